From an optimization exercise on the open Yosys and OpenROAD flow, aimed at small area; shortcuts taken in it are not production practice.
RTL that was checked went through simulation tests only; none was proved equivalent to the original.
The runs stand in the order in which they began. Some may have run side by side, so a run need not build on the results above it, and the first need not be the original design.
The series may have gaps, and a smaller design here may also do less where the tests do not look.
Function not checked in run 11: the RTL went through the layout flow alone.

==> flow/design.v <==
`timescale 1ns/1ps
package ntp_frame_pkg;
  typedef logic [63:0]  rx_word_t;
  typedef logic [15:0]  word_cnt_t;
  typedef logic [31:0]  keyid_t;
  typedef logic [159:0] ntp_digest_t;
  typedef logic [383:0] ntp_header_t;
  typedef enum logic [1:0] {
    IP_NONE,
    IP_V4,
    IP_V6
  } ip_ver_e;
  typedef struct packed {
    logic     valid;
    rx_word_t data;
  } rx_beat_t;
  typedef struct packed {
    logic     valid;
    rx_word_t data;
  } aligned_word_t;
  typedef struct packed {
    ip_ver_e     ip_ver;
    ntp_header_t header;
    keyid_t      keyid;
    ntp_digest_t digest;
    logic        complete;
  } ntp_rx_record_t;
endpackage
`timescale 1ns/1ps
package keymem_pkg;
  typedef logic [31:0]  key_word_t;
  typedef logic [2:0]   key_index_t;
  typedef logic [159:0] auth_key_t;
  typedef struct packed {
    logic   get;
    logic [31:0] keyid;   
  } keymem_req_t;
  typedef struct packed {
    logic       ready;
    logic       key_valid;
    key_index_t key_word;
    key_word_t  key_data;
  } keymem_rsp_t;
  typedef enum logic [2:0] {
    KEY_IDLE,
    KEY_REQUEST,
    KEY_COLLECT,
    KEY_SUCCESS,
    KEY_ERROR
  } key_fsm_e;
endpackage
`timescale 1ns/1ps
module rx_ip_aligner
(
  input  logic          i_clk,
  input  logic          i_areset,
  input  logic          i_rx_reset,
  input  ntp_frame_pkg::rx_beat_t      i_rx,
  output ntp_frame_pkg::ip_ver_e       o_ip_ver,
  output ntp_frame_pkg::aligned_word_t o_aligned
);
  localparam int RX_W = 64;   
  localparam int V4_TAIL = 48;
  localparam int V6_TAIL = 16;
  localparam ntp_frame_pkg::word_cnt_t V4_START = 16'(5);
  localparam ntp_frame_pkg::word_cnt_t V6_START = 16'(7);
  ntp_frame_pkg::word_cnt_t rx_cnt;
  ntp_frame_pkg::ip_ver_e   ip_ver;
  logic                     v4_take;
  logic                     v4_prev_valid;
  logic [V4_TAIL-1:0]       v4_prev_tail;
  logic [RX_W-V4_TAIL-1:0]  v4_head;
  logic                     v4_cur_valid;
  ntp_frame_pkg::rx_word_t                 v4_cur;
  logic                     v6_take;
  logic                     v6_prev_valid;
  logic [V6_TAIL-1:0]       v6_prev_tail;
  logic [RX_W-V6_TAIL-1:0]  v6_head;
  logic                     v6_cur_valid;
  ntp_frame_pkg::rx_word_t                 v6_cur;
  assign v4_take = i_rx.valid && (ip_ver == ntp_frame_pkg::IP_V4) && (rx_cnt >= V4_START);
  assign v6_take = i_rx.valid && (ip_ver == ntp_frame_pkg::IP_V6) && (rx_cnt >= V6_START);
  assign v4_head = i_rx.valid ? i_rx.data[RX_W-1 -: RX_W-V4_TAIL] : '0;
  assign v6_head = i_rx.valid ? i_rx.data[RX_W-1 -: RX_W-V6_TAIL] : '0;
  always_ff @(posedge i_clk or posedge i_areset) begin
    if (i_areset) begin
      rx_cnt <= '0;
      ip_ver <= ntp_frame_pkg::IP_NONE;
    end else if (i_rx_reset) begin
      rx_cnt <= '0;
      ip_ver <= ntp_frame_pkg::IP_NONE;
    end else if (i_rx.valid) begin
      if (rx_cnt != 16'hFFFF)
        rx_cnt <= rx_cnt + 1'b1;
      if (rx_cnt == 16'(1)) begin
        case (i_rx.data[31:16])
          16'h0800: ip_ver <= ntp_frame_pkg::IP_V4;
          16'h86DD: ip_ver <= ntp_frame_pkg::IP_V6;
          default:         ip_ver <= ntp_frame_pkg::IP_NONE;
        endcase
      end
    end
  end
  always_ff @(posedge i_clk or posedge i_areset) begin
    if (i_areset) begin
      v4_prev_valid <= 1'b0;
      v4_cur_valid  <= 1'b0;
      v6_prev_valid <= 1'b0;
      v6_cur_valid  <= 1'b0;
    end else if (i_rx_reset) begin
      v4_prev_valid <= 1'b0;
      v4_cur_valid  <= 1'b0;
      v6_prev_valid <= 1'b0;
      v6_cur_valid  <= 1'b0;
    end else begin
      v4_prev_valid <= v4_take;
      v4_cur_valid  <= v4_prev_valid;
      v6_prev_valid <= v6_take;
      v6_cur_valid  <= v6_prev_valid;
    end
  end
  always_ff @(posedge i_clk) begin
    if (v4_take)
      v4_prev_tail <= i_rx.data[V4_TAIL-1:0];
    if (v4_prev_valid)
      v4_cur <= {v4_prev_tail, v4_head};
    if (v6_take)
      v6_prev_tail <= i_rx.data[V6_TAIL-1:0];
    if (v6_prev_valid)
      v6_cur <= {v6_prev_tail, v6_head};
  end
  always_comb begin
    o_aligned = '0;
    case (ip_ver)
      ntp_frame_pkg::IP_V4: begin
        o_aligned.valid = v4_cur_valid;
        o_aligned.data  = v4_cur;
      end
      ntp_frame_pkg::IP_V6: begin
        o_aligned.valid = v6_cur_valid;
        o_aligned.data  = v6_cur;
      end
      default: ;
    endcase
  end
  assign o_ip_ver = ip_ver;
endmodule
`timescale 1ns/1ps
module ntp_field_capture
(
  input  logic           i_clk,
  input  logic           i_areset,
  input  logic           i_rx_reset,
  input  ntp_frame_pkg::ip_ver_e        i_ip_ver,
  input  ntp_frame_pkg::aligned_word_t  i_aligned,
  output ntp_frame_pkg::ntp_rx_record_t o_record
);
  localparam int RX_W = 64;   
  localparam ntp_frame_pkg::word_cnt_t KEYID_WORD   = 16'(6);
  localparam ntp_frame_pkg::word_cnt_t DIG_MID_WORD = KEYID_WORD + 16'(1);
  localparam ntp_frame_pkg::word_cnt_t DIG_LOW_WORD = KEYID_WORD + 16'(2);
  ntp_frame_pkg::word_cnt_t   ntp_cnt;
  logic [2:0]  hdr_slot;
  ntp_frame_pkg::ntp_header_t header;
  ntp_frame_pkg::keyid_t      keyid;
  ntp_frame_pkg::ntp_digest_t digest;
  logic        complete;
  assign hdr_slot = 3'(6 - 1) - ntp_cnt[2:0];
  always_ff @(posedge i_clk or posedge i_areset) begin
    if (i_areset) begin
      ntp_cnt  <= '0;
      header   <= '0;
      keyid    <= '0;
      digest   <= '0;
      complete <= 1'b0;
    end else if (i_rx_reset) begin
      ntp_cnt  <= '0;
      header   <= '0;
      keyid    <= '0;
      digest   <= '0;
      complete <= 1'b0;
    end else if (i_aligned.valid) begin
      if (ntp_cnt != 16'hFFFF)
        ntp_cnt <= ntp_cnt + 1'b1;
      if (ntp_cnt < KEYID_WORD) begin
        header[hdr_slot*RX_W +: RX_W] <= i_aligned.data;
      end else if (ntp_cnt == KEYID_WORD) begin
        keyid          <= i_aligned.data[63:32];
        digest[159:128] <= i_aligned.data[31:0];
      end else if (ntp_cnt == DIG_MID_WORD) begin
        digest[127:64] <= i_aligned.data;
      end else if (ntp_cnt == DIG_LOW_WORD) begin
        digest[63:0] <= i_aligned.data;
        complete     <= 1'b1;
      end
    end
  end
  always_comb begin
    o_record.ip_ver   = i_ip_ver;
    o_record.header   = header;
    o_record.keyid    = keyid;
    o_record.digest   = digest;
    o_record.complete = complete;
  end
endmodule
`timescale 1ns/1ps
module key_fetch
(
  input  logic        i_clk,
  input  logic        i_areset,
  input  logic        i_auth_start,
  input  ntp_frame_pkg::keyid_t      i_keyid,
  input  keymem_pkg::keymem_rsp_t i_keymem,
  output logic        o_ready,
  output logic        o_key_ok,
  output keymem_pkg::auth_key_t   o_key,
  output keymem_pkg::keymem_req_t o_keymem
);
  localparam int KEY_W = 32;   
  localparam logic [5-1:0] ALL_SEEN = '1;
  keymem_pkg::key_fsm_e                  state;
  logic                      ready_reg;
  logic                      key_ok_reg;
  ntp_frame_pkg::keyid_t                    keyid_reg;
  keymem_pkg::auth_key_t                 key_reg;
  logic [5-1:0] seen;
  logic [5-1:0] seen_next;
  logic                      start_ok;
  logic                      get;
  logic                      word_in;
  assign start_ok = i_auth_start && ready_reg;
  assign get      = (state == keymem_pkg::KEY_REQUEST) && i_keymem.ready;
  assign word_in  = (state == keymem_pkg::KEY_COLLECT) && i_keymem.key_valid &&
                    (i_keymem.key_word < 5);
  always_comb begin
    seen_next = seen;
    if (word_in)
      seen_next[i_keymem.key_word] = 1'b1;
  end
  always_ff @(posedge i_clk or posedge i_areset) begin
    if (i_areset) begin
      state      <= keymem_pkg::KEY_IDLE;
      ready_reg  <= 1'b1;
      key_ok_reg <= 1'b0;
      seen       <= '0;
    end else begin
      case (state)
        keymem_pkg::KEY_IDLE:
          if (start_ok) begin
            ready_reg <= 1'b0;
            state     <= keymem_pkg::KEY_REQUEST;
          end
        keymem_pkg::KEY_REQUEST:
          if (get) begin
            key_ok_reg <= 1'b0;
            seen       <= '0;
            state      <= keymem_pkg::KEY_COLLECT;
          end
        keymem_pkg::KEY_COLLECT: begin
          seen <= seen_next;
          if (seen_next == ALL_SEEN)
            state <= keymem_pkg::KEY_SUCCESS;
          else if (i_keymem.ready && !i_keymem.key_valid)
            state <= keymem_pkg::KEY_ERROR;  
        end
        keymem_pkg::KEY_SUCCESS: begin
          key_ok_reg <= 1'b1;
          ready_reg  <= 1'b1;
          state      <= keymem_pkg::KEY_IDLE;
        end
        keymem_pkg::KEY_ERROR: begin
          key_ok_reg <= 1'b0;
          ready_reg  <= 1'b1;
          state      <= keymem_pkg::KEY_IDLE;
        end
        default: begin
          ready_reg <= 1'b1;
          state     <= keymem_pkg::KEY_IDLE;
        end
      endcase
    end
  end
  always_ff @(posedge i_clk) begin
    if (start_ok)
      keyid_reg <= i_keyid;
    if (word_in)
      key_reg[i_keymem.key_word*KEY_W +: KEY_W] <= i_keymem.key_data;
  end
  assign o_ready        = ready_reg;
  assign o_key_ok       = key_ok_reg;
  assign o_key          = key_reg;
  assign o_keymem.get   = get;
  assign o_keymem.keyid = keyid_reg;
endmodule
`timescale 1ns/1ps
module ntp_auth_top
(
  input  logic           i_clk,
  input  logic           i_areset,
  input  logic           i_rx_reset,
  input  ntp_frame_pkg::rx_beat_t       i_rx,
  input  logic           i_auth_start,
  input  keymem_pkg::keymem_rsp_t    i_keymem,
  output ntp_frame_pkg::ntp_rx_record_t o_rx_record,
  output logic           o_ready,
  output logic           o_key_ok,
  output keymem_pkg::auth_key_t      o_key,
  output keymem_pkg::keymem_req_t    o_keymem
);
  ntp_frame_pkg::ip_ver_e       ip_ver;
  ntp_frame_pkg::aligned_word_t aligned;
  rx_ip_aligner u_aligner (
    .i_clk      (i_clk),
    .i_areset   (i_areset),
    .i_rx_reset (i_rx_reset),
    .i_rx       (i_rx),
    .o_ip_ver   (ip_ver),
    .o_aligned  (aligned)
  );
  ntp_field_capture u_capture (
    .i_clk      (i_clk),
    .i_areset   (i_areset),
    .i_rx_reset (i_rx_reset),
    .i_ip_ver   (ip_ver),
    .i_aligned  (aligned),
    .o_record   (o_rx_record)
  );
  key_fetch u_key_fetch (
    .i_clk        (i_clk),
    .i_areset     (i_areset),
    .i_auth_start (i_auth_start),
    .i_keyid      (o_rx_record.keyid),
    .i_keymem     (i_keymem),
    .o_ready      (o_ready),
    .o_key_ok     (o_key_ok),
    .o_key        (o_key),
    .o_keymem     (o_keymem)
  );
endmodule
`timescale 1ns/1ps
module ntp_auth
(
  input  logic           i_clk,
  input  logic           i_areset,
  input  logic           i_rx_reset,
  input  logic           i_rx_valid,
  input  logic [63:0]    i_rx_data,
  input  logic           i_auth_start,
  input  logic           i_keymem_ready,
  input  logic           i_keymem_key_valid,
  input  logic [2:0]     i_keymem_key_word,
  input  logic [31:0]    i_keymem_key_data,
  output logic [1:0]     o_rx_ip_ver,
  output logic [383:0]   o_rx_header,
  output logic [31:0]    o_rx_keyid,
  output logic [159:0]   o_rx_digest,
  output logic           o_rx_complete,
  output logic           o_ready,
  output logic           o_key_ok,
  output logic [159:0]   o_key,
  output logic           o_keymem_get,
  output logic [31:0]    o_keymem_keyid
);
  ntp_frame_pkg::rx_beat_t       rx;
  keymem_pkg::keymem_rsp_t    keymem_rsp;
  ntp_frame_pkg::ntp_rx_record_t rec;
  keymem_pkg::keymem_req_t    keymem_req;
  assign rx.valid             = i_rx_valid;
  assign rx.data              = i_rx_data;
  assign keymem_rsp.ready     = i_keymem_ready;
  assign keymem_rsp.key_valid = i_keymem_key_valid;
  assign keymem_rsp.key_word  = i_keymem_key_word;
  assign keymem_rsp.key_data  = i_keymem_key_data;
  ntp_auth_top u_top (
    .i_clk        (i_clk),
    .i_areset     (i_areset),
    .i_rx_reset   (i_rx_reset),
    .i_rx         (rx),
    .i_auth_start (i_auth_start),
    .i_keymem     (keymem_rsp),
    .o_rx_record  (rec),
    .o_ready      (o_ready),
    .o_key_ok     (o_key_ok),
    .o_key        (o_key),
    .o_keymem     (keymem_req)
  );
  assign o_rx_ip_ver    = rec.ip_ver;
  assign o_rx_header    = rec.header;
  assign o_rx_keyid     = rec.keyid;
  assign o_rx_digest    = rec.digest;
  assign o_rx_complete  = rec.complete;
  assign o_keymem_get   = keymem_req.get;
  assign o_keymem_keyid = keymem_req.keyid;
endmodule
==> flow/run.sh <==
#!/bin/bash
# synth_recipe.tcl (not shown) runs the flow's synth.tcl, then flattens the netlist and writes it again
# the make line also repeats each setting of config.mk as NAME=value (left out here)
make -C /OpenROAD-flow-scripts/flow DESIGN_CONFIG=/design/flow/config.mk WORK_HOME=/design/flow/orfs CLKGATE_MAP_FILE= SYNTH_SCRIPT=/design/flow/synth_recipe.tcl finish
==> flow/config.mk <==
export PLATFORM = sky130hd
export DESIGN_NAME = ntp_auth
export DESIGN_NICKNAME = ntp_auth
export VERILOG_FILES = /design/flow/design.v
export SDC_FILE = /design/flow/constraint.sdc
export NUM_CORES = 4
export LEC_CHECK = 0
export CAP_MARGIN = 20
export CORE_MARGIN = 2
export CORE_UTILIZATION = 40
export SLEW_MARGIN = 20
==> flow/constraint.sdc <==
create_clock -name core_clock -period 5.0 [get_ports {i_clk}]
set_input_delay 1.0000 -clock core_clock [delete_from_list [all_inputs] [get_ports {i_clk}]]
set_output_delay 1.0000 -clock core_clock [all_outputs]
set_load 0.01 [all_outputs]
==> results_dict.tcl, run 1 <==
set metrics [dict create \
    status "complete, no violations" \
    setup.worst_path.start "i_keymem_ready" \
    grt_pass1_vias 28400 \
    setup.worst_path.end_class "output pin" \
    dr_wl_met2_mm 75.6 \
    m1WireLength_mm 58.4 \
    cts_max_path_buffers 3 \
    gp_congestion 0.846 \
    cts.reportedPaths.clkPinSlew_ps 60 \
    drv_cap 0 \
    syn_area_mm2 0.0389 \
    dpl_worst_slack_ps 1070 \
    path_buf_inv 3 \
    drt_iter0_markers 3062 \
    insertion_delay_ps 720 \
    hold_path.class "reg -> reg" \
    rr_worst_depth 6 \
    crit_fanout 7 \
    cts_buffers 107 \
    crit_family "buffers and inverters" \
    crit_chain "clkdlybuf4s50_1 > nand3_1 > or2_2 > inv_1 > clkdlybuf4s50_1" \
    start_util 0.403 \
    via_count 29700 \
    post_cts_resized 0 \
    totalWireLength_mm 154 \
    setup_violations 0 \
    place_hpwl_mm 105 \
    antenna_found_initial 34 \
    fp.dieH_um 316 \
    synth_cell_type_count 56 \
    fin_crit_sh 0.734 \
    drc_errors 0 \
    grt_use_total 0.299 \
    largest_register_ffs 384 \
    grt_overflow 0 \
    yosysTopAreaCellShare 0.402 \
    top_layer "met5" \
    finalClockSkew_ps 45.7 \
    r2r_end "u_top.u_capture.header[214]" \
    r2r_setup_slack_ps 1440 \
    endpoint "o_keymem_get" \
    finalCriticalPeriod_ps 3670 \
    die_w_um 316 \
    grt_pass1_wl_mm 216 \
    slew_headroom 0.240 \
    core-area_mm2 0.0966 \
    tightest_slew_ps 1130 \
    cts_tree "built" \
    slew_violations 0 \
    netlist_instances 2913 \
    rows 114 \
    synthTopCellsByArea "dfrtp_1 40%, edfxtp_1 30%, a22o_1 8.1%" \
    grt_max_degree 154 \
    synth-edff-count 384 \
    critPathLaunchType "input pin" \
    rsz0062_at_grt "false" \
    synth_nets 3040 \
    vias_per_cell 5.81 \
    crit_path_max_incr_delay_ps 610 \
    post-cts-setup-buffers 0 \
    critical_path_depth 5 \
    io_pins 880 \
    yosysWarnings 3 \
    cts.sinks 1009 \
    worst_slack_ps 1330 \
    die_area_mm2 0.0997 \
    drtAntennaViolNets 0 \
    final_nets 3852 \
    wl_met3_mm 12.7 \
    htreeDepth 3 \
    crit_top_cell "clkdlybuf4s50_1" \
    wl_per_cell_um 30.0 \
    synth_largest_area_cell "dfrtp_1" \
    ys_async_sr_fraction 0.619 \
    ys.flop_type "dfrtp_1" \
    timing.rr.start "u_top.u_capture.ntp_cnt[0]" \
    syn_to_final_growth_pct 35.8 \
    dr.pass1.iters 6 \
    synth.avg_cell_area_um2 13.3 \
    crit_required_ps 4000 \
    slowest_stage "clkdlybuf4s50_1" \
    synth.ff_latch_count 1009 \
    yosysSeqAreaShare 0.699 \
    worstSetupPathType "in -> out" \
    cts_hold_buf 0 \
    drive_gt1_frac 0.0830 \
    io_buffers 879 \
    worstPathArrival_ps 2670 \
    max_freq_mhz 273 \
    root_buffer "clkbuf_16" \
    finalHoldViolCount 0 \
]
## per-layer routing
layer	vias up	track usage
met5	-	0
met4	20	0.134
met3	309	0.0824
met2	1433	0.491
met1	15400	0.370
li1	12600	-
## cell usage after synthesis, drive strengths merged (3+ instances only)
library cell	number
o211ai	6
a41oi	5
nand4	11
a32o	128
edfxtp	384
nor2b	4
nand3	6
nor4	18
dfrtp	624
nor2	109
nor4b	5
nor3	81
and2	57
ha	21
a211oi	4
nand4b	3
a21o	3
a21oi	202
o21ai	8
clkbuf	201
and3	10
inv	23
buf	39
or3	3
a22o	416
nand2b	3
o2111ai	3
and4	8
xnor2	14
a22oi	66
or4	4
a31oi	8
nand2	407
xor2	10
## cells in the final DEF, fill, tap and decap left out, drive strengths merged, types with 18 or more instances in the layout
cell type      netlist  routed
buf                 39      65
nand2              407     407
clkdlybuf4s50        0     877
nor2               109     109
diode                0      23
a21oi              202     202
inv                 23      25
ha                  21      21
clkbuf             201     149
a32o               128     128
clkinv               0      43
a22o               416     416
and2                57      57
nor3                81      81
nor4                18      18
a22oi               66      66
dfrtp              624     624
edfxtp             384     384
## stage by stage
step / TNS [ps] / hold WS, ps / utilization / std cells / instance area [µm²]
4_1_cts: 0 / 398 / 0.546 / 5092 / 52700
6_report: 0 / 399 / 0.547 / 5117 / 52800
5_1_grt: 0 / 407 / 0.547 / 5115 / 52800
2_1_floorplan: -2830150 / 400 / - / 2913 / 38900
3_5_place_dp: 0 / 405 / 0.509 / 4890 / 49200
3_3_place_gp: 0 / 400 / 0.509 / 4890 / 49200
## cell type report
cell class,count,area (µm²)
fill,8073,43800
timing repair buffer,943,9460
clock inverter,54,492
inverter,23,90.1
antenna,23,57.6
multi-input combinational,1641,10900
sequential,1009,27200
tap,1276,1600
clock buffer,148,3050
## logic make-up (layout without fill, tap and decap cells)
family,after synthesis,after routing,share of synthesized area
DFF,1009,1009,0.699
AOI/OAI and AO/OA,855,855,0.175
and+or+nand+nor,737,737,0.0857
buffers and inverters,263,1168,0.0269
xor gates and xnor gates,24,24,0.00541
adders and majority gates,21,21,0.00676
muxes,4,4,0.00109
other,0,23,0
## worst reg2reg max path: cells and delay by family, from the launching register on
kind	cells	cell delay, ps
adder cells (fa/ha/maj)	1	410
AND/OR/NAND/NOR	3	1740
AO/OA/AOI/OAI	1	260
flip-flops	1	680
buffers and inverters	1	410
## worst min path at each step
stage,slack (ps),from,cells past startpoint,to
6_report,400,u_top.u_aligner.v4_prev_tail[30],0,u_top.u_aligner.v4_cur[46]
5_1_grt,410,u_top.u_aligner.v4_prev_tail[30],0,u_top.u_aligner.v4_cur[46]
4_1_cts,400,u_top.u_aligner.v4_prev_tail[30],0,u_top.u_aligner.v4_cur[46]
3_5_place_dp,400,u_top.u_aligner.v4_prev_tail[2],0,u_top.u_aligner.v4_cur[18]
3_3_place_gp,400,u_top.u_aligner.v4_prev_tail[32],0,u_top.u_aligner.v4_cur[48]
2_1_floorplan,400,u_top.u_aligner.v4_prev_tail[0],0,u_top.u_aligner.v4_cur[16]
Power of run 1 is not shown: the default activity estimate is doubtful for this run.
==> run 2, diff against run 1 <==
==> flow/design.v (replaced) <==
`timescale 1ns/1ps
package ntp_frame_pkg;
  typedef logic [63:0]  rx_word_t;
  typedef logic [15:0]  word_cnt_t;
  typedef logic [31:0]  keyid_t;
  typedef logic [159:0] ntp_digest_t;
  typedef logic [383:0] ntp_header_t;
  typedef enum logic [1:0] {
    IP_NONE,
    IP_V4,
    IP_V6
  } ip_ver_e;
  typedef struct packed {
    logic     valid;
    rx_word_t data;
  } rx_beat_t;
  typedef struct packed {
    logic     valid;
    rx_word_t data;
  } aligned_word_t;
  typedef struct packed {
    ip_ver_e     ip_ver;
    ntp_header_t header;
    keyid_t      keyid;
    ntp_digest_t digest;
    logic        complete;
  } ntp_rx_record_t;
endpackage
`timescale 1ns/1ps
package keymem_pkg;
  typedef logic [31:0]  key_word_t;
  typedef logic [2:0]   key_index_t;
  typedef logic [159:0] auth_key_t;
  typedef struct packed {
    logic   get;
    logic [31:0] keyid;   
  } keymem_req_t;
  typedef struct packed {
    logic       ready;
    logic       key_valid;
    key_index_t key_word;
    key_word_t  key_data;
  } keymem_rsp_t;
  typedef enum logic [2:0] {
    KEY_IDLE,
    KEY_REQUEST,
    KEY_COLLECT,
    KEY_SUCCESS,
    KEY_ERROR
  } key_fsm_e;
endpackage
`timescale 1ns/1ps
module ntp_auth
(
  input  logic           i_clk,
  input  logic           i_areset,
  input  logic           i_rx_reset,
  input  logic           i_rx_valid,
  input  logic [63:0]    i_rx_data,
  input  logic           i_auth_start,
  input  logic           i_keymem_ready,
  input  logic           i_keymem_key_valid,
  input  logic [2:0]     i_keymem_key_word,
  input  logic [31:0]    i_keymem_key_data,
  output logic [1:0]     o_rx_ip_ver,
  output logic [383:0]   o_rx_header,
  output logic [31:0]    o_rx_keyid,
  output logic [159:0]   o_rx_digest,
  output logic           o_rx_complete,
  output logic           o_ready,
  output logic           o_key_ok,
  output logic [159:0]   o_key,
  output logic           o_keymem_get,
  output logic [31:0]    o_keymem_keyid
);
  logic [3:0]   cnt;
  logic [1:0]   ip_ver;      
  logic         prev_take;   
  logic         complete;
  logic [575:0] rec;
  logic         v4, v6;
  logic         take;
  logic [63:0]  head;
  assign v4   = ip_ver[0];
  assign v6   = ip_ver[1];
  assign take = i_rx_valid && !i_rx_reset && (v4 || v6) &&
                (cnt >= 4'd5) && (cnt <= 4'd13);
  assign head = i_rx_valid ? i_rx_data : 64'd0;
  always_ff @(posedge i_clk or posedge i_areset) begin
    if (i_areset) begin
      cnt       <= '0;
      ip_ver    <= 2'd0;
      prev_take <= 1'b0;
      complete  <= 1'b0;
    end else if (i_rx_reset) begin
      cnt       <= '0;
      ip_ver    <= 2'd0;
      prev_take <= 1'b0;
      complete  <= 1'b0;
    end else begin
      prev_take <= take;
      complete  <= (cnt == 4'd14) && (v4 || v6) && !prev_take;
      if (i_rx_valid) begin
        if (cnt == 4'd1 && !v6) begin
          case (i_rx_data[31:16])
            16'h0800: begin ip_ver <= 2'd1; cnt <= 4'd2; end
            16'h86DD: begin ip_ver <= 2'd2; cnt <= 4'd0; end
            default:  cnt <= 4'd2;
          endcase
        end else if (cnt != 4'd14) begin
          cnt <= cnt + 4'd1;
        end
      end
    end
  end
  always_ff @(posedge i_clk) begin
    if (take) begin
      rec[575:112] <= rec[511:48];
      rec[111:80]  <= v4 ? rec[47:16] : (prev_take ? i_rx_data[63:32] : 32'd0);
      rec[79:64]   <= prev_take ? (v4 ? i_rx_data[63:48] : i_rx_data[31:16]) : 16'd0;
      rec[63:48]   <= v4 ? i_rx_data[47:32] : i_rx_data[15:0];
    end
    if (v4 ? take : prev_take)
      rec[47:16]   <= v4 ? i_rx_data[31:0] : head[63:32];
    if (prev_take)
      rec[15:0]    <= v4 ? head[63:48] : head[31:16];
  end
  assign o_rx_ip_ver   = ip_ver;
  assign o_rx_header   = rec[575:192];
  assign o_rx_keyid    = rec[191:160];
  assign o_rx_digest   = rec[159:0];
  assign o_rx_complete = complete;
  logic [1:0]   state;
  logic         key_ok;
  logic [4:0]   seen;
  logic [4:0]   hit;
  logic [4:0]   seen_next;
  logic [31:0]  keyid;
  logic [159:0] key;
  logic         st_idle, st_req, st_col, st_fin;
  assign st_idle = (state == 2'd0);
  assign st_req  = (state == 2'd1);
  assign st_col  = (state == 2'd3);
  assign st_fin  = (state == 2'd2);
  always_comb begin
    hit = '0;
    if (i_keymem_key_valid && i_keymem_key_word < 3'd5)
      hit[i_keymem_key_word] = 1'b1;
  end
  assign seen_next = seen | hit;
  always_ff @(posedge i_clk or posedge i_areset) begin
    if (i_areset) begin
      state  <= 2'd0;
      key_ok <= 1'b0;
    end else begin
      case (state)
        2'd0: if (i_auth_start) state <= 2'd1;
        2'd1: if (i_keymem_ready) begin
                state  <= 2'd3;
                key_ok <= 1'b0;
              end
        2'd3: if (&seen_next || (i_keymem_ready && !i_keymem_key_valid))
                state <= 2'd2;
        default: begin
                state  <= 2'd0;
                key_ok <= &seen;
              end
      endcase
    end
  end
  always_ff @(posedge i_clk) begin
    seen <= st_req ? 5'd0 : seen_next;
    if (st_idle)
      keyid <= rec[191:160];
    for (int n = 0; n < 5; n++)
      if (st_col && hit[n])
        key[n*32 +: 32] <= i_keymem_key_data;
  end
  assign o_ready        = st_idle;
  assign o_key_ok       = key_ok;
  assign o_key          = key;
  assign o_keymem_get   = st_req && i_keymem_ready;
  assign o_keymem_keyid = keyid;
endmodule
==> run 2 against run 1 <==
Register-to-register slack better by 670 ps. Fmax up 6.2%. Critical path type is now reg -> out. Still clean on timing, DRC and antenna. Hold slack better by 43 ps. Sequential share of layout area rose by 9.9 points. Design area fell by 28%.
==> results_dict.tcl, run 2 <==
set metrics [dict create \
    r2r_end "rec[44]" \
    post_cts_resized 0 \
    totalWireLength_mm 90.6 \
    finalCriticalPeriod_ps 3450 \
    rsz0062_at_grt "false" \
    drtAntennaViolNets 0 \
    cts.sinks 784 \
    fp.dieH_um 257 \
    drc_errors 0 \
    crit_fanout 10 \
    antenna_found_initial 4 \
    start_util 0.405 \
    worstPathArrival_ps 2450 \
    grt_overflow 0 \
    finish.instance_area_mm2 0.0382 \
    final_common_cell "clkdlybuf4s50_1" \
    grt_max_degree 116 \
    yosys.area_share.simple 0.0309 \
    r2r_setup_slack_ps 2110 \
    crit_chain "inv_1 > ha_1 > and2_1 > clkdlybuf4s50_1" \
    endpoint "o_keymem_get" \
    vias_per_cell 4.93 \
    worst_slack_ps 1550 \
    wl_per_cell_um 30.5 \
    final_nets 2173 \
    setup_violations 0 \
    die_w_um 257 \
    synth.ff_latch_count 784 \
    place_inst 2819 \
    top_usage_layer "met2" \
    critPathLaunchType "flop" \
    synthMuxAreaShare 0.0145 \
    syn_to_final_growth_pct 49.5 \
    io_buffers 879 \
    crit_family "buffers and inverters" \
    slew_headroom 0.330 \
    path_buf_inv 2 \
    synth-edff-count 768 \
    drive_gt1_frac 0.0770 \
    setup.worst_path.start "state[1]" \
    die_area_mm2 0.0659 \
    grt_pass1_vias 14600 \
    ys.flop_type "edfxtp_1" \
    io_pins 880 \
    post-cts-setup-buffers 0 \
    top_register "rec" \
    core-area_mm2 0.0631 \
    grtUsageMet1 0.324 \
    timing.rr.start "ip_ver[0]" \
    yosysSeqAreaShare 0.918 \
    syn_area_mm2 0.0255 \
    cts_buffers 81 \
    use_met3 0.103 \
    largest_register_ffs 576 \
    rr_worst_depth 2 \
    ys_async_sr_fraction 0.0140 \
    finalHoldViolCount 0 \
    synth_compound_area_frac 0.0245 \
    finalClockSkew_ps 21.9 \
    synthTopCellsByArea "edfxtp_1 90%, a22o_1 1.1%, dfrtp_1 1.1%" \
    tightest_slew_ps 1000 \
    met2_usage 0.452 \
    htreeDepth 3 \
    synth_xor_area_frac 0.000343 \
    rows 92 \
    synth.avg_cell_area_um2 23.0 \
    root_buffer "clkbuf_16" \
    cts_tree "built" \
    worstSetupPathType "reg -> out" \
    status "complete, no violations" \
    yosysWarnings 1 \
    drt_iter0_markers 1355 \
    grt_pass1_wl_mm 123 \
    insertion_delay_ps 610 \
    netlist_instances 1112 \
    gp_congestion 0.890 \
    holdCritStartpoint "rec[483]" \
    placed_area_mm2 0.0355 \
    synth_nets 1229 \
    synthAdderAreaFrac 0.00539 \
    yosysTopAreaCellShare 0.903 \
    fin_hold_ws_ps 442 \
    synth_cell_type_count 50 \
    instances_no_fill 2969 \
    final_cell_mix "879 x clkdlybuf4s50_1, 768 x edfxtp_1, 84 x clkbuf_16" \
    setup.worst_path.end_class "output pin" \
    critical_path_depth 4 \
    n_fill_cell 4687 \
    crit_path_max_incr_delay_ps 670 \
    max_freq_mhz 290 \
    cts_hold_buf 0 \
    place_hpwl_mm 70.1 \
    synth_largest_area_cell "edfxtp_1" \
    via_count 14600 \
    slowest_stage "clkdlybuf4s50_1" \
    cts_max_path_buffers 3 \
    hold_path.class "reg -> reg" \
    cts.reportedPaths.clkPinSlew_ps 60 \
    synth_comb_area_leader "simple AND/OR/NAND/NOR gates" \
    dpl_worst_slack_ps 1420 \
    drv_cap 0 \
    dr.pass1.iters 8 \
    synth.most_common_cell "edfxtp_1" \
    crit_required_ps 4000 \
    synth_common_cells "768 x edfxtp_1, 70 x nand2_1, 34 x nor2b_1" \
    fin_crit_sh 0.691 \
    slew_violations 0 \
    grt_use_total 0.271 \
]
-- run 2: how the worst min path moves through the flow --
stage	endpoint	cells after the start	slack (ps)
after floorplan	seen[2]	2	440
after global placement	rec[531]	0	430
after detailed placement	rec[526]	0	430
after CTS	rec[376]	0	450
after global routing	rec[269]	0	440
final	rec[547]	0	440
-- run 2: worst register-to-register path: cells and delay by family, from the launching register on --
kind	cells	cell delay (ps)
DFF	1	840
buffers and inverters	1	770
AOI/OAI and AO/OA	1	880
-- run 2: final cells by class --
class	instances	area [µm²]	area share
flip-flops and latches	784	23400	0.614
repair buffers	890	8940	0.234
clock buffers	101	2170	0.0567
multi-input cells	288	1980	0.0519
well taps	846	1060	0.0277
clock inverters	43	533	0.0140
inverters	11	41.3	0.00108
diodes	6	15.0	0.000393
-- run 2: stage by stage --
| step | util | TNS [ps] |
|---|---|---|
| detailed placement | 0.562 | 0 |
| floorplan | - | -5154870 |
| finish | 0.605 | 0 |
| CTS | 0.605 | 0 |
| global route | 0.605 | 0 |
| global placement | 0.562 | 0 |
-- run 2: cell families (layout without fill, tap and decap cells) --
kind of cell / Yosys count / in the layout
DFF: 784 / 784
other: 0 / 6
xor gates and xnor gates: 1 / 1
and+or+nand+nor: 153 / 153
adders and majority gates: 11 / 11
AOI/OAI and AO/OA: 88 / 88
buffers and inverters: 40 / 1045
muxes: 35 / 35
-- run 2: metal layers --
metal / vias up / share of wire
met1: 7547 / 0.37
met3: 114 / 0.10
met4: 0 / 0.029
li1: 6272 / -
met2: 702 / 0.50
met5: - / 0
Power of run 2 is not shown: the default activity estimate is doubtful for this run.
==> run 3, diff against run 2 <==
==> flow/flow/run.sh (new file) <==
#!/bin/bash
# Standard layout, with plain buf_1 cells as the port buffers.
bash standard.sh "BUFFER_PORTS_ARGS=-buffer_cell sky130_fd_sc_hd__buf_1" finish > standard_flow.log 2>&1
==> flow/standard.sh (new file) <==
#!/bin/bash
# synth_recipe.tcl (not shown) runs the flow's synth.tcl, then flattens the netlist and writes it again
# the make line also repeats each setting of config.mk as NAME=value (left out here)
make -C /OpenROAD-flow-scripts/flow DESIGN_CONFIG=/design/flow/config.mk WORK_HOME=/design/flow/orfs CLKGATE_MAP_FILE= SYNTH_SCRIPT=/design/flow/synth_recipe.tcl "${@:-finish}"
removed: flow/run.sh
==> run 3 against run 2 <==
Still clean on timing, DRC and antenna. Routed wire length fell by 6.5%. Sequential share of layout area up 11 points. Die area unchanged. First-iteration DRC count grew 14%.
==> results_dict.tcl, run 3 <==
set metrics [dict create \
    io_buffers 879 \
    place_hpwl_mm 65.1 \
    via_count 14800 \
    post-cts-setup-buffers 0 \
    synth.ff_latch_count 784 \
    cts_max_path_buffers 3 \
    finalClockSkew_ps 36.6 \
    synth_nets 1229 \
    yosysSeqAreaShare 0.918 \
    fin_crit_sh 0.685 \
    htreeDepth 3 \
    finalHoldViolCount 0 \
    die_w_um 257 \
    final_common_cell "buf_1" \
    rr_worst_depth 4 \
    slew_violations 0 \
    setup.worst_path.end_class "output pin" \
    gp_congestion 0.945 \
    vias_per_cell 4.99 \
    hold_path.class "in -> async" \
    grt_overflow 0 \
    grt_pass1_wl_mm 115 \
    dr.pass1.iters 5 \
    grt_pass1_vias 14500 \
    crit_family "buffers and inverters" \
    max_freq_mhz 292 \
    cts_buffers 79 \
    rows 92 \
    io_pins 880 \
    slew_headroom 0.284 \
    synth_largest_area_cell "edfxtp_1" \
    cts.sinks 784 \
    ys_async_sr_fraction 0.0140 \
    finish.instance_area_mm2 0.0325 \
    insertion_delay_ps 630 \
    placed_area_mm2 0.0300 \
    die_area_mm2 0.0659 \
    r2r_setup_slack_ps 2090 \
    yosysTopAreaCellShare 0.903 \
    synth_common_cells "768 x edfxtp_1, 70 x nand2_1, 34 x nor2b_1" \
    netlist_instances 1112 \
    syn_area_mm2 0.0255 \
    drc_errors 0 \
    synth.avg_cell_area_um2 23.0 \
    crit_path_max_incr_delay_ps 800 \
    core-area_mm2 0.0631 \
    post_cts_resized 0 \
    fp.dieH_um 257 \
    wl_per_cell_um 28.5 \
    crit_chain "buf_4 > buf_1" \
    synth_cell_type_count 50 \
    cts_tree "built" \
    timing.rr.start "ip_ver[0]" \
    rsz0062_at_grt "false" \
    finalCriticalPeriod_ps 3430 \
    final_cell_mix "879 x buf_1, 768 x edfxtp_1, 80 x clkbuf_16" \
    synthTopCellsByArea "edfxtp_1 90%, a22o_1 1.1%, dfrtp_1 1.1%" \
    grt_use_total 0.250 \
    tightest_slew_ps 1070 \
    top_register "rec" \
    syn_to_final_growth_pct 27.4 \
    setup_violations 0 \
    drt_iter0_markers 1551 \
    start_util 0.405 \
    grt_max_degree 182 \
    synth.most_common_cell "edfxtp_1" \
    crit_required_ps 4000 \
    root_buffer "clkbuf_16" \
    synth-edff-count 768 \
    drv_cap 0 \
    ys.flop_type "edfxtp_1" \
    r2r_end "rec[500]" \
    worstPathArrival_ps 2430 \
    critPathLaunchType "flop" \
    status "complete, no violations" \
    yosysWarnings 1 \
    drtAntennaViolNets 0 \
    final_nets 2174 \
    worstSetupPathType "reg -> out" \
    drive_gt1_frac 0.0765 \
    cts.reportedPaths.clkPinSlew_ps 60 \
    largest_register_ffs 576 \
    slowest_stage "dfrtp_4" \
    path_buf_inv 2 \
    crit_fanout 85 \
    totalWireLength_mm 84.7 \
    antenna_found_initial 6 \
    cts_hold_buf 0 \
]
[run 3: final cells by class]
type / count / area (µm²)
tap: 846 / 1060
antenna: 4 / 10.0
inverter: 11 / 41.3
timing repair buffer: 893 / 3450
clock buffer: 97 / 2070
sequential: 784 / 23400
multi-input combinational: 288 / 1980
clock inverter: 46 / 473
fill: 5282 / 30600
[run 3: per-layer routing]
layer  global-route usage  vias to the layer above  wire, µm
met4               0.0937                        0      2910
met2                0.395                      790     40400
met1                0.317                     7579     32800
met3               0.0899                      138      8560
met5                    0                        -         0
li1                     -                     6296         -
[run 3: worst max path at each step]
stage               start              to  slack (ps)  cells past startpoint
5_1_grt         ip_ver[0]  o_rx_ip_ver[0]        1400                      2
3_3_place_gp   i_rx_valid        rec[529]        1750                      6
6_report        ip_ver[0]  o_rx_ip_ver[0]        1570                      2
3_5_place_dp   i_rx_valid        rec[408]        1670                      6
2_1_floorplan  i_rx_valid         rec[16]       -9980                      4
4_1_cts         ip_ver[0]  o_rx_ip_ver[0]        1520                      2
[run 3: per-stage QoR]
step                setup slack (ps)  hold slack, ps   TNS, ps  cells  utilization
detailed placement              1670             429         0   2822        0.475
floorplan                      -9980             438  -5154870   1112            -
CTS                             1520             408         0   2965        0.515
global route                    1400             447         0   2968        0.516
global placement                1750             428         0   2822        0.475
finish                          1570             427         0   2969        0.516
[run 3: kinds of logic after synthesis]
kind of cell | Yosys count | synth area share
buffers and inverters | 40 | 0.00652
AND/OR/NAND/NOR | 153 | 0.0309
AO/OA/AOI/OAI | 88 | 0.0245
adder cells (fa/ha/maj) | 11 | 0.00539
multiplexers | 35 | 0.0145
flip-flops | 784 | 0.918
XOR/XNOR | 1 | 0.000343
[run 3: worst reg2reg max path, delay by kind of cell (launching register included)]
kind,cells,cell delay (ps)
simple gates,1,390
flops,1,800
buf+inv,2,1180
compound gates,1,180
Power of run 3 is not shown: the default activity estimate is doubtful for this run.
==> run 4, diff against run 3 <==
==> flow/flow/run.sh (replaced) <==
#!/bin/bash
# Standard layout, with plain buf_1 cells as the port buffers and a clock
# tree of clkbuf_8 cells without dummy loads.
bash standard.sh "BUFFER_PORTS_ARGS=-buffer_cell sky130_fd_sc_hd__buf_1" \
  "CTS_ARGS=-sink_clustering_enable -repair_clock_nets -dont_use_dummy_load -buf_list sky130_fd_sc_hd__clkbuf_8" \
  finish > standard_flow.log 2>&1
==> run 4 against run 3 <==
Still clean. Design area down 2.7%. Critical path depth unchanged. Hold slack worse by 130 ps. Critical path type unchanged.
==> results_dict.tcl, run 4 <==
set metrics [dict create \
    synth.avg_cell_area_um2 23.0 \
    fin_crit_sh 0.694 \
    hold_path.class "in -> async" \
    die_area_mm2 0.0659 \
    antenna_found_initial 8 \
    slew_violations 0 \
    top_register "rec" \
    setup.worst_path.end_class "output pin" \
    drv_cap 0 \
    ys.flop_type "edfxtp_1" \
    yosysSeqAreaShare 0.918 \
    synth.most_common_cell "edfxtp_1" \
    wl_met3_mm 9.06 \
    yosysWarnings 1 \
    wl_per_cell_um 28.5 \
    finish.instance_area_mm2 0.0317 \
    drtAntennaViolNets 0 \
    crit_path_max_incr_delay_ps 810 \
    fin_hold_ws_ps 296 \
    place_hpwl_mm 65.1 \
    drive_gt1_frac 0.0806 \
    final_common_cell "buf_1" \
    final_nets 2215 \
    synth_largest_area_cell "edfxtp_1" \
    n_fill_cell 5370 \
    cts_max_path_buffers 3 \
    grt_pass1_wl_mm 115 \
    post-cts-setup-buffers 0 \
    cts.reportedPaths.clkPinSlew_ps 60 \
    timing.rr.start "ip_ver[0]" \
    via_count 14800 \
    crit_fanout 85 \
    gp_congestion 0.945 \
    dr_wl_met2_mm 39.9 \
    finalClockSkew_ps 108 \
    root_buffer "clkbuf_8" \
    status "complete, no violations" \
    top_layer "met4" \
    grt_use_total 0.250 \
    rsz0062_at_grt "false" \
    worstPathArrival_ps 2470 \
    cts_tree "built" \
    final_cell_mix "879 x buf_1, 768 x edfxtp_1, 120 x clkbuf_8" \
    rows 92 \
    die_w_um 257 \
    place_inst 2822 \
    finalCriticalPeriod_ps 3470 \
    cts_hold_buf 0 \
    tightest_slew_ps 1080 \
    placed_area_mm2 0.0300 \
    core-area_mm2 0.0631 \
    synth.ff_latch_count 784 \
    critPathLaunchType "flop" \
    yosysTopAreaCellShare 0.903 \
    max_freq_mhz 288 \
    synth_common_cells "768 x edfxtp_1, 70 x nand2_1, 34 x nor2b_1" \
    synth_nets 1229 \
    totalWireLength_mm 84.2 \
    finalHoldViolCount 0 \
    dr.pass1.iters 5 \
    io_buffers 879 \
    drt_iter0_markers 1476 \
    grt_pass1_vias 14600 \
    r2r_setup_slack_ps 2120 \
    ys_async_sr_fraction 0.0140 \
    grt_max_degree 182 \
    crit_chain "buf_4 > buf_1" \
    largest_register_ffs 576 \
    cts.sinks 784 \
    slowest_stage "dfrtp_4" \
    crit_required_ps 4000 \
    rr_worst_depth 4 \
    path_buf_inv 2 \
    netlist_instances 1112 \
    instances_no_fill 2951 \
    io_pins 880 \
    synth_cell_type_count 50 \
    syn_to_final_growth_pct 24.0 \
    finish.utilization 0.502 \
    drc_errors 0 \
    syn_area_mm2 0.0255 \
    r2r_end "rec[59]" \
    cts_buffers 120 \
    crit_family "buffers and inverters" \
    m1WireLength_mm 32.3 \
    post_cts_resized 0 \
    insertion_delay_ps 740 \
    start_util 0.405 \
    grt_overflow 0 \
    synthTopCellsByArea "edfxtp_1 90%, a22o_1 1.1%, dfrtp_1 1.1%" \
    setup_violations 0 \
    fp.dieH_um 257 \
    vias_per_cell 5.00 \
    slew_headroom 0.279 \
    worstSetupPathType "reg -> out" \
    synth-edff-count 768 \
    htreeDepth 3 \
]
[run 4: cell counts after synthesis]
No cell type changed its count.
[run 4: worst max path at each step]
| stage | slack, ps | cells past startpoint | from | end |
|---|---|---|---|---|
| finish | 1530 | 2 | ip_ver[0] | o_rx_ip_ver[0] |
| global route | 1340 | 2 | ip_ver[0] | o_rx_ip_ver[0] |
| CTS | 1450 | 2 | ip_ver[0] | o_rx_ip_ver[0] |
| detailed placement | 1670 | 6 | i_rx_valid | rec[408] |
| global placement | 1750 | 6 | i_rx_valid | rec[529] |
| floorplan | -9980 | 4 | i_rx_valid | rec[16] |
[run 4: cell type report]
| cell class | instances | area, µm² | share of cell area |
|---|---|---|---|
| clock buffer | 120 | 1650 | 0.0522 |
| inverter | 11 | 41.3 | 0.00130 |
| multi-input combinational | 288 | 1980 | 0.0625 |
| tap | 846 | 1060 | 0.0334 |
| sequential | 784 | 23400 | 0.741 |
| timing repair buffer | 893 | 3450 | 0.109 |
| antenna | 9 | 22.5 | 0.000712 |
[run 4: routing by layer]
metal  vias to the layer above  track usage
met5                         -            0
met4                         0       0.0930
met3                       153       0.0966
met2                       862        0.391
met1                      7449        0.316
li1                       6288            -
[run 4: per-stage QoR]
stage          worst slack (ps)  setup TNS, ps
4_1_cts                    1450              0
6_report                   1530              0
3_5_place_dp               1670              0
2_1_floorplan             -9980       -5154870
5_1_grt                    1340              0
3_3_place_gp               1750              0
[run 4: cell families after synthesis]
kind of cell | synth area share
and+or+nand+nor | 0.0309
muxes | 0.0145
adders and majority gates | 0.00539
AOI/OAI and AO/OA | 0.0245
buffers and inverters | 0.00652
xor gates and xnor gates | 0.000343
DFF | 0.918
Power of run 4 is not shown: the default activity estimate is doubtful for this run.
==> run 5, diff against run 4 <==
==> flow/flow/run.sh (replaced) <==
#!/bin/bash
bash standard.sh "BUFFER_PORTS_ARGS=-buffer_cell sky130_fd_sc_hd__buf_1" \
  "CTS_ARGS=-sink_clustering_enable -repair_clock_nets -dont_use_dummy_load -buf_list sky130_fd_sc_hd__clkbuf_8 -sink_clustering_size 14 -sink_clustering_max_diameter 60" \
  finish > standard_flow.log 2>&1
--- a/flow/config.mk
+++ b/flow/config.mk
@@ -5,6 +5,7 @@
 export SDC_FILE = /design/flow/constraint.sdc
 export NUM_CORES = 4
 export LEC_CHECK = 0
+export ABC_AREA = 1
 export CAP_MARGIN = 20
 export CORE_MARGIN = 2
 export CORE_UTILIZATION = 40
==> run 5 against run 4 <==
Register-to-register slack worse by 580 ps. Non-clock buffer count up 2. Via count up 2.3%.
==> results_dict.tcl, run 5 <==
set metrics [dict create \
    vias_per_cell 5.02 \
    drt_iter0_markers 1740 \
    ys.flop_type "edfxtp_1" \
    dpl_worst_slack_ps 1470 \
    slew_headroom 0.295 \
    grt_pass1_vias 14700 \
    syn_to_final_growth_pct 21.4 \
    top_register "rec" \
    htreeDepth 3 \
    status "complete, no violations" \
    hold_path.class "in -> async" \
    crit_path_max_incr_delay_ps 720 \
    worstSetupPathType "reg -> reg" \
    final_nets 2277 \
    synthTopCellsByArea "edfxtp_1 91%, nand2_1 1.6%, o21ai_0 1.5%" \
    cts.reportedPaths.clkPinSlew_ps 100 \
    place_hpwl_mm 68.9 \
    die_area_mm2 0.0657 \
    synth_largest_area_cell "edfxtp_1" \
    dr.pass1.iters 5 \
    root_buffer "clkbuf_8" \
    yosysTopAreaCellShare 0.905 \
    crit_chain "inv_2 > nand2_1 > nand2_4 > nor4_4 > buf_12 > buf_4" \
    antenna_found_initial 9 \
    slew_violations 0 \
    grt_use_total 0.262 \
    crit_family "buffers and inverters" \
    synth_cell_type_count 31 \
    slowest_stage "dfrtp_4" \
    cts_max_path_buffers 3 \
    netlist_instances 1218 \
    critPathLaunchType "flop" \
    yosysSeqAreaShare 0.920 \
    tightest_slew_ps 1060 \
    via_count 15100 \
    grt_pass1_wl_mm 118 \
    finalHoldViolCount 0 \
    post-cts-setup-buffers 0 \
    synth.avg_cell_area_um2 20.9 \
    worst_slack_ps 1540 \
    drv_cap 0 \
    synth_nets 1335 \
    core-area_mm2 0.0630 \
    fp.dieH_um 256 \
    yosysWarnings 1 \
    finish.utilization 0.491 \
    rsz0062_at_grt "false" \
    fin_crit_sh 0.692 \
    totalWireLength_mm 88.2 \
    finalClockSkew_ps 75.4 \
    drtAntennaViolNets 0 \
    grt_overflow 0 \
    worstPathArrival_ps 3800 \
    final_common_cell "buf_1" \
    setup.worst_path.end_class "flop" \
    cts_buffers 69 \
    cts.sinks 784 \
    fin_hold_ws_ps 383 \
    io_pins 880 \
    final_cell_mix "879 x buf_1, 768 x edfxtp_1, 105 x nand2_1" \
    cts_tree "built" \
    insertion_delay_ps 670 \
    crit_fanout 127 \
    synth.ff_latch_count 784 \
    gp_congestion 0.968 \
    ys_async_sr_fraction 0.0140 \
    wl_per_cell_um 29.3 \
    n_fill_cell 5454 \
    die_w_um 256 \
    setup_violations 0 \
    start_util 0.405 \
    syn_area_mm2 0.0255 \
    synth-edff-count 768 \
    largest_register_ffs 576 \
    synth.most_common_cell "edfxtp_1" \
    drc_errors 0 \
    finalCriticalPeriod_ps 3460 \
    drive_gt1_frac 0.0561 \
    io_buffers 879 \
    crit_required_ps 5340 \
    post_cts_resized 0 \
    max_freq_mhz 289 \
    grt_max_degree 160 \
    synth_common_cells "768 x edfxtp_1, 108 x nand2_1, 78 x inv_1" \
    rows 92 \
    path_buf_inv 3 \
    cts_hold_buf 0 \
]
## run 5: path summary, 6_finish.rpt
kind | from | cells after the start | to | slack [ps]
max in group asynchronous | i_areset | 2 | state[0] | 4190
setup / recovery | ip_ver[0] | 6 | rec[467] | 1540
setup reg to reg | ip_ver[0] | 6 | rec[467] | 1540
min in group core_clock | rec[246] | 0 | rec[310] | 420
hold reg to reg | rec[246] | 0 | rec[310] | 420
hold / removal | i_areset | 2 | state[1] | 380
## run 5: cell type report
class | instances | area [µm²] | area share
Clock buffer | 69 | 950 | 0.0307
Multi-Input combinational cell | 323 | 1650 | 0.0532
Timing Repair Buffer | 895 | 3470 | 0.112
Inverter | 87 | 355 | 0.0115
Tap cell | 846 | 1060 | 0.0342
Sequential cell | 784 | 23400 | 0.758
Antenna cell | 5 | 12.5 | 0.000404
## run 5: routing by layer
layer	wire length, µm	vias to the layer above	share of wire	GRT usage
met3	12400	123	0.14	0.141
li1	-	6401	-	-
met2	41200	857	0.47	0.408
met4	2280	2	0.026	0.0731
met1	32300	7708	0.37	0.316
met5	12	-	0.00014	0
## run 5: kinds of logic (layout without fill, tap and decap cells)
group           after synthesis  in the layout  synth area share
compound gates              113            113            0.0237
fa+ha+maj                    11             11           0.00540
buf+inv                     111           1051            0.0168
flops                       784            784             0.920
other cells                   0              5                 0
simple gates                199            199            0.0340
## run 5: worst reg2reg max path, cell delays in order (launching register included)
cell     delay (ps)
dfrtp_4         720
inv_2           390
nand2_1         220
nand2_4          80
nor4_4          590
buf_12          530
buf_4           610
## run 5: stage by stage
stage,area (µm²),instances,TNS (ps)
floorplan,25500,1218,-7437640
global placement,30000,2935,0
detailed placement,30000,2935,0
CTS,30900,3004,0
global route,30900,3008,0
finish,30900,3009,0
Power of run 5 is not shown: the default activity estimate is doubtful for this run.
==> run 6, diff against run 5 <==
==> flow/flow/run.sh (replaced) <==
#!/bin/bash
bash standard.sh "BUFFER_PORTS_ARGS=-buffer_cell sky130_fd_sc_hd__buf_1" \
  "CTS_ARGS=-sink_clustering_enable -repair_clock_nets -dont_use_dummy_load -buf_list sky130_fd_sc_hd__clkbuf_16 -sink_clustering_size 24 -sink_clustering_max_diameter 70" \
  finish > standard_flow.log 2>&1
==> run 6 against run 5 <==
Clock skew is 4.8 ps lower. First-iteration DRC count fell by 2.1%. Flip-flop and latch count did not move. Synthesized cell count unchanged. Hold slack gained 53 ps. Critical endpoint is now rec[572]. Still clean. Utilization is 0.24 points higher.
==> results_dict.tcl, run 6 <==
set metrics [dict create \
    cts_max_path_buffers 3 \
    crit_path_max_incr_delay_ps 720 \
    cts_tree "built" \
    root_buffer "clkbuf_16" \
    fin_crit_sh 0.693 \
    synth_compound_area_frac 0.0237 \
    drt_iter0_markers 1704 \
    wl_per_cell_um 29.3 \
    io_pins 880 \
    synth-edff-count 768 \
    yosysTopAreaCellShare 0.905 \
    rsz0062_at_grt "false" \
    yosysSeqAreaShare 0.920 \
    drive_gt1_frac 0.0450 \
    cts.sinks 784 \
    ys.flop_type "edfxtp_1" \
    synth_largest_area_cell "edfxtp_1" \
    antenna_found_initial 10 \
    synthMuxAreaShare 0 \
    htreeDepth 2 \
    synth_xor_area_frac 0 \
    fp.dieH_um 256 \
    cts.reportedPaths.clkPinSlew_ps 90 \
    drv_cap 0 \
    endpoint "rec[572]" \
    r2r_end "rec[572]" \
    synth.ff_latch_count 784 \
    yosys.area_share.simple 0.0340 \
    setup.worst_path.end_class "flop" \
    finish.instance_area_mm2 0.0311 \
    grt_use_total 0.259 \
    grt_pass1_wl_mm 117 \
    top_register "rec" \
    final_nets 2252 \
    crit_required_ps 5260 \
    die_area_mm2 0.0657 \
    ys_async_sr_fraction 0.0140 \
    post_cts_resized 0 \
    synth_cell_type_count 31 \
    drtAntennaViolNets 0 \
    place_hpwl_mm 68.9 \
    synth_comb_area_leader "simple AND/OR/NAND/NOR gates" \
    worstPathArrival_ps 3720 \
    vias_per_cell 5.02 \
    netlist_instances 1218 \
    insertion_delay_ps 600 \
    grt_overflow 0 \
    syn_area_mm2 0.0255 \
    slew_headroom 0.303 \
    timing.rr.start "ip_ver[0]" \
    synthAdderAreaFrac 0.00540 \
    final_common_cell "buf_1" \
    yosysWarnings 1 \
    die_w_um 256 \
    synth_common_cells "768 x edfxtp_1, 108 x nand2_1, 78 x inv_1" \
    worstSetupPathType "reg -> reg" \
    cts_buffers 44 \
    multi_input_area_mm2 0.00165 \
    post-cts-setup-buffers 0 \
    hold_path.class "in -> async" \
    finalClockSkew_ps 70.6 \
    largest_register_ffs 576 \
    core-area_mm2 0.0630 \
    max_freq_mhz 289 \
    critPathLaunchType "flop" \
    gp_congestion 0.968 \
    finalHoldViolCount 0 \
    slowest_stage "dfrtp_4" \
    grt_max_degree 160 \
    rr_worst_depth 6 \
    final_cell_mix "879 x buf_1, 768 x edfxtp_1, 105 x nand2_1" \
    synth.avg_cell_area_um2 20.9 \
    regArea_mm2 0.0234 \
    setup_violations 0 \
    drc_errors 0 \
    via_count 15000 \
    tightest_slew_ps 1040 \
    slew_violations 0 \
    rows 92 \
    synth_nets 1335 \
    crit_family "buffers and inverters" \
    crit_chain "inv_2 > nand2_1 > nand2_4 > nor4_4 > buf_12 > buf_4" \
    status "complete, no violations" \
    dr.pass1.iters 5 \
    io_buffers 879 \
    setup.worst_path.start "ip_ver[0]" \
    critical_path_depth 6 \
    grt_pass1_vias 14500 \
    start_util 0.405 \
    finalCriticalPeriod_ps 3470 \
    path_buf_inv 3 \
    syn_to_final_growth_pct 22.0 \
    synthTopCellsByArea "edfxtp_1 91%, nand2_1 1.6%, o21ai_0 1.5%" \
    placed_area_mm2 0.0300 \
    totalWireLength_mm 87.4 \
    n_fill_cell 5443 \
    crit_fanout 127 \
    synth.most_common_cell "edfxtp_1" \
    cts_hold_buf 0 \
    r2r_setup_slack_ps 1530 \
]
==> run 6: cell count changes in the layout (fill, tap and decap cells not counted), sizes merged <==
cell,change
clkbuf,-25
diode,-1
==> run 6: final cells by class <==
cell class | instances | share of cell area
multi-input cells | 323 | 0.0530
inverters | 87 | 0.0114
flip-flops and latches | 784 | 0.754
repair buffers | 895 | 0.112
well taps | 846 | 0.0341
clock buffers | 44 | 0.0354
diodes | 4 | 0.000322
==> run 6: metal layers <==
layer	track usage	wire (µm)
met1	0.316	32300
met2	0.407	41000
met3	0.131	11800
met4	0.0707	2230
met5	0	12
==> run 6: stage by stage <==
step / TNS, ps / std cells / utilization / worst slack, ps / hold slack (ps)
2_1_floorplan: -7437640 / 1218 / - / -14130 / 451
3_3_place_gp: 0 / 2935 / 0.476 / 1500 / 429
3_5_place_dp: 0 / 2935 / 0.476 / 1470 / 429
4_1_cts: 0 / 2979 / 0.493 / 1550 / 441
5_1_grt: 0 / 2983 / 0.494 / 1360 / 445
6_report: 0 / 2983 / 0.494 / 1530 / 436
==> run 6: cell families (layout without fill, tap and decap cells) <==
kind of cell | count (synthesis) | in the layout
AO/OA/AOI/OAI | 113 | 113
AND/OR/NAND/NOR | 199 | 199
buffers and inverters | 111 | 1026
adder cells (fa/ha/maj) | 11 | 11
other | 0 | 4
flip-flops | 784 | 784
==> run 6: worst min path at each step <==
stage,start,to,slack (ps),cells past startpoint
floorplan,seen[2],seen[2],450,2
CTS,rec[104],rec[168],440,0
finish,i_areset,cnt[0],440,2
global placement,rec[104],rec[168],430,0
global route,rec[104],rec[168],440,0
detailed placement,rec[406],rec[470],430,0
Power of run 6 is not shown: the default activity estimate is doubtful for this run.
==> run 7, diff against run 6 <==
==> flow/flow/run.sh (replaced) <==
#!/bin/bash
bash standard.sh "BUFFER_PORTS_ARGS=-buffer_cell sky130_fd_sc_hd__buf_1" \
  "CTS_ARGS=-sink_clustering_enable -repair_clock_nets -dont_use_dummy_load -buf_list sky130_fd_sc_hd__clkbuf_8 -sink_clustering_size 14 -sink_clustering_max_diameter 60" \
  finish > standard_flow.log 2>&1
--- a/flow/config.mk
+++ b/flow/config.mk
@@ -8,5 +8,6 @@
 export ABC_AREA = 1
 export CAP_MARGIN = 20
 export CORE_MARGIN = 2
-export CORE_UTILIZATION = 40
+export CORE_UTILIZATION = 60
+export PLACE_DENSITY = 0.7
 export SLEW_MARGIN = 20
==> run 7 against run 6 <==
The run now fails in I/O pin placement. Area after synthesis unchanged. Synthesized cell count unchanged.
==> results_dict.tcl, run 7 <==
set metrics [dict create \
    status "did not finish" \
    lastStage "I/O pin placement" \
    error "[ERROR PPL-0024] Number of IO pins (880) exceeds maximum number of available positions (754). Increase the die perimeter from 840.20um to 1196.80um." \
    synth.avg_cell_area_um2 20.9 \
    netlist_instances 1218 \
    ys.flop_type "edfxtp_1" \
    synth_cell_type_count 31 \
    rows 75 \
    yosysTopAreaCellShare 0.905 \
    syn_area_mm2 0.0255 \
    synth_common_cells "768 x edfxtp_1, 108 x nand2_1, 78 x inv_1" \
    start_util 0.607 \
    synth_nets 1335 \
    synthTopCellsByArea "edfxtp_1 91%, nand2_1 1.6%, o21ai_0 1.5%" \
    synth_largest_area_cell "edfxtp_1" \
    ys_async_sr_fraction 0.0140 \
    synth.most_common_cell "edfxtp_1" \
    fp.dieH_um 210 \
    yosysSeqAreaShare 0.920 \
    die_w_um 210 \
    yosysWarnings 1 \
    synth-edff-count 768 \
    synth.ff_latch_count 784 \
]
==> run 7: kinds of logic after synthesis <==
family,synth area share
AO/OA/AOI/OAI,0.0237
AND/OR/NAND/NOR,0.0340
flip-flops,0.920
buffers and inverters,0.0168
adder cells (fa/ha/maj),0.00540
==> run 8, diff against run 7 <==
==> flow/flow/run.sh (replaced) <==
#!/bin/bash
bash standard.sh "BUFFER_PORTS_ARGS=-buffer_cell sky130_fd_sc_hd__buf_1" \
  "CTS_ARGS=-sink_clustering_enable -repair_clock_nets -dont_use_dummy_load -buf_list sky130_fd_sc_hd__clkbuf_8 -sink_clustering_size 20 -sink_clustering_max_diameter 50" \
  finish > standard_flow.log 2>&1
==> run 8 against run 7 <==
The run again fails in I/O pin placement. Area after synthesis did not move. Synthesized cell count did not move.
==> results_dict.tcl, run 8 <==
set metrics [dict create \
    syn_area_mm2 0.0255 \
    yosysSeqAreaShare 0.920 \
    synth.ff_latch_count 784 \
    yosysWarnings 1 \
    synthTopCellsByArea "edfxtp_1 91%, nand2_1 1.6%, o21ai_0 1.5%" \
    synth_common_cells "768 x edfxtp_1, 108 x nand2_1, 78 x inv_1" \
    fp.dieH_um 210 \
    lastStage "I/O pin placement" \
    error "[ERROR PPL-0024] Number of IO pins (880) exceeds maximum number of available positions (754). Increase the die perimeter from 840.20um to 1196.80um." \
    start_util 0.607 \
    synth.most_common_cell "edfxtp_1" \
    netlist_instances 1218 \
    synth-edff-count 768 \
    synth.avg_cell_area_um2 20.9 \
    die_w_um 210 \
    ys_async_sr_fraction 0.0140 \
    synth_nets 1335 \
    synth_largest_area_cell "edfxtp_1" \
    rows 75 \
    status "did not finish" \
    yosysTopAreaCellShare 0.905 \
    synth_cell_type_count 31 \
    ys.flop_type "edfxtp_1" \
]
run 8: cell counts after synthesis:
Identical to the previous run, type by type.
run 8: cell families after synthesis:
kind of cell    after synthesis  share of synthesized area
buf+inv                     111                     0.0168
fa+ha+maj                    11                    0.00540
compound gates              113                     0.0237
simple gates                199                     0.0340
flops                       784                      0.920
==> run 9, diff against run 8 <==
==> flow/flow/run.sh (replaced) <==
#!/bin/bash
# The standard layout (standard.sh, unchanged synthesis), with two changes
# to how the layout is made:
#  - the port buffers that global placement inserts are buf_1 cells
#  - the clock tree uses clkbuf_8 cells in clusters of up to 14 sinks within
#    60 um, without dummy loads
# make's output goes to standard_flow.log; each ORFS step keeps its own log
# under orfs/logs/.
bash standard.sh "BUFFER_PORTS_ARGS=-buffer_cell sky130_fd_sc_hd__buf_1" \
  "CTS_ARGS=-sink_clustering_enable -repair_clock_nets -dont_use_dummy_load -buf_list sky130_fd_sc_hd__clkbuf_8 -sink_clustering_size 14 -sink_clustering_max_diameter 60" \
  finish > standard_flow.log 2>&1
--- a/flow/config.mk
+++ b/flow/config.mk
@@ -8,6 +8,5 @@
 export ABC_AREA = 1
 export CAP_MARGIN = 20
 export CORE_MARGIN = 2
-export CORE_UTILIZATION = 60
-export PLACE_DENSITY = 0.7
+export CORE_UTILIZATION = 40
 export SLEW_MARGIN = 20
==> run 9 against run 8 <==
Now clean on timing, DRC and antenna. Area after synthesis unchanged. Synthesized cell count is the same.
==> results_dict.tcl, run 9 <==
set metrics [dict create \
    largest_register_ffs 576 \
    final_common_cell "buf_1" \
    io_pins 880 \
    crit_fanout 127 \
    insertion_delay_ps 670 \
    top_usage_layer "met2" \
    instances_no_fill 3009 \
    cts_hold_buf 0 \
    via_count 15100 \
    rsz0062_at_grt "false" \
    gp_congestion 0.968 \
    setup.worst_path.end_class "flop" \
    dr.pass1.iters 5 \
    rows 92 \
    worstPathArrival_ps 3800 \
    ys_async_sr_fraction 0.0140 \
    r2r_setup_slack_ps 1540 \
    use_met3 0.141 \
    finalClockSkew_ps 75.4 \
    htreeDepth 3 \
    dpl_worst_slack_ps 1470 \
    grt_overflow 0 \
    synthAdderAreaFrac 0.00540 \
    cts.sinks 784 \
    status "complete, no violations" \
    ys.flop_type "edfxtp_1" \
    wl_per_cell_um 29.3 \
    yosys.area_share.simple 0.0340 \
    cts.reportedPaths.clkPinSlew_ps 100 \
    r2r_end "rec[467]" \
    syn_to_final_growth_pct 21.4 \
    start_util 0.405 \
    yosysWarnings 1 \
    post-cts-setup-buffers 0 \
    hold_path.class "in -> async" \
    die_area_mm2 0.0657 \
    drive_gt1_frac 0.0561 \
    netlist_instances 1218 \
    finish.utilization 0.491 \
    die_w_um 256 \
    fin_hold_ws_ps 383 \
    grt_pass1_vias 14700 \
    synth.ff_latch_count 784 \
    finalCriticalPeriod_ps 3460 \
    place_inst 2935 \
    grt_max_degree 160 \
    final_nets 2277 \
    rr_worst_depth 6 \
    drv_cap 0 \
    synth.most_common_cell "edfxtp_1" \
    drt_iter0_markers 1740 \
    n_fill_cell 5454 \
    yosysSeqAreaShare 0.920 \
    synth_common_cells "768 x edfxtp_1, 108 x nand2_1, 78 x inv_1" \
    slew_violations 0 \
    slew_headroom 0.295 \
    syn_area_mm2 0.0255 \
    io_buffers 879 \
    post_cts_resized 0 \
    root_buffer "clkbuf_8" \
    crit_required_ps 5340 \
    synth.avg_cell_area_um2 20.9 \
    cts_tree "built" \
    place_hpwl_mm 68.9 \
    drtAntennaViolNets 0 \
    synth_compound_area_frac 0.0237 \
    finalHoldViolCount 0 \
    synth_largest_area_cell "edfxtp_1" \
    core-area_mm2 0.0630 \
    critPathLaunchType "flop" \
    final_cell_mix "879 x buf_1, 768 x edfxtp_1, 105 x nand2_1" \
    synthTopCellsByArea "edfxtp_1 91%, nand2_1 1.6%, o21ai_0 1.5%" \
    grt_pass1_wl_mm 118 \
    setup_violations 0 \
    synth_nets 1335 \
    max_freq_mhz 289 \
    synth_comb_area_leader "simple AND/OR/NAND/NOR gates" \
    synthMuxAreaShare 0 \
    grtUsageMet1 0.316 \
    fp.dieH_um 256 \
    worstSetupPathType "reg -> reg" \
    grt_use_total 0.262 \
    cts_buffers 69 \
    fin_crit_sh 0.692 \
    timing.rr.start "ip_ver[0]" \
    cts_max_path_buffers 3 \
    synth-edff-count 768 \
    synth_cell_type_count 31 \
    drc_errors 0 \
    tightest_slew_ps 1060 \
    met2_usage 0.408 \
    yosysTopAreaCellShare 0.905 \
    vias_per_cell 5.02 \
    antenna_found_initial 9 \
    totalWireLength_mm 88.2 \
    synth_xor_area_frac 0 \
    top_register "rec" \
    worst_slack_ps 1540 \
]
-- run 9: cell counts after synthesis --
No cell type changed its count.
-- run 9: cell families (layout without fill, tap and decap cells) --
group	count (synthesis)	in the layout
flip-flops	784	784
AND/OR/NAND/NOR	199	199
AO/OA/AOI/OAI	113	113
buffers and inverters	111	1051
adder cells (fa/ha/maj)	11	11
other	0	5
-- run 9: worst max-delay path, cell delays in order (launching register included) --
cell and delay, ps:
dfrtp_4 720, inv_2 380, nand2_1 220, nand2_4 80, nor4_4 590, buf_12 530
buf_4 460
-- run 9: layer usage --
| metal | routed length (µm) | up-vias |
|---|---|---|
| met1 | 32300 | 7708 |
| met5 | 12 | - |
| met4 | 2280 | 2 |
| met2 | 41200 | 857 |
| met3 | 12400 | 123 |
| li1 | - | 6401 |
-- run 9: layout make-up --
class	instances	area, µm²	area share
clock buffers	69	950	0.0307
well taps	846	1060	0.0342
diodes	5	12.5	0.000404
inverters	87	355	0.0115
repair buffers	895	3470	0.112
flip-flops and latches	784	23400	0.758
multi-input cells	323	1650	0.0532
-- run 9: through the flow --
stage / area [µm²] / setup TNS, ps
2_1_floorplan: 25500 / -7437640
3_3_place_gp: 30000 / 0
3_5_place_dp: 30000 / 0
4_1_cts: 30900 / 0
5_1_grt: 30900 / 0
6_report: 30900 / 0
-- run 9: how the worst max path moves through the flow --
stage                    start        to  slack, ps  cells after the start
floorplan           i_rx_reset   rec[16]     -14130                      5
global placement    i_rx_reset  rec[509]       1500                      6
detailed placement  i_rx_reset  rec[509]       1470                      6
CTS                  ip_ver[0]  rec[253]       1560                      6
global route         ip_ver[0]  rec[467]       1370                      6
finish               ip_ver[0]  rec[467]       1540                      6
Power of run 9 is not shown: the default activity estimate is doubtful for this run.
==> run 10, diff against run 9 <==
==> flow/flow/run.sh (replaced) <==
#!/bin/bash
bash standard.sh "BUFFER_PORTS_ARGS=-buffer_cell sky130_fd_sc_hd__buf_1" \
  "CTS_ARGS=-sink_clustering_enable -repair_clock_nets -dont_use_dummy_load -buf_list sky130_fd_sc_hd__clkbuf_8 -sink_clustering_size 18 -sink_clustering_max_diameter 45" \
  finish > standard_flow.log 2>&1
==> run 10 against run 9 <==
Still clean on timing, DRC and antenna. Utilization increased by 0.38 points. Fmax increased by 0.28%. Cell count increased by 0.66%. Non-clock buffer count unchanged. First-iteration DRC count decreased by 4.0%. Hold slack got worse by 31 ps. Die area unchanged. Area after synthesis unchanged. Synthesized cell count unchanged. Critical path type unchanged. Critical endpoint is now rec[275].
==> results_dict.tcl, run 10 <==
set metrics [dict create \
    root_buffer "clkbuf_8" \
    dr.pass1.iters 6 \
    final_cell_mix "879 x buf_1, 768 x edfxtp_1, 105 x nand2_1" \
    synth.ff_latch_count 784 \
    drt_iter0_markers 1671 \
    cts_buffers 86 \
    regArea_mm2 0.0234 \
    via_count 15200 \
    synth_cell_type_count 31 \
    antenna_found_initial 12 \
    tns_ps 0 \
    syn_area_mm2 0.0255 \
    path_buf_inv 3 \
    synth-edff-count 768 \
    htreeDepth 3 \
    rows 92 \
    synth_xor_area_frac 0 \
    wl_met3_mm 13.1 \
    crit_chain "inv_2 > nand2_1 > nand2_4 > nor4_4 > buf_12 > buf_4" \
    synth.avg_cell_area_um2 20.9 \
    cts.reportedPaths.clkPinSlew_ps 110 \
    finalCriticalPeriod_ps 3450 \
    place_hpwl_mm 68.9 \
    yosysSeqAreaShare 0.920 \
    io_buffers 879 \
    dr_wl_met2_mm 40.8 \
    synth_nets 1335 \
    top_register "rec" \
    crit_path_max_incr_delay_ps 710 \
    synth_compound_area_frac 0.0237 \
    totalWireLength_mm 88.2 \
    grt_use_total 0.262 \
    instances_no_fill 3029 \
    fin_crit_sh 0.690 \
    finalClockSkew_ps 128 \
    crit_required_ps 5290 \
    cts.sinks 784 \
    yosysWarnings 1 \
    setup_violations 0 \
    tightest_slew_ps 1070 \
    place_inst 2935 \
    wl_per_cell_um 29.1 \
    post_cts_resized 0 \
    finalHoldViolCount 0 \
    post-cts-setup-buffers 0 \
    synthTopCellsByArea "edfxtp_1 91%, nand2_1 1.6%, o21ai_0 1.5%" \
    synth.most_common_cell "edfxtp_1" \
    worstSetupPathType "reg -> reg" \
    grt_pass1_wl_mm 118 \
    m1WireLength_mm 31.3 \
    core-area_mm2 0.0630 \
    grt_max_degree 160 \
    grt_pass1_vias 14800 \
    fp.dieH_um 256 \
    synth_largest_area_cell "edfxtp_1" \
    synth_comb_area_leader "simple AND/OR/NAND/NOR gates" \
    status "complete, no violations" \
    cts_tree "built" \
    die_w_um 256 \
    synth_common_cells "768 x edfxtp_1, 108 x nand2_1, 78 x inv_1" \
    slew_headroom 0.283 \
    cts_hold_buf 0 \
    drive_gt1_frac 0.0634 \
    final_nets 2294 \
    slowest_stage "dfrtp_4" \
    setup.worst_path.end_class "flop" \
    fin_hold_ws_ps 352 \
    multi_input_area_mm2 0.00165 \
    io_pins 880 \
    synthAdderAreaFrac 0.00540 \
    final_common_cell "buf_1" \
    yosys.area_share.simple 0.0340 \
    drtAntennaViolNets 0 \
    yosysTopAreaCellShare 0.905 \
    crit_family "buffers and inverters" \
    drc_errors 0 \
    worstPathArrival_ps 3740 \
    vias_per_cell 5.01 \
    rsz0062_at_grt "false" \
    grt_overflow 0 \
    gp_congestion 0.968 \
    max_freq_mhz 290 \
    ys_async_sr_fraction 0.0140 \
    insertion_delay_ps 720 \
    ys.flop_type "edfxtp_1" \
    netlist_instances 1218 \
    top_layer "met5" \
    critPathLaunchType "flop" \
    syn_to_final_growth_pct 22.4 \
    start_util 0.405 \
    drv_cap 0 \
    die_area_mm2 0.0657 \
    largest_register_ffs 576 \
    n_fill_cell 5445 \
    synthMuxAreaShare 0 \
    hold_path.class "reg -> reg" \
    cts_max_path_buffers 3 \
    slew_violations 0 \
    crit_fanout 127 \
]
[run 10: cell counts after synthesis]
No cell type changed its count.
[run 10: stage by stage]
step / util / area [µm²] / worst slack (ps)
final: 0.495 / 31200 / 1550
after global routing: 0.495 / 31200 / 1340
after detailed placement: 0.476 / 30000 / 1470
after global placement: 0.476 / 30000 / 1500
after floorplan: - / 25500 / -14130
after CTS: 0.495 / 31200 / 1520
[run 10: cell families (layout without fill, tap and decap cells)]
| family | Yosys count | count (layout) |
|---|---|---|
| other | 0 | 8 |
| DFF | 784 | 784 |
| adders and majority gates | 11 | 11 |
| AOI/OAI and AO/OA | 113 | 113 |
| buffers and inverters | 111 | 1068 |
| and+or+nand+nor | 199 | 199 |
[run 10: layout make-up]
class | count | share of cell area
Antenna cell | 8 | 0.000642
Clock buffer | 86 | 0.0380
Inverter | 87 | 0.0114
Multi-Input combinational cell | 323 | 0.0528
Sequential cell | 784 | 0.752
Tap cell | 846 | 0.0340
Timing Repair Buffer | 895 | 0.111
[run 10: layer usage]
metal  vias up  GRT usage
li1       6447          -
met1      7704      0.307
met2       888      0.401
met3       140      0.148
met4         2     0.0980
met5         -          0
[run 10: path summary, 6_finish.rpt]
kind                           start       end  slack (ps)  cells after the start
max reg2reg                ip_ver[0]  rec[275]        1550                      6
min                         rec[338]  rec[402]         350                      0
max                        ip_ver[0]  rec[275]        1550                      6
max in group asynchronous   i_areset  state[0]        4180                      2
min reg2reg                 rec[338]  rec[402]         350                      0
min in group asynchronous   i_areset    cnt[0]         390                      2
Power of run 10 is not shown: the default activity estimate is doubtful for this run.
==> run 11, diff against run 10 <==
--- a/flow/design.v
+++ b/flow/design.v
@@ -80,12 +80,10 @@
   logic [575:0] rec;
   logic         v4, v6;
   logic         take;
-  logic [63:0]  head;
   assign v4   = ip_ver[0];
   assign v6   = ip_ver[1];
   assign take = i_rx_valid && !i_rx_reset && (v4 || v6) &&
                 (cnt >= 4'd5) && (cnt <= 4'd13);
-  assign head = i_rx_valid ? i_rx_data : 64'd0;
   always_ff @(posedge i_clk or posedge i_areset) begin
     if (i_areset) begin
       cnt       <= '0;
@@ -113,17 +111,23 @@
       end
     end
   end
+  logic         v4_pt, v6_pt, v4_hd, v6_hd, low_en;
+  assign v4_pt  = v4 && prev_take;
+  assign v6_pt  = v6 && prev_take;
+  assign v4_hd  = v4 && i_rx_valid;
+  assign v6_hd  = v6 && i_rx_valid;
+  assign low_en = (v4 && take) || v6_pt;
   always_ff @(posedge i_clk) begin
     if (take) begin
       rec[575:112] <= rec[511:48];
-      rec[111:80]  <= v4 ? rec[47:16] : (prev_take ? i_rx_data[63:32] : 32'd0);
-      rec[79:64]   <= prev_take ? (v4 ? i_rx_data[63:48] : i_rx_data[31:16]) : 16'd0;
-      rec[63:48]   <= v4 ? i_rx_data[47:32] : i_rx_data[15:0];
+      rec[111:80]  <= ({32{v4}}    & rec[47:16])        | ({32{v6_pt}} & i_rx_data[63:32]);
+      rec[79:64]   <= ({16{v4_pt}} & i_rx_data[63:48])  | ({16{v6_pt}} & i_rx_data[31:16]);
+      rec[63:48]   <= ({16{v4}}    & i_rx_data[47:32])  | ({16{v6}}    & i_rx_data[15:0]);
     end
-    if (v4 ? take : prev_take)
-      rec[47:16]   <= v4 ? i_rx_data[31:0] : head[63:32];
+    if (low_en)
+      rec[47:16]   <= ({32{v4}}    & i_rx_data[31:0])   | ({32{v6_hd}} & i_rx_data[63:32]);
     if (prev_take)
-      rec[15:0]    <= v4 ? head[63:48] : head[31:16];
+      rec[15:0]    <= ({16{v4_hd}} & i_rx_data[63:48])  | ({16{v6_hd}} & i_rx_data[31:16]);
   end
   assign o_rx_ip_ver   = ip_ver;
   assign o_rx_header   = rec[575:192];
==> flow/flow/run.sh (replaced) <==
#!/bin/bash
bash standard.sh "BUFFER_PORTS_ARGS=-buffer_cell sky130_fd_sc_hd__buf_1" \
  "CTS_ARGS=-sink_clustering_enable -repair_clock_nets -dont_use_dummy_load -buf_list sky130_fd_sc_hd__clkbuf_8 -sink_clustering_size 14 -sink_clustering_max_diameter 60" \
  finish > standard_flow.log 2>&1
--- a/flow/config.mk
+++ b/flow/config.mk
@@ -5,8 +5,8 @@
 export SDC_FILE = /design/flow/constraint.sdc
 export NUM_CORES = 4
 export LEC_CHECK = 0
-export ABC_AREA = 1
 export CAP_MARGIN = 20
 export CORE_MARGIN = 2
 export CORE_UTILIZATION = 40
+export PLACE_DENSITY = 0.85
 export SLEW_MARGIN = 20
==> run 11 against run 10 <==
Highest routed layer unchanged. Non-clock buffer count stayed put. Sequential share of layout area is 1.1 points higher. First-iteration DRC count is 43% higher. Global-route usage is 4.5 points higher. Flip-flop and latch count stayed put. Critical path type is now reg -> out. Hold slack better by 65 ps.
==> results_dict.tcl, run 11 <==
set metrics [dict create \
    drtAntennaViolNets 0 \
    instances_no_fill 2823 \
    slew_violations 0 \
    hold_path.class "in -> async" \
    setup_violations 0 \
    drc_errors 0 \
    grt_pass1_wl_mm 133 \
    cts.sinks 784 \
    grt_overflow 0 \
    synth_nets 1154 \
    cts_max_path_buffers 3 \
    drv_cap 0 \
    final_cell_mix "879 x buf_1, 768 x edfxtp_1, 112 x a22o_1" \
    syn_area_mm2 0.0253 \
    fin_crit_sh 0.634 \
    start_util 0.403 \
    place_hpwl_mm 81.9 \
    post_cts_resized 0 \
    totalWireLength_mm 103 \
    die_w_um 256 \
    synth.avg_cell_area_um2 24.4 \
    drt_iter0_markers 2387 \
    synth_common_cells "768 x edfxtp_1, 112 x a22o_1, 19 x clkbuf_1" \
    place_inst 2749 \
    htreeDepth 3 \
    core-area_mm2 0.0629 \
    synth_largest_area_cell "edfxtp_1" \
    worstSetupPathType "reg -> out" \
    cts_buffers 71 \
    r2r_end "rec[41]" \
    rows 92 \
    post-cts-setup-buffers 0 \
    status "complete, no violations" \
    fp.dieH_um 256 \
    synth.ff_latch_count 784 \
    synthTopCellsByArea "edfxtp_1 91%, a22o_1 3.9%, dfrtp_1 1.1%" \
    crit_required_ps 4000 \
    vias_per_cell 5.46 \
    endpoint "o_rx_ip_ver[0]" \
    finish.utilization 0.489 \
    antenna_found_initial 24 \
    yosysWarnings 1 \
    crit_fanout 43 \
    io_buffers 879 \
    n_fill_cell 5279 \
    largest_register_ffs 576 \
    slew_headroom 0.271 \
    worstPathArrival_ps 2170 \
    grt_pass1_vias 14300 \
    grt_max_degree 141 \
    synth_cell_type_count 47 \
    r2r_setup_slack_ps 1840 \
    cts.reportedPaths.clkPinSlew_ps 90 \
    dr.pass1.iters 6 \
    finalHoldViolCount 0 \
    rr_worst_depth 4 \
    gp_congestion 1.10 \
    grt_use_total 0.307 \
    root_buffer "clkbuf_8" \
    netlist_instances 1037 \
    finalClockSkew_ps 81.5 \
    via_count 15400 \
    top_register "rec" \
    die_area_mm2 0.0654 \
    insertion_delay_ps 650 \
    setup.worst_path.end_class "output pin" \
    rsz0062_at_grt "false" \
    final_common_cell "buf_1" \
    cts_hold_buf 0 \
    yosysTopAreaCellShare 0.910 \
    synth-edff-count 768 \
    max_freq_mhz 315 \
    ys_async_sr_fraction 0.0140 \
    cts_tree "built" \
    timing.rr.start "ip_ver[1]" \
    tns_ps 0 \
    ys.flop_type "edfxtp_1" \
    final_nets 2093 \
    drive_gt1_frac 0.0537 \
    setup.worst_path.start "ip_ver[0]" \
    tightest_slew_ps 1090 \
    io_pins 880 \
    synth.most_common_cell "edfxtp_1" \
    finalCriticalPeriod_ps 3170 \
    wl_per_cell_um 36.5 \
    yosysSeqAreaShare 0.925 \
    syn_to_final_growth_pct 21.4 \
    critPathLaunchType "flop" \
]
[run 11: changes by cell type after synthesis, moves of 6 or more]
cell	delta
a22o_1	+112
inv_1	-67
inv_2	-7
nand2_1	-99
nand2_2	-10
nand3_1	-6
nor2_1	-28
o21ai_0	-74
o22ai_1	-23
[run 11: worst min-delay path by stage]
stage,from,to
after CTS,i_areset,complete
after global routing,i_areset,cnt[2]
after detailed placement,rec[147],rec[211]
after global placement,rec[211],rec[275]
after floorplan,seen[2],seen[2]
final,i_areset,cnt[2]
[run 11: final cells by class]
cell class | instances | area (µm²) | area share
tap | 846 | 1060 | 0.0344
timing repair buffer | 895 | 3460 | 0.112
sequential | 784 | 23400 | 0.762
clock buffer | 71 | 977 | 0.0318
multi-input combinational | 213 | 1760 | 0.0573
antenna | 3 | 7.51 | 0.000244
inverter | 11 | 41.3 | 0.00134
[run 11: per-stage QoR]
stage	cell area [µm²]	hold slack, ps	worst slack [ps]
2_1_floorplan	25400	438	-9960
3_3_place_gp	29800	429	1690
3_5_place_dp	29800	432	1650
4_1_cts	30700	380	1790
5_1_grt	30700	403	1700
6_report	30700	417	1830
[run 11: kinds of logic after synthesis]
logic type / after synthesis / synth area share
AOI/OAI and AO/OA: 133 / 0.0454
and+or+nand+nor: 63 / 0.0151
xor gates and xnor gates: 2 / 0.000692
adders and majority gates: 11 / 0.00543
buffers and inverters: 40 / 0.00652
DFF: 784 / 0.925
muxes: 4 / 0.00158
[run 11: worst max-delay path, cell delays in order (launching register included)]
cell	delay, ps
dfrtp_2	400
buf_4	410
buf_4	520
buf_1	200
[run 11: layer usage]
layer	vias to the layer above	wire [µm]	global-route usage
li1	6044	-	-
met5	-	27	0
met1	7995	41000	0.425
met3	137	14800	0.139
met4	4	1900	0.0569
met2	1234	45300	0.454
Power of run 11 is not shown: the default activity estimate is doubtful for this run.
==> run 12, diff against run 11 <==
--- a/flow/design.v
+++ b/flow/design.v
@@ -134,42 +134,36 @@
   assign o_rx_keyid    = rec[191:160];
   assign o_rx_digest   = rec[159:0];
   assign o_rx_complete = complete;
-  logic [1:0]   state;
+  logic         s0, s1;
   logic         key_ok;
   logic [4:0]   seen;
   logic [4:0]   hit;
   logic [4:0]   seen_next;
   logic [31:0]  keyid;
   logic [159:0] key;
-  logic         st_idle, st_req, st_col, st_fin;
-  assign st_idle = (state == 2'd0);
-  assign st_req  = (state == 2'd1);
-  assign st_col  = (state == 2'd3);
-  assign st_fin  = (state == 2'd2);
+  logic         st_idle, st_req, st_col, st_fin, col_end;
+  assign st_idle = !s1 && !s0;
+  assign st_req  = !s1 &&  s0;
+  assign st_col  =  s1 &&  s0;
+  assign st_fin  =  s1 && !s0;
   always_comb begin
-    hit = '0;
-    if (i_keymem_key_valid && i_keymem_key_word < 3'd5)
-      hit[i_keymem_key_word] = 1'b1;
+    for (int n = 0; n < 5; n++)
+      hit[n] = i_keymem_key_valid && (i_keymem_key_word == 3'(n));
   end
   assign seen_next = seen | hit;
+  assign col_end   = &seen_next || (i_keymem_ready && !i_keymem_key_valid);
   always_ff @(posedge i_clk or posedge i_areset) begin
     if (i_areset) begin
-      state  <= 2'd0;
+      s0     <= 1'b0;
+      s1     <= 1'b0;
       key_ok <= 1'b0;
     end else begin
-      case (state)
-        2'd0: if (i_auth_start) state <= 2'd1;
-        2'd1: if (i_keymem_ready) begin
-                state  <= 2'd3;
-                key_ok <= 1'b0;
-              end
-        2'd3: if (&seen_next || (i_keymem_ready && !i_keymem_key_valid))
-                state <= 2'd2;
-        default: begin
-                state  <= 2'd0;
-                key_ok <= &seen;
-              end
-      endcase
+      s0 <= s1 ? (s0 && !col_end) : (s0 || i_auth_start);
+      s1 <= s0 ? (s1 || i_keymem_ready) : 1'b0;
+      if (st_req && i_keymem_ready)
+        key_ok <= 1'b0;
+      else if (st_fin)
+        key_ok <= &seen;
     end
   end
   always_ff @(posedge i_clk) begin
==> run 12 against run 11 <==
Cell count fell by 0.81%. Largest cell class unchanged. First-iteration DRC count up 1.8%. Clock skew is 7.6 ps lower. Critical path type is now reg -> reg.
==> results_dict.tcl, run 12 <==
set metrics [dict create \
    drive_gt1_frac 0.0511 \
    final_cell_mix "879 x buf_1, 768 x edfxtp_1, 112 x a22o_1" \
    totalWireLength_mm 97.1 \
    yosysTopAreaCellShare 0.916 \
    vias_per_cell 5.44 \
    largest_register_ffs 576 \
    tightest_slew_ps 1090 \
    netlist_instances 1026 \
    multi_input_area_mm2 0.00163 \
    crit_fanout 105 \
    status "complete, no violations" \
    place_hpwl_mm 77.0 \
    crit_chain "o21bai_4 > nor3_4 > buf_12 > buf_4" \
    synth_cell_type_count 44 \
    synth-edff-count 768 \
    gp_congestion 0.998 \
    dpl_worst_slack_ps 1640 \
    drt_iter0_markers 2431 \
    r2r_end "rec[427]" \
    hold_path.class "in -> async" \
    rsz0062_at_grt "false" \
    worstPathArrival_ps 3430 \
    r2r_setup_slack_ps 1840 \
    synthTopCellsByArea "edfxtp_1 92%, a22o_1 3.9%, dfrtp_1 1.1%" \
    grt_pass1_vias 14000 \
    tns_ps 0 \
    rr_worst_depth 4 \
    grt_use_total 0.287 \
    die_w_um 255 \
    ys.flop_type "edfxtp_1" \
    root_buffer "clkbuf_8" \
    setup.worst_path.start "ip_ver[1]" \
    post_cts_resized 0 \
    top_register "rec" \
    io_pins 880 \
    synth.avg_cell_area_um2 24.5 \
    via_count 15200 \
    finalCriticalPeriod_ps 3160 \
    dr.pass1.iters 6 \
    worstSetupPathType "reg -> reg" \
    synth.most_common_cell "edfxtp_1" \
    critPathLaunchType "flop" \
    antenna_found_initial 13 \
    cts.reportedPaths.clkPinSlew_ps 100 \
    drtAntennaViolNets 0 \
    drv_cap 0 \
    slew_headroom 0.273 \
    grt_overflow 0 \
    yosysSeqAreaShare 0.931 \
    yosysWarnings 1 \
    timing.rr.start "ip_ver[1]" \
    fin_crit_sh 0.633 \
    setup_violations 0 \
    insertion_delay_ps 650 \
    crit_required_ps 5260 \
    finalClockSkew_ps 73.9 \
    syn_area_mm2 0.0252 \
    die_area_mm2 0.0650 \
    finalHoldViolCount 0 \
    regArea_mm2 0.0234 \
    slowest_stage "dfrtp_1" \
    synth_nets 1136 \
    path_buf_inv 2 \
    cts.sinks 784 \
    start_util 0.407 \
    grt_pass1_wl_mm 123 \
    max_freq_mhz 316 \
    post-cts-setup-buffers 0 \
    synth_largest_area_cell "edfxtp_1" \
    wl_per_cell_um 34.7 \
    finish.utilization 0.494 \
    htreeDepth 3 \
    io_buffers 879 \
    final_common_cell "buf_1" \
    drc_errors 0 \
    synth.ff_latch_count 784 \
    rows 91 \
    crit_family "buffers and inverters" \
    cts_tree "built" \
    final_nets 2069 \
    setup.worst_path.end_class "flop" \
    worst_slack_ps 1840 \
    slew_violations 0 \
    ys_async_sr_fraction 0.0140 \
    cts_max_path_buffers 3 \
    fp.dieH_um 255 \
    syn_to_final_growth_pct 21.4 \
    synth_common_cells "768 x edfxtp_1, 112 x a22o_1, 20 x nor2_1" \
    grt_max_degree 116 \
    n_fill_cell 5078 \
    cts_buffers 69 \
    core-area_mm2 0.0619 \
    cts_hold_buf 0 \
    crit_path_max_incr_delay_ps 1060 \
]
==> run 12: cell families (layout without fill, tap and decap cells) <==
group,Yosys count,after routing,share of synthesized area
AOI/OAI and AO/OA,134,134,0.0449
adders and majority gates,4,4,0.00199
buffers and inverters,38,969,0.00720
DFF,784,784,0.931
muxes,2,2,0.000795
other,0,6,0
and+or+nand+nor,64,64,0.0144
==> run 12: worst register-to-register path, delay by kind of cell (launching register included) <==
family                 cells  cell delay [ps]
and+or+nand+nor            1              230
AOI/OAI and AO/OA          1              170
DFF                        1             1060
buffers and inverters      2             1290
==> run 12: area by class of cell <==
cell class | count | area share
Multi-Input combinational cell | 204 | 0.0532
Inverter | 7 | 0.000859
Tap cell | 837 | 0.0343
Timing Repair Buffer | 893 | 0.113
Clock buffer | 69 | 0.0311
Sequential cell | 784 | 0.767
Antenna cell | 6 | 0.000491
==> run 12: worst max path at each step <==
stage	cells past startpoint	to
finish	4	rec[427]
global route	4	rec[300]
CTS	4	rec[329]
detailed placement	5	key[71]
global placement	5	rec[524]
floorplan	3	rec[16]
==> run 12: through the flow <==
step                      instances  hold slack [ps]  area [µm²]
after floorplan                1026              462       25200
after global placement         2725              430       29600
after detailed placement       2725              430       29600
after CTS                      2794              276       30600
after global routing           2795              308       30600
final                          2800              320       30600
==> run 12: metal layers <==
| metal | GRT usage | wire [µm] | vias up |
|---|---|---|---|
| met5 | 0 | 41 | - |
| met2 | 0.389 | 40700 | 1211 |
| met4 | 0.0563 | 1740 | 6 |
| met3 | 0.161 | 16100 | 121 |
| met1 | 0.406 | 38600 | 7902 |
| li1 | - | - | 6002 |
Power of run 12 is not shown: the default activity estimate is doubtful for this run.
==> run 13, diff against run 12 <==
==> flow/flow/run.sh (replaced) <==
#!/bin/bash
bash standard.sh "BUFFER_PORTS_ARGS=-buffer_cell sky130_fd_sc_hd__buf_1" \
  "CTS_ARGS=-sink_clustering_enable -repair_clock_nets -dont_use_dummy_load -buf_list sky130_fd_sc_hd__clkbuf_8 -sink_clustering_size 17 -sink_clustering_max_diameter 60" \
  finish > standard_flow.log 2>&1
==> run 13 against run 12 <==
Flip-flop and latch count is the same. Sequential share of layout area rose by 0.47 points. Routed wire length shrank 0.56%. Utilization fell by 0.30 points. Area after synthesis did not move. Count of clock-buffer cells in the layout shrank 13. Global-route usage fell by 0.17 points. Design area decreased by 0.61%. Via count decreased by 1.1%.
==> results_dict.tcl, run 13 <==
set metrics [dict create \
    netlist_instances 1026 \
    htreeDepth 2 \
    cts_max_path_buffers 3 \
    rsz0062_at_grt "false" \
    drt_iter0_markers 2186 \
    rr_worst_depth 4 \
    n_fill_cell 5087 \
    setup.worst_path.end_class "flop" \
    synth-edff-count 768 \
    r2r_setup_slack_ps 1920 \
    io_buffers 879 \
    synth.most_common_cell "edfxtp_1" \
    tightest_slew_ps 1110 \
    via_count 15100 \
    syn_area_mm2 0.0252 \
    synth_largest_area_cell "edfxtp_1" \
    post-cts-setup-buffers 0 \
    post_cts_resized 0 \
    finalClockSkew_ps 75.1 \
    critPathLaunchType "flop" \
    finalCriticalPeriod_ps 3080 \
    top_register "rec" \
    final_nets 2056 \
    die_w_um 255 \
    synth_nets 1136 \
    max_freq_mhz 324 \
    crit_required_ps 5290 \
    worstSetupPathType "reg -> reg" \
    dr.pass1.iters 5 \
    rows 91 \
    synthTopCellsByArea "edfxtp_1 92%, a22o_1 3.9%, dfrtp_1 1.1%" \
    finalHoldViolCount 0 \
    drv_cap 0 \
    cts_tree "built" \
    insertion_delay_ps 670 \
    status "complete, no violations" \
    fin_hold_ws_ps 303 \
    yosysWarnings 1 \
    fin_crit_sh 0.617 \
    grt_overflow 0 \
    synth.avg_cell_area_um2 24.5 \
    cts.reportedPaths.clkPinSlew_ps 110 \
    vias_per_cell 5.41 \
    final_cell_mix "879 x buf_1, 768 x edfxtp_1, 112 x a22o_1" \
    largest_register_ffs 576 \
    cts_buffers 56 \
    cts.sinks 784 \
    cts_hold_buf 0 \
    root_buffer "clkbuf_8" \
    totalWireLength_mm 96.6 \
    setup_violations 0 \
    grtUsageMet1 0.397 \
    worstPathArrival_ps 3370 \
    multi_input_area_mm2 0.00163 \
    wl_per_cell_um 34.7 \
    crit_fanout 105 \
    synth_common_cells "768 x edfxtp_1, 112 x a22o_1, 20 x nor2_1" \
    start_util 0.407 \
    syn_to_final_growth_pct 20.7 \
    yosysSeqAreaShare 0.931 \
    slew_headroom 0.260 \
    grt_pass1_vias 13800 \
    use_met3 0.166 \
    top_usage_layer "met1" \
    grt_pass1_wl_mm 123 \
    io_pins 880 \
    regArea_mm2 0.0234 \
    met2_usage 0.384 \
    die_area_mm2 0.0650 \
    r2r_end "rec[77]" \
    core-area_mm2 0.0619 \
    final_common_cell "buf_1" \
    drc_errors 0 \
    drtAntennaViolNets 0 \
    gp_congestion 0.998 \
    fp.dieH_um 255 \
    synth.ff_latch_count 784 \
    place_hpwl_mm 77.0 \
    hold_path.class "in -> async" \
    timing.rr.start "ip_ver[1]" \
    ys.flop_type "edfxtp_1" \
    antenna_found_initial 15 \
    drive_gt1_frac 0.0448 \
    grt_use_total 0.286 \
    yosysTopAreaCellShare 0.916 \
    grt_max_degree 116 \
    ys_async_sr_fraction 0.0140 \
    synth_cell_type_count 44 \
    slew_violations 0 \
]
run 13: cell counts after synthesis:
No cell type changed its count.
run 13: critical path, cell delays in order, from the launching register on:
cell and delay (ps):
dfrtp_1 1050, o21bai_4 160, nor3_4 220, buf_12 480
buf_4 660
run 13: cell families after synthesis:
kind of cell / share of synthesized area
flops: 0.931
compound gates: 0.0449
simple gates: 0.0144
buf+inv: 0.00720
fa+ha+maj: 0.00199
mux: 0.000795
run 13: cell type report:
cell class | instances | share of cell area
Antenna cell | 3 | 0.000247
Clock buffer | 56 | 0.0254
Inverter | 7 | 0.000865
Multi-Input combinational cell | 204 | 0.0536
Sequential cell | 784 | 0.771
Tap cell | 837 | 0.0345
Timing Repair Buffer | 893 | 0.114
run 13: worst max path at each step:
stage	cells after the start	endpoint	startpoint	slack, ps
floorplan	3	rec[16]	i_rx_reset	-9960
global placement	5	rec[524]	i_rx_valid	1760
detailed placement	5	key[71]	i_keymem_key_valid	1640
CTS	4	rec[77]	ip_ver[1]	1940
global route	4	rec[427]	ip_ver[1]	1730
finish	4	rec[77]	ip_ver[1]	1920
run 13: metrics by stage:
step           utilization  TNS [ps]  instance area (µm²)  setup WS, ps  instances
5_1_grt              0.490         0                30400          1730       2782
6_report             0.491         0                30400          1920       2784
4_1_cts              0.490         0                30400          1940       2781
3_3_place_gp         0.478         0                29600          1760       2725
2_1_floorplan            -  -5141930                25200         -9960       1026
3_5_place_dp         0.478         0                29600          1640       2725
run 13: layer usage:
layer / up-vias / part of all wire
met1: 7751 / 0.39
met3: 151 / 0.17
met5: - / 0.00057
met4: 8 / 0.022
met2: 1192 / 0.42
li1: 5967 / -
Power of run 13 is not shown: the default activity estimate is doubtful for this run.
==> run 14, diff against run 13 <==
==> flow/flow/run.sh (replaced) <==
#!/bin/bash
# The standard layout (standard.sh, unchanged synthesis), with two changes
# to how the layout is made:
#  - the port buffers that global placement inserts are buf_1 cells
#  - the clock tree uses clkbuf_8 cells in clusters of up to 17 sinks within
#    60 um, without dummy loads
# make's output goes to standard_flow.log; each ORFS step keeps its own log
# under orfs/logs/.
bash standard.sh "BUFFER_PORTS_ARGS=-buffer_cell sky130_fd_sc_hd__buf_1" \
  "CTS_ARGS=-sink_clustering_enable -repair_clock_nets -dont_use_dummy_load -buf_list sky130_fd_sc_hd__clkbuf_8 -sink_clustering_size 17 -sink_clustering_max_diameter 60" \
  finish > standard_flow.log 2>&1
==> run 14 against run 13 <==
Clock skew did not move. Fmax did not move. Design area did not move. Via count did not move. Area after synthesis did not move. Utilization did not move. Critical endpoint unchanged. Highest routed layer unchanged.
==> results_dict.tcl, run 14 <==
set metrics [dict create \
    critPathLaunchType "flop" \
    crit_path_max_incr_delay_ps 1050 \
    io_pins 880 \
    largest_register_ffs 576 \
    final_common_cell "buf_1" \
    synth.most_common_cell "edfxtp_1" \
    synth-edff-count 768 \
    synth_nets 1136 \
    fp.dieH_um 255 \
    synth.avg_cell_area_um2 24.5 \
    crit_chain "o21bai_4 > nor3_4 > buf_12 > buf_4" \
    placed_area_mm2 0.0296 \
    die_area_mm2 0.0650 \
    yosysTopAreaCellShare 0.916 \
    cts.reportedPaths.clkPinSlew_ps 110 \
    dr_wl_met2_mm 40.2 \
    yosys.area_share.simple 0.0144 \
    via_count 15100 \
    ys_async_sr_fraction 0.0140 \
    vias_per_cell 5.41 \
    yosysWarnings 1 \
    synth_xor_area_frac 0 \
    grt_max_degree 116 \
    wl_met3_mm 16.3 \
    antenna_found_initial 15 \
    setup_violations 0 \
    syn_to_final_growth_pct 20.7 \
    post-cts-setup-buffers 0 \
    synth.ff_latch_count 784 \
    synthAdderAreaFrac 0.00199 \
    fin_crit_sh 0.617 \
    synth_compound_area_frac 0.0449 \
    insertion_delay_ps 670 \
    die_w_um 255 \
    cts_max_path_buffers 3 \
    crit_fanout 105 \
    place_inst 2725 \
    grt_use_total 0.286 \
    finalClockSkew_ps 75.1 \
    grt_overflow 0 \
    start_util 0.407 \
    m1WireLength_mm 37.9 \
    synth_largest_area_cell "edfxtp_1" \
    slew_violations 0 \
    synth_common_cells "768 x edfxtp_1, 112 x a22o_1, 20 x nor2_1" \
    synth_cell_type_count 44 \
    wl_per_cell_um 34.7 \
    netlist_instances 1026 \
    yosysSeqAreaShare 0.931 \
    final_nets 2056 \
    instances_no_fill 2784 \
    tightest_slew_ps 1110 \
    cts_hold_buf 0 \
    max_freq_mhz 324 \
    core-area_mm2 0.0619 \
    place_hpwl_mm 77.0 \
    final_cell_mix "879 x buf_1, 768 x edfxtp_1, 112 x a22o_1" \
    n_fill_cell 5087 \
    drive_gt1_frac 0.0448 \
    slowest_stage "dfrtp_1" \
    synthMuxAreaShare 0.000795 \
    io_buffers 879 \
    cts_tree "built" \
    grt_pass1_vias 13800 \
    rsz0062_at_grt "false" \
    crit_required_ps 5290 \
    drv_cap 0 \
    htreeDepth 2 \
    worstPathArrival_ps 3370 \
    synth_comb_area_leader "compound AO/OA/AOI/OAI gates" \
    root_buffer "clkbuf_8" \
    top_layer "met5" \
    finalHoldViolCount 0 \
    ys.flop_type "edfxtp_1" \
    grt_pass1_wl_mm 123 \
    hold_path.class "in -> async" \
    synthTopCellsByArea "edfxtp_1 92%, a22o_1 3.9%, dfrtp_1 1.1%" \
    cts.sinks 784 \
    syn_area_mm2 0.0252 \
    finalCriticalPeriod_ps 3080 \
    status "complete, no violations" \
    finish.instance_area_mm2 0.0304 \
    cts_buffers 56 \
    drtAntennaViolNets 0 \
    rows 91 \
    setup.worst_path.end_class "flop" \
    drt_iter0_markers 2186 \
    dr.pass1.iters 5 \
    slew_headroom 0.260 \
    totalWireLength_mm 96.6 \
    top_register "rec" \
    gp_congestion 0.998 \
    drc_errors 0 \
    post_cts_resized 0 \
    worstSetupPathType "reg -> reg" \
]
==> run 14: cell counts after synthesis <==
Identical to the previous run, type by type.
==> run 14: cell type report <==
| class | count | area, µm² | share of cell area |
|---|---|---|---|
| multi-input combinational | 204 | 1630 | 0.0536 |
| tap | 837 | 1050 | 0.0345 |
| inverter | 7 | 26.3 | 0.000865 |
| sequential | 784 | 23400 | 0.771 |
| antenna | 3 | 7.51 | 0.000247 |
| timing repair buffer | 893 | 3470 | 0.114 |
| clock buffer | 56 | 771 | 0.0254 |
==> run 14: stage by stage <==
stage	util	hold WS, ps	TNS, ps	setup WS (ps)
3_3_place_gp	0.478	430	0	1760
2_1_floorplan	-	462	-5141930	-9960
5_1_grt	0.490	299	0	1730
3_5_place_dp	0.478	430	0	1640
6_report	0.491	303	0	1920
4_1_cts	0.490	262	0	1940
==> run 14: per-layer routing <==
layer / global-route usage / up-vias
li1: - / 5967
met1: 0.397 / 7751
met2: 0.384 / 1192
met3: 0.166 / 151
met4: 0.0660 / 8
met5: 0 / -
==> run 14: worst paths after layout <==
kind	startpoint	to	slack, ps	cells after the start
setup / recovery	ip_ver[1]	rec[77]	1920	4
setup reg to reg	ip_ver[1]	rec[77]	1920	4
hold reg to reg	rec[115]	rec[179]	400	0
min in group core_clock	rec[115]	rec[179]	400	0
max in group asynchronous	i_areset	complete	4300	2
hold / removal	i_areset	cnt[2]	300	2
==> run 14: critical path, delay by kind of cell (launching register included) <==
family	cells	cell delay, ps
flip-flops	1	1050
AO/OA/AOI/OAI	1	160
buffers and inverters	2	1140
AND/OR/NAND/NOR	1	220
==> run 14: logic make-up (layout without fill, tap and decap cells) <==
kind of cell,count (synthesis),after routing
flops,784,784
compound gates,134,134
simple gates,64,64
buf+inv,38,956
fa+ha+maj,4,4
mux,2,2
other cells,0,3
Power of run 14 is not shown: the default activity estimate is doubtful for this run.
==> run 15, diff against run 14 <==
==> flow/flow/run.sh (replaced) <==
#!/bin/bash
bash standard.sh "BUFFER_PORTS_ARGS=-buffer_cell sky130_fd_sc_hd__buf_1" \
  "CTS_ARGS=-sink_clustering_enable -repair_clock_nets -dont_use_dummy_load -buf_list sky130_fd_sc_hd__clkbuf_4 -sink_clustering_size 9 -sink_clustering_max_diameter 40" \
  finish > standard_flow.log 2>&1
==> run 15 against run 14 <==
Still clean. Design area is 0.21% higher. Hold slack worse by 170 ps. Register-to-register slack worse by 20 ps. Non-clock buffer count stayed put. Sequential share of layout area is 0.16 points lower. Cell count is 2.1% higher. Utilization is 0.11 points higher. Count of clock-buffer cells in the layout is 54 higher. First-iteration DRC count is 5.5% lower. Clock skew is 30 ps higher. Routed wire length is 0.34% higher. Critical path depth is 1 lower. Largest cell class unchanged. Highest routed layer unchanged.
==> results_dict.tcl, run 15 <==
set metrics [dict create \
    gp_congestion 0.998 \
    totalWireLength_mm 96.9 \
    rsz0062_at_grt "false" \
    ys_async_sr_fraction 0.0140 \
    fin_hold_ws_ps 136 \
    synth_cell_type_count 44 \
    fp.dieH_um 255 \
    post-cts-setup-buffers 0 \
    synth_nets 1136 \
    grt_use_total 0.288 \
    regArea_mm2 0.0234 \
    n_fill_cell 5118 \
    grt_pass1_vias 14300 \
    cts.reportedPaths.clkPinSlew_ps 80 \
    die_area_mm2 0.0650 \
    cts_tree "built" \
    drt_iter0_markers 2065 \
    cts_hold_buf 0 \
    wl_per_cell_um 34.1 \
    post_cts_resized 0 \
    slew_violations 0 \
    insertion_delay_ps 850 \
    synth_largest_area_cell "edfxtp_1" \
    root_buffer "clkbuf_4" \
    synth.most_common_cell "edfxtp_1" \
    core-area_mm2 0.0619 \
    finalHoldViolCount 0 \
    yosysWarnings 1 \
    timing.rr.start "ip_ver[1]" \
    die_w_um 255 \
    drc_errors 0 \
    start_util 0.407 \
    cts_max_path_buffers 3 \
    yosysTopAreaCellShare 0.916 \
    final_nets 2110 \
    antenna_found_initial 14 \
    largest_register_ffs 576 \
    final_common_cell "buf_1" \
    netlist_instances 1026 \
    multi_input_area_mm2 0.00163 \
    crit_fanout 8 \
    rows 91 \
    drv_cap 0 \
    status "complete, no violations" \
    ys.flop_type "edfxtp_1" \
    grt_pass1_wl_mm 124 \
    critPathLaunchType "flop" \
    max_freq_mhz 316 \
    hold_path.class "in -> async" \
    io_pins 880 \
    final_cell_mix "879 x buf_1, 768 x edfxtp_1, 112 x a22o_1" \
    synth-edff-count 768 \
    io_buffers 879 \
    crit_required_ps 4000 \
    yosysSeqAreaShare 0.931 \
    syn_to_final_growth_pct 20.9 \
    htreeDepth 3 \
    drive_gt1_frac 0.0706 \
    tns_ps 0 \
    top_register "rec" \
    grt_max_degree 116 \
    worstSetupPathType "reg -> out" \
    vias_per_cell 5.41 \
    synth_common_cells "768 x edfxtp_1, 112 x a22o_1, 20 x nor2_1" \
    cts_buffers 110 \
    finalCriticalPeriod_ps 3170 \
    synth.ff_latch_count 784 \
    worstPathArrival_ps 2170 \
    place_hpwl_mm 77.0 \
    synthTopCellsByArea "edfxtp_1 92%, a22o_1 3.9%, dfrtp_1 1.1%" \
    fin_crit_sh 0.633 \
    syn_area_mm2 0.0252 \
    synth.avg_cell_area_um2 24.5 \
    via_count 15400 \
    setup.worst_path.end_class "output pin" \
    cts.sinks 784 \
    drtAntennaViolNets 0 \
    dr.pass1.iters 5 \
    setup.worst_path.start "s0" \
    finalClockSkew_ps 106 \
    setup_violations 0 \
    tightest_slew_ps 1110 \
    slew_headroom 0.259 \
    grt_overflow 0 \
]
run 15: area by class of cell:
cell class	instances	share of cell area
Multi-Input combinational cell	204	0.0535
Antenna cell	7	0.000575
Sequential cell	784	0.770
Tap cell	837	0.0344
Clock buffer	110	0.0271
Inverter	7	0.000863
Timing Repair Buffer	893	0.114
run 15: critical path: stages (launching register included):
cell and delay, ps:
dfrtp_1 550, nor2b_1 420, and2_1 190, buf_1 150
run 15: metal layers:
metal	up-vias	wire, µm	track usage
met3	150	16900	0.177
li1	6127	-	-
met5	-	55	0
met4	8	2010	0.0657
met1	7798	37500	0.396
met2	1286	40400	0.385
run 15: per-stage QoR:
step	util	cell area (µm²)	cells	worst slack, ps
floorplan	-	25200	1026	-9960
global placement	0.478	29600	2725	1760
detailed placement	0.478	29600	2725	1640
CTS	0.491	30400	2835	1740
global route	0.491	30400	2837	1700
finish	0.492	30500	2842	1830
run 15: logic make-up (layout without fill, tap and decap cells):
family                     count (synthesis)  after routing  synth area share
and+or+nand+nor                           64             64            0.0144
muxes                                      2              2          0.000795
other                                      0              7                 0
adders and majority gates                  4              4           0.00199
AOI/OAI and AO/OA                        134            134            0.0449
DFF                                      784            784             0.931
buffers and inverters                     38           1010           0.00720
run 15: path summary, 6_finish.rpt:
check	to	slack, ps	depth (start not counted)
worst max register to register	rec[329]	1900	4
worst max-delay path	o_keymem_get	1830	3
min in group core_clock	rec[362]	380	0
worst min-delay path	s1	140	2
worst min register to register	rec[362]	380	0
max in group asynchronous	cnt[3]	4450	2
Power of run 15 is not shown: the default activity estimate is doubtful for this run.
==> run 16, diff against run 15 <==
==> flow/flow/run.sh (replaced) <==
#!/bin/bash
# The standard layout (standard.sh, unchanged synthesis), with two changes
# to how the layout is made:
#  - the port buffers that global placement inserts are buf_1 cells
#  - the clock tree uses clkbuf_8 cells in clusters of up to 17 sinks within
#    60 um, without dummy loads
# make's output goes to standard_flow.log; each ORFS step keeps its own log
# under orfs/logs/.
bash standard.sh "BUFFER_PORTS_ARGS=-buffer_cell sky130_fd_sc_hd__buf_1" \
  "CTS_ARGS=-sink_clustering_enable -repair_clock_nets -dont_use_dummy_load -buf_list sky130_fd_sc_hd__clkbuf_8 -sink_clustering_size 17 -sink_clustering_max_diameter 60" \
  finish > standard_flow.log 2>&1
--- a/flow/config.mk
+++ b/flow/config.mk
@@ -8,5 +8,5 @@
 export CAP_MARGIN = 20
 export CORE_MARGIN = 2
 export CORE_UTILIZATION = 40
-export PLACE_DENSITY = 0.85
+export PLACE_DENSITY = 0.95
 export SLEW_MARGIN = 20
==> run 16 against run 15 <==
Non-clock buffer count up 4. Setup slack better by 140 ps. Sequential share of layout area up 0.054 points. Synthesized cell count unchanged. First-iteration DRC count up 11%. Critical path type unchanged.
==> results_dict.tcl, run 16 <==
set metrics [dict create \
    synth.ff_latch_count 784 \
    setup.worst_path.end_class "output pin" \
    drt_iter0_markers 2302 \
    slowest_stage "nor2_4" \
    slew_headroom 0.227 \
    finalCriticalPeriod_ps 3030 \
    place_hpwl_mm 76.5 \
    dr.pass1.iters 6 \
    via_count 15100 \
    core-area_mm2 0.0619 \
    gp_congestion 1.00 \
    syn_to_final_growth_pct 20.8 \
    synth.most_common_cell "edfxtp_1" \
    grt_use_total 0.279 \
    syn_area_mm2 0.0252 \
    setup_violations 0 \
    root_buffer "clkbuf_8" \
    drive_gt1_frac 0.0477 \
    insertion_delay_ps 730 \
    largest_register_ffs 576 \
    drc_errors 0 \
    synthTopCellsByArea "edfxtp_1 92%, a22o_1 3.9%, dfrtp_1 1.1%" \
    yosysSeqAreaShare 0.931 \
    antenna_found_initial 13 \
    synth_nets 1136 \
    ys_async_sr_fraction 0.0140 \
    worstPathArrival_ps 2030 \
    critPathLaunchType "flop" \
    io_pins 880 \
    wl_per_cell_um 34.2 \
    ys.flop_type "edfxtp_1" \
    use_met3 0.202 \
    cts_tree "built" \
    worstSetupPathType "reg -> out" \
    tns_ps 0 \
    grt_overflow 0 \
    top_register "rec" \
    instances_no_fill 2789 \
    io_buffers 879 \
    final_common_cell "buf_1" \
    place_inst 2728 \
    finalHoldViolCount 0 \
    grt_max_degree 128 \
    synth_common_cells "768 x edfxtp_1, 112 x a22o_1, 20 x nor2_1" \
    grt_pass1_wl_mm 119 \
    post_cts_resized 0 \
    cts.sinks 784 \
    synthMuxAreaShare 0.000795 \
    drtAntennaViolNets 0 \
    rows 91 \
    top_usage_layer "met1" \
    r2r_setup_slack_ps 2420 \
    synth_cell_type_count 44 \
    crit_chain "nor2_4 > buf_1" \
    post-cts-setup-buffers 0 \
    synth-edff-count 768 \
    finalClockSkew_ps 130 \
    slew_violations 0 \
    grtUsageMet1 0.370 \
    final_nets 2062 \
    synthAdderAreaFrac 0.00199 \
    cts.reportedPaths.clkPinSlew_ps 100 \
    synth_compound_area_frac 0.0449 \
    cts_max_path_buffers 3 \
    max_freq_mhz 330 \
    vias_per_cell 5.42 \
    crit_fanout 16 \
    grt_pass1_vias 13500 \
    cts_buffers 58 \
    yosysWarnings 1 \
    die_area_mm2 0.0650 \
    die_w_um 255 \
    placed_area_mm2 0.0296 \
    synth_xor_area_frac 0 \
    finish.instance_area_mm2 0.0304 \
    met2_usage 0.361 \
    htreeDepth 2 \
    rsz0062_at_grt "false" \
    tightest_slew_ps 1160 \
    synth_largest_area_cell "edfxtp_1" \
    hold_path.class "in -> async" \
    totalWireLength_mm 95.5 \
    drv_cap 0 \
    fin_crit_sh 0.606 \
    crit_required_ps 4000 \
    yosys.area_share.simple 0.0144 \
    netlist_instances 1026 \
    status "complete, no violations" \
    start_util 0.407 \
    synth_comb_area_leader "compound AO/OA/AOI/OAI gates" \
    synth.avg_cell_area_um2 24.5 \
    cts_hold_buf 0 \
    crit_path_max_incr_delay_ps 640 \
    fp.dieH_um 255 \
    final_cell_mix "879 x buf_1, 768 x edfxtp_1, 112 x a22o_1" \
    yosysTopAreaCellShare 0.916 \
]
## run 16: logic make-up (layout without fill, tap and decap cells)
| logic type | Yosys count | count (layout) |
|---|---|---|
| other | 0 | 2 |
| and+or+nand+nor | 64 | 64 |
| buffers and inverters | 38 | 962 |
| adders and majority gates | 4 | 4 |
| AOI/OAI and AO/OA | 134 | 134 |
| muxes | 2 | 2 |
| DFF | 784 | 784 |
## run 16: worst paths after layout
check                           startpoint  endpoint  depth (start not counted)
worst max-delay path                    s0   o_ready                          2
worst min-delay path              i_areset        s0                          2
worst max register to register   ip_ver[1]   rec[33]                          2
worst min register to register    rec[116]  rec[180]                          0
max in group asynchronous         i_areset    cnt[0]                          2
min in group core_clock           rec[116]  rec[180]                          0
## run 16: final cells by class
class	count	area, µm²
inverter	7	26.3
fill	4943	31500
tap	837	1050
multi-input combinational	204	1620
sequential	784	23400
antenna	2	5.00
clock buffer	58	798
timing repair buffer	897	3490
## run 16: worst max-delay path: cells and delay by family, from the launching register on
| kind | cells | cell delay (ps) |
|---|---|---|
| buf+inv | 1 | 220 |
| simple gates | 1 | 640 |
| flops | 1 | 500 |
## run 16: routing by layer
metal	routed length, µm	share of wire
met3	19400	0.20
met4	2720	0.028
met5	73	0.00076
met2	38100	0.40
met1	35200	0.37
## run 16: through the flow
stage	worst slack [ps]	hold WS, ps	utilization
floorplan	-9960	462	-
global placement	1970	428	0.478
detailed placement	1940	431	0.478
CTS	1860	349	0.491
global route	1860	362	0.491
finish	1970	355	0.491
Power of run 16 is not shown: the default activity estimate is doubtful for this run.
==> run 17, diff against run 16 <==
--- a/flow/flow/run.sh
+++ b/flow/flow/run.sh
@@ -7,5 +7,5 @@
 # make's output goes to standard_flow.log; each ORFS step keeps its own log
 # under orfs/logs/.
 bash standard.sh "BUFFER_PORTS_ARGS=-buffer_cell sky130_fd_sc_hd__buf_1" \
-  "CTS_ARGS=-sink_clustering_enable -repair_clock_nets -dont_use_dummy_load -buf_list sky130_fd_sc_hd__clkbuf_8 -sink_clustering_size 17 -sink_clustering_max_diameter 60" \
+  "CTS_ARGS=-sink_clustering_enable -repair_clock_nets -dont_use_dummy_load -buf_list sky130_fd_sc_hd__clkbuf_4 -sink_clustering_size 11 -sink_clustering_max_diameter 45" \
   finish > standard_flow.log 2>&1
==> run 17 against run 16 <==
Flip-flop and latch count is the same. Sequential share of layout area grew 0.24 points. Largest cell class unchanged. Utilization shrank 0.15 points. Still clean on timing, DRC and antenna. Fmax shrank 5.0%. Critical path depth is the same. Global-route usage grew 0.36 points. Count of clock-buffer cells in the layout grew 35. Via count grew 1.3%. Clock skew grew 35 ps. Synthesized cell count is the same. Routed wire length grew 0.55%.
==> results_dict.tcl, run 17 <==
set metrics [dict create \
    fp.dieH_um 255 \
    synth-edff-count 768 \
    drc_errors 0 \
    cts_hold_buf 0 \
    yosysSeqAreaShare 0.931 \
    cts_max_path_buffers 3 \
    largest_register_ffs 576 \
    setup_violations 0 \
    cts.reportedPaths.clkPinSlew_ps 110 \
    top_usage_layer "met1" \
    crit_path_max_incr_delay_ps 650 \
    timing.rr.start "ip_ver[1]" \
    finalClockSkew_ps 165 \
    yosysTopAreaCellShare 0.916 \
    ys.flop_type "edfxtp_1" \
    crit_chain "buf_4 > buf_1" \
    critPathLaunchType "flop" \
    finalHoldViolCount 0 \
    worstSetupPathType "reg -> out" \
    endpoint "o_rx_ip_ver[0]" \
    use_met3 0.216 \
    r2r_end "rec[27]" \
    slowest_stage "dfrtp_2" \
    drive_gt1_frac 0.0645 \
    status "complete, no violations" \
    synth.most_common_cell "edfxtp_1" \
    cts.sinks 784 \
    totalWireLength_mm 96.0 \
    place_hpwl_mm 76.5 \
    final_cell_mix "879 x buf_1, 768 x edfxtp_1, 112 x a22o_1" \
    hold_path.class "in -> async" \
    wl_per_cell_um 34.0 \
    io_pins 880 \
    syn_to_final_growth_pct 20.5 \
    slew_headroom 0.239 \
    rows 91 \
    post-cts-setup-buffers 0 \
    grt_use_total 0.282 \
    rsz0062_at_grt "false" \
    synth_common_cells "768 x edfxtp_1, 112 x a22o_1, 20 x nor2_1" \
    final_common_cell "buf_1" \
    top_register "rec" \
    worstPathArrival_ps 2190 \
    tightest_slew_ps 1140 \
    crit_fanout 37 \
    post_cts_resized 0 \
    place_inst 2728 \
    syn_area_mm2 0.0252 \
    root_buffer "clkbuf_4" \
    synth.avg_cell_area_um2 24.5 \
    antenna_found_initial 14 \
    path_buf_inv 2 \
    setup.worst_path.end_class "output pin" \
    critical_path_depth 2 \
    met2_usage 0.361 \
    netlist_instances 1026 \
    final_nets 2097 \
    htreeDepth 3 \
    crit_required_ps 4000 \
    die_area_mm2 0.0650 \
    grt_overflow 0 \
    tns_ps 0 \
    synth_nets 1136 \
    rr_worst_depth 2 \
    yosysWarnings 1 \
    core-area_mm2 0.0619 \
    die_w_um 255 \
    synth_cell_type_count 44 \
    grtUsageMet1 0.366 \
    via_count 15300 \
    cts_tree "built" \
    grt_pass1_vias 13900 \
    fin_crit_sh 0.638 \
    setup.worst_path.start "ip_ver[0]" \
    drv_cap 0 \
    grt_pass1_wl_mm 120 \
    slew_violations 0 \
    synthTopCellsByArea "edfxtp_1 92%, a22o_1 3.9%, dfrtp_1 1.1%" \
    vias_per_cell 5.41 \
    grt_max_degree 128 \
    gp_congestion 1.00 \
    synth.ff_latch_count 784 \
    start_util 0.407 \
    max_freq_mhz 314 \
    io_buffers 879 \
    ys_async_sr_fraction 0.0140 \
    r2r_setup_slack_ps 2310 \
    drtAntennaViolNets 0 \
    dr.pass1.iters 6 \
    crit_family "buffers and inverters" \
    instances_no_fill 2827 \
    synth_largest_area_cell "edfxtp_1" \
    cts_buffers 93 \
    drt_iter0_markers 2278 \
    finalCriticalPeriod_ps 3190 \
    insertion_delay_ps 900 \
]
[run 17: cell types whose count changed in the layout (fill, tap and decap cells not counted), sizes merged]
cell and change:
clkbuf +35, diode +3
[run 17: worst min-delay path by stage]
stage | startpoint | to | slack (ps) | depth (start not counted)
floorplan | seen[1] | seen[1] | 460 | 2
global placement | rec[264] | rec[328] | 430 | 0
detailed placement | rec[410] | rec[474] | 430 | 0
CTS | i_areset | s1 | 100 | 2
global route | i_areset | ip_ver[1] | 150 | 2
finish | i_areset | ip_ver[1] | 190 | 2
[run 17: logic make-up (layout without fill, tap and decap cells)]
kind of cell	Yosys count	count (layout)	synth area share
other cells	0	5	0
flops	784	784	0.931
simple gates	64	64	0.0144
mux	2	2	0.000795
fa+ha+maj	4	4	0.00199
buf+inv	38	997	0.00720
compound gates	134	134	0.0449
[run 17: cell type report]
class | instances | area, µm²
sequential | 784 | 23400
antenna | 5 | 12.5
multi-input combinational | 204 | 1620
timing repair buffer | 897 | 3490
clock buffer | 93 | 698
fill | 4987 | 31600
inverter | 7 | 26.3
tap | 837 | 1050
[run 17: per-stage QoR]
stage               area (µm²)  worst slack, ps  utilization  hold slack (ps)
detailed placement       29600             1940        0.478              431
finish                   30300             1810        0.490              192
floorplan                25200            -9960            -              462
global placement         29600             1970        0.478              428
CTS                      30300             1630        0.489             99.8
global route             30300             1650        0.490              147
[run 17: per-layer routing]
layer | share of wire | vias to the layer above
li1 | - | 6089
met1 | 0.36 | 7616
met2 | 0.40 | 1369
met3 | 0.21 | 219
met4 | 0.029 | 12
met5 | 0.00087 | -
Power of run 17 is not shown: the default activity estimate is doubtful for this run.
==> run 18, diff against run 17 <==
--- a/flow/flow/run.sh
+++ b/flow/flow/run.sh
@@ -7,5 +7,5 @@
 # make's output goes to standard_flow.log; each ORFS step keeps its own log
 # under orfs/logs/.
 bash standard.sh "BUFFER_PORTS_ARGS=-buffer_cell sky130_fd_sc_hd__buf_1" \
-  "CTS_ARGS=-sink_clustering_enable -repair_clock_nets -dont_use_dummy_load -buf_list sky130_fd_sc_hd__clkbuf_4 -sink_clustering_size 11 -sink_clustering_max_diameter 45" \
+  "CTS_ARGS=-sink_clustering_enable -repair_clock_nets -dont_use_dummy_load -buf_list sky130_fd_sc_hd__clkbuf_8 -sink_clustering_size 17 -sink_clustering_max_diameter 60" \
   finish > standard_flow.log 2>&1
==> flow/config.mk (replaced) <==
export PLATFORM = sky130hd
export DESIGN_NAME = ntp_auth
export DESIGN_NICKNAME = ntp_auth
export VERILOG_FILES = /design/flow/design.v
export SDC_FILE = /design/flow/constraint.sdc
export NUM_CORES = 4
export LEC_CHECK = 0
export CAP_MARGIN = 5
export CORE_MARGIN = 2
export CORE_UTILIZATION = 40
export PLACE_DENSITY = 0.85
export SLEW_MARGIN = 5
==> run 18 against run 17 <==
Still clean. Utilization rose by 0.077 points. Synthesized cell count stayed put. Flip-flop and latch count unchanged. Critical path depth increased by 2. Critical path type is now reg -> reg.
==> results_dict.tcl, run 18 <==
set metrics [dict create \
    yosysWarnings 1 \
    synth_nets 1136 \
    die_area_mm2 0.0650 \
    synth_largest_area_cell "edfxtp_1" \
    ys.flop_type "edfxtp_1" \
    antenna_found_initial 15 \
    max_freq_mhz 326 \
    rows 91 \
    final_common_cell "buf_1" \
    root_buffer "clkbuf_8" \
    worstSetupPathType "reg -> reg" \
    slew_headroom 0.223 \
    final_cell_mix "879 x buf_1, 768 x edfxtp_1, 112 x a22o_1" \
    io_buffers 879 \
    syn_to_final_growth_pct 20.7 \
    gp_congestion 0.998 \
    rr_worst_depth 4 \
    largest_register_ffs 576 \
    htreeDepth 2 \
    setup_violations 0 \
    timing.rr.start "ip_ver[1]" \
    fin_hold_ws_ps 308 \
    top_register "rec" \
    worstPathArrival_ps 3390 \
    crit_fanout 105 \
    core-area_mm2 0.0619 \
    grt_max_degree 116 \
    post_cts_resized 0 \
    io_pins 880 \
    die_w_um 255 \
    fp.dieH_um 255 \
    r2r_end "rec[520]" \
    cts_tree "built" \
    synthTopCellsByArea "edfxtp_1 92%, a22o_1 3.9%, dfrtp_1 1.1%" \
    finalCriticalPeriod_ps 3070 \
    via_count 15000 \
    place_hpwl_mm 77.0 \
    insertion_delay_ps 680 \
    totalWireLength_mm 96.5 \
    cts.sinks 784 \
    rsz0062_at_grt "false" \
    r2r_setup_slack_ps 1930 \
    place_inst 2725 \
    dr.pass1.iters 6 \
    post-cts-setup-buffers 0 \
    drv_cap 0 \
    tightest_slew_ps 1170 \
    crit_required_ps 5320 \
    critPathLaunchType "flop" \
    grt_pass1_wl_mm 123 \
    drive_gt1_frac 0.0448 \
    cts_max_path_buffers 3 \
    grt_pass1_vias 13800 \
    synth.most_common_cell "edfxtp_1" \
    ys_async_sr_fraction 0.0140 \
    wl_per_cell_um 34.7 \
    setup.worst_path.end_class "flop" \
    start_util 0.407 \
    synth-edff-count 768 \
    cts.reportedPaths.clkPinSlew_ps 110 \
    finalClockSkew_ps 73.0 \
    cts_hold_buf 0 \
    synth_common_cells "768 x edfxtp_1, 112 x a22o_1, 20 x nor2_1" \
    syn_area_mm2 0.0252 \
    netlist_instances 1026 \
    yosysTopAreaCellShare 0.916 \
    final_nets 2056 \
    fin_crit_sh 0.614 \
    hold_path.class "in -> async" \
    vias_per_cell 5.40 \
    drt_iter0_markers 2188 \
    synth.ff_latch_count 784 \
    finalHoldViolCount 0 \
    grt_overflow 0 \
    cts_buffers 56 \
    synth_cell_type_count 44 \
    drtAntennaViolNets 0 \
    synth.avg_cell_area_um2 24.5 \
    status "complete, no violations" \
    grt_use_total 0.286 \
    drc_errors 0 \
    yosysSeqAreaShare 0.931 \
    instances_no_fill 2784 \
    slew_violations 0 \
]
## run 18: cell types whose count changed in the layout (fill, tap and decap cells not counted), sizes merged
cell	change
clkbuf	-37
buf	-4
diode	-2
## run 18: stage by stage
step           setup TNS, ps  setup WS [ps]  utilization  cell area (µm²)
3_3_place_gp               0           1760        0.478            29600
6_report                   0           1930        0.491            30400
2_1_floorplan       -5141930          -9960            -            25200
3_5_place_dp               0           1640        0.478            29600
5_1_grt                    0           1730        0.490            30400
4_1_cts                    0           1940        0.490            30400
## run 18: worst max path at each step
stage | cells past startpoint | endpoint | from | slack [ps]
2_1_floorplan | 3 | rec[16] | i_rx_reset | -9960
3_5_place_dp | 5 | key[71] | i_keymem_key_valid | 1640
3_3_place_gp | 5 | rec[524] | i_rx_valid | 1760
5_1_grt | 4 | rec[427] | ip_ver[1] | 1730
6_report | 4 | rec[520] | ip_ver[1] | 1930
4_1_cts | 4 | rec[77] | ip_ver[1] | 1940
## run 18: per-layer routing
layer | up-vias | GRT usage | part of all wire
met2 | 1165 | 0.384 | 0.42
met5 | - | 0 | 0.00085
met4 | 12 | 0.0660 | 0.022
li1 | 5969 | - | -
met1 | 7746 | 0.397 | 0.39
met3 | 148 | 0.166 | 0.17
## run 18: logic make-up after synthesis
logic type / synth area share
DFF: 0.931
buffers and inverters: 0.00720
adders and majority gates: 0.00199
and+or+nand+nor: 0.0144
AOI/OAI and AO/OA: 0.0449
muxes: 0.000795
## run 18: layout make-up
type	instances	area [µm²]
fillers	5091	31600
flip-flops and latches	784	23400
repair buffers	893	3470
multi-input cells	204	1630
well taps	837	1050
clock buffers	56	771
inverters	7	26.3
diodes	3	7.51
## run 18: critical path: stages (launching register included)
cell and delay [ps]:
dfrtp_1 1030, o21bai_4 160, nor3_4 220, buf_12 470, buf_4 680
Power of run 18 is not shown: the default activity estimate is doubtful for this run.
==> run 19, diff against run 18 <==
--- a/flow/config.mk
+++ b/flow/config.mk
@@ -5,8 +5,8 @@
 export SDC_FILE = /design/flow/constraint.sdc
 export NUM_CORES = 4
 export LEC_CHECK = 0
-export CAP_MARGIN = 5
+export CAP_MARGIN = 0
 export CORE_MARGIN = 2
 export CORE_UTILIZATION = 40
 export PLACE_DENSITY = 0.85
-export SLEW_MARGIN = 5
+export SLEW_MARGIN = 0
==> run 19 against run 18 <==
Setup slack is the same. Utilization is the same. Critical path depth is the same. Register-to-register slack is essentially flat. Critical path type unchanged. Area after synthesis is the same. Non-clock buffer count is the same. Global-route usage is the same. Critical endpoint unchanged. Synthesized cell count is the same. Cell count is the same.
==> results_dict.tcl, run 19 <==
set metrics [dict create \
    r2r_setup_slack_ps 1930 \
    drv_cap 0 \
    crit_chain "o21bai_4 > nor3_4 > buf_12 > buf_4" \
    synthTopCellsByArea "edfxtp_1 92%, a22o_1 3.9%, dfrtp_1 1.1%" \
    max_freq_mhz 326 \
    die_w_um 255 \
    netlist_instances 1026 \
    syn_to_final_growth_pct 20.7 \
    r2r_end "rec[520]" \
    rows 91 \
    grt_overflow 0 \
    worstPathArrival_ps 3390 \
    ys.flop_type "edfxtp_1" \
    critPathLaunchType "flop" \
    cts_max_path_buffers 3 \
    status "complete, no violations" \
    crit_path_max_incr_delay_ps 1030 \
    post_cts_resized 0 \
    drt_iter0_markers 2188 \
    grt_use_total 0.286 \
    crit_family "buffers and inverters" \
    setup_violations 0 \
    syn_area_mm2 0.0252 \
    synth-edff-count 768 \
    cts.reportedPaths.clkPinSlew_ps 110 \
    n_fill_cell 5091 \
    cts_tree "built" \
    worst_slack_ps 1930 \
    grt_max_degree 116 \
    slew_violations 0 \
    via_count 15000 \
    dr.pass1.iters 6 \
    totalWireLength_mm 96.5 \
    rsz0062_at_grt "false" \
    root_buffer "clkbuf_8" \
    yosysSeqAreaShare 0.931 \
    grt_pass1_wl_mm 123 \
    insertion_delay_ps 680 \
    setup.worst_path.end_class "flop" \
    wl_per_cell_um 34.7 \
    drc_errors 0 \
    drtAntennaViolNets 0 \
    fin_hold_ws_ps 308 \
    yosysTopAreaCellShare 0.916 \
    hold_path.class "in -> async" \
    largest_register_ffs 576 \
    synth.avg_cell_area_um2 24.5 \
    fin_crit_sh 0.614 \
    rr_worst_depth 4 \
    multi_input_area_mm2 0.00163 \
    cts.sinks 784 \
    path_buf_inv 2 \
    synth.most_common_cell "edfxtp_1" \
    synth.ff_latch_count 784 \
    drive_gt1_frac 0.0448 \
    finalHoldViolCount 0 \
    regArea_mm2 0.0234 \
    cts_buffers 56 \
    timing.rr.start "ip_ver[1]" \
    synth_nets 1136 \
    top_register "rec" \
    place_hpwl_mm 77.0 \
    cts_hold_buf 0 \
    worstSetupPathType "reg -> reg" \
    antenna_found_initial 15 \
    final_cell_mix "879 x buf_1, 768 x edfxtp_1, 112 x a22o_1" \
    synth_cell_type_count 44 \
    htreeDepth 2 \
    finalClockSkew_ps 73.0 \
    io_buffers 879 \
    core-area_mm2 0.0619 \
    fp.dieH_um 255 \
    gp_congestion 0.998 \
    final_nets 2056 \
    setup.worst_path.start "ip_ver[1]" \
    synth_common_cells "768 x edfxtp_1, 112 x a22o_1, 20 x nor2_1" \
    grt_pass1_vias 13800 \
    io_pins 880 \
    dpl_worst_slack_ps 1640 \
    ys_async_sr_fraction 0.0140 \
    finalCriticalPeriod_ps 3070 \
    final_common_cell "buf_1" \
    die_area_mm2 0.0650 \
    slowest_stage "dfrtp_1" \
    tightest_slew_ps 1170 \
    slew_headroom 0.223 \
    post-cts-setup-buffers 0 \
    crit_fanout 105 \
    yosysWarnings 1 \
    synth_largest_area_cell "edfxtp_1" \
    crit_required_ps 5320 \
    vias_per_cell 5.40 \
    start_util 0.407 \
]
==> run 19: cell counts after synthesis <==
No cell type changed its count.
==> run 19: through the flow <==
| step | cell area (µm²) | util | setup TNS [ps] | std cells |
|---|---|---|---|---|
| after floorplan | 25200 | - | -5141930 | 1026 |
| after global placement | 29600 | 0.478 | 0 | 2725 |
| after detailed placement | 29600 | 0.478 | 0 | 2725 |
| after CTS | 30400 | 0.490 | 0 | 2781 |
| after global routing | 30400 | 0.490 | 0 | 2782 |
| final | 30400 | 0.491 | 0 | 2784 |
==> run 19: layout make-up <==
type                    instances  share of cell area
repair buffers                893               0.114
diodes                          3            0.000247
flip-flops and latches        784               0.771
clock buffers                  56              0.0254
multi-input cells             204              0.0535
well taps                     837              0.0345
inverters                       7            0.000865
==> run 19: worst reg2reg max path: stages, from the launching register on <==
cell,delay [ps]
dfrtp_1,1030
o21bai_4,170
nor3_4,220
buf_12,470
buf_4,820
==> run 19: logic make-up after synthesis <==
kind of cell | Yosys count | share of synthesized area
buffers and inverters | 38 | 0.00720
adder cells (fa/ha/maj) | 4 | 0.00199
multiplexers | 2 | 0.000795
flip-flops | 784 | 0.931
AO/OA/AOI/OAI | 134 | 0.0449
AND/OR/NAND/NOR | 64 | 0.0144
==> run 19: how the worst max path moves through the flow <==
stage                     endpoint  cells after the start
after floorplan            rec[16]                      3
after global placement    rec[524]                      5
after detailed placement   key[71]                      5
after CTS                  rec[77]                      4
after global routing      rec[427]                      4
final                     rec[520]                      4
==> run 19: metal layers <==
layer | GRT usage | part of all wire
met3 | 0.166 | 0.17
met5 | 0 | 0.00085
met2 | 0.384 | 0.42
met1 | 0.397 | 0.39
met4 | 0.0660 | 0.022
Power of run 19 is not shown: the default activity estimate is doubtful for this run.
==> run 20, diff against run 19 <==
--- a/flow/flow/run.sh
+++ b/flow/flow/run.sh
@@ -7,5 +7,5 @@
 # make's output goes to standard_flow.log; each ORFS step keeps its own log
 # under orfs/logs/.
 bash standard.sh "BUFFER_PORTS_ARGS=-buffer_cell sky130_fd_sc_hd__buf_1" \
-  "CTS_ARGS=-sink_clustering_enable -repair_clock_nets -dont_use_dummy_load -buf_list sky130_fd_sc_hd__clkbuf_8 -sink_clustering_size 17 -sink_clustering_max_diameter 60" \
+  "CTS_ARGS=-sink_clustering_enable -repair_clock_nets -dont_use_dummy_load -buf_list sky130_fd_sc_hd__clkbuf_4 -sink_clustering_size 10 -sink_clustering_max_diameter 60" \
   finish > standard_flow.log 2>&1
--- a/flow/config.mk
+++ b/flow/config.mk
@@ -5,8 +5,8 @@
 export SDC_FILE = /design/flow/constraint.sdc
 export NUM_CORES = 4
 export LEC_CHECK = 0
-export CAP_MARGIN = 0
+export CAP_MARGIN = 20
 export CORE_MARGIN = 2
 export CORE_UTILIZATION = 40
 export PLACE_DENSITY = 0.85
-export SLEW_MARGIN = 0
+export SLEW_MARGIN = 20
==> run 20 against run 19 <==
First-iteration DRC count is 7.7% lower. Sequential share of layout area rose by 0.21 points. Register-to-register slack worse by 40 ps. Cell count rose by 1.3%. Critical path depth shrank 1. Setup slack lost 78 ps. Design area shrank 0.28%. Via count increased by 1.7%. Count of clock-buffer cells in the layout is 35 higher. Clock skew rose by 11 ps. Synthesized cell count stayed put. Die area did not move. Critical endpoint is now o_keymem_get. Still clean.
==> results_dict.tcl, run 20 <==
set metrics [dict create \
    status "complete, no violations" \
    dr.pass1.iters 6 \
    vias_per_cell 5.42 \
    netlist_instances 1026 \
    synth.avg_cell_area_um2 24.5 \
    cts_tree "built" \
    synth_largest_area_cell "edfxtp_1" \
    crit_path_max_incr_delay_ps 550 \
    crit_required_ps 4000 \
    worstPathArrival_ps 2150 \
    crit_chain "nor2b_1 > and2_1 > buf_1" \
    r2r_end "rec[329]" \
    place_inst 2725 \
    synth.ff_latch_count 784 \
    cts_max_path_buffers 3 \
    rr_worst_depth 4 \
    finish.utilization 0.489 \
    max_freq_mhz 318 \
    grt_max_degree 116 \
    synth_common_cells "768 x edfxtp_1, 112 x a22o_1, 20 x nor2_1" \
    die_w_um 255 \
    hold_path.class "in -> async" \
    final_cell_mix "879 x buf_1, 768 x edfxtp_1, 112 x a22o_1" \
    cts_hold_buf 0 \
    fp.dieH_um 255 \
    rows 91 \
    setup_violations 0 \
    n_fill_cell 5148 \
    drive_gt1_frac 0.0616 \
    fin_hold_ws_ps 133 \
    finalHoldViolCount 0 \
    cts.sinks 784 \
    antenna_found_initial 17 \
    tns_ps 0 \
    grt_use_total 0.288 \
    ys.flop_type "edfxtp_1" \
    synth_nets 1136 \
    drtAntennaViolNets 0 \
    drv_cap 0 \
    timing.rr.start "ip_ver[1]" \
    io_buffers 879 \
    start_util 0.407 \
    instances_no_fill 2820 \
    syn_to_final_growth_pct 20.3 \
    synth-edff-count 768 \
    grt_pass1_wl_mm 124 \
    drc_errors 0 \
    core-area_mm2 0.0619 \
    tightest_slew_ps 1090 \
    synth_cell_type_count 44 \
    fin_crit_sh 0.630 \
    finalClockSkew_ps 84.2 \
    path_buf_inv 1 \
    totalWireLength_mm 97.0 \
    drt_iter0_markers 2020 \
    worstSetupPathType "reg -> out" \
    crit_fanout 8 \
    grt_overflow 0 \
    syn_area_mm2 0.0252 \
    cts.reportedPaths.clkPinSlew_ps 110 \
    synthTopCellsByArea "edfxtp_1 92%, a22o_1 3.9%, dfrtp_1 1.1%" \
    io_pins 880 \
    wl_per_cell_um 34.4 \
    critPathLaunchType "flop" \
    post_cts_resized 0 \
    yosysSeqAreaShare 0.931 \
    final_common_cell "buf_1" \
    r2r_setup_slack_ps 1890 \
    setup.worst_path.end_class "output pin" \
    root_buffer "clkbuf_4" \
    yosysTopAreaCellShare 0.916 \
    crit_family "simple AND/OR/NAND/NOR gates" \
    die_area_mm2 0.0650 \
    gp_congestion 0.998 \
    slew_violations 0 \
    final_nets 2091 \
    cts_buffers 91 \
    slowest_stage "dfrtp_1" \
    via_count 15300 \
    htreeDepth 3 \
    finalCriticalPeriod_ps 3150 \
    slew_headroom 0.273 \
    place_hpwl_mm 77.0 \
    ys_async_sr_fraction 0.0140 \
    grt_pass1_vias 14100 \
    rsz0062_at_grt "false" \
    post-cts-setup-buffers 0 \
    synth.most_common_cell "edfxtp_1" \
    top_register "rec" \
    insertion_delay_ps 870 \
    yosysWarnings 1 \
    largest_register_ffs 576 \
]
[run 20: cell types whose count changed in the layout (fill, tap and decap cells not counted), sizes merged]
| cell | change |
|---|---|
| clkbuf | +35 |
| diode | +1 |
[run 20: worst max path at each step]
stage | to | cells after the start | from | slack (ps)
floorplan | rec[16] | 3 | i_rx_reset | -9960
global placement | rec[524] | 5 | i_rx_valid | 1760
detailed placement | key[71] | 5 | i_keymem_key_valid | 1640
CTS | o_rx_ip_ver[1] | 1 | ip_ver[1] | 1770
global route | rec[329] | 4 | ip_ver[1] | 1670
finish | o_keymem_get | 3 | s0 | 1850
[run 20: cell type report]
class / count / area (µm²) / area share
multi-input cells: 204 / 1630 / 0.0537
repair buffers: 893 / 3470 / 0.114
clock buffers: 91 / 683 / 0.0225
well taps: 837 / 1050 / 0.0346
flip-flops and latches: 784 / 23400 / 0.774
inverters: 7 / 26.3 / 0.000867
diodes: 4 / 10.0 / 0.000330
[run 20: worst reg2reg max path: stages (launching register included)]
cell and delay [ps]:
dfrtp_1 1020, o21bai_4 170, nor3_4 220, buf_12 490
buf_4 810
[run 20: cell families after synthesis]
logic type / after synthesis / synth area share
AND/OR/NAND/NOR: 64 / 0.0144
buffers and inverters: 38 / 0.00720
adder cells (fa/ha/maj): 4 / 0.00199
multiplexers: 2 / 0.000795
flip-flops: 784 / 0.931
AO/OA/AOI/OAI: 134 / 0.0449
[run 20: metal layers]
metal	global-route usage	wire [µm]	share of wire
met2	0.387	40400	0.42
met4	0.0678	2160	0.022
met3	0.182	16800	0.17
met5	0	115	0.0012
met1	0.392	37600	0.39
[run 20: metrics by stage]
step	setup WS, ps	instance area (µm²)
final	1850	30300
after global routing	1670	30300
after floorplan	-9960	25200
after global placement	1760	29600
after detailed placement	1640	29600
after CTS	1770	30300
Power of run 20 is not shown: the default activity estimate is doubtful for this run.
==> run 21, diff against run 20 <==
==> flow/flow/run.sh (replaced) <==
#!/bin/bash
bash standard.sh "BUFFER_PORTS_ARGS=-buffer_cell sky130_fd_sc_hd__buf_1" \
  "CTS_ARGS=-sink_clustering_enable -repair_clock_nets -dont_use_dummy_load -buf_list {sky130_fd_sc_hd__clkbuf_4 sky130_fd_sc_hd__clkbuf_8} -sink_clustering_buffer sky130_fd_sc_hd__clkbuf_8 -sink_clustering_size 17 -sink_clustering_max_diameter 60" \
  finish > standard_flow.log 2>&1
==> run 21 against run 20 <==
Synthesized cell count is the same. Highest routed layer unchanged. Non-clock buffer count is the same. Global-route usage decreased by 0.27 points. Cell count shrank 1.3%. Via count down 1.5%. Utilization grew 0.14 points. Critical endpoint is now rec[77].
==> results_dict.tcl, run 21 <==
set metrics [dict create \
    crit_path_max_incr_delay_ps 1050 \
    drt_iter0_markers 2186 \
    hold_path.class "in -> async" \
    rows 91 \
    cts_hold_buf 0 \
    tightest_slew_ps 1110 \
    cts.reportedPaths.clkPinSlew_ps 110 \
    cts_buffers 56 \
    drc_errors 0 \
    top_register "rec" \
    syn_to_final_growth_pct 20.7 \
    grt_use_total 0.286 \
    insertion_delay_ps 670 \
    dr.pass1.iters 5 \
    final_common_cell "buf_1" \
    worst_slack_ps 1920 \
    largest_register_ffs 576 \
    vias_per_cell 5.41 \
    fp.dieH_um 255 \
    max_freq_mhz 324 \
    totalWireLength_mm 96.6 \
    via_count 15100 \
    rsz0062_at_grt "false" \
    root_buffer "clkbuf_8" \
    final_nets 2056 \
    synth.avg_cell_area_um2 24.5 \
    timing.rr.start "ip_ver[1]" \
    yosysTopAreaCellShare 0.916 \
    status "complete, no violations" \
    grt_pass1_wl_mm 123 \
    dpl_worst_slack_ps 1640 \
    ys.flop_type "edfxtp_1" \
    drtAntennaViolNets 0 \
    crit_family "buffers and inverters" \
    cts_max_path_buffers 3 \
    syn_area_mm2 0.0252 \
    die_w_um 255 \
    core-area_mm2 0.0619 \
    finalHoldViolCount 0 \
    slowest_stage "dfrtp_1" \
    final_cell_mix "879 x buf_1, 768 x edfxtp_1, 112 x a22o_1" \
    n_fill_cell 5087 \
    htreeDepth 2 \
    grt_max_degree 116 \
    synth_common_cells "768 x edfxtp_1, 112 x a22o_1, 20 x nor2_1" \
    fin_crit_sh 0.617 \
    critPathLaunchType "flop" \
    gp_congestion 0.998 \
    synth.most_common_cell "edfxtp_1" \
    path_buf_inv 2 \
    slew_violations 0 \
    synth_nets 1136 \
    netlist_instances 1026 \
    io_buffers 879 \
    drive_gt1_frac 0.0448 \
    setup_violations 0 \
    post-cts-setup-buffers 0 \
    start_util 0.407 \
    place_hpwl_mm 77.0 \
    regArea_mm2 0.0234 \
    grt_overflow 0 \
    synthTopCellsByArea "edfxtp_1 92%, a22o_1 3.9%, dfrtp_1 1.1%" \
    cts_tree "built" \
    yosysSeqAreaShare 0.931 \
    multi_input_area_mm2 0.00163 \
    synth_cell_type_count 44 \
    worstPathArrival_ps 3370 \
    antenna_found_initial 15 \
    crit_fanout 105 \
    cts.sinks 784 \
    worstSetupPathType "reg -> reg" \
    setup.worst_path.end_class "flop" \
    finalClockSkew_ps 75.1 \
    setup.worst_path.start "ip_ver[1]" \
    finalCriticalPeriod_ps 3080 \
    crit_required_ps 5290 \
    post_cts_resized 0 \
    synth-edff-count 768 \
    die_area_mm2 0.0650 \
    slew_headroom 0.260 \
    synth.ff_latch_count 784 \
    synth_largest_area_cell "edfxtp_1" \
    drv_cap 0 \
    grt_pass1_vias 13800 \
    wl_per_cell_um 34.7 \
    io_pins 880 \
    yosysWarnings 1 \
    crit_chain "o21bai_4 > nor3_4 > buf_12 > buf_4" \
    ys_async_sr_fraction 0.0140 \
]
-- run 21: layout make-up --
| type | instances | share of cell area |
|---|---|---|
| antenna | 3 | 0.000247 |
| clock buffer | 56 | 0.0254 |
| inverter | 7 | 0.000865 |
| multi-input combinational | 204 | 0.0536 |
| sequential | 784 | 0.771 |
| tap | 837 | 0.0345 |
| timing repair buffer | 893 | 0.114 |
-- run 21: kinds of logic after synthesis --
logic type / count (synthesis) / share of synthesized area
AO/OA/AOI/OAI: 134 / 0.0449
adder cells (fa/ha/maj): 4 / 0.00199
buffers and inverters: 38 / 0.00720
multiplexers: 2 / 0.000795
flip-flops: 784 / 0.931
AND/OR/NAND/NOR: 64 / 0.0144
-- run 21: final timing paths --
check	to	slack, ps	cells past startpoint
hold / removal	cnt[2]	300	2
setup / recovery	rec[77]	1920	4
min in group core_clock	rec[179]	400	0
hold reg to reg	rec[179]	400	0
setup reg to reg	rec[77]	1920	4
max in group asynchronous	complete	4300	2
-- run 21: metal layers --
metal  up-vias  wire [µm]  part of all wire  track usage
met3       151      16300              0.17        0.166
met5         -         55           0.00057            0
met4         8       2160             0.022       0.0660
met2      1192      40200              0.42        0.384
met1      7751      37900              0.39        0.397
li1       5967          -                 -            -
-- run 21: per-stage QoR --
stage	instances	hold WS [ps]	TNS [ps]	util	instance area, µm²
finish	2784	303	0	0.491	30400
floorplan	1026	462	-5141930	-	25200
detailed placement	2725	430	0	0.478	29600
global placement	2725	430	0	0.478	29600
global route	2782	299	0	0.490	30400
CTS	2781	262	0	0.490	30400
Power of run 21 is not shown: the default activity estimate is doubtful for this run.
==> run 22, diff against run 21 <==
==> flow/flow/run.sh (replaced) <==
#!/bin/bash
# The standard layout (standard.sh, unchanged synthesis), with two changes
# to how the layout is made:
#  - the port buffers that global placement inserts are buf_1 cells
#  - the clock tree uses clkbuf_8 cells in clusters of up to 17 sinks within
#    60 um, without dummy loads
# make's output goes to standard_flow.log; each ORFS step keeps its own log
# under orfs/logs/.
bash standard.sh "BUFFER_PORTS_ARGS=-buffer_cell sky130_fd_sc_hd__buf_1" \
  "CTS_ARGS=-sink_clustering_enable -repair_clock_nets -dont_use_dummy_load -buf_list sky130_fd_sc_hd__clkbuf_8 -sink_clustering_size 17 -sink_clustering_max_diameter 75" \
  finish > standard_flow.log 2>&1
==> run 22 against run 21 <==
Still clean on timing, DRC and antenna. Sequential share of layout area hardly changed. Clock skew shrank 16 ps. Via count grew 0.42%.
==> results_dict.tcl, run 22 <==
set metrics [dict create \
    netlist_instances 1026 \
    top_register "rec" \
    synth_common_cells "768 x edfxtp_1, 112 x a22o_1, 20 x nor2_1" \
    cts.sinks 784 \
    fp.dieH_um 255 \
    timing.rr.start "ip_ver[1]" \
    yosysTopAreaCellShare 0.916 \
    crit_chain "o21bai_4 > nor3_4 > buf_12 > buf_4" \
    slowest_stage "dfrtp_1" \
    cts_hold_buf 0 \
    critPathLaunchType "flop" \
    drc_errors 0 \
    crit_path_max_incr_delay_ps 1010 \
    worst_slack_ps 1940 \
    place_hpwl_mm 77.0 \
    yosysWarnings 1 \
    fin_crit_sh 0.611 \
    drive_gt1_frac 0.0443 \
    final_cell_mix "879 x buf_1, 768 x edfxtp_1, 112 x a22o_1" \
    finalHoldViolCount 0 \
    totalWireLength_mm 96.6 \
    syn_area_mm2 0.0252 \
    start_util 0.407 \
    setup.worst_path.start "ip_ver[1]" \
    slew_headroom 0.271 \
    synthTopCellsByArea "edfxtp_1 92%, a22o_1 3.9%, dfrtp_1 1.1%" \
    tightest_slew_ps 1090 \
    max_freq_mhz 327 \
    die_w_um 255 \
    drv_cap 0 \
    path_buf_inv 2 \
    antenna_found_initial 15 \
    post_cts_resized 0 \
    io_buffers 879 \
    grt_overflow 0 \
    final_nets 2055 \
    rows 91 \
    via_count 15100 \
    status "complete, no violations" \
    wl_per_cell_um 34.7 \
    synth.avg_cell_area_um2 24.5 \
    grt_max_degree 116 \
    dpl_worst_slack_ps 1640 \
    drtAntennaViolNets 0 \
    crit_fanout 105 \
    root_buffer "clkbuf_8" \
    syn_to_final_growth_pct 20.6 \
    crit_required_ps 5320 \
    synth_cell_type_count 44 \
    rsz0062_at_grt "false" \
    drt_iter0_markers 2005 \
    finalClockSkew_ps 59.2 \
    largest_register_ffs 576 \
    finalCriticalPeriod_ps 3060 \
    final_common_cell "buf_1" \
    io_pins 880 \
    grt_pass1_wl_mm 123 \
    setup_violations 0 \
    dr.pass1.iters 5 \
    synth_nets 1136 \
    cts_buffers 55 \
    ys.flop_type "edfxtp_1" \
    htreeDepth 2 \
    cts_tree "built" \
    post-cts-setup-buffers 0 \
    synth.most_common_cell "edfxtp_1" \
    insertion_delay_ps 670 \
    synth.ff_latch_count 784 \
    slew_violations 0 \
    synth-edff-count 768 \
    synth_largest_area_cell "edfxtp_1" \
    grt_pass1_vias 13800 \
    core-area_mm2 0.0619 \
    vias_per_cell 5.43 \
    cts_max_path_buffers 3 \
    crit_family "buffers and inverters" \
    worstPathArrival_ps 3370 \
    die_area_mm2 0.0650 \
    worstSetupPathType "reg -> reg" \
    setup.worst_path.end_class "flop" \
    cts.reportedPaths.clkPinSlew_ps 110 \
    yosysSeqAreaShare 0.931 \
    grt_use_total 0.286 \
    ys_async_sr_fraction 0.0140 \
    hold_path.class "in -> async" \
    gp_congestion 0.998 \
]
run 22: changes by cell type in the layout (fill, tap and decap cells not counted), sizes merged:
cell	previous run	this run
clkbuf	56	55
diode	3	5
run 22: logic make-up after synthesis:
kind of cell / Yosys count / synth area share
mux: 2 / 0.000795
buf+inv: 38 / 0.00720
compound gates: 134 / 0.0449
fa+ha+maj: 4 / 0.00199
simple gates: 64 / 0.0144
flops: 784 / 0.931
run 22: area by class of cell:
cell class | count | area [µm²]
Fill cell | 5102 | 31600
Sequential cell | 784 | 23400
Timing Repair Buffer | 893 | 3470
Multi-Input combinational cell | 204 | 1630
Tap cell | 837 | 1050
Clock buffer | 55 | 757
Inverter | 7 | 26.3
Antenna cell | 5 | 12.5
run 22: worst paths after layout:
kind                       depth (start not counted)       end  slack, ps
max                                                4  rec[456]       1940
min                                                2    cnt[2]        310
max reg2reg                                        4  rec[456]       1940
min reg2reg                                        0  rec[183]        400
max in group asynchronous                          2  complete       4290
min in group core_clock                            0  rec[183]        400
run 22: routing by layer:
metal	track usage	vias to the layer above	routed length [µm]
li1	-	5963	-
met1	0.399	7801	37800
met2	0.387	1206	40400
met3	0.164	146	16300
met4	0.0628	16	1980
met5	0	-	103
run 22: worst reg2reg max path: stages (launching register included):
cell,delay [ps]
dfrtp_1,1010
o21bai_4,170
nor3_4,220
buf_12,470
buf_4,830
run 22: through the flow:
stage	TNS, ps	area (µm²)	std cells	hold WS (ps)	util
3_3_place_gp	0	29600	2725	430	0.478
6_report	0	30400	2785	306	0.490
5_1_grt	0	30400	2781	293	0.490
4_1_cts	0	30400	2780	255	0.490
3_5_place_dp	0	29600	2725	430	0.478
2_1_floorplan	-5141930	25200	1026	462	-
Power of run 22 is not shown: the default activity estimate is doubtful for this run.
==> run 23, diff against run 22 <==
--- a/flow/flow/run.sh
+++ b/flow/flow/run.sh
@@ -7,5 +7,5 @@
 # make's output goes to standard_flow.log; each ORFS step keeps its own log
 # under orfs/logs/.
 bash standard.sh "BUFFER_PORTS_ARGS=-buffer_cell sky130_fd_sc_hd__buf_1" \
-  "CTS_ARGS=-sink_clustering_enable -repair_clock_nets -dont_use_dummy_load -buf_list sky130_fd_sc_hd__clkbuf_8 -sink_clustering_size 17 -sink_clustering_max_diameter 75" \
+  "CTS_ARGS=-sink_clustering_enable -repair_clock_nets -dont_use_dummy_load -buf_list sky130_fd_sc_hd__clkbuf_4 -sink_clustering_size 10 -sink_clustering_max_diameter 45" \
   finish > standard_flow.log 2>&1
==> run 23 against run 22 <==
Via count is 0.88% higher. Critical path depth is 1 lower. Sequential share of layout area is 0.054 points higher. Global-route usage is 0.25 points higher. Fmax is 2.1% lower. Flip-flop and latch count stayed put. Routed wire length is 0.28% higher. Design area hardly changed. Clock skew is 100 ps higher. Critical path type is now reg -> out.
==> results_dict.tcl, run 23 <==
set metrics [dict create \
    status "complete, no violations" \
    rsz0062_at_grt "false" \
    final_nets 2098 \
    rows 91 \
    synthAdderAreaFrac 0.00199 \
    rr_worst_depth 4 \
    cts_hold_buf 0 \
    final_common_cell "buf_1" \
    timing.rr.start "ip_ver[1]" \
    gp_congestion 0.998 \
    r2r_setup_slack_ps 1950 \
    synth_comb_area_leader "compound AO/OA/AOI/OAI gates" \
    yosysSeqAreaShare 0.931 \
    die_w_um 255 \
    multi_input_area_mm2 0.00163 \
    ys.flop_type "edfxtp_1" \
    crit_required_ps 4000 \
    slowest_stage "dfrtp_1" \
    drt_iter0_markers 2087 \
    drive_gt1_frac 0.0650 \
    crit_family "simple AND/OR/NAND/NOR gates" \
    synthTopCellsByArea "edfxtp_1 92%, a22o_1 3.9%, dfrtp_1 1.1%" \
    finalCriticalPeriod_ps 3120 \
    max_freq_mhz 320 \
    crit_path_max_incr_delay_ps 550 \
    top_register "rec" \
    cts.reportedPaths.clkPinSlew_ps 70 \
    totalWireLength_mm 96.8 \
    synth_cell_type_count 44 \
    worstPathArrival_ps 2120 \
    finalClockSkew_ps 160 \
    path_buf_inv 1 \
    place_hpwl_mm 77.0 \
    drtAntennaViolNets 0 \
    cts_max_path_buffers 3 \
    htreeDepth 3 \
    syn_area_mm2 0.0252 \
    setup_violations 0 \
    io_pins 880 \
    via_count 15300 \
    setup.worst_path.end_class "output pin" \
    synth-edff-count 768 \
    finalHoldViolCount 0 \
    post_cts_resized 0 \
    vias_per_cell 5.40 \
    root_buffer "clkbuf_4" \
    fin_crit_sh 0.625 \
    ys_async_sr_fraction 0.0140 \
    tightest_slew_ps 1110 \
    cts_buffers 98 \
    regArea_mm2 0.0234 \
    final_cell_mix "879 x buf_1, 768 x edfxtp_1, 112 x a22o_1" \
    slew_headroom 0.256 \
    synth_common_cells "768 x edfxtp_1, 112 x a22o_1, 20 x nor2_1" \
    grt_pass1_vias 14200 \
    yosys.area_share.simple 0.0144 \
    core-area_mm2 0.0619 \
    crit_fanout 8 \
    worstSetupPathType "reg -> out" \
    netlist_instances 1026 \
    grt_use_total 0.288 \
    synth_nets 1136 \
    n_fill_cell 5133 \
    grt_max_degree 116 \
    synthMuxAreaShare 0.000795 \
    hold_path.class "in -> async" \
    synth.most_common_cell "edfxtp_1" \
    synth_compound_area_frac 0.0449 \
    yosysWarnings 1 \
    insertion_delay_ps 910 \
    finish.instance_area_mm2 0.0304 \
    synth.avg_cell_area_um2 24.5 \
    dr.pass1.iters 5 \
    r2r_end "rec[99]" \
    cts.sinks 784 \
    start_util 0.407 \
    wl_per_cell_um 34.2 \
    cts_tree "built" \
    die_area_mm2 0.0650 \
    synth.ff_latch_count 784 \
    crit_chain "nor2b_1 > and2_1 > buf_1" \
    largest_register_ffs 576 \
    critPathLaunchType "flop" \
    slew_violations 0 \
    yosysTopAreaCellShare 0.916 \
    grt_overflow 0 \
    drc_errors 0 \
    placed_area_mm2 0.0296 \
    grt_pass1_wl_mm 124 \
    post-cts-setup-buffers 0 \
    antenna_found_initial 16 \
    syn_to_final_growth_pct 20.5 \
    drv_cap 0 \
    fp.dieH_um 255 \
    synth_xor_area_frac 0 \
    io_buffers 879 \
    synth_largest_area_cell "edfxtp_1" \
]
[run 23: cell counts after synthesis]
Identical to the previous run, type by type.
[run 23: worst max-delay path by stage]
stage                       start           end  cells past startpoint
3_3_place_gp           i_rx_valid      rec[524]                      5
5_1_grt                        s0  o_keymem_get                      3
3_5_place_dp   i_keymem_key_valid       key[71]                      5
2_1_floorplan          i_rx_reset       rec[16]                      3
4_1_cts                        s0  o_keymem_get                      3
6_report                       s0  o_keymem_get                      3
[run 23: cell families after synthesis]
kind of cell | after synthesis
flip-flops | 784
AO/OA/AOI/OAI | 134
AND/OR/NAND/NOR | 64
buffers and inverters | 38
adder cells (fa/ha/maj) | 4
multiplexers | 2
[run 23: metal layers]
metal,track usage,up-vias,share of wire
met5,0,-,0.00059
met4,0.0782,10,0.025
met3,0.183,167,0.18
met2,0.385,1195,0.41
met1,0.388,7789,0.38
li1,-,6104,-
[run 23: metrics by stage]
stage | TNS, ps | setup WS [ps] | util | hold slack (ps) | instances
after global routing | 0 | 1760 | 0.490 | 152 | 2824
after floorplan | -5141930 | -9960 | - | 462 | 1026
after CTS | 0 | 1810 | 0.490 | 96.2 | 2823
after global placement | 0 | 1760 | 0.478 | 430 | 2725
final | 0 | 1880 | 0.490 | 186 | 2828
after detailed placement | 0 | 1640 | 0.478 | 430 | 2725
[run 23: cell type report]
| class | count | area share |
|---|---|---|
| antenna | 5 | 0.000412 |
| clock buffer | 98 | 0.0242 |
| inverter | 7 | 0.000866 |
| multi-input combinational | 204 | 0.0536 |
| sequential | 784 | 0.772 |
| tap | 837 | 0.0345 |
| timing repair buffer | 893 | 0.114 |
Power of run 23 is not shown: the default activity estimate is doubtful for this run.
==> run 24, diff against run 23 <==
--- a/flow/flow/run.sh
+++ b/flow/flow/run.sh
@@ -7,5 +7,5 @@
 # make's output goes to standard_flow.log; each ORFS step keeps its own log
 # under orfs/logs/.
 bash standard.sh "BUFFER_PORTS_ARGS=-buffer_cell sky130_fd_sc_hd__buf_1" \
-  "CTS_ARGS=-sink_clustering_enable -repair_clock_nets -dont_use_dummy_load -buf_list sky130_fd_sc_hd__clkbuf_4 -sink_clustering_size 10 -sink_clustering_max_diameter 45" \
+  "CTS_ARGS=-sink_clustering_enable -repair_clock_nets -dont_use_dummy_load -buf_list sky130_fd_sc_hd__clkbuf_8 -sink_clustering_size 17 -sink_clustering_max_diameter 60" \
   finish > standard_flow.log 2>&1
--- a/flow/config.mk
+++ b/flow/config.mk
@@ -8,5 +8,6 @@
 export CAP_MARGIN = 20
 export CORE_MARGIN = 2
 export CORE_UTILIZATION = 40
+export GPL_TIMING_DRIVEN = 0
 export PLACE_DENSITY = 0.85
 export SLEW_MARGIN = 20
==> run 24 against run 23 <==
Non-clock buffer count increased by 68. Critical path depth up 10. Via count increased by 2.1%. Routed wire length increased by 4.4%. Critical path type is now reg -> reg. Setup slack lost 81 ps. Global-route usage is 0.99 points higher. Still clean.
==> results_dict.tcl, run 24 <==
set metrics [dict create \
    yosysWarnings 1 \
    core-area_mm2 0.0619 \
    crit_required_ps 5430 \
    cts_buffers 57 \
    insertion_delay_ps 720 \
    finalClockSkew_ps 118 \
    slew_headroom 0.276 \
    path_buf_inv 9 \
    final_cell_mix "879 x buf_1, 768 x edfxtp_1, 112 x a22o_1" \
    wl_per_cell_um 35.4 \
    grtUsageMet1 0.422 \
    grt_overflow 0 \
    synth.ff_latch_count 784 \
    grt_pass1_vias 14400 \
    synth_largest_area_cell "edfxtp_1" \
    synthTopCellsByArea "edfxtp_1 92%, a22o_1 3.9%, dfrtp_1 1.1%" \
    fp.dieH_um 255 \
    htreeDepth 2 \
    use_met3 0.137 \
    cts_tree "built" \
    io_pins 880 \
    place_inst 2793 \
    crit_fanout 18 \
    crit_path_max_incr_delay_ps 440 \
    cts.sinks 784 \
    die_w_um 255 \
    setup_violations 0 \
    critPathLaunchType "flop" \
    post_cts_resized 0 \
    instances_no_fill 2855 \
    ys_async_sr_fraction 0.0140 \
    rsz0062_at_grt "false" \
    largest_register_ffs 576 \
    slew_violations 0 \
    slowest_stage "dfrtp_1" \
    dr.pass1.iters 5 \
    synth.avg_cell_area_um2 24.5 \
    vias_per_cell 5.46 \
    post-cts-setup-buffers 0 \
    cts_hold_buf 0 \
    netlist_instances 1026 \
    tightest_slew_ps 1090 \
    drtAntennaViolNets 0 \
    drt_iter0_markers 2043 \
    crit_family "buffers and inverters" \
    io_buffers 878 \
    drc_errors 0 \
    die_area_mm2 0.0650 \
    syn_area_mm2 0.0252 \
    synth_common_cells "768 x edfxtp_1, 112 x a22o_1, 20 x nor2_1" \
    fin_crit_sh 0.641 \
    top_usage_layer "met1" \
    via_count 15600 \
    totalWireLength_mm 101 \
    final_common_cell "buf_1" \
    cts.reportedPaths.clkPinSlew_ps 90 \
    root_buffer "clkbuf_8" \
    cts_max_path_buffers 3 \
    final_nets 2125 \
    ys.flop_type "edfxtp_1" \
    grt_max_degree 33 \
    setup.worst_path.end_class "flop" \
    yosysTopAreaCellShare 0.916 \
    top_register "rec" \
    finalCriticalPeriod_ps 3200 \
    grt_pass1_wl_mm 127 \
    rows 91 \
    crit_top_cell "buf_6" \
    finalHoldViolCount 0 \
    drv_cap 0 \
    worstSetupPathType "reg -> reg" \
    gp_congestion 0.982 \
    start_util 0.407 \
    synth-edff-count 768 \
    place_hpwl_mm 83.3 \
    crit_chain "inv_1 > ha_1 > nand2b_1 > a21oi_1 > nor3_4 > buf_6 > buf_6 > buf_6 > buf_8 > buf_8 > buf_16 > buf_8 > buf_6" \
    yosysSeqAreaShare 0.931 \
    syn_to_final_growth_pct 23.5 \
    synth_nets 1136 \
    worstPathArrival_ps 3640 \
    max_freq_mhz 312 \
    hold_path.class "in -> async" \
    synth.most_common_cell "edfxtp_1" \
    synth_cell_type_count 44 \
    status "complete, no violations" \
    grt_use_total 0.298 \
    met2_usage 0.414 \
    antenna_found_initial 17 \
    drive_gt1_frac 0.0695 \
]
## run 24: cell families (layout without fill, tap and decap cells)
family | after synthesis | in the layout | synth area share
AND/OR/NAND/NOR | 64 | 64 | 0.0144
buffers and inverters | 38 | 1025 | 0.00720
multiplexers | 2 | 2 | 0.000795
flip-flops | 784 | 784 | 0.931
other | 0 | 5 | 0
adder cells (fa/ha/maj) | 4 | 4 | 0.00199
AO/OA/AOI/OAI | 134 | 134 | 0.0449
## run 24: routing by layer
layer	routed length, µm	part of all wire
met5	55	0.00054
met3	14400	0.14
met4	3180	0.031
met1	40700	0.40
met2	42800	0.42
## run 24: layout make-up
class / count / area, µm²
inverter: 7 / 26.3
multi-input combinational: 204 / 1620
tap: 837 / 1050
timing repair buffer: 930 / 4020
clock buffer: 57 / 785
antenna: 5 / 12.5
sequential: 784 / 23400
buffer: 31 / 155
fill: 5068 / 30800
## run 24: metrics by stage
step	hold slack, ps	setup TNS (ps)	cell area (µm²)	setup slack, ps	utilization
final	353	0	31100	1800	0.502
after detailed placement	431	0	30300	1280	0.489
after CTS	309	0	31100	1830	0.502
after global placement	429	-7962900	29500	-15100	0.477
after global routing	345	0	31100	1610	0.502
after floorplan	462	-5141930	25200	-9960	-
## run 24: worst paths after layout
check / startpoint / end / slack (ps) / cells after the start
max: cnt[1] / rec[532] / 1800 / 13
min: i_areset / s1 / 350 / 2
max reg2reg: cnt[1] / rec[532] / 1800 / 13
min reg2reg: rec[51] / rec[115] / 390 / 0
max in group asynchronous: i_areset / prev_take / 4240 / 2
min in group core_clock: rec[51] / rec[115] / 390 / 0
## run 24: worst register-to-register path, delay by kind of cell (launching register included)
kind	cells	cell delay, ps
compound gates	1	120
fa+ha+maj	1	190
buf+inv	9	1730
flops	1	440
simple gates	2	530
Power of run 24 is not shown: the default activity estimate is doubtful for this run.

[afterwards: timing with drivers on the ports]
No port has a modelled driver above. Below, the same layouts with a new extraction and two added sets of constraints.
Step 1: set_driving_cell puts a clkbuf_16 on i_clk and a buf_2 on each other input, an assumption about the parent block.
Step 2 times the ports against the registers' clock, not the clock port: input delays grow and output delays shrink by t, the midpoint of the rising clock arrivals with the driver on.
a / b / c = ideal ports / drivers / drivers and shift; a / b = the first two.
run | t, ns | setup WS [ns] | worst hold slack (ns) | worst data-port slew with drivers (ns) | pins driven straight from the clock port
run 1 | 0.772 | 1.331 / 1.267 / 0.941 | 0.399 / 0.399 / 0.399 | 0.25 | 1
run 2 | 0.663 | 1.547 / 1.482 / 1.316 | 0.442 / 0.442 / 0.442 | 0.10 | 1
run 3 | 0.672 | 1.573 / 1.509 / 1.608 | 0.427 / 0.425 / 0.429 | 0.12 | 1
run 4 | 0.737 | 1.532 / 1.474 / 1.622 | 0.296 / 0.296 / 0.351 | 0.11 | 1
run 5 | 0.691 | 1.538 / 1.538 / 1.448 | 0.383 / 0.348 / 0.421 | 0.15 | 1
run 6 | 0.631 | 1.534 / 1.534 / 1.463 | 0.436 / 0.400 / 0.436 | 0.15 | 1
run 9 | 0.691 | 1.538 / 1.538 / 1.448 | 0.383 / 0.348 / 0.421 | 0.15 | 1
run 10 | 0.713 | 1.548 / 1.548 / 1.434 | 0.352 / 0.352 / 0.352 | 0.13 | 1
run 11 | 0.682 | 1.828 / 1.765 / 1.565 | 0.417 / 0.406 / 0.417 | 0.11 | 1
run 12 | 0.677 | 1.836 / 1.836 / 1.573 | 0.320 / 0.282 / 0.427 | 0.18 | 1
run 13 | 0.712 | 1.917 / 1.917 / 1.600 | 0.303 / 0.257 / 0.403 | 0.19 | 1
run 14 | 0.712 | 1.917 / 1.917 / 1.600 | 0.303 / 0.257 / 0.403 | 0.19 | 1
run 15 | 0.869 | 1.834 / 1.778 / 1.564 | 0.136 / 0.099 / 0.377 | 0.18 | 1
run 16 | 0.725 | 1.970 / 1.911 / 1.869 | 0.355 / 0.344 / 0.384 | 0.16 | 1
run 17 | 0.873 | 1.812 / 1.753 / 1.839 | 0.192 / 0.182 / 0.375 | 0.17 | 1
run 18 | 0.716 | 1.930 / 1.930 / 1.627 | 0.308 / 0.261 / 0.402 | 0.19 | 1
run 19 | 0.716 | 1.930 / 1.930 / 1.627 | 0.308 / 0.261 / 0.402 | 0.19 | 1
run 20 | 0.883 | 1.852 / 1.790 / 1.581 | 0.133 / 0.090 / 0.400 | 0.17 | 1
run 21 | 0.712 | 1.917 / 1.917 / 1.600 | 0.303 / 0.257 / 0.403 | 0.19 | 1
run 22 | 0.710 | 1.943 / 1.943 / 1.620 | 0.306 / 0.260 / 0.396 | 0.20 | 1
run 23 | 0.889 | 1.876 / 1.810 / 1.602 | 0.186 / 0.139 / 0.354 | 0.19 | 1
run 24 | 0.716 | 1.795 / 1.795 / 1.276 | 0.353 / 0.312 / 0.392 | 0.18 | 1
After both steps every run listed still meets setup and hold. The setup slack of run 24, which loses most, moves by 0.000 ns with the drivers and by -0.519 ns with both steps.
